This design comes from an exercise in tuning for small area on the open sky130 flow, not from production work. RTL that was checked went through simulation tests only; none was proved equivalent to the original. Order is by start time. A run may have started before the one above it ended, and the first run may already hold edits. The series may have gaps, and a smaller design here may also do less where the tests do not look. Only the layout flow was run in run 9; the RTL was not checked for function there.

===== flow/run.sh =====
#!/bin/bash
# synth_recipe.tcl (not shown) runs the flow's synth.tcl, then flattens the netlist and writes it again
# the make line also repeats each setting of config.mk as NAME=value (left out here)
make -C /OpenROAD-flow-scripts/flow DESIGN_CONFIG=/design/flow/config.mk WORK_HOME=/design/flow/orfs CLKGATE_MAP_FILE= SYNTH_SCRIPT=/design/flow/synth_recipe.tcl finish

===== flow/config.mk =====
export PLATFORM = sky130hd
export DESIGN_NAME = calc_entry_fsm
export DESIGN_NICKNAME = calc_entry_fsm
export VERILOG_FILES = /design/flow/design.v
export SDC_FILE = /design/flow/constraint.sdc
export NUM_CORES = 4
export LEC_CHECK = 0
export CAP_MARGIN = 20
export CORE_MARGIN = 2
export CORE_UTILIZATION = 40
export SLEW_MARGIN = 20

===== flow/constraint.sdc =====
create_clock -name core_clock -period 10.0 [get_ports {clk}]
set_input_delay 2.0000 -clock core_clock [delete_from_list [all_inputs] [get_ports {clk}]]
set_output_delay 2.0000 -clock core_clock [all_outputs]
set_load 0.01 [all_outputs]

===== flow/design.v =====
module calc_entry_fsm (
    input  logic        clk,
    input  logic        rst_n,
    input  logic [3:0]  key_val,
    input  logic        key_pressed,
    output logic [26:0] disp_mag,
    output logic        disp_neg,
    output logic        err,
    output logic        busy
);
    typedef enum logic [2:0] {ENTER_A, ENTER_B, CALC, SHOW, ERR} state_t;
    typedef enum logic [1:0] {OP_ADD, OP_SUB, OP_MUL, OP_DIV} op_t;
    localparam logic signed [41:0] MAX_MAG = 42'sd99_999_999;
    state_t             state, state_nx;
    logic signed [27:0] a_reg, a_nx;
    logic [13:0]        b_reg, b_nx;
    logic [2:0]         cnt_a, cnt_a_nx;
    logic [2:0]         cnt_b, cnt_b_nx;
    logic               b_seen, b_seen_nx;
    op_t                op_reg, op_nx;
    op_t                chain_op, chain_op_nx;
    logic               chain, chain_nx;
    logic signed [27:0] res_reg, res_nx;
    logic is_digit, is_op, is_eq, is_clr;
    op_t  key_op;
    always_comb begin
        is_digit = key_pressed && (key_val <= 4'd9);
        is_clr   = key_pressed && (key_val == 4'd11);
        is_eq    = key_pressed && (key_val == 4'd15);
        is_op    = 1'b0;
        key_op   = OP_ADD;
        if (key_pressed) begin
            case (key_val)
                4'd12: begin is_op = 1'b1; key_op = OP_ADD; end
                4'd13: begin is_op = 1'b1; key_op = OP_SUB; end
                4'd14: begin is_op = 1'b1; key_op = OP_MUL; end
                4'd10: begin is_op = 1'b1; key_op = OP_DIV; end
                default: ;
            endcase
        end
    end
    logic [27:0]        a_u;
    logic signed [27:0] a_dig;
    logic [2:0]         cnt_a_dig;
    logic [13:0]        b_dig;
    logic [2:0]         cnt_b_dig;
    always_comb begin
        a_u       = a_reg;
        a_dig     = a_reg;
        cnt_a_dig = cnt_a;
        if (cnt_a != 3'd4 && !(a_reg == 28'sd0 && key_val == 4'd0)) begin
            a_dig     = a_u * 28'd10 + {24'd0, key_val};
            cnt_a_dig = cnt_a + 3'd1;
        end
        b_dig     = b_reg;
        cnt_b_dig = cnt_b;
        if (cnt_b != 3'd4 && !(b_reg == 14'd0 && key_val == 4'd0)) begin
            b_dig     = b_reg * 14'd10 + {10'd0, key_val};
            cnt_b_dig = cnt_b + 3'd1;
        end
    end
    logic signed [41:0] a_w, b_w, ar_w;
    always_comb begin
        a_w = 42'(a_reg);
        b_w = $signed({28'd0, b_reg});
        case (op_reg)
            OP_ADD:  ar_w = a_w + b_w;
            OP_SUB:  ar_w = a_w - b_w;
            OP_MUL:  ar_w = a_w * b_w;
            default: ar_w = 42'sd0;
        endcase
    end
    logic [26:0]        dq_reg, dq_nx;
    logic [13:0]        dr_reg, dr_nx;
    logic [4:0]         dcnt_reg, dcnt_nx;
    logic               dneg_reg, dneg_nx;
    logic [26:0]        a_mag;
    logic [14:0]        d_sh;
    logic [13:0]        d_rstep;
    logic [26:0]        d_qstep;
    logic signed [41:0] div_w;
    always_comb begin
        a_mag = a_reg[27] ? 27'(-a_reg) : a_reg[26:0];
        d_sh  = {dr_reg, dq_reg[26]};
        if (d_sh >= {1'b0, b_reg}) begin
            d_rstep = 14'(d_sh - {1'b0, b_reg});
            d_qstep = {dq_reg[25:0], 1'b1};
        end else begin
            d_rstep = d_sh[13:0];
            d_qstep = {dq_reg[25:0], 1'b0};
        end
        div_w = dneg_reg ? -$signed({15'd0, d_qstep}) : $signed({15'd0, d_qstep});
    end
    logic               fin;
    logic signed [41:0] fin_val;
    always_comb begin
        state_nx    = state;
        a_nx        = a_reg;
        b_nx        = b_reg;
        cnt_a_nx    = cnt_a;
        cnt_b_nx    = cnt_b;
        b_seen_nx   = b_seen;
        op_nx       = op_reg;
        chain_op_nx = chain_op;
        chain_nx    = chain;
        res_nx      = res_reg;
        fin         = 1'b0;
        fin_val     = 42'sd0;
        dq_nx       = dq_reg;
        dr_nx       = dr_reg;
        dcnt_nx     = dcnt_reg;
        dneg_nx     = dneg_reg;
        if (is_clr) begin
            state_nx  = ENTER_A;
            a_nx      = '0;
            b_nx      = '0;
            cnt_a_nx  = '0;
            cnt_b_nx  = '0;
            b_seen_nx = 1'b0;
            op_nx     = OP_ADD;
            chain_nx  = 1'b0;
            res_nx    = '0;
            dq_nx     = '0;
            dr_nx     = '0;
            dcnt_nx   = '0;
            dneg_nx   = 1'b0;
        end else begin
            case (state)
                ENTER_A: begin
                    if (is_digit) begin
                        a_nx     = a_dig;
                        cnt_a_nx = cnt_a_dig;
                    end else if (is_op) begin
                        op_nx     = key_op;
                        b_nx      = '0;
                        cnt_b_nx  = '0;
                        b_seen_nx = 1'b0;
                        state_nx  = ENTER_B;
                    end
                end
                ENTER_B: begin
                    if (is_digit) begin
                        b_nx      = b_dig;
                        cnt_b_nx  = cnt_b_dig;
                        b_seen_nx = 1'b1;
                    end else if ((is_op || is_eq) && (cnt_b != 3'd0 || b_seen)) begin
                        state_nx    = CALC;
                        chain_nx    = is_op;
                        chain_op_nx = key_op;
                        dq_nx       = a_mag;
                        dr_nx       = '0;
                        dcnt_nx     = '0;
                        dneg_nx     = a_reg[27];
                    end else if (is_op) begin
                        op_nx = key_op;
                    end
                end
                CALC: begin
                    fin     = 1'b1;
                    fin_val = ar_w;
                    if (op_reg == OP_DIV) begin
                        fin = 1'b0;
                        if (b_reg == 14'd0) begin
                            state_nx = ERR;
                        end else begin
                            dq_nx   = d_qstep;
                            dr_nx   = d_rstep;
                            dcnt_nx = dcnt_reg + 5'd1;
                            if (dcnt_reg == 5'd26) begin
                                fin     = 1'b1;
                                fin_val = div_w;
                            end
                        end
                    end
                    if (fin) begin
                        if (fin_val > MAX_MAG || fin_val < -MAX_MAG) begin
                            state_nx = ERR;
                        end else if (chain) begin
                            res_nx    = 28'(fin_val);
                            a_nx      = 28'(fin_val);
                            b_nx      = '0;
                            cnt_b_nx  = '0;
                            b_seen_nx = 1'b0;
                            op_nx     = chain_op;
                            chain_nx  = 1'b0;
                            state_nx  = ENTER_B;
                        end else begin
                            res_nx   = 28'(fin_val);
                            state_nx = SHOW;
                        end
                    end
                end
                SHOW: begin
                    if (is_digit) begin
                        a_nx      = {24'd0, key_val};
                        cnt_a_nx  = (key_val != 4'd0) ? 3'd1 : 3'd0;
                        b_nx      = '0;
                        cnt_b_nx  = '0;
                        b_seen_nx = 1'b0;
                        state_nx  = ENTER_A;
                    end else if (is_op) begin
                        a_nx      = res_reg;
                        b_nx      = '0;
                        cnt_b_nx  = '0;
                        b_seen_nx = 1'b0;
                        op_nx     = key_op;
                        state_nx  = ENTER_B;
                    end
                end
                default: ;
            endcase
        end
    end
    always_ff @(posedge clk or negedge rst_n) begin
        if (!rst_n) begin
            state    <= ENTER_A;
            a_reg    <= '0;
            b_reg    <= '0;
            cnt_a    <= '0;
            cnt_b    <= '0;
            b_seen   <= 1'b0;
            op_reg   <= OP_ADD;
            chain_op <= OP_ADD;
            chain    <= 1'b0;
            res_reg  <= '0;
        end else begin
            state    <= state_nx;
            a_reg    <= a_nx;
            b_reg    <= b_nx;
            cnt_a    <= cnt_a_nx;
            cnt_b    <= cnt_b_nx;
            b_seen   <= b_seen_nx;
            op_reg   <= op_nx;
            chain_op <= chain_op_nx;
            chain    <= chain_nx;
            res_reg  <= res_nx;
        end
    end
    always_ff @(posedge clk or negedge rst_n) begin
        if (!rst_n) begin
            dq_reg   <= '0;
            dr_reg   <= '0;
            dcnt_reg <= '0;
            dneg_reg <= 1'b0;
        end else begin
            dq_reg   <= dq_nx;
            dr_reg   <= dr_nx;
            dcnt_reg <= dcnt_nx;
            dneg_reg <= dneg_nx;
        end
    end
    logic signed [27:0] disp_val;
    always_comb begin
        case (state)
            ENTER_A:    disp_val = a_reg;
            ENTER_B:    disp_val = (cnt_b != 3'd0) ? $signed({14'd0, b_reg}) : a_reg;
            CALC, SHOW: disp_val = res_reg;
            default:    disp_val = '0;
        endcase
        disp_neg = disp_val[27];
        disp_mag = disp_val[27] ? 27'(-disp_val) : disp_val[26:0];
        err      = (state == ERR);
        busy     = (state == CALC);
    end
endmodule

==> results of run 1 <==
## placed cells by master, fill, tap and decap left out, types with 29 or more instances in the layout
| cell type | instances |
|---|---|
| xor2_1 | 98 |
| buf_4 | 108 |
| nor2_1 | 267 |
| a211oi_1 | 53 |
| nor3_1 | 52 |
| o211ai_1 | 37 |
| dfrtp_1 | 131 |
| clkdlybuf4s50_1 | 35 |
| nand3_1 | 63 |
| nand4_1 | 29 |
| a21o_1 | 40 |
| o21ai_0 | 159 |
| fa_1 | 365 |
| a21oi_1 | 164 |
| ha_1 | 219 |
| inv_1 | 476 |
| xnor2_1 | 94 |
| and2_1 | 183 |
| nand2_1 | 345 |
## worst max-delay path by stage
stage | from | endpoint | depth (start not counted)
finish | b_reg[0]$_DFFE_PN0P_ | res_reg[7]$_DFFE_PN0P_ | 27
global route | b_reg[0]$_DFFE_PN0P_ | res_reg[1]$_DFFE_PN0P_ | 27
CTS | b_reg[0]$_DFFE_PN0P_ | a_reg[8]$_DFFE_PN0P_ | 26
detailed placement | b_reg[0]$_DFFE_PN0P_ | a_reg[8]$_DFFE_PN0P_ | 26
global placement | b_reg[0]$_DFFE_PN0P_ | b_reg[8]$_DFFE_PN0P_ | 27
floorplan | a_reg[27]$_DFFE_PN0P_ | a_reg[3]$_DFFE_PN0P_ | 31
## area by class of cell
cell class | count | area [um2] | area share
Clock buffer | 17 | 425.4 | 0.01343
Inverter | 487 | 1828 | 0.05773
Sequential cell | 132 | 3304 | 0.1044
Multi-Input combinational cell | 2764 | 23530 | 0.7429
Timing Repair Buffer | 146 | 1220 | 0.03852
Clock inverter | 15 | 157.7 | 0.004978
Antenna cell | 2 | 5.005 | 0.0001580
Tap cell | 959 | 1200 | 0.03789
## critical path: stages, from the launching register on
cell and delay [ns]:
dfrtp_1 1.07, buf_4 0.31, and2_1 0.17, fa_1 0.45, inv_1 0.09, fa_1 0.40, inv_1 0.08, fa_1 0.43
fa_1 0.47, fa_1 0.55, inv_1 0.06, fa_1 0.52, inv_1 0.04, ha_1 0.40, a21oi_1 0.35, nand2_1 0.09
a41oi_1 0.45, o21ai_1 0.33, o41ai_1 0.64, mux2i_1 0.21, nor2_1 0.12, nor4b_1 0.24, nand4b_1 0.16, o21ai_0 0.44
a21oi_2 0.13, buf_4 0.20, nor2_4 0.52, a211oi_1 0.17
## logic make-up (layout without fill, tap and decap cells)
family,Yosys count,in the layout
buffers and inverters,705,665
AOI/OAI and AO/OA,807,807
adders and majority gates,585,585
other,0,2
muxes,51,51
and+or+nand+nor,1128,1128
DFF,132,132
xor gates and xnor gates,193,193
## metal layers
metal	share of wire	vias up	GRT usage
met3	0.088	260	0.05446
met5	0	-	0
li1	-	12030	-
met2	0.44	1246	0.4408
met4	0.047	0	0.1191
met1	0.42	13400	0.3913
## metrics by stage
step	hold slack, ns	utilization	instance area, um2
after floorplan	0.4497	-	29500
after global placement	0.4631	0.4256	31050
after detailed placement	0.4706	0.4256	31050
after CTS	0.4891	0.4336	31630
after global routing	0.5088	0.4340	31660
final	0.4914	0.4340	31670
==> reports/results.ini, run 1 <==
[yosys]
synth_compound_area_frac=0.1922
synth_xor_area_frac=0.05777
synth_fa_ha_area_frac=0.3409
ys_warn_count=1
synth_fp_nets=4192
synth.avg_cell_area_um2=8.192
netlist_top_cells_area=fa_1 (25%), dfrtp_1 (11%), ha_1 (9.3%)
yosysSeqAreaShare=0.1120
synth_top_area_share=0.2477
ys_types=105
async_flop_share=1.000
synth_edf_count=0
synth_area_um2=29500
postSynthCellCount=3601
ys_seq_elements=132
synth_comb_area_leader=adder cells
yosys-mux-area-fraction=0.01837
synth_commonest_cells=inv_1 (476), fa_1 (365), nand2_1 (345), nor2_1 (269), ha_1 (219)
yosys.area.top_type=fa_1
synthFlopType=dfrtp_1
synth_most_common_cell=inv_1
yosys.area_share.simple=0.1874

[run_status]
outcome=finished clean

[sta]
tightest_slew_ns=1.240
max_freq_mhz=107.5
hold_viol_final=0
clock-skew-final_ns=0.02047
setup_slack_ns=0.6969
min_period_over_period=0.9303
drv_slew=0
fin_setup_tns_ns=0
rsz0062_at_grt=no
period_needed_ns=9.303
relSlewSlack=0.1661
setup_viol=0

[placement]
port_buffers=36
dp_slack_ns=0.8421
gp_congestion=0.9799
dp_hpwl_um=82180
placed_cells=4487

[die]
die_width_um=275.6
start_util=0.4043
die_h_um=275.6
pin_count=37
coreArea_um2=72960
die_area_um2=75940
rows=99

[route]
routed_wl_um=106000
final_antenna_net_count=0
viasPerCell=5.956
num_vias=26930
drc=0
firstDrtPassIters=6
drt_iter0_markers=2866
wl_per_cell_um=23.43

[worst_hold_path]
hold_class=reg -> reg
hold-path-endpoint=chain_op[1]$_DFFE_PN0P_
min_from=chain_op[1]$_DFFE_PN0P_
min_path_cells=2

[grt]
grt_pass1_vias=27090
grt_max_degree=68
grt.total_usage=0.2854
antenna_found_initial=0
grt_pass1_wl_um=164500
grt_overflow=0

[critical_path]
critPathLaunchType=flop
cp_data_required_time_ns=10.28
path_max_fanout=19
worstRegToRegCells=27
cp.arrival_ns=9.58
critPathKind=reg -> reg
reg2reg_to=res_reg[7]$_DFFE_PN0P_
r2r-start=b_reg[0]$_DFFE_PN0P_
end_kind=flop
r2r_slack_ns=0.70

[clock_tree]
clockBufferDepth=2
cts_tree=built
clk_latency_ns=0.47
clk_pin_slew_worst_paths_ns=0.08
post_cts_buffers=0
cts_hold_buf=0
numClockSinks=132
cts_buffers=17
cts_resized=0
h-tree-depth=4
root_buffer=clkbuf_16

[final_layout]
nNetsFinal=4139
drive_above_1_share=0.06543
nFillCells=7380
area_growth_pct=7.346
layoutNonFillerInstCount=4522

[flow_run]
maxCapViolCount=0

Power of run 1 is left out: the tool's default activity adds up to more than one toggle a clock period on the data nets, which glitch-free logic cannot reach.
==> inputs of run 2 (changes only) <==
==> flow/design.v (replaced) <==
module calc_entry_fsm (
    input  logic        clk,
    input  logic        rst_n,
    input  logic [3:0]  key_val,
    input  logic        key_pressed,
    output logic [26:0] disp_mag,
    output logic        disp_neg,
    output logic        err,
    output logic        busy
);
    localparam logic [2:0] S_A = 3'd0, S_B = 3'd1, S_SHOW = 3'd2, S_ERR = 3'd3, S_CALC = 3'd4;
    localparam logic [1:0] OP_ADD = 2'd0, OP_SUB = 2'd1, OP_MUL = 2'd2, OP_DIV = 2'd3;
    localparam logic [30:0] MAX_MAG = 31'd99_999_999;
    logic [2:0]  st, st_nx;
    logic        a_s, a_s_nx;        
    logic [26:0] a_m, a_m_nx;        
    logic [13:0] b, b_nx;
    logic        r_s, r_s_nx;        
    logic [26:0] r_m, r_m_nx;        
    logic [26:0] p, p_nx;            
    logic        ovf, ovf_nx;        
    logic [1:0]  op, op_nx;
    logic [1:0]  cop, cop_nx;
    logic        chain, chain_nx;
    logic        bseen, bseen_nx;
    logic [4:0]  dcnt, dcnt_nx;
    logic       is_digit, is_op, is_eq, is_clr;
    logic [1:0] key_op;
    always_comb begin
        is_digit = key_pressed && (key_val <= 4'd9);
        is_clr   = key_pressed && (key_val == 4'd11);
        is_eq    = key_pressed && (key_val == 4'd15);
        is_op    = key_pressed && (key_val == 4'd10 || key_val == 4'd12 ||
                                   key_val == 4'd13 || key_val == 4'd14);
        key_op   = {key_val[1], key_val[0] | ~key_val[2]};
    end
    logic [9:0]  dx;
    logic [13:0] dy;
    logic        a_small, b_small, b_nz, b_one;
    always_comb begin
        dx      = (st == S_B) ? b[9:0] : a_m[9:0];
        dy      = {dx, 3'b000} + {3'b000, dx, 1'b0} + {10'd0, key_val};
        a_small = (a_m[13:0] < 14'd1000);
        b_small = (b < 14'd1000);
        b_nz    = (b != 14'd0);
        b_one   = (b == 14'd1);
    end
    logic [30:0] u2;
    logic        u2_ovf;
    always_comb begin
        u2 = {1'b0, p, 3'b000} + {3'b000, p, 1'b0}
           + (key_val[3] ? {1'b0, a_m, 3'b000} : key_val[2] ? {2'b00, a_m, 2'b00} : 31'd0)
           + (key_val[1] ? {3'b000, a_m, 1'b0} : 31'd0)
           + (key_val[0] ? {4'b0000, a_m} : 31'd0);
        u2_ovf = (u2 > MAX_MAG);
    end
    logic        divm, eff_sub, ge, invx, invy;
    logic [26:0] ax, by;
    logic [15:0] s_lo;
    logic [11:0] s_hi;
    logic [26:0] sum;
    logic        sum_ovf;
    always_comb begin
        divm    = (st == S_CALC);
        eff_sub = (op == OP_SUB) ^ a_s;
        ge      = (a_m >= {13'd0, b});
        invx    = ~divm & eff_sub & ~ge;
        invy    = divm | (eff_sub & ge);
        ax      = {a_m[26:14], a_m[13:0] ^ {14{invx}}};
        by      = {{13{invx | invy}}, b ^ {14{invy}}};
        s_lo    = {1'b0, ax[14:0]} + {1'b0, by[14:0]} + {15'd0, invx | invy};
        s_hi    = ax[26:15] + by[26:15] + {11'd0, s_lo[15]};
        sum     = {s_hi, s_lo[14:0]};
        sum_ovf = ~eff_sub & (sum > MAX_MAG[26:0]);
    end
    logic fin;
    always_comb begin
        st_nx    = st;
        a_s_nx   = a_s;
        a_m_nx   = a_m;
        b_nx     = b;
        r_s_nx   = r_s;
        r_m_nx   = r_m;
        p_nx     = '0;
        ovf_nx   = 1'b0;
        op_nx    = op;
        cop_nx   = cop;
        chain_nx = chain;
        bseen_nx = bseen;
        dcnt_nx  = '0;
        fin      = 1'b0;
        if (is_clr) begin
            st_nx  = S_A;
            a_s_nx = 1'b0;
            a_m_nx = '0;
            r_s_nx = 1'b0;
            r_m_nx = '0;
        end else begin
            case (st)
                S_A: begin
                    if (is_digit) begin
                        if (a_small) a_m_nx = {13'd0, dy};
                    end else if (is_op) begin
                        op_nx    = key_op;
                        b_nx     = '0;
                        bseen_nx = 1'b0;
                        st_nx    = S_B;
                    end
                end
                S_B: begin
                    p_nx   = p;
                    ovf_nx = ovf;
                    if (is_digit) begin
                        bseen_nx = 1'b1;
                        if (b_small) begin
                            b_nx   = dy;
                            p_nx   = u2[26:0];
                            ovf_nx = ovf | u2_ovf;
                        end
                    end else if ((is_op || is_eq) && bseen) begin
                        st_nx    = S_CALC;
                        chain_nx = is_op;
                        cop_nx   = key_op;
                        dcnt_nx  = '0;
                        case (op)
                            OP_ADD, OP_SUB: begin
                                p_nx   = sum;
                                ovf_nx = sum_ovf;
                                a_s_nx = a_s ^ invx;
                            end
                            OP_DIV: begin
                                p_nx   = {a_m[25:0], a_m[26] & b_one};
                                ovf_nx = 1'b0;
                                a_m_nx = {25'd0, a_m[26] & ~b_one, a_m[25]};
                            end
                            default: ;
                        endcase
                    end else if (is_op) begin
                        op_nx = key_op;
                    end
                end
                S_CALC: begin
                    ovf_nx = ovf;
                    fin    = 1'b1;
                    if (op == OP_DIV) begin
                        fin = 1'b0;
                        if (!b_nz) begin
                            st_nx = S_ERR;
                        end else if (dcnt == 5'd26) begin
                            fin = 1'b1;
                        end else begin
                            dcnt_nx = dcnt + 5'd1;
                            p_nx    = {p[25:0], s_lo[15]};
                            a_m_nx  = {12'd0, s_lo[15] ? s_lo[13:0] : a_m[13:0], p[25]};
                        end
                    end
                    if (fin) begin
                        if (ovf) begin
                            st_nx  = S_ERR;
                            r_s_nx = 1'b0;
                            r_m_nx = '0;
                        end else begin
                            r_s_nx = a_s;
                            r_m_nx = p;
                            a_m_nx = p;
                            if (chain) begin
                                b_nx     = '0;
                                bseen_nx = 1'b0;
                                op_nx    = cop;
                                st_nx    = S_B;
                            end else begin
                                st_nx = S_SHOW;
                            end
                        end
                    end else if (!b_nz && op == OP_DIV) begin
                        r_s_nx = 1'b0;
                        r_m_nx = '0;
                    end
                end
                S_SHOW: begin
                    if (is_digit) begin
                        a_s_nx = 1'b0;
                        a_m_nx = {23'd0, key_val};
                        st_nx  = S_A;
                    end else if (is_op) begin
                        op_nx    = key_op;
                        b_nx     = '0;
                        bseen_nx = 1'b0;
                        st_nx    = S_B;
                    end
                end
                default: ;
            endcase
        end
    end
    always_ff @(posedge clk or negedge rst_n) begin
        if (!rst_n) begin
            st  <= S_A;
            a_s <= 1'b0;
            a_m <= '0;
            r_s <= 1'b0;
            r_m <= '0;
        end else begin
            st  <= st_nx;
            a_s <= a_s_nx;
            a_m <= a_m_nx;
            r_s <= r_s_nx;
            r_m <= r_m_nx;
        end
    end
    always_ff @(posedge clk) begin
        b     <= b_nx;
        p     <= p_nx;
        ovf   <= ovf_nx;
        op    <= op_nx;
        cop   <= cop_nx;
        chain <= chain_nx;
        bseen <= bseen_nx;
        dcnt  <= dcnt_nx;
    end
    logic        d_s;
    always_comb begin
        if (st == S_A || (st == S_B && !b_nz)) begin
            d_s      = a_s;
            disp_mag = a_m;
        end else if (st == S_B) begin
            d_s      = 1'b0;
            disp_mag = {13'd0, b};
        end else begin
            d_s      = r_s;
            disp_mag = r_m;
        end
        disp_neg = d_s & (disp_mag != 27'd0);
        err      = (st == S_ERR);
        busy     = (st == S_CALC);
    end
endmodule
==> run 2 against run 1 <==
Effect of this change: largest cell class unchanged; sequential share of layout area increased by 9.6 points; still clean on timing, DRC and antenna; die area fell by 56%; count of clock-buffer cells in the layout fell by 7; final area fell by 57%; non-clock buffer count down 85; wire length shrank 57%; hold slack got worse by 0.017 ns; fmax grew 6.8%; via count fell by 56%; worst setup slack better by 0.59 ns; synthesized cell count shrank 57%; critical path depth rose by 5.
==> reports/results.ini, run 2 <==
[critical_path]
worstRegToRegCells=32
cp.depth=32
path_max_fanout=19
cp.arrival_ns=8.96
r2r-start=a_m[1]$_DFFE_PN0P_
r2r_slack_ns=1.29
reg2reg_to=ovf$_SDFFE_PP0P_
cp_data_required_time_ns=10.25
timing.critical_path.from=a_m[1]$_DFFE_PN0P_
crit_slowest_cell=nor2_2
cp_slowest_stage_delay_ns=0.75
cp_common_cell=o21a_1
critPathKind=reg -> reg
crit_family=compound AO/OA/AOI/OAI gates
end_kind=flop
critPathLaunchType=flop
cp.buffers_inverters=1
cp-endpoint=ovf$_SDFFE_PP0P_

[yosys]
yosys-mux-area-fraction=0.01276
yosys.area_share.simple=0.1740
synthFlopType=dfrtp_1
synth_top_area_share=0.1335
ys_types=92
synth_comb_area_leader=compound AO/OA/AOI/OAI gates
synth_area_um2=12750
synth.avg_cell_area_um2=8.284
ys_warn_count=1
synth_compound_area_frac=0.2554
synth_xor_area_frac=0.05427
synth_commonest_cells=nand2_1 (176), a21oi_1 (121), nor2_1 (112), inv_1 (99), ha_1 (90)
netlist_top_cells_area=fa_1 (13%), dfrtp_1 (12%), ha_1 (8.8%)
yosysSeqAreaShare=0.2147
async_flop_share=0.5268
synth_fa_ha_area_frac=0.2218
synth_fp_nets=1721
yosys.area.top_type=fa_1
postSynthCellCount=1539
synth_most_common_cell=nand2_1
synth_edf_count=20
ys_seq_elements=112

[die]
pin_count=37
start_util=0.4050
die_area_um2=33320
coreArea_um2=31470
die_h_um=182.5
die_width_um=182.5
rows=65

[sta]
setup_viol=0
clock-skew-final_ns=0.01230
min_period_over_period=0.8710
period_needed_ns=8.710
hold_viol_final=0
max_freq_mhz=114.8
fin_setup_tns_ns=0
tightest_slew_ns=1.040
drv_slew=0
rsz0062_at_grt=no
relSlewSlack=0.3062

[clock_tree]
h-tree-depth=3
clockBufferDepth=2
cts_hold_buf=0
numClockSinks=112
cts_resized=0
root_buffer=clkbuf_16
post_cts_buffers=0
cts_buffers=9
clk_latency_ns=0.38
cts_tree=built
clk_pin_slew_worst_paths_ns=0.09

[worst_hold_path]
hold_class=reg -> reg

[route]
firstDrtPassIters=6
viasPerCell=6.270
wl_per_cell_um=23.64
drt_iter0_markers=1192
num_vias=11960
routed_wl_um=45070
final_antenna_net_count=0
drc=0

[grt]
grt_pass1_wl_um=70170
grt.total_usage=0.2758
grt_pass1_vias=11670
grt_max_degree=60
grt_overflow=0
antenna_found_initial=0

[flow_run]
maxCapViolCount=0

[final_layout]
area_growth_pct=7.027
final_cell_mix=nand2_1 (176), a21oi_1 (120), nor2_1 (107), inv_1 (99), ha_1 (90)
drive_above_1_share=0.04784
final_common_cell=nand2_1
diodes=0
nNetsFinal=1682

[placement]
port_buffers=36
gp_congestion=0.9376
dp_hpwl_um=33990

[run_status]
outcome=finished clean

[run 2: cell count changes after synthesis, moves of 129 or more]
cell     change
nor2_1     -157
ha_1       -129
fa_1       -280
and2_1     -173
nand2_1    -169
inv_1      -377
[run 2: stage by stage]
| stage | instance area (um2) | setup WS, ns | cells | utilization | hold slack [ns] |
|---|---|---|---|---|---|
| after detailed placement | 13350 | 1.391 | 1891 | 0.4243 | 0.4569 |
| final | 13640 | 1.290 | 1907 | 0.4335 | 0.4746 |
| after global routing | 13640 | 0.6123 | 1907 | 0.4335 | 0.5061 |
| after floorplan | 12750 | 3.160 | 1539 | - | 0.4297 |
| after global placement | 13350 | 1.570 | 1891 | 0.4241 | 0.4475 |
| after CTS | 13640 | 1.361 | 1907 | 0.4335 | 0.4750 |
[run 2: cell type report]
| type | count | area (um2) |
|---|---|---|
| Tap cell | 402 | 503.0 |
| Timing Repair Buffer | 61 | 543.0 |
| Clock inverter | 6 | 61.31 |
| Clock buffer | 10 | 229.0 |
| Multi-Input combinational cell | 1216 | 9195 |
| Inverter | 100 | 375.4 |
| Sequential cell | 112 | 2738 |
| Fill cell | 3113 | 17830 |
[run 2: logic make-up (layout without fill, tap and decap cells)]
family	count (synthesis)	in the layout
buffers and inverters	211	177
DFF	112	112
muxes	16	16
and+or+nand+nor	471	471
adders and majority gates	175	175
AOI/OAI and AO/OA	475	475
xor gates and xnor gates	79	79
[run 2: worst min-delay path by stage]
stage                            start                 end  slack, ns  cells after the start
floorplan           dcnt[0]$_SDFF_PP0_  dcnt[0]$_SDFF_PP0_       0.43                      1
global placement    dcnt[0]$_SDFF_PP0_  dcnt[0]$_SDFF_PP0_       0.45                      1
detailed placement  dcnt[0]$_SDFF_PP0_  dcnt[0]$_SDFF_PP0_       0.46                      1
CTS                 dcnt[0]$_SDFF_PP0_  dcnt[0]$_SDFF_PP0_       0.48                      1
global route        dcnt[0]$_SDFF_PP0_  dcnt[0]$_SDFF_PP0_       0.51                      1
finish              dcnt[0]$_SDFF_PP0_  dcnt[0]$_SDFF_PP0_       0.47                      1
[run 2: layer usage]
| metal | wire, um | vias up | part of all wire | GRT usage |
|---|---|---|---|---|
| met2 | 19650 | 575 | 0.44 | 0.4170 |
| li1 | - | 5472 | - | - |
| met3 | 4357 | 78 | 0.097 | 0.07084 |
| met5 | 0 | - | 0 | 0 |
| met1 | 19590 | 5832 | 0.43 | 0.3807 |
| met4 | 1475 | 0 | 0.033 | 0.09903 |
Power of run 2 is left out for the same reason.
==> inputs of run 3 (changes only) <==
--- a/flow/design.v
+++ b/flow/design.v
@@ -9,5 +9,5 @@
     output logic        busy
 );
-    localparam logic [2:0] S_A = 3'd0, S_B = 3'd1, S_SHOW = 3'd2, S_ERR = 3'd3, S_CALC = 3'd4;
+    localparam logic [2:0] S_A = 3'd0, S_B = 3'd1, S_SHOW = 3'd2, S_ERR = 3'd3;
     localparam logic [1:0] OP_ADD = 2'd0, OP_SUB = 2'd1, OP_MUL = 2'd2, OP_DIV = 2'd3;
     localparam logic [30:0] MAX_MAG = 31'd99_999_999;
@@ -21,6 +21,4 @@
     logic        ovf, ovf_nx;        
     logic [1:0]  op, op_nx;
-    logic [1:0]  cop, cop_nx;
-    logic        chain, chain_nx;
     logic        bseen, bseen_nx;
     logic [4:0]  dcnt, dcnt_nx;
@@ -47,5 +45,5 @@
     end
     logic [30:0] u2;
-    logic        u2_ovf;
+    logic        u2_ovf, p_big;
     always_comb begin
         u2 = {1'b0, p, 3'b000} + {3'b000, p, 1'b0}
@@ -53,5 +51,6 @@
            + (key_val[1] ? {3'b000, a_m, 1'b0} : 31'd0)
            + (key_val[0] ? {4'b0000, a_m} : 31'd0);
-        u2_ovf = (u2 > MAX_MAG);
+        u2_ovf = (u2[30:27] != 4'd0);
+        p_big  = (p > MAX_MAG[26:0]);
     end
     logic        divm, eff_sub, ge, invx, invy;
@@ -60,7 +59,6 @@
     logic [11:0] s_hi;
     logic [26:0] sum;
-    logic        sum_ovf;
-    always_comb begin
-        divm    = (st == S_CALC);
+    always_comb begin
+        divm    = st[2];
         eff_sub = (op == OP_SUB) ^ a_s;
         ge      = (a_m >= {13'd0, b});
@@ -72,5 +70,4 @@
         s_hi    = ax[26:15] + by[26:15] + {11'd0, s_lo[15]};
         sum     = {s_hi, s_lo[14:0]};
-        sum_ovf = ~eff_sub & (sum > MAX_MAG[26:0]);
     end
     logic fin;
@@ -85,6 +82,4 @@
         ovf_nx   = 1'b0;
         op_nx    = op;
-        cop_nx   = cop;
-        chain_nx = chain;
         bseen_nx = bseen;
         dcnt_nx  = '0;
@@ -119,12 +114,11 @@
                         end
                     end else if ((is_op || is_eq) && bseen) begin
-                        st_nx    = S_CALC;
-                        chain_nx = is_op;
-                        cop_nx   = key_op;
+                        st_nx    = {1'b1, op == OP_DIV, is_op};
+                        op_nx    = key_op;
                         dcnt_nx  = '0;
                         case (op)
                             OP_ADD, OP_SUB: begin
                                 p_nx   = sum;
-                                ovf_nx = sum_ovf;
+                                ovf_nx = 1'b0;
                                 a_s_nx = a_s ^ invx;
                             end
@@ -140,8 +134,8 @@
                     end
                 end
-                S_CALC: begin
+                default: begin   
                     ovf_nx = ovf;
                     fin    = 1'b1;
-                    if (op == OP_DIV) begin
+                    if (st[1]) begin
                         fin = 1'b0;
                         if (!b_nz) begin
@@ -156,5 +150,5 @@
                     end
                     if (fin) begin
-                        if (ovf) begin
+                        if (ovf || p_big) begin
                             st_nx  = S_ERR;
                             r_s_nx = 1'b0;
@@ -164,8 +158,7 @@
                             r_m_nx = p;
                             a_m_nx = p;
-                            if (chain) begin
+                            if (st[0]) begin
                                 b_nx     = '0;
                                 bseen_nx = 1'b0;
-                                op_nx    = cop;
                                 st_nx    = S_B;
                             end else begin
@@ -173,5 +166,5 @@
                             end
                         end
-                    end else if (!b_nz && op == OP_DIV) begin
+                    end else if (!b_nz && st[1]) begin
                         r_s_nx = 1'b0;
                         r_m_nx = '0;
@@ -190,5 +183,5 @@
                     end
                 end
-                default: ;
+                S_ERR: ;
             endcase
         end
@@ -214,6 +207,4 @@
         ovf   <= ovf_nx;
         op    <= op_nx;
-        cop   <= cop_nx;
-        chain <= chain_nx;
         bseen <= bseen_nx;
         dcnt  <= dcnt_nx;
@@ -233,5 +224,5 @@
         disp_neg = d_s & (disp_mag != 27'd0);
         err      = (st == S_ERR);
-        busy     = (st == S_CALC);
+        busy     = st[2];
     end
 endmodule
==> run 3 against run 2 <==
Effect of this change: register-to-register slack improved by 0.98 ns; worst setup slack improved by 0.98 ns; non-clock buffer count is 3 higher; count of clock-buffer cells in the layout unchanged; clock skew rose by 0.0074 ns; synthesized cell count decreased by 3.7%; die area shrank 3.5%.
==> reports/results.ini, run 3 <==
[run_status]
outcome=finished clean

[sta]
clock-skew-final_ns=0.01973
tightest_slew_ns=1.091
fin_setup_tns_ns=0
rsz0062_at_grt=no
hold_slack_ns=0.4673
drv_slew=0
period_needed_ns=7.733
max_freq_mhz=129.3
setup_viol=0
hold_viol_final=0
relSlewSlack=0.2700
min_period_over_period=0.7733

[worst_hold_path]
min_path_cells=1
min_from=dcnt[0]$_SDFF_PP0_
hold_class=reg -> reg
hold-path-endpoint=dcnt[0]$_SDFF_PP0_

[grt]
grt_pass1_wl_um=65010
grt.total_usage=0.2653
grt_overflow=0
grt_max_degree=60
antenna_found_initial=0
grt_pass1_vias=11110

[yosys]
async_flop_share=0.5413
ys_warn_count=1
synth_edf_count=17
postSynthCellCount=1482
synth_fa_ha_area_frac=0.2300
synth_commonest_cells=nand2_1 (173), a21oi_1 (107), o21ai_0 (106), nor2_1 (99), inv_1 (95)
synth.avg_cell_area_um2=8.294
synth_comb_area_leader=compound AO/OA/AOI/OAI gates
synth_compound_area_frac=0.2572
ys_types=73
ys_seq_elements=109
netlist_top_cells_area=fa_1 (14%), dfrtp_1 (12%), ha_1 (9.2%)
synthFlopType=dfrtp_1
yosysSeqAreaShare=0.2154
synth_top_area_share=0.1384
yosys.area_share.simple=0.1536
yosys-mux-area-fraction=0.01965
synth_most_common_cell=nand2_1
synth_fp_nets=1664
synth_xor_area_frac=0.06128
synth_area_um2=12290
yosys.area.top_type=fa_1

[clock_tree]
root_buffer=clkbuf_16
cts_tree=built
clk_pin_slew_worst_paths_ns=0.08
cts_resized=0
numClockSinks=109
clk_latency_ns=0.38
cts_buffers=9
h-tree-depth=3
cts_hold_buf=0
clockBufferDepth=2
post_cts_buffers=0

[critical_path]
end_kind=flop
r2r_slack_ns=2.27
crit_slowest_cell=dfrtp_1
critPathLaunchType=flop
path_max_fanout=20
cp_data_required_time_ns=10.30
critPathKind=reg -> reg
reg2reg_to=p[25]$_SDFFE_PP0P_
cp.arrival_ns=8.04
worstRegToRegCells=28
r2r-start=a_m[0]$_DFFE_PN0P_
cp_slowest_stage_delay_ns=0.69

[route]
drc=0
viasPerCell=6.201
wl_per_cell_um=22.57
final_antenna_net_count=0
firstDrtPassIters=6
drt_iter0_markers=1174
num_vias=11520
routed_wl_um=41910

[final_layout]
final_common_cell=nand2_1
drive_above_1_share=0.04654
diodes=0
area_growth_pct=7.655
final_cell_mix=nand2_1 (172), o21ai_0 (106), a21oi_1 (105), nor2_1 (99), inv_1 (95)
nNetsFinal=1638

[flow_run]
maxCapViolCount=0

[die]
die_width_um=179.3
die_h_um=179.3
coreArea_um2=30430
pin_count=37
start_util=0.4039
die_area_um2=32150
rows=64

[placement]
port_buffers=36
dp_hpwl_um=30820
gp_congestion=0.9241

==> run 3: cell types whose count changed after synthesis, sizes merged, moves of 15 or more <==
cell and delta:
a21oi -15, a22oi +20, a31oi -16, nor2 -15, and3 -28, o21ai +38
==> run 3: critical path: cells and delay by family, from the launching register on <==
kind	cells	cell delay [ns]
flops	1	0.69
xor+xnor	2	0.44
compound gates	14	2.54
buf+inv	2	0.40
fa+ha+maj	4	1.56
simple gates	6	2.03
==> run 3: layer usage <==
layer	vias to the layer above	wire length [um]	GRT usage
li1	5249	-	-
met1	5601	18080	0.3640
met2	562	18770	0.4218
met3	104	3216	0.03584
met4	0	1839	0.1079
met5	-	0	0
==> run 3: cell type report <==
cell class / instances / area [um2]
Timing Repair Buffer: 64 / 560.5
Tap cell: 396 / 495.5
Clock buffer: 10 / 229.0
Multi-Input combinational cell: 1177 / 8896
Fill cell: 3048 / 17200
Inverter: 95 / 356.6
Clock inverter: 6 / 47.55
Sequential cell: 109 / 2648
==> run 3: how the worst max path moves through the flow <==
stage / startpoint / end / slack, ns / depth (start not counted)
final: a_m[0]$_DFFE_PN0P_ / p[25]$_SDFFE_PP0P_ / 2.27 / 28
after global routing: a_m[0]$_DFFE_PN0P_ / p[25]$_SDFFE_PP0P_ / 1.88 / 28
after CTS: key_val[3] / ovf$_SDFFE_PP0P_ / 1.95 / 19
after detailed placement: key_val[3] / ovf$_SDFFE_PP0P_ / 1.58 / 19
after global placement: key_val[3] / ovf$_SDFFE_PP0P_ / 1.75 / 19
after floorplan: key_val[2] / ovf$_SDFFE_PP0P_ / 3.28 / 19
==> run 3: logic make-up (layout without fill, tap and decap cells) <==
group,Yosys count,count (layout)
fa+ha+maj,175,175
xor+xnor,86,86
simple gates,419,419
compound gates,473,473
buf+inv,196,175
mux,24,24
flops,109,109
==> run 3: stage by stage <==
stage          instance area [um2]  std cells    util  setup WS [ns]
2_1_floorplan                12290       1482       -          3.281
3_3_place_gp                 12960       1841  0.4259          1.754
3_5_place_dp                 12960       1841  0.4259          1.576
4_1_cts                      13240       1857  0.4350          1.952
5_1_grt                      13230       1857  0.4349          1.884
6_report                     13230       1857  0.4349          2.267
Power of run 3 is left out for the same reason.
==> inputs of run 4 (changes only) <==
--- a/flow/design.v
+++ b/flow/design.v
@@ -11,5 +11,5 @@
     localparam logic [2:0] S_A = 3'd0, S_B = 3'd1, S_SHOW = 3'd2, S_ERR = 3'd3;
     localparam logic [1:0] OP_ADD = 2'd0, OP_SUB = 2'd1, OP_MUL = 2'd2, OP_DIV = 2'd3;
-    localparam logic [30:0] MAX_MAG = 31'd99_999_999;
+    localparam logic [26:0] MAX_MAG = 27'd99_999_999;
     logic [2:0]  st, st_nx;
     logic        a_s, a_s_nx;        
@@ -37,5 +37,5 @@
     logic        a_small, b_small, b_nz, b_one;
     always_comb begin
-        dx      = (st == S_B) ? b[9:0] : a_m[9:0];
+        dx      = (st == S_B) ? b[9:0] : (st == S_A) ? a_m[9:0] : 10'd0;
         dy      = {dx, 3'b000} + {3'b000, dx, 1'b0} + {10'd0, key_val};
         a_small = (a_m[13:0] < 14'd1000);
@@ -44,30 +44,28 @@
         b_one   = (b == 14'd1);
     end
-    logic [30:0] u2;
-    logic        u2_ovf, p_big;
-    always_comb begin
-        u2 = {1'b0, p, 3'b000} + {3'b000, p, 1'b0}
-           + (key_val[3] ? {1'b0, a_m, 3'b000} : key_val[2] ? {2'b00, a_m, 2'b00} : 31'd0)
-           + (key_val[1] ? {3'b000, a_m, 1'b0} : 31'd0)
-           + (key_val[0] ? {4'b0000, a_m} : 31'd0);
-        u2_ovf = (u2[30:27] != 4'd0);
-        p_big  = (p > MAX_MAG[26:0]);
-    end
-    logic        divm, eff_sub, ge, invx, invy;
-    logic [26:0] ax, by;
-    logic [15:0] s_lo;
-    logic [11:0] s_hi;
-    logic [26:0] sum;
-    always_comb begin
-        divm    = st[2];
+    logic        dmode, eff_sub, ge, invx, invy, cin;
+    logic [26:0] pg;
+    logic [30:0] r0, r1, r2, r3, r4, u2;
+    logic        u2_ovf, p_big, dge;
+    always_comb begin
+        dmode   = (st == S_B) && is_digit;
         eff_sub = (op == OP_SUB) ^ a_s;
         ge      = (a_m >= {13'd0, b});
-        invx    = ~divm & eff_sub & ~ge;
-        invy    = divm | (eff_sub & ge);
-        ax      = {a_m[26:14], a_m[13:0] ^ {14{invx}}};
-        by      = {{13{invx | invy}}, b ^ {14{invy}}};
-        s_lo    = {1'b0, ax[14:0]} + {1'b0, by[14:0]} + {15'd0, invx | invy};
-        s_hi    = ax[26:15] + by[26:15] + {11'd0, s_lo[15]};
-        sum     = {s_hi, s_lo[14:0]};
+        invx    = ~st[2] & eff_sub & ~ge;
+        invy    = st[2] | (eff_sub & ge);
+        cin     = ~dmode & (invx | invy);
+        pg      = st[2] ? 27'd0 : p;
+        r0      = {1'b0, pg, 3'b000};
+        r1      = {3'b000, pg, cin};
+        r2      = (dmode && key_val[3]) ? {1'b0, a_m, 3'b000} :
+                  (dmode && key_val[2]) ? {2'b00, a_m, 2'b00} : 31'd0;
+        r3      = dmode ? (key_val[1] ? {3'b000, a_m, 1'b0} : 31'd0)
+                        : {{17{invx | invy}}, b ^ {14{invy}}};
+        r4      = (dmode && !key_val[0]) ? 31'd0
+                                         : {4'b0000, a_m[26:14], a_m[13:0] ^ {14{invx & ~dmode}}};
+        u2      = r0 + r1 + r2 + r3 + r4;
+        u2_ovf  = (u2[30:27] != 4'd0);
+        p_big   = (p > MAX_MAG);
+        dge     = ~u2[15];
     end
     logic fin;
@@ -109,7 +107,9 @@
                         bseen_nx = 1'b1;
                         if (b_small) begin
-                            b_nx   = dy;
-                            p_nx   = u2[26:0];
-                            ovf_nx = ovf | u2_ovf;
+                            b_nx = dy;
+                            if (op == OP_MUL) begin
+                                p_nx   = u2[26:0];
+                                ovf_nx = ovf | u2_ovf;
+                            end
                         end
                     end else if ((is_op || is_eq) && bseen) begin
@@ -119,5 +119,5 @@
                         case (op)
                             OP_ADD, OP_SUB: begin
-                                p_nx   = sum;
+                                p_nx   = u2[26:0];
                                 ovf_nx = 1'b0;
                                 a_s_nx = a_s ^ invx;
@@ -145,6 +145,6 @@
                         end else begin
                             dcnt_nx = dcnt + 5'd1;
-                            p_nx    = {p[25:0], s_lo[15]};
-                            a_m_nx  = {12'd0, s_lo[15] ? s_lo[13:0] : a_m[13:0], p[25]};
+                            p_nx    = {p[25:0], dge};
+                            a_m_nx  = {12'd0, dge ? u2[13:0] : a_m[13:0], p[25]};
                         end
                     end
@@ -174,5 +174,5 @@
                     if (is_digit) begin
                         a_s_nx = 1'b0;
-                        a_m_nx = {23'd0, key_val};
+                        a_m_nx = {13'd0, dy};
                         st_nx  = S_A;
                     end else if (is_op) begin
==> run 4 against run 3 <==
Effect of this change: non-clock buffer count shrank 7; via count shrank 11%; sequential cell count unchanged; final area down 7.0%; cell count shrank 10%; wire length down 9.2%; critical endpoint is now a_m[12]$_DFFE_PN0P_; fmax decreased by 8.5%; critical path type is now in -> reg; worst setup slack lost 0.72 ns; global-route usage shrank 1.1 points; die area fell by 7.2%; hold slack better by 0.0096 ns.
==> reports/results.ini, run 4 <==
[run_status]
outcome=finished clean

[placement]
gp_congestion=0.9121
dp_hpwl_um=28060
dp_slack_ns=1.224
port_buffers=36

[critical_path]
r2r-start=a_m[1]$_DFFE_PN0P_
end_kind=flop
cp_data_required_time_ns=10.25
cp_common_cell=fa_1
reg2reg_to=a_m[12]$_DFFE_PN0P_
cp_slowest_stage_delay_ns=0.73
critPathKind=in -> reg
cp.arrival_ns=8.71
cp.buffers_inverters=5
cp.depth=24
worstRegToRegCells=26
path_cells=clkdlybuf4s50_1 -> o21ai_1 -> nand2_1 -> nor2_1 -> buf_4 -> nand4b_1 -> nand2_1 -> mux2i_1 -> fa_1 -> inv_1 -> fa_1 -> fa_1 -> inv_1 -> ha_1 -> inv_1 -> fa_1 -> nor2b_1 -> o31a_1 -> o2111ai_4 -> a31oi_4 -> mux2i_1 -> a21oi_1 -> a21oi_1 -> o31ai_2
path_max_fanout=18
crit_slowest_cell=a31oi_4
critPathLaunchType=input port
r2r_slack_ns=2.26
crit_family=compound AO/OA/AOI/OAI gates

[worst_hold_path]
hold-path-endpoint=dcnt[0]$_SDFF_PP0_
hold_class=reg -> reg
min_from=dcnt[0]$_SDFF_PP0_
min_path_cells=1

[route]
routed_wl_um=38040
num_vias=10210
wl_met1_um=15900
dr_wl_met3_um=2720
dr.max_layer_used=met4
drc=0
viasPerCell=6.140
wl_met2_um=18180
final_antenna_net_count=0
drt_iter0_markers=1041
wl_per_cell_um=22.87
firstDrtPassIters=9

[clock_tree]
cts_resized=0
post_cts_buffers=0
cts_tree=built
h-tree-depth=3
clk_latency_ns=0.38
clk_pin_slew_worst_paths_ns=0.09
numClockSinks=109
root_buffer=clkbuf_16
cts_hold_buf=0
cts_buffers=9
clockBufferDepth=2

[grt]
grt_pass1_wl_um=59850
grt_pass1_vias=10040
grt.total_usage=0.2542
antenna_found_initial=1
grt_overflow=0
grt_max_degree=60

[final_layout]
area_growth_pct=8.086
nNetsFinal=1439
diodes=0
final_cell_mix=nand2_1 (137), nor2_1 (104), a21oi_1 (91), fa_1 (83), a22o_1 (81)
final_common_cell=nand2_1
drive_above_1_share=0.05603

[yosys]
yosys.area.top_type=fa_1
yosysSeqAreaShare=0.2325
synth.avg_cell_area_um2=8.688
netlist_top_cells_area=fa_1 (15%), dfrtp_1 (13%), ha_1 (7.6%)
synth_area_um2=11390
synth_edf_count=17
synthFlopType=dfrtp_1
ys_warn_count=1
synth_commonest_cells=nand2_1 (137), nor2_1 (105), a21oi_1 (92), fa_1 (83), a22o_1 (81)
synth_top_area_share=0.1459
ys_types=82
synth_fp_nets=1470
async_flop_share=0.5413
postSynthCellCount=1311
synth_most_common_cell=nand2_1
ys_seq_elements=109

[sta]
period_needed_ns=8.452
setup_viol=0
max_freq_mhz=118.3
clock-skew-final_ns=0.02065
tightest_slew_ns=1.051
hold_viol_final=0
rsz0062_at_grt=no
fin_setup_tns_ns=0
min_period_over_period=0.8452
relSlewSlack=0.2929
hold_slack_ns=0.4769
drv_slew=0
setup_slack_ns=1.548

[die]
coreArea_um2=27930
die_width_um=172.7
start_util=0.4077
rows=61
die_h_um=172.7
die_area_um2=29840
pin_count=37

[flow_run]
maxCapViolCount=0

run 4: how the worst max path moves through the flow:
stage                from             endpoint  slack [ns]
2_1_floorplan  key_val[2]   a_m[6]$_DFFE_PN0P_        2.74
3_3_place_gp   key_val[2]  a_m[12]$_DFFE_PN0P_        1.48
3_5_place_dp   key_val[2]  a_m[12]$_DFFE_PN0P_        1.22
4_1_cts        key_val[2]  a_m[12]$_DFFE_PN0P_        1.63
5_1_grt        key_val[2]  a_m[12]$_DFFE_PN0P_        1.16
6_report       key_val[2]  a_m[12]$_DFFE_PN0P_        1.55
run 4: kinds of logic (layout without fill, tap and decap cells):
kind of cell             after synthesis  after routing  synth area share
XOR/XNOR                              48             48           0.03691
adder cells (fa/ha/maj)              152            152            0.2217
AO/OA/AOI/OAI                        406            406            0.2533
flip-flops                           109            109            0.2325
AND/OR/NAND/NOR                      394            394            0.1628
multiplexers                          40             40           0.03559
buffers and inverters                162            136           0.05723
run 4: through the flow:
step / cell area (um2) / utilization / instances
floorplan: 11390 / - / 1311
CTS: 12310 / 0.4407 / 1663
global placement: 11990 / 0.4294 / 1647
global route: 12310 / 0.4407 / 1663
finish: 12310 / 0.4407 / 1663
detailed placement: 11990 / 0.4294 / 1647
run 4: final cells by class:
class / instances / area (um2)
flip-flops and latches: 109 / 2648
clock buffers: 9 / 225.2
inverters: 63 / 236.5
fillers: 2813 / 15620
multi-input cells: 1040 / 8124
repair buffers: 57 / 513.0
well taps: 378 / 473.0
clock inverters: 7 / 91.34
run 4: worst reg2reg max path, stage by stage, from the launching register on:
cell,delay [ns]
dfrtp_1,0.71
ha_1,0.35
nor2b_1,0.13
o21a_1,0.16
o21a_1,0.16
o21ai_1,0.12
a21oi_1,0.12
o41ai_4,0.63
nand4b_1,0.64
nand2_1,0.59
mux2i_1,0.17
fa_1,0.40
inv_1,0.08
fa_1,0.19
fa_1,0.41
inv_1,0.07
ha_1,0.20
inv_1,0.07
fa_1,0.40
nor2b_1,0.16
o31a_1,0.31
o2111ai_4,0.19
a31oi_4,0.73
mux2i_1,0.27
a21oi_1,0.09
a21oi_1,0.22
o31ai_2,0.07
run 4: layer usage:
layer / global-route usage / vias to the layer above
met4: 0.08757 / 0
met3: 0.03958 / 84
met1: 0.3422 / 5025
met2: 0.4173 / 443
met5: 0 / -
li1: - / 4659
Power of run 4 is left out for the same reason.
==> inputs of run 5 (changes only) <==
--- a/flow/design.v
+++ b/flow/design.v
@@ -12,4 +12,5 @@
     localparam logic [1:0] OP_ADD = 2'd0, OP_SUB = 2'd1, OP_MUL = 2'd2, OP_DIV = 2'd3;
     localparam logic [26:0] MAX_MAG = 27'd99_999_999;
+    localparam logic [4:0]  LFSR_START = 5'b00001, LFSR_END = 5'b10101;
     logic [2:0]  st, st_nx;
     logic        a_s, a_s_nx;        
@@ -22,5 +23,4 @@
     logic [1:0]  op, op_nx;
     logic        bseen, bseen_nx;
-    logic [4:0]  dcnt, dcnt_nx;
     logic       is_digit, is_op, is_eq, is_clr;
     logic [1:0] key_op;
@@ -34,9 +34,19 @@
     end
     logic [9:0]  dx;
-    logic [13:0] dy;
+    logic [13:0] dy, dq_a, dq_b, dq_c, dq_s, dq_k;
+    logic        dc;
     logic        a_small, b_small, b_nz, b_one;
     always_comb begin
         dx      = (st == S_B) ? b[9:0] : (st == S_A) ? a_m[9:0] : 10'd0;
-        dy      = {dx, 3'b000} + {3'b000, dx, 1'b0} + {10'd0, key_val};
+        dq_a    = {1'b0, dx, 3'b000};
+        dq_b    = {3'b000, dx, 1'b0};
+        dq_c    = {10'd0, key_val};
+        dq_s    = dq_a ^ dq_b ^ dq_c;
+        dq_k    = {(dq_a[12:0] & dq_b[12:0]) | (dq_a[12:0] & dq_c[12:0]) | (dq_b[12:0] & dq_c[12:0]), 1'b0};
+        dc      = 1'b0;
+        for (int i = 0; i < 14; i++) begin
+            dy[i] = dq_s[i] ^ dq_k[i] ^ dc;
+            dc    = (dq_s[i] & dq_k[i]) | (dq_s[i] & dc) | (dq_k[i] & dc);
+        end
         a_small = (a_m[13:0] < 14'd1000);
         b_small = (b < 14'd1000);
@@ -47,4 +57,6 @@
     logic [26:0] pg;
     logic [30:0] r0, r1, r2, r3, r4, u2;
+    logic [30:0] t1, t2, t3, k1, k2, k3, x0, x1;
+    logic        ca, c0, c1;
     logic        u2_ovf, p_big, dge;
     always_comb begin
@@ -64,8 +76,37 @@
         r4      = (dmode && !key_val[0]) ? 31'd0
                                          : {4'b0000, a_m[26:14], a_m[13:0] ^ {14{invx & ~dmode}}};
-        u2      = r0 + r1 + r2 + r3 + r4;
+        t1      = r0 ^ r1 ^ r4;
+        k1      = {(r0[29:0] & r1[29:0]) | (r0[29:0] & r4[29:0]) | (r1[29:0] & r4[29:0]), 1'b0};
+        t2      = t1 ^ k1 ^ r3;
+        k2      = {(t1[29:0] & k1[29:0]) | (t1[29:0] & r3[29:0]) | (k1[29:0] & r3[29:0]), 1'b0};
+        t3      = t2 ^ k2 ^ r2;
+        k3      = {(t2[29:0] & k2[29:0]) | (t2[29:0] & r2[29:0]) | (k2[29:0] & r2[29:0]), 1'b0};
+        ca = 1'b0;
+        for (int i = 0; i < 10; i++) begin
+            u2[i] = t3[i] ^ k3[i] ^ ca;
+            ca    = (t3[i] & k3[i]) | (t3[i] & ca) | (k3[i] & ca);
+        end
+        c0 = 1'b0;
+        c1 = 1'b1;
+        for (int i = 10; i < 20; i++) begin
+            x0[i] = t3[i] ^ k3[i] ^ c0;
+            x1[i] = t3[i] ^ k3[i] ^ c1;
+            c0    = (t3[i] & k3[i]) | (t3[i] & c0) | (k3[i] & c0);
+            c1    = (t3[i] & k3[i]) | (t3[i] & c1) | (k3[i] & c1);
+        end
+        for (int i = 10; i < 20; i++) u2[i] = ca ? x1[i] : x0[i];
+        ca = ca ? c1 : c0;
+        c0 = 1'b0;
+        c1 = 1'b1;
+        for (int i = 20; i < 31; i++) begin
+            x0[i] = t3[i] ^ k3[i] ^ c0;
+            x1[i] = t3[i] ^ k3[i] ^ c1;
+            c0    = (t3[i] & k3[i]) | (t3[i] & c0) | (k3[i] & c0);
+            c1    = (t3[i] & k3[i]) | (t3[i] & c1) | (k3[i] & c1);
+        end
+        for (int i = 20; i < 31; i++) u2[i] = ca ? x1[i] : x0[i];
         u2_ovf  = (u2[30:27] != 4'd0);
         p_big   = (p > MAX_MAG);
-        dge     = ~u2[15];
+        dge     = ~(u2[15] ^ a_m[15]);
     end
     logic fin;
@@ -81,5 +122,4 @@
         op_nx    = op;
         bseen_nx = bseen;
-        dcnt_nx  = '0;
         fin      = 1'b0;
         if (is_clr) begin
@@ -116,5 +156,4 @@
                         st_nx    = {1'b1, op == OP_DIV, is_op};
                         op_nx    = key_op;
-                        dcnt_nx  = '0;
                         case (op)
                             OP_ADD, OP_SUB: begin
@@ -126,5 +165,5 @@
                                 p_nx   = {a_m[25:0], a_m[26] & b_one};
                                 ovf_nx = 1'b0;
-                                a_m_nx = {25'd0, a_m[26] & ~b_one, a_m[25]};
+                                a_m_nx = {7'd0, LFSR_START, 13'd0, a_m[26] & ~b_one, a_m[25]};
                             end
                             default: ;
@@ -141,10 +180,10 @@
                         if (!b_nz) begin
                             st_nx = S_ERR;
-                        end else if (dcnt == 5'd26) begin
+                        end else if (a_m[19:15] == LFSR_END) begin
                             fin = 1'b1;
                         end else begin
-                            dcnt_nx = dcnt + 5'd1;
                             p_nx    = {p[25:0], dge};
-                            a_m_nx  = {12'd0, dge ? u2[13:0] : a_m[13:0], p[25]};
+                            a_m_nx  = {7'd0, a_m[18:15], a_m[19] ^ a_m[17],
+                                       dge ? u2[13:0] : a_m[13:0], p[25]};
                         end
                     end
@@ -208,5 +247,4 @@
         op    <= op_nx;
         bseen <= bseen_nx;
-        dcnt  <= dcnt_nx;
     end
     logic        d_s;
==> run 5 against run 4 <==
Effect of this change: still clean; fmax down 13%; cell count is 7.0% higher; worst setup slack lost 1.3 ns; hold slack gained 0.034 ns; wire length up 5.6%; final area rose by 4.0%; highest routed layer unchanged.
==> reports/results.ini, run 5 <==
[final_layout]
area_growth_pct=11.45
drive_above_1_share=0.08746
fin_area_um2=12800
nNetsFinal=1549
diodes=0
nFillCells=2849
utilization=0.4498
final_cell_mix=inv_1 (152), nand2_1 (147), fa_1 (97), nor2_1 (91), a21oi_1 (79)
final_common_cell=inv_1

[sta]
max_freq_mhz=102.7
min_period_over_period=0.9740
hold_viol_final=0
setup_viol=0
clock-skew-final_ns=0.01232
fin_setup_tns_ns=0
drv_slew=0
tightest_slew_ns=1.100
period_needed_ns=9.740
relSlewSlack=0.2639

[grt]
grt_pass1_vias=10540
grt_pass1_wl_um=63250
grt_max_degree=60
antenna_found_initial=0
grt_overflow=0
grt.total_usage=0.2713

[yosys]
ys_warn_count=1
synth_comb_area_leader=adder cells
async_flop_share=0.5673
yosys.area.top_type=fa_1
synthFlopType=dfrtp_1
postSynthCellCount=1375
synth_most_common_cell=inv_1
synth_fa_ha_area_frac=0.2289
synth_xor_area_frac=0.02505
synth_fp_nets=1534
synth_compound_area_frac=0.2219
yosysSeqAreaShare=0.2217
ys_seq_elements=104
synth.avg_cell_area_um2=8.356
synth_area_um2=11490
yosys.area_share.simple=0.1717
yosys-mux-area-fraction=0.04508
ys_types=77
synth_commonest_cells=inv_1 (152), nand2_1 (147), fa_1 (97), nor2_1 (95), clkbuf_1 (84)
synth_edf_count=17
netlist_top_cells_area=fa_1 (17%), dfrtp_1 (13%), ha_1 (6.0%)
synth_top_area_share=0.1690

[critical_path]
cp.arrival_ns=10.00
cp.buffers_inverters=5
critPathKind=in -> reg
end_kind=flop
reg2reg_to=a_m[11]$_DFFE_PN0P_
cp_common_cell=fa_1
cp_slowest_stage_delay_ns=0.57
cp_data_required_time_ns=10.26
timing.critical_path.from=key_val[1]
crit_slowest_cell=fa_1
path_max_fanout=6
crit_family=adder cells
r2r-start=b[8]$_SDFFCE_PN0P_
r2r_slack_ns=0.64
worstRegToRegCells=31
critPathLaunchType=input port

[clock_tree]
clockBufferDepth=2
cts_hold_buf=0
clk_pin_slew_worst_paths_ns=0.08
cts_buffers=9
clk_latency_ns=0.37
root_buffer=clkbuf_16
numClockSinks=104
cts_tree=built
h-tree-depth=3

[route]
routed_wl_um=40180
wl_met1_um=16840
wl_per_cell_um=22.59
firstDrtPassIters=6
num_vias=10630
dr_wl_met3_um=3476
wl_met2_um=18400
final_antenna_net_count=0
dr.max_layer_used=met4
drt_iter0_markers=962
drc=0
viasPerCell=5.978

[die]
die_area_um2=30100
start_util=0.4036
rows=62
die_width_um=173.5
coreArea_um2=28470
pin_count=37
die_h_um=173.5

[placement]
dp_hpwl_um=29240
port_buffers=36
placed_cell_area_um2=12490
gp_congestion=0.9233

[worst_hold_path]
hold-path-endpoint=r_s$_DFFE_PN0P_
min_from=r_s$_DFFE_PN0P_
hold_class=reg -> reg
min_path_cells=1

[run_status]
outcome=finished clean

[flow_run]
maxCapViolCount=0

[run 5: cell types whose count changed after synthesis, sizes merged, moves of 11 or more]
| cell | before | now |
|---|---|---|
| a21o | 18 | 3 |
| nor3 | 23 | 38 |
| and3 | 12 | 26 |
| inv | 63 | 152 |
| a21oi | 95 | 83 |
| a22o | 81 | 63 |
| ha | 69 | 55 |
| fa | 83 | 97 |
| o21a | 14 | 3 |
| nor2 | 109 | 95 |
[run 5: layout make-up]
type	count	area, um2	area share
clock buffer	10	229.0	0.01788
clock inverter	6	50.05	0.003909
inverter	152	570.5	0.04456
multi-input combinational	1017	8034	0.6274
sequential	104	2547	0.1989
tap	384	480.5	0.03752
timing repair buffer	106	893.4	0.06977
[run 5: worst max path at each step]
stage / end / slack, ns / cells after the start
after floorplan: a_m[10]$_DFFE_PN0P_ / 0.02 / 32
after global placement: a_m[1]$_DFFE_PN0P_ / -0.08 / 27
after detailed placement: a_m[1]$_DFFE_PN0P_ / -0.16 / 27
after CTS: a_m[1]$_DFFE_PN0P_ / 0.21 / 27
after global routing: a_m[11]$_DFFE_PN0P_ / -0.01 / 28
final: a_m[11]$_DFFE_PN0P_ / 0.26 / 28
[run 5: repair_timing]
action | in CTS | in global routing
setup buffers | 0 | 1
endpoints found under the setup margin | 0 | 18
gates resized for setup | 0 | 5
[run 5: kinds of logic (layout without fill, tap and decap cells)]
family / Yosys count / after routing
DFF: 104 / 104
xor gates and xnor gates: 32 / 32
buffers and inverters: 254 / 274
AOI/OAI and AO/OA: 368 / 368
muxes: 51 / 51
adders and majority gates: 152 / 152
and+or+nand+nor: 414 / 414
[run 5: worst reg2reg max path, delay by kind of cell (launching register included)]
| kind | cells | cell delay (ns) |
|---|---|---|
| fa+ha+maj | 11 | 4.83 |
| compound gates | 6 | 1.58 |
| simple gates | 5 | 0.84 |
| mux | 3 | 0.65 |
| buf+inv | 5 | 0.63 |
| flops | 1 | 0.59 |
| xor+xnor | 1 | 0.14 |
[run 5: routing by layer]
| layer | vias up | global-route usage |
|---|---|---|
| met2 | 520 | 0.4332 |
| met1 | 5203 | 0.3671 |
| met4 | 0 | 0.09393 |
| met3 | 86 | 0.05482 |
| li1 | 4825 | - |
| met5 | - | 0 |
[run 5: through the flow]
step           hold slack, ns  std cells  worst slack (ns)
6_report               0.5112       1779            0.2603
5_1_grt                0.5228       1779          -0.01485
4_1_cts                0.5097       1778            0.2127
3_5_place_dp           0.4810       1762           -0.1577
3_3_place_gp           0.4840       1762          -0.08404
2_1_floorplan          0.4656       1375           0.01533
Power of run 5 is left out for the same reason.
==> inputs of run 6 (changes only) <==
--- a/flow/design.v
+++ b/flow/design.v
@@ -34,19 +34,9 @@
     end
     logic [9:0]  dx;
-    logic [13:0] dy, dq_a, dq_b, dq_c, dq_s, dq_k;
-    logic        dc;
+    logic [13:0] dy;
     logic        a_small, b_small, b_nz, b_one;
     always_comb begin
         dx      = (st == S_B) ? b[9:0] : (st == S_A) ? a_m[9:0] : 10'd0;
-        dq_a    = {1'b0, dx, 3'b000};
-        dq_b    = {3'b000, dx, 1'b0};
-        dq_c    = {10'd0, key_val};
-        dq_s    = dq_a ^ dq_b ^ dq_c;
-        dq_k    = {(dq_a[12:0] & dq_b[12:0]) | (dq_a[12:0] & dq_c[12:0]) | (dq_b[12:0] & dq_c[12:0]), 1'b0};
-        dc      = 1'b0;
-        for (int i = 0; i < 14; i++) begin
-            dy[i] = dq_s[i] ^ dq_k[i] ^ dc;
-            dc    = (dq_s[i] & dq_k[i]) | (dq_s[i] & dc) | (dq_k[i] & dc);
-        end
+        dy      = {dx, 3'b000} + {3'b000, dx, 1'b0} + {10'd0, key_val};
         a_small = (a_m[13:0] < 14'd1000);
         b_small = (b < 14'd1000);
@@ -57,6 +47,4 @@
     logic [26:0] pg;
     logic [30:0] r0, r1, r2, r3, r4, u2;
-    logic [30:0] t1, t2, t3, k1, k2, k3, x0, x1;
-    logic        ca, c0, c1;
     logic        u2_ovf, p_big, dge;
     always_comb begin
@@ -76,34 +64,5 @@
         r4      = (dmode && !key_val[0]) ? 31'd0
                                          : {4'b0000, a_m[26:14], a_m[13:0] ^ {14{invx & ~dmode}}};
-        t1      = r0 ^ r1 ^ r4;
-        k1      = {(r0[29:0] & r1[29:0]) | (r0[29:0] & r4[29:0]) | (r1[29:0] & r4[29:0]), 1'b0};
-        t2      = t1 ^ k1 ^ r3;
-        k2      = {(t1[29:0] & k1[29:0]) | (t1[29:0] & r3[29:0]) | (k1[29:0] & r3[29:0]), 1'b0};
-        t3      = t2 ^ k2 ^ r2;
-        k3      = {(t2[29:0] & k2[29:0]) | (t2[29:0] & r2[29:0]) | (k2[29:0] & r2[29:0]), 1'b0};
-        ca = 1'b0;
-        for (int i = 0; i < 10; i++) begin
-            u2[i] = t3[i] ^ k3[i] ^ ca;
-            ca    = (t3[i] & k3[i]) | (t3[i] & ca) | (k3[i] & ca);
-        end
-        c0 = 1'b0;
-        c1 = 1'b1;
-        for (int i = 10; i < 20; i++) begin
-            x0[i] = t3[i] ^ k3[i] ^ c0;
-            x1[i] = t3[i] ^ k3[i] ^ c1;
-            c0    = (t3[i] & k3[i]) | (t3[i] & c0) | (k3[i] & c0);
-            c1    = (t3[i] & k3[i]) | (t3[i] & c1) | (k3[i] & c1);
-        end
-        for (int i = 10; i < 20; i++) u2[i] = ca ? x1[i] : x0[i];
-        ca = ca ? c1 : c0;
-        c0 = 1'b0;
-        c1 = 1'b1;
-        for (int i = 20; i < 31; i++) begin
-            x0[i] = t3[i] ^ k3[i] ^ c0;
-            x1[i] = t3[i] ^ k3[i] ^ c1;
-            c0    = (t3[i] & k3[i]) | (t3[i] & c0) | (k3[i] & c0);
-            c1    = (t3[i] & k3[i]) | (t3[i] & c1) | (k3[i] & c1);
-        end
-        for (int i = 20; i < 31; i++) u2[i] = ca ? x1[i] : x0[i];
+        u2      = r0 + r1 + r2 + r3 + r4;
         u2_ovf  = (u2[30:27] != 4'd0);
         p_big   = (p > MAX_MAG);
==> run 6 against run 5 <==
Effect of this change: still clean; synthesized cell count up 3.4%; die area grew 2.0%; clock skew grew 0.0099 ns.
==> reports/results.ini, run 6 <==
[clock_tree]
root_buffer=clkbuf_16
clockBufferDepth=2
h-tree-depth=3
cts_buffers=9
clk_latency_ns=0.38
numClockSinks=104
cts_resized=0
cts_tree=built
post_cts_buffers=0
clk_pin_slew_worst_paths_ns=0.08
cts_hold_buf=0

[sta]
rsz0062_at_grt=no
min_period_over_period=0.8629
max_freq_mhz=115.9
drv_slew=0
hold_viol_final=0
tightest_slew_ns=1.124
fin_setup_tns_ns=0
clock-skew-final_ns=0.02222
relSlewSlack=0.2504
setup_viol=0
period_needed_ns=8.629

[flow_run]
maxCapViolCount=0

[yosys]
synth_commonest_cells=nand2_1 (177), nor2_1 (125), a21oi_1 (96), clkbuf_1 (85), fa_1 (83)
ys_warn_count=1
synthFlopType=dfrtp_1
synth_most_common_cell=nand2_1
yosysSeqAreaShare=0.2173
ys_types=90
async_flop_share=0.5673
synth_edf_count=17
synth_area_um2=11720
synth_top_area_share=0.1418
netlist_top_cells_area=fa_1 (14%), dfrtp_1 (13%), ha_1 (7.2%)
postSynthCellCount=1422
ys_seq_elements=104
synth.avg_cell_area_um2=8.243
synth_fp_nets=1579
yosys.area.top_type=fa_1

[route]
drt_iter0_markers=1504
final_antenna_net_count=0
num_vias=11170
viasPerCell=6.302
firstDrtPassIters=5
routed_wl_um=41690
drc=0
wl_per_cell_um=23.51

[final_layout]
final_common_cell=nand2_1
drive_above_1_share=0.05403
nNetsFinal=1540
final_cell_mix=nand2_1 (177), nor2_1 (123), a21oi_1 (94), fa_1 (83), a22o_1 (79)
register_area_um2=2547
multi_input_area_um2=8461
area_growth_pct=7.675
layoutNonFillerInstCount=1773
nFillCells=2895

[placement]
port_buffers=36
dp_hpwl_um=30800
gp_congestion=0.9130
placed_cells=1756

[worst_hold_path]
hold_class=reg -> reg

[die]
start_util=0.4073
die_area_um2=30690
die_width_um=175.2
die_h_um=175.2
coreArea_um2=28780
rows=62
pin_count=37

[critical_path]
path_max_fanout=14
end_kind=flop
cp_data_required_time_ns=10.27
critPathKind=in -> reg
critPathLaunchType=input port
cp.arrival_ns=8.90

[grt]
antenna_found_initial=1
grt.total_usage=0.2765
grt_max_degree=60
grt_pass1_wl_um=65320
grt_pass1_vias=10730
grt_overflow=0

[run_status]
outcome=finished clean

## run 6: changes by cell type in the layout (fill, tap and decap cells not counted), moves of 15 or more
cell and change:
nor2_1 +32, mux2i_1 -29, inv_1 -76, buf_4 -43
and3_1 -21, and2_1 +17, a21o_1 +15, o21ai_1 -16
xor2_1 +15, a21oi_1 +15, nand2_1 +30, a22o_1 +16
## run 6: worst paths after layout
path	startpoint	end	slack, ns	depth (start not counted)
worst max-delay path	key_val[1]	a_m[12]$_DFFE_PN0P_	1.37	25
worst min-delay path	r_m[3]$_DFFE_PN0P_	r_m[3]$_DFFE_PN0P_	0.50	1
worst max register to register	a_m[1]$_DFFE_PN0P_	a_m[12]$_DFFE_PN0P_	2.22	26
worst min register to register	r_m[3]$_DFFE_PN0P_	r_m[3]$_DFFE_PN0P_	0.50	1
max in group asynchronous	rst_n	r_m[7]$_DFFE_PN0P_	7.63	2
min in group asynchronous	rst_n	r_m[19]$_DFFE_PN0P_	1.80	2
## run 6: final cells by class
class                           instances  share of cell area
Clock buffer                            9             0.01784
Clock inverter                          7            0.005155
Tap cell                              384             0.03807
Sequential cell                       104              0.2018
Multi-Input combinational cell       1129              0.6704
Inverter                               77             0.02290
Antenna cell                            1           0.0001983
Timing Repair Buffer                   62             0.04362
## run 6: metrics by stage
stage / setup slack (ns) / area (um2) / util / hold WS, ns
final: 1.371 / 12620 / 0.4385 / 0.4980
after global routing: 0.9951 / 12620 / 0.4384 / 0.5229
after CTS: 1.473 / 12620 / 0.4384 / 0.5038
after detailed placement: 1.072 / 12330 / 0.4284 / 0.4824
after global placement: 1.282 / 12330 / 0.4284 / 0.4842
after floorplan: 2.267 / 11720 / - / 0.4657
## run 6: kinds of logic after synthesis
logic type,synth area share
adders and majority gates,0.2133
buffers and inverters,0.06522
DFF,0.2173
and+or+nand+nor,0.1898
AOI/OAI and AO/OA,0.2532
muxes,0.01569
xor gates and xnor gates,0.04547
## run 6: worst max-delay path, stage by stage
cell and delay, ns:
clkdlybuf4s50_1 0.64, o21ai_0 0.53, nand2_1 0.31, or3_1 0.42, and3_1 0.18, buf_4 0.22, xnor2_1 0.15, nor2_1 0.13
fa_1 0.18, inv_1 0.06, fa_1 0.41, fa_1 0.46, inv_1 0.07, ha_1 0.18, inv_1 0.06, fa_1 0.40
nand2b_1 0.19, a21o_1 0.20, a21o_2 0.24, a311oi_4 0.60, xnor2_1 0.44, nor2_1 0.19, a21oi_1 0.05, or3_1 0.33
a32o_1 0.22
## run 6: routing by layer
layer	vias to the layer above	track usage	share of wire
met5	-	0	0
met4	0	0.08958	0.031
met3	87	0.04983	0.089
met2	566	0.4378	0.46
met1	5515	0.3822	0.42
li1	5006	-	-
Power of run 6 is left out for the same reason.
==> inputs of run 7 (changes only) <==
--- a/flow/design.v
+++ b/flow/design.v
@@ -44,5 +44,5 @@
         b_one   = (b == 14'd1);
     end
-    logic        dmode, eff_sub, ge, invx, invy, cin;
+    logic        dmode, divb, eff_sub, ge, invx, invy, cin, sel2m, sely, zero4;
     logic [26:0] pg;
     logic [30:0] r0, r1, r2, r3, r4, u2;
@@ -50,9 +50,13 @@
     always_comb begin
         dmode   = (st == S_B) && is_digit;
+        divb    = (st == S_B) && !is_digit && (op == OP_DIV);
         eff_sub = (op == OP_SUB) ^ a_s;
         ge      = (a_m >= {13'd0, b});
-        invx    = ~st[2] & eff_sub & ~ge;
-        invy    = st[2] | (eff_sub & ge);
-        cin     = ~dmode & (invx | invy);
+        invx    = (st == S_B) & ~dmode & ~divb & eff_sub & ~ge;
+        invy    = st[2] ? ~a_m[15] : (eff_sub & ge);
+        cin     = dmode ? 1'b0 : divb ? (a_m[26] & b_one) : (invx | invy);
+        sel2m   = dmode ? key_val[1] : divb;
+        sely    = ~dmode & ~divb;
+        zero4   = dmode ? ~key_val[0] : divb;
         pg      = st[2] ? 27'd0 : p;
         r0      = {1'b0, pg, 3'b000};
@@ -60,12 +64,11 @@
         r2      = (dmode && key_val[3]) ? {1'b0, a_m, 3'b000} :
                   (dmode && key_val[2]) ? {2'b00, a_m, 2'b00} : 31'd0;
-        r3      = dmode ? (key_val[1] ? {3'b000, a_m, 1'b0} : 31'd0)
-                        : {{17{invx | invy}}, b ^ {14{invy}}};
-        r4      = (dmode && !key_val[0]) ? 31'd0
-                                         : {4'b0000, a_m[26:14], a_m[13:0] ^ {14{invx & ~dmode}}};
+        r3      = sel2m ? {3'b000, a_m, 1'b0} :
+                  sely  ? {{17{invx | invy}}, b ^ {14{invy}}} : 31'd0;
+        r4      = zero4 ? 31'd0 : {4'b0000, a_m[26:14], a_m[13:0] ^ {14{invx}}};
         u2      = r0 + r1 + r2 + r3 + r4;
         u2_ovf  = (u2[30:27] != 4'd0);
         p_big   = (p > MAX_MAG);
-        dge     = ~(u2[15] ^ a_m[15]);
+        dge     = ~u2[15];
     end
     logic fin;
@@ -122,7 +125,7 @@
                             end
                             OP_DIV: begin
-                                p_nx   = {a_m[25:0], a_m[26] & b_one};
+                                p_nx   = u2[26:0];
                                 ovf_nx = 1'b0;
-                                a_m_nx = {7'd0, LFSR_START, 13'd0, a_m[26] & ~b_one, a_m[25]};
+                                a_m_nx = {6'd0, LFSR_START, 14'd0, a_m[26] & ~b_one, a_m[25]};
                             end
                             default: ;
@@ -139,10 +142,9 @@
                         if (!b_nz) begin
                             st_nx = S_ERR;
-                        end else if (a_m[19:15] == LFSR_END) begin
+                        end else if (a_m[20:16] == LFSR_END) begin
                             fin = 1'b1;
                         end else begin
                             p_nx    = {p[25:0], dge};
-                            a_m_nx  = {7'd0, a_m[18:15], a_m[19] ^ a_m[17],
-                                       dge ? u2[13:0] : a_m[13:0], p[25]};
+                            a_m_nx  = {6'd0, a_m[19:16], a_m[20] ^ a_m[18], u2[14:0], p[25]};
                         end
                     end
==> run 7 against run 6 <==
Effect of this change: critical endpoint is now ovf$_SDFFE_PP0P_; count of clock-buffer cells in the layout up 1; largest cell class unchanged; wire length down 8.6%; highest routed layer unchanged; worst setup slack better by 0.79 ns; still clean on timing, DRC and antenna.
==> reports/results.ini, run 7 <==
[die]
coreArea_um2=27710
die_h_um=171.3
die_area_um2=29350
die_width_um=171.3
rows=61
pin_count=37
start_util=0.4042

[placement]
dp_hpwl_um=28060
dp_slack_ns=1.810
placed_cell_area_um2=11830
gp_congestion=0.9317
port_buffers=36

[yosys]
synth_fp_nets=1424
ys_warn_count=1
ys_seq_elements=104
async_flop_share=0.5673
ys_types=87
synth_area_um2=11200
synthFlopType=dfrtp_1
synth_top_area_share=0.1484
yosysSeqAreaShare=0.2275
yosys.area.top_type=fa_1
synth_commonest_cells=nand2_1 (114), nor2_1 (101), fa_1 (83), a22o_1 (76), o21ai_0 (70)
postSynthCellCount=1267
synth_edf_count=17
synth.avg_cell_area_um2=8.839
netlist_top_cells_area=fa_1 (15%), dfrtp_1 (13%), ha_1 (7.5%)
synth_most_common_cell=nand2_1

[flow_run]
maxCapViolCount=0

[sta]
clock-skew-final_ns=0.02060
drv_slew=0
fin_setup_tns_ns=0
max_freq_mhz=127.5
period_needed_ns=7.843
min_period_over_period=0.7843
tightest_slew_ns=1.118
hold_viol_final=0
setup_viol=0
relSlewSlack=0.2548
rsz0062_at_grt=no
setup_slack_ns=2.157

[critical_path]
critPathKind=in -> reg
critPathLaunchType=input port
cp-endpoint=ovf$_SDFFE_PP0P_
reg2reg_to=ovf$_SDFFE_PP0P_
cp_data_required_time_ns=10.26
r2r_slack_ns=2.53
cp.arrival_ns=8.10
end_kind=flop
path_max_fanout=20
timing.critical_path.from=key_val[1]
worstRegToRegCells=23
r2r-start=st[1]$_DFFE_PN0P_

[route]
viasPerCell=6.217
final_antenna_net_count=0
wl_per_cell_um=23.36
drt_iter0_markers=947
routed_wl_um=38120
num_vias=10150
drc=0
firstDrtPassIters=5

[final_layout]
drive_above_1_share=0.06624
nNetsFinal=1405
multi_input_area_um2=8050
final_cell_mix=nand2_1 (114), nor2_1 (99), fa_1 (83), a22o_1 (76), o21ai_0 (70)
area_growth_pct=8.412
final_common_cell=nand2_1
utilization=0.4382
fin_area_um2=12140
register_area_um2=2547
nFillCells=2712

[grt]
grt_max_degree=60
grt.total_usage=0.2669
grt_overflow=0
grt_pass1_wl_um=59620
antenna_found_initial=1
grt_pass1_vias=9972

[worst_hold_path]
min_from=r_m[12]$_DFFE_PN0P_
hold_class=reg -> reg

[run_status]
outcome=finished clean

[clock_tree]
clk_latency_ns=0.38
root_buffer=clkbuf_16
cts_hold_buf=0
clk_pin_slew_worst_paths_ns=0.09
post_cts_buffers=0
clockBufferDepth=2
numClockSinks=104
h-tree-depth=3
cts_buffers=9
cts_tree=built
cts_resized=0

-- run 7: how the worst min path moves through the flow --
stage,to,slack (ns),depth (start not counted)
global route,r_m[13]$_DFFE_PN0P_,0.52,1
CTS,r_m[12]$_DFFE_PN0P_,0.51,1
global placement,r_m[2]$_DFFE_PN0P_,0.48,1
floorplan,r_m[6]$_DFFE_PN0P_,0.47,1
detailed placement,r_m[13]$_DFFE_PN0P_,0.48,1
finish,r_m[12]$_DFFE_PN0P_,0.50,1
-- run 7: layer usage --
metal | global-route usage | up-vias | share of wire
met1 | 0.3447 | 4979 | 0.41
li1 | - | 4564 | -
met4 | 0.1076 | 0 | 0.041
met2 | 0.4355 | 511 | 0.46
met3 | 0.05729 | 92 | 0.091
met5 | 0 | - | 0
-- run 7: cells by family (layout without fill, tap and decap cells) --
group	after synthesis	count (layout)	synth area share
compound gates	375	375	0.2385
other cells	0	1	0
simple gates	382	382	0.1686
buf+inv	156	142	0.05753
fa+ha+maj	150	150	0.2232
mux	42	42	0.03933
flops	104	104	0.2275
xor+xnor	58	58	0.04536
-- run 7: layout make-up --
class	count	share of cell area
Multi-Input combinational cell	1007	0.6630
Sequential cell	104	0.2098
Timing Repair Buffer	57	0.04287
Tap cell	378	0.03895
Inverter	69	0.02133
Clock buffer	10	0.01886
Clock inverter	6	0.004946
Antenna cell	1	0.0002061
-- run 7: metrics by stage --
stage | hold WS (ns) | cells
floorplan | 0.4656 | 1267
global placement | 0.4828 | 1614
detailed placement | 0.4841 | 1614
CTS | 0.5058 | 1630
global route | 0.5181 | 1631
finish | 0.5048 | 1632
-- run 7: critical path, cell delays in order --
cell	delay [ns]
clkdlybuf4s50_1	0.55
o21ai_0	0.25
nand2_1	0.25
nor3_2	0.63
buf_4	0.36
a22o_1	0.18
fa_1	0.44
fa_1	0.51
fa_1	0.48
ha_1	0.37
a21oi_1	0.29
or3_1	0.17
nand3_1	0.13
o2111ai_1	0.31
a21oi_1	0.13
or4_1	0.47
a2111oi_0	0.43
a31oi_1	0.13
Power of run 7 is left out for the same reason.
==> inputs of run 8 (changes only) <==
==> flow/flow/run.sh (new file) <==
#!/bin/bash
# Standard ORFS layout (standard.sh, standard synthesis unchanged),
# except that the port buffers that global placement inserts use the
# smallest buffer cell instead of the resizer's default pick.
set -euo pipefail
export BUFFER_PORTS_ARGS="-buffer_cell sky130_fd_sc_hd__buf_1"
bash standard.sh > orfs_flow.log 2>&1
==> flow/standard.sh (new file) <==
#!/bin/bash
# synth_recipe.tcl (not shown) runs the flow's synth.tcl, then flattens the netlist and writes it again
# the make line also repeats each setting of config.mk as NAME=value (left out here)
make -C /OpenROAD-flow-scripts/flow DESIGN_CONFIG=/design/flow/config.mk WORK_HOME=/design/flow/orfs CLKGATE_MAP_FILE= SYNTH_SCRIPT=/design/flow/synth_recipe.tcl "${@:-finish}"
removed: flow/run.sh
==> run 8 against run 7 <==
Effect of this change: still clean; die area unchanged; wire length up 0.46%; count of clock-buffer cells in the layout down 1; global-route usage up 0.080 points; final area is 1.6% lower; critical path depth increased by 5; via count is 0.76% higher; non-clock buffer count increased by 3; fmax grew 4.2%; hold slack gained 0.0049 ns; critical endpoint unchanged; largest cell class unchanged.
==> reports/results.ini, run 8 <==
[run_status]
outcome=finished clean

[yosys]
synth.avg_cell_area_um2=8.839
synth_most_common_cell=nand2_1
ys_seq_elements=104
synth_top_area_share=0.1484
yosysSeqAreaShare=0.2275
async_flop_share=0.5673
ys_warn_count=1
netlist_top_cells_area=fa_1 (15%), dfrtp_1 (13%), ha_1 (7.5%)
postSynthCellCount=1267
synth_fp_nets=1424
yosys.area.top_type=fa_1
synth_area_um2=11200
synth_edf_count=17
synthFlopType=dfrtp_1
ys_types=87
synth_commonest_cells=nand2_1 (114), nor2_1 (101), fa_1 (83), a22o_1 (76), o21ai_0 (70)

[worst_hold_path]
min_from=r_m[0]$_DFFE_PN0P_
hold_class=reg -> reg
hold-path-endpoint=r_m[0]$_DFFE_PN0P_
min_path_cells=1

[grt]
grt_busiest_layer=met2
grt_use_met1=0.3649
grt_max_degree=60
antenna_found_initial=0
grt_overflow=0
grt_pass1_wl_um=59290
grt.total_usage=0.2677
grt_pass1_vias=9909
use_met2=0.4253
use_met3=0.04694

[die]
rows=61
die_area_um2=29350
die_width_um=171.3
start_util=0.4042
pin_count=37
coreArea_um2=27710
die_h_um=171.3

[clock_tree]
post_cts_buffers=0
clk_latency_ns=0.38
cts_tree=built
clockBufferDepth=2
h-tree-depth=3
root_buffer=clkbuf_16
cts_hold_buf=0
cts_buffers=9
numClockSinks=104
cts_resized=0
clk_pin_slew_worst_paths_ns=0.09

[sta]
rsz0062_at_grt=no
drv_slew=0
setup_viol=0
relSlewSlack=0.3351
tightest_slew_ns=0.9952
min_period_over_period=0.7528
fin_setup_tns_ns=0
period_needed_ns=7.528
hold_slack_ns=0.5097
clock-skew-final_ns=0.01500
max_freq_mhz=132.8
hold_viol_final=0

[flow_run]
maxCapViolCount=0

[route]
firstDrtPassIters=6
wl_per_cell_um=23.44
drt_iter0_markers=957
drc=0
routed_wl_um=38300
viasPerCell=6.256
final_antenna_net_count=0
num_vias=10220

[critical_path]
reg2reg_to=ovf$_SDFFE_PP0P_
r2r_slack_ns=2.67
cp.arrival_ns=7.78
end_kind=flop
r2r-start=st[2]$_DFFE_PN0P_
critPathLaunchType=input port
worstRegToRegCells=24
path_max_fanout=27
cp_data_required_time_ns=10.25
critPathKind=in -> reg

[final_layout]
utilization=0.4310
drive_above_1_share=0.06847
nFillCells=2759
diodes=0
nNetsFinal=1408
area_growth_pct=6.625
final_cell_mix=nand2_1 (114), nor2_1 (99), fa_1 (83), a22o_1 (76), o21ai_0 (70)
final_common_cell=nand2_1

[placement]
port_buffers=36
gp_congestion=0.9108
dp_hpwl_um=28130

[run 8: cell types whose count changed in the layout (fill, tap and decap cells not counted)]
| cell | delta |
|---|---|
| buf_8 | -1 |
| buf_1 | +35 |
| buf_4 | +4 |
| a21boi_1 | +1 |
| clkdlybuf4s50_1 | -35 |
| clkbuf_1 | -1 |
| diode_2 | -1 |
| inv_6 | -1 |
| inv_4 | +1 |
| buf_2 | -1 |
| clkinv_8 | +1 |
| a21boi_2 | -1 |
| clkbuf_2 | +1 |
[run 8: logic make-up (layout without fill, tap and decap cells)]
family,count (synthesis),in the layout,share of synthesized area
AND/OR/NAND/NOR,382,382,0.1686
AO/OA/AOI/OAI,375,375,0.2385
buffers and inverters,156,145,0.05753
adder cells (fa/ha/maj),150,150,0.2232
flip-flops,104,104,0.2275
XOR/XNOR,58,58,0.04536
multiplexers,42,42,0.03933
[run 8: worst max-delay path by stage]
stage	start	end	slack [ns]	cells past startpoint
after floorplan	key_val[2]	ovf$_SDFFE_PP0P_	2.89	18
final	key_val[2]	ovf$_SDFFE_PP0P_	2.47	23
after global routing	key_val[2]	ovf$_SDFFE_PP0P_	2.00	19
after detailed placement	key_val[2]	ovf$_SDFFE_PP0P_	2.17	23
after global placement	key_val[2]	ovf$_SDFFE_PP0P_	2.30	23
after CTS	key_val[2]	ovf$_SDFFE_PP0P_	2.57	23
[run 8: through the flow]
step,instances,worst slack (ns),instance area [um2]
after detailed placement,1618,2.167,11640
final,1634,2.472,11940
after global routing,1634,2.001,11940
after CTS,1634,2.566,11940
after global placement,1618,2.295,11640
after floorplan,1267,2.890,11200
[run 8: critical path: stages]
cell       delay, ns
buf_1           0.17
o21ai_0         0.25
nand2_1         0.24
and2_1          0.28
a21oi_1         0.24
nor2_2          0.05
buf_4           0.25
a22oi_1         0.25
fa_1            0.47
fa_1            0.46
fa_1            0.51
inv_1           0.04
ha_1            0.23
inv_1           0.08
fa_1            0.21
nand2b_1        0.14
a21oi_1         0.13
o211a_1         0.29
o2111ai_1       0.28
a21oi_1         0.14
or4_1           0.48
a2111oi_0       0.43
a31oi_1         0.13
[run 8: layout make-up]
cell class	count	area (um2)	share of cell area
clock buffer	9	225.2	0.01886
sequential	104	2547	0.2133
clock inverter	7	73.82	0.006182
inverter	69	259.0	0.02169
timing repair buffer	60	316.6	0.02651
multi-input combinational	1007	8046	0.6738
tap	378	473.0	0.03961
[run 8: layer usage]
metal	routed length, um	part of all wire
met4	1440	0.038
met5	0	0
met3	3081	0.080
met1	16370	0.43
met2	17410	0.45
Power of run 8 is left out for the same reason.
==> inputs of run 9 (changes only) <==
--- a/flow/design.v
+++ b/flow/design.v
@@ -46,6 +46,6 @@
     logic        dmode, divb, eff_sub, ge, invx, invy, cin, sel2m, sely, zero4;
     logic [26:0] pg;
-    logic [30:0] r0, r1, r2, r3, r4, u2;
-    logic        u2_ovf, p_big, dge;
+    logic [27:0] r0, r1, r2, r3, r4, u2;
+    logic        u2_ovf, p_big, p_7, m_ovf, dge;
     always_comb begin
         dmode   = (st == S_B) && is_digit;
@@ -60,13 +60,16 @@
         zero4   = dmode ? ~key_val[0] : divb;
         pg      = st[2] ? 27'd0 : p;
-        r0      = {1'b0, pg, 3'b000};
-        r1      = {3'b000, pg, cin};
-        r2      = (dmode && key_val[3]) ? {1'b0, a_m, 3'b000} :
-                  (dmode && key_val[2]) ? {2'b00, a_m, 2'b00} : 31'd0;
-        r3      = sel2m ? {3'b000, a_m, 1'b0} :
-                  sely  ? {{17{invx | invy}}, b ^ {14{invy}}} : 31'd0;
-        r4      = zero4 ? 31'd0 : {4'b0000, a_m[26:14], a_m[13:0] ^ {14{invx}}};
+        r0      = {pg[24:0], 3'b000};
+        r1      = {pg, cin};
+        r2      = (dmode && key_val[3]) ? {a_m[24:0], 3'b000} :
+                  (dmode && key_val[2]) ? {a_m[25:0], 2'b00} : 28'd0;
+        r3      = sel2m ? {a_m, 1'b0} :
+                  sely  ? {{14{invx | invy}}, b ^ {14{invy}}} : 28'd0;
+        r4      = zero4 ? 28'd0 : {1'b0, a_m[26:14], a_m[13:0] ^ {14{invx}}};
         u2      = r0 + r1 + r2 + r3 + r4;
-        u2_ovf  = (u2[30:27] != 4'd0);
+        p_7     = (p >= 27'd10_000_000);
+        m_ovf   = ((a_m[26:24] != 3'd0) && (key_val[3] || (key_val[2] && key_val[1]))) ||
+                  ((a_m[26:25] != 2'd0) && (key_val[3] || key_val[2] || (key_val[1] && key_val[0])));
+        u2_ovf  = u2[27] | p_7 | m_ovf;
         p_big   = (p > MAX_MAG);
         dge     = ~u2[15];
--- a/flow/config.mk
+++ b/flow/config.mk
@@ -6,6 +6,6 @@
 export NUM_CORES = 4
 export LEC_CHECK = 0
-export CAP_MARGIN = 20
+export CAP_MARGIN = 0
 export CORE_MARGIN = 2
 export CORE_UTILIZATION = 40
-export SLEW_MARGIN = 20
+export SLEW_MARGIN = 0
==> run 9 against run 8 <==
Effect of this change: still clean on timing, DRC and antenna; clock skew up 0.0011 ns; cell count down 4.9%; final area fell by 4.8%; critical path depth up 1; synthesized cell count is 2.3% lower; wire length decreased by 4.8%; fmax decreased by 5.3%; non-clock buffer count is 3 lower; die area down 4.3%; global-route usage shrank 0.50 points.
==> reports/results.ini, run 9 <==
[run_status]
outcome=finished clean

[yosys]
ys_types=73
ys_seq_elements=104
synth_commonest_cells=nor2_1 (136), nand2_1 (118), fa_1 (79), clkbuf_1 (71), o21ai_0 (71)
synth_area_um2=10700
async_flop_share=0.5673
yosysSeqAreaShare=0.2380
yosys.area.top_type=fa_1
synthFlopType=dfrtp_1
ys_warn_count=1
netlist_top_cells_area=fa_1 (15%), dfrtp_1 (14%), ha_1 (6.9%)
postSynthCellCount=1238
synth.avg_cell_area_um2=8.645
synth_top_area_share=0.1478
synth_edf_count=17
synth_most_common_cell=nor2_1
synth_fp_nets=1383

[die]
die_area_um2=28080
pin_count=37
die_width_um=167.6
coreArea_um2=26130
start_util=0.4096
rows=59
die_h_um=167.6

[critical_path]
path_max_fanout=18
cp.arrival_ns=8.22
path_cells=buf_1 -> o21ai_0 -> and2_1 -> nor3_1 -> and3_1 -> inv_1 -> a21oi_2 -> a41oi_1 -> fa_1 -> inv_1 -> ha_1 -> ha_1 -> ha_1 -> inv_1 -> fa_1 -> nand2b_1 -> a21oi_1 -> o41ai_2 -> o21a_1 -> nor3_1 -> a21oi_1 -> a21oi_1 -> xnor2_1 -> a31o_1
cp_slowest_stage_delay_ns=0.86
cp.buffers_inverters=4
crit_family=compound AO/OA/AOI/OAI gates
crit_slowest_cell=and3_1
end_kind=flop
critPathKind=in -> reg
cp_data_required_time_ns=10.27
critPathLaunchType=input port

[grt]
grt_max_degree=60
grt_pass1_vias=9528
grt_pass1_wl_um=56790
antenna_found_initial=0
grt_overflow=0
grt.total_usage=0.2627

[clock_tree]
numClockSinks=104
root_buffer=clkbuf_16
cts_hold_buf=0
cts_tree=built
clockBufferDepth=2
clk_pin_slew_worst_paths_ns=0.09
cts_buffers=9
cts_resized=0
clk_latency_ns=0.38
h-tree-depth=3
post_cts_buffers=0

[route]
routed_wl_um=36460
wl_per_cell_um=23.46
drt_iter0_markers=983
final_antenna_net_count=0
firstDrtPassIters=6
num_vias=9718
viasPerCell=6.254
drc=0

[sta]
min_period_over_period=0.7950
fin_setup_tns_ns=0
setup_viol=0
hold_viol_final=0
clock-skew-final_ns=0.01614
drv_slew=0
relSlewSlack=0.1783
period_needed_ns=7.950
max_freq_mhz=125.8
rsz0062_at_grt=no
tightest_slew_ns=1.220

[placement]
gp_congestion=0.9475
port_buffers=36
dp_hpwl_um=26610

[worst_hold_path]
hold_class=reg -> reg

[flow_run]
maxCapViolCount=0

[final_layout]
nNetsFinal=1359
drive_above_1_share=0.05578
area_growth_pct=6.231
diodes=0
final_common_cell=nor2_1
nFillCells=2663
final_cell_mix=nor2_1 (134), nand2_1 (117), fa_1 (79), o21ai_0 (70), a22o_1 (67)

[run 9: cell types whose count changed in the layout (fill, tap and decap cells not counted), moves of 8 or more]
cell,delta
a22o_1,-9
ha_1,-8
nor2_1,+35
xor2_1,-8
inv_1,-13
nor4_1,+8
xnor2_1,+12
o211ai_1,-8
and2_1,-10
[run 9: cells by family after synthesis]
group,synth area share
flops,0.2380
mux,0.03192
compound gates,0.2322
xor+xnor,0.05074
fa+ha+maj,0.2167
simple gates,0.1744
buf+inv,0.05600
[run 9: path summary, 6_finish.rpt]
| kind | from | end | slack (ns) | cells past startpoint |
|---|---|---|---|---|
| max | key_val[2] | ovf$_SDFFE_PP0P_ | 2.05 | 24 |
| min | r_m[1]$_DFFE_PN0P_ | r_m[1]$_DFFE_PN0P_ | 0.51 | 1 |
| min reg2reg | r_m[1]$_DFFE_PN0P_ | r_m[1]$_DFFE_PN0P_ | 0.51 | 1 |
| min in group asynchronous | rst_n | a_m[22]$_DFFE_PN0P_ | 1.79 | 2 |
| max in group asynchronous | rst_n | r_m[5]$_DFFE_PN0P_ | 7.61 | 2 |
| max reg2reg | a_m[8]$_DFFE_PN0P_ | ovf$_SDFFE_PP0P_ | 2.33 | 24 |
[run 9: routing by layer]
layer | up-vias | global-route usage | wire [um] | share of wire
met5 | - | 0 | 0 | 0
met4 | 0 | 0.1210 | 1688 | 0.046
met3 | 108 | 0.04845 | 3115 | 0.085
met2 | 499 | 0.4083 | 16160 | 0.44
met1 | 4740 | 0.3563 | 15490 | 0.42
li1 | 4371 | - | - | -
[run 9: area by class of cell]
type	instances	area, um2	area share
well taps	335	419.2	0.03687
multi-input cells	987	7589	0.6674
inverters	55	206.4	0.01816
flip-flops and latches	104	2547	0.2241
clock inverters	7	88.84	0.007813
clock buffers	9	225.2	0.01981
repair buffers	57	294.0	0.02586
[run 9: worst register-to-register path, stage by stage, from the launching register on]
cell       delay [ns]
dfrtp_1          0.65
ha_1             0.35
a211oi_1         0.27
nor2_1           0.08
o31a_1           0.27
a2111oi_1        0.58
a31o_1           0.88
xnor2_1          0.14
a22oi_1          0.20
fa_1             0.48
fa_1             0.45
fa_1             0.46
inv_1            0.07
ha_1             0.19
inv_1            0.06
fa_1             0.39
nand2b_1         0.20
a21oi_1          0.21
o41ai_2          0.13
o21a_1           0.24
nor3_1           0.48
a21oi_1          0.23
a21oi_1          0.22
xnor2_1          0.10
a31o_1           0.22
[run 9: metrics by stage]
stage / worst slack [ns] / util / instances / hold WS (ns) / area, um2
6_report: 2.050 / 0.4351 / 1554 / 0.5103 / 11370
2_1_floorplan: 2.981 / - / 1238 / 0.4731 / 10700
5_1_grt: 1.536 / 0.4351 / 1554 / 0.5269 / 11370
3_5_place_dp: 1.718 / 0.4231 / 1538 / 0.4916 / 11060
3_3_place_gp: 1.876 / 0.4231 / 1538 / 0.4877 / 11060
4_1_cts: 2.113 / 0.4351 / 1554 / 0.5148 / 11370
Power of run 9 is left out for the same reason.
==> inputs of run 10 (changes only) <==
--- a/flow/design.v
+++ b/flow/design.v
@@ -14,4 +14,5 @@
     localparam logic [4:0]  LFSR_START = 5'b00001, LFSR_END = 5'b10101;
     logic [2:0]  st, st_nx;
+    logic        init;               
     logic        a_s, a_s_nx;        
     logic [26:0] a_m, a_m_nx;        
@@ -189,21 +190,25 @@
             endcase
         end
+        if (!init) begin
+            a_s_nx = 1'b0;
+            r_s_nx = 1'b0;
+            r_m_nx = '0;
+        end
     end
     always_ff @(posedge clk or negedge rst_n) begin
         if (!rst_n) begin
-            st  <= S_A;
-            a_s <= 1'b0;
-            a_m <= '0;
-            r_s <= 1'b0;
-            r_m <= '0;
+            st   <= S_A;
+            a_m  <= '0;
+            init <= 1'b0;
         end else begin
-            st  <= st_nx;
-            a_s <= a_s_nx;
-            a_m <= a_m_nx;
-            r_s <= r_s_nx;
-            r_m <= r_m_nx;
+            st   <= st_nx;
+            a_m  <= a_m_nx;
+            init <= 1'b1;
         end
     end
     always_ff @(posedge clk) begin
+        a_s   <= a_s_nx;
+        r_s   <= r_s_nx;
+        r_m   <= r_m_nx;
         b     <= b_nx;
         p     <= p_nx;
--- a/flow/config.mk
+++ b/flow/config.mk
@@ -9,3 +9,4 @@
 export CORE_MARGIN = 2
 export CORE_UTILIZATION = 40
+export CTS_BUF_LIST = sky130_fd_sc_hd__clkbuf_8 sky130_fd_sc_hd__clkbuf_16
 export SLEW_MARGIN = 0
==> run 10 against run 9 <==
Effect of this change: sequential share of layout area down 0.85 points; register-to-register slack gained 0.52 ns; cell count is 1.4% higher; first-iteration DRC count is 21% higher; non-clock buffer count shrank 1; synthesized cell count is 2.0% higher; sequential cell count up 1; worst setup slack better by 0.56 ns; global-route usage fell by 0.21 points; critical path depth decreased by 1; critical path type unchanged.
==> reports/results.ini, run 10 <==
[yosys]
synth_most_common_cell=nor2_1
yosys.area.top_type=fa_1
netlist_top_cells_area=fa_1 (15%), dfxtp_1 (11%), dfrtp_1 (7.3%)
synth_commonest_cells=nor2_1 (115), nand2_1 (114), a21oi_1 (103), fa_1 (79), o21ai_0 (74)
synth_top_area_share=0.1483
ys_warn_count=1
ys_types=81
async_flop_share=0.2952
synth_area_um2=10660
postSynthCellCount=1263
synth_edf_count=17
synthFlopType=dfxtp_1
yosysSeqAreaShare=0.2276
synth.avg_cell_area_um2=8.442
synth_fp_nets=1408
ys_seq_elements=105

[critical_path]
cp_slowest_stage_delay_ns=0.49
cp_common_cell=fa_1
critPathKind=in -> reg
r2r_slack_ns=2.85
critPathLaunchType=input port
worstRegToRegCells=25
end_kind=flop
r2r-start=b[13]$_SDFFCE_PN0P_
reg2reg_to=p[25]$_SDFFE_PP0P_
path_max_fanout=27
cp.arrival_ns=7.69
cp_data_required_time_ns=10.30
path_cells=buf_1 -> o21ai_0 -> nand2_1 -> nand2_1 -> a21oi_2 -> buf_4 -> a22oi_1 -> fa_1 -> fa_1 -> fa_1 -> inv_1 -> ha_1 -> inv_1 -> fa_1 -> nor2b_1 -> o2111ai_1 -> a21oi_1 -> o31ai_1 -> a2111oi_0 -> nor2_1 -> o21ai_1 -> xnor2_1 -> a211oi_1
crit_slowest_cell=fa_1

[final_layout]
final_common_cell=nor2_1
nNetsFinal=1381
drive_above_1_share=0.05157
utilization=0.4310
diodes=0
fin_area_um2=11260
area_growth_pct=5.632
final_cell_mix=nor2_1 (115), nand2_1 (114), a21oi_1 (103), fa_1 (79), o21ai_0 (74)

[sta]
setup_slack_ns=2.607
hold_viol_final=0
fin_setup_tns_ns=0
min_period_over_period=0.7393
rsz0062_at_grt=no
setup_viol=0
relSlewSlack=0.1467
period_needed_ns=7.393
max_freq_mhz=135.3
clock-skew-final_ns=0.01970
tightest_slew_ns=1.279
drv_slew=0

[route]
num_vias=9815
drc=0
viasPerCell=6.228
wl_per_cell_um=23.01
routed_wl_um=36260
drt_iter0_markers=1190
firstDrtPassIters=5
final_antenna_net_count=0

[placement]
dp_slack_ns=2.267
placed_cell_area_um2=10980
port_buffers=36
gp_congestion=0.9492
dp_hpwl_um=26910

[die]
die_width_um=167.3
rows=59
start_util=0.4080
die_area_um2=27980
die_h_um=167.3
coreArea_um2=26130
pin_count=37

[flow_run]
maxCapViolCount=0

[clock_tree]
numClockSinks=105
clockBufferDepth=2
root_buffer=clkbuf_16
cts_tree=built
cts_resized=0
clk_pin_slew_worst_paths_ns=0.09
cts_buffers=9
cts_hold_buf=0
post_cts_buffers=0
h-tree-depth=3
clk_latency_ns=0.38

[grt]
grt_busiest_layer=met2
grt_use_met1=0.3653
grt_max_degree=49
grt_pass1_wl_um=56550
grt_pass1_vias=9479
antenna_found_initial=0
use_met2=0.3956
grt_overflow=0
use_met3=0.05909
grt.total_usage=0.2606

[worst_hold_path]
min_path_cells=2
min_from=r_m[20]$_SDFFE_PP0P_
hold-path-endpoint=r_m[20]$_SDFFE_PP0P_
hold_class=reg -> reg

[run_status]
outcome=finished clean

run 10: cell count changes after synthesis, sizes merged, moves of 13 or more:
| cell | before | now |
|---|---|---|
| a31oi | 21 | 4 |
| dfrtp | 59 | 31 |
| buf | 21 | 39 |
| nor2 | 136 | 118 |
| dfxtp | 28 | 57 |
| a21oi | 64 | 106 |
| clkbuf | 71 | 55 |
| nand3 | 11 | 38 |
| a22o | 67 | 54 |
run 10: cells by family after synthesis:
family / Yosys count / share of synthesized area
compound gates: 376 / 0.2404
xor+xnor: 62 / 0.05093
fa+ha+maj: 138 / 0.2176
buf+inv: 152 / 0.05949
flops: 105 / 0.2276
mux: 18 / 0.01713
other cells: 1 / 0.0003517
simple gates: 411 / 0.1865
run 10: area by class of cell:
class,instances,area (um2)
clock inverter,7,60.06
multi-input combinational,1006,7627
inverter,58,217.7
sequential,105,2427
timing repair buffer,56,286.5
clock buffer,9,225.2
tap,335,419.2
fill,2661,14870
run 10: how the worst max path moves through the flow:
stage | depth (start not counted) | end | slack [ns] | start
floorplan | 24 | p[25]$_SDFFE_PP0P_ | 2.87 | key_val[2]
detailed placement | 23 | p[25]$_SDFFE_PP0P_ | 2.27 | key_val[2]
global placement | 23 | p[25]$_SDFFE_PP0P_ | 2.44 | key_val[2]
finish | 23 | p[25]$_SDFFE_PP0P_ | 2.61 | key_val[2]
CTS | 23 | p[25]$_SDFFE_PP0P_ | 2.66 | key_val[2]
global route | 23 | p[25]$_SDFFE_PP0P_ | 2.16 | key_val[2]
run 10: critical path: cells and delay by family:
kind	cells	cell delay [ns]
AO/OA/AOI/OAI	9	1.91
XOR/XNOR	1	0.08
buffers and inverters	4	0.83
adder cells (fa/ha/maj)	5	2.04
AND/OR/NAND/NOR	4	0.81
run 10: per-stage QoR:
step	instances	hold WS, ns
floorplan	1263	0.4322
global placement	1560	0.4387
detailed placement	1560	0.4489
CTS	1576	0.4605
global route	1576	0.4791
finish	1576	0.4618
run 10: routing by layer:
metal | wire, um | vias to the layer above
met5 | 0 | -
met4 | 1162 | 0
met3 | 3880 | 85
met2 | 15520 | 551
met1 | 15700 | 4727
li1 | - | 4452
Power of run 10 is left out for the same reason.
==> inputs of run 11 (changes only) <==
--- a/flow/config.mk
+++ b/flow/config.mk
@@ -6,7 +6,9 @@
 export NUM_CORES = 4
 export LEC_CHECK = 0
-export CAP_MARGIN = 0
+export CAP_MARGIN = 20
 export CORE_MARGIN = 2
 export CORE_UTILIZATION = 40
-export CTS_BUF_LIST = sky130_fd_sc_hd__clkbuf_8 sky130_fd_sc_hd__clkbuf_16
-export SLEW_MARGIN = 0
+export CTS_BUF_LIST = sky130_fd_sc_hd__clkbuf_8
+export CTS_CLUSTER_DIAMETER = 50
+export CTS_CLUSTER_SIZE = 10
+export SLEW_MARGIN = 20
==> run 11 against run 10 <==
Effect of this change: sequential cell count unchanged; count of clock-buffer cells in the layout unchanged; cell count did not move; still clean on timing, DRC and antenna; first-iteration DRC count is 5.2% higher; hold slack better by 0.0038 ns; non-clock buffer count unchanged; final area is 0.83% lower; die area did not move; largest cell class unchanged.
==> reports/results.ini, run 11 <==
[clock_tree]
root_buffer=clkbuf_8
post_cts_buffers=0
clockBufferDepth=2
numClockSinks=105
h-tree-depth=3
clk_pin_slew_worst_paths_ns=0.12
cts_tree=built
cts_buffers=9
cts_hold_buf=0
cts_resized=0
clk_latency_ns=0.41

[yosys]
yosysSeqAreaShare=0.2276
async_flop_share=0.2952
ys_types=81
postSynthCellCount=1263
ys_seq_elements=105
yosys.area.top_type=fa_1
synth_most_common_cell=nor2_1
synth_area_um2=10660
synth_commonest_cells=nor2_1 (115), nand2_1 (114), a21oi_1 (103), fa_1 (79), o21ai_0 (74)
synthFlopType=dfxtp_1
synth_edf_count=17
synth.avg_cell_area_um2=8.442
ys_warn_count=1
synth_top_area_share=0.1483
netlist_top_cells_area=fa_1 (15%), dfxtp_1 (11%), dfrtp_1 (7.3%)
synth_fp_nets=1408

[grt]
antenna_found_initial=0
grt_overflow=0
grt_max_degree=49
grt_pass1_wl_um=56080
grt.total_usage=0.2587
grt_pass1_vias=9414

[placement]
port_buffers=36
dp_slack_ns=2.286
dp_hpwl_um=26900
gp_congestion=0.9492

[route]
drc=0
firstDrtPassIters=7
final_antenna_net_count=0
viasPerCell=6.242
drt_iter0_markers=1252
num_vias=9837
routed_wl_um=36200
wl_per_cell_um=22.97

[sta]
setup_slack_ns=2.638
hold_viol_final=0
period_needed_ns=7.362
tightest_slew_ns=1.043
drv_slew=0
setup_viol=0
min_period_over_period=0.7362
relSlewSlack=0.3031
max_freq_mhz=135.8
clock-skew-final_ns=0.02001
hold_slack_ns=0.4655
rsz0062_at_grt=no
fin_setup_tns_ns=0

[die]
die_area_um2=27980
coreArea_um2=26130
die_width_um=167.3
start_util=0.4080
pin_count=37
rows=59
die_h_um=167.3

[critical_path]
cp_data_required_time_ns=10.34
crit_family=adder cells
crit_slowest_cell=fa_1
cp_common_cell=fa_1
worstRegToRegCells=25
end_kind=flop
critPathKind=in -> reg
cp.depth=23
cp.arrival_ns=7.70
cp_slowest_stage_delay_ns=0.49
path_max_fanout=27
cp.buffers_inverters=4
path_cells=buf_1 -> o21ai_0 -> nand2_1 -> nand2_1 -> a21oi_2 -> buf_4 -> a22oi_1 -> fa_1 -> fa_1 -> fa_1 -> inv_1 -> ha_1 -> inv_1 -> fa_1 -> nor2b_1 -> o2111ai_1 -> a21oi_1 -> o31ai_1 -> a2111oi_0 -> nor2_1 -> o21ai_1 -> xnor2_1 -> a211oi_1
critPathLaunchType=input port

[worst_hold_path]
min_path_cells=2
hold_class=reg -> reg

[final_layout]
final_cell_mix=nor2_1 (115), nand2_1 (113), a21oi_1 (103), fa_1 (79), o21ai_0 (74)
nNetsFinal=1381
diodes=0
final_common_cell=nor2_1
area_growth_pct=4.753
drive_above_1_share=0.05238

[run_status]
outcome=finished clean

[flow_run]
maxCapViolCount=0

## run 11: changes by cell type in the layout (fill, tap and decap cells not counted)
cell,previous run,this run
nor2_2,3,2
clkbuf_16,9,0
nand2_2,0,1
nand2_1,114,113
clkbuf_8,0,9
nor2_4,0,1
## run 11: final timing paths
path / end / from / slack [ns]
worst max-delay path: p[25]$_SDFFE_PP0P_ / key_val[1] / 2.64
worst min-delay path: r_m[12]$_SDFFE_PP0P_ / r_m[12]$_SDFFE_PP0P_ / 0.47
worst max register to register: p[25]$_SDFFE_PP0P_ / b[13]$_SDFFCE_PN0P_ / 2.81
worst min register to register: r_m[12]$_SDFFE_PP0P_ / r_m[12]$_SDFFE_PP0P_ / 0.47
max in group asynchronous: a_m[11]$_DFFE_PN0P_ / rst_n / 7.72
min in group asynchronous: init$_DFF_PN0_ / rst_n / 1.69
## run 11: logic make-up after synthesis
logic type	after synthesis	share of synthesized area
and+or+nand+nor	411	0.1865
AOI/OAI and AO/OA	376	0.2404
buffers and inverters	152	0.05949
adders and majority gates	138	0.2176
DFF	105	0.2276
xor gates and xnor gates	62	0.05093
muxes	18	0.01713
other	1	0.0003517
## run 11: routing by layer
| layer | track usage | vias to the layer above | routed length, um |
|---|---|---|---|
| met2 | 0.3917 | 508 | 15370 |
| met5 | 0 | - | 0 |
| met4 | 0.09868 | 0 | 1253 |
| li1 | - | 4456 | - |
| met3 | 0.05223 | 85 | 3531 |
| met1 | 0.3649 | 4788 | 16050 |
## run 11: tightest hold or removal path: stages (launching register included)
cell and delay, ns:
dfxtp_1 0.33, nand2_1 0.05, a21oi_1 0.05
## run 11: final cells by class
| type | count | area, um2 |
|---|---|---|
| clock buffers | 9 | 123.9 |
| clock inverters | 7 | 60.06 |
| fillers | 2679 | 14960 |
| inverters | 58 | 217.7 |
| multi-input cells | 1006 | 7635 |
| flip-flops and latches | 105 | 2427 |
| well taps | 335 | 419.2 |
| repair buffers | 56 | 286.5 |
## run 11: metrics by stage
| step | utilization | cells | area, um2 |
|---|---|---|---|
| 2_1_floorplan | - | 1263 | 10660 |
| 3_3_place_gp | 0.4201 | 1560 | 10980 |
| 3_5_place_dp | 0.4203 | 1560 | 10980 |
| 4_1_cts | 0.4273 | 1576 | 11170 |
| 5_1_grt | 0.4274 | 1576 | 11170 |
| 6_report | 0.4274 | 1576 | 11170 |
Power of run 11 is left out for the same reason.
==> inputs of run 12 (changes only) <==
--- a/flow/config.mk
+++ b/flow/config.mk
@@ -10,5 +10,5 @@
 export CORE_UTILIZATION = 40
 export CTS_BUF_LIST = sky130_fd_sc_hd__clkbuf_8
-export CTS_CLUSTER_DIAMETER = 50
-export CTS_CLUSTER_SIZE = 10
+export CTS_CLUSTER_DIAMETER = 40
+export CTS_CLUSTER_SIZE = 8
 export SLEW_MARGIN = 20
==> run 12 against run 11 <==
Effect of this change: still clean on timing, DRC and antenna; die area is the same; final area is the same; fmax is the same; clock skew is the same; core utilization is the same; global-route usage is the same; critical path depth is the same; worst setup slack is the same; sequential share of layout area is the same; count of clock-buffer cells in the layout is the same; via count is the same; non-clock buffer count is the same; highest routed layer unchanged.
==> reports/results.ini, run 12 <==
[final_layout]
nFillCells=2679
final_cell_mix=nor2_1 (115), nand2_1 (113), a21oi_1 (103), fa_1 (79), o21ai_0 (74)
area_growth_pct=4.753
final_common_cell=nor2_1
diodes=0
drive_above_1_share=0.05238
utilization=0.4274
nNetsFinal=1381

[yosys]
synth_xor_area_frac=0.05093
synth_fa_ha_area_frac=0.2176
ys_seq_elements=105
synth_edf_count=17
async_flop_share=0.2952
synth_area_um2=10660
ys_types=81
yosys.area_share.simple=0.1865
postSynthCellCount=1263
synth.avg_cell_area_um2=8.442
synth_top_area_share=0.1483
synth_commonest_cells=nor2_1 (115), nand2_1 (114), a21oi_1 (103), fa_1 (79), o21ai_0 (74)
yosys-mux-area-fraction=0.01713
netlist_top_cells_area=fa_1 (15%), dfxtp_1 (11%), dfrtp_1 (7.3%)
yosys.area.top_type=fa_1
synth_comb_area_leader=compound AO/OA/AOI/OAI gates
synth_fp_nets=1408
synthFlopType=dfxtp_1
synth_compound_area_frac=0.2404
ys_warn_count=1
synth_most_common_cell=nor2_1
yosysSeqAreaShare=0.2276

[clock_tree]
post_cts_buffers=0
root_buffer=clkbuf_8
cts_hold_buf=0
clk_pin_slew_worst_paths_ns=0.12
cts_buffers=9
numClockSinks=105
cts_resized=0
clockBufferDepth=2
clk_latency_ns=0.41
h-tree-depth=3
cts_tree=built

[grt]
antenna_found_initial=0
grt_use_met1=0.3649
grt_max_degree=49
use_met2=0.3917
grt_pass1_wl_um=56080
grt.total_usage=0.2587
grt_overflow=0
grt_busiest_layer=met2
use_met3=0.05223
grt_pass1_vias=9414

[critical_path]
end_kind=flop
worstRegToRegCells=25
cp_data_required_time_ns=10.34
critPathKind=in -> reg
r2r_slack_ns=2.81
cp.arrival_ns=7.70
reg2reg_to=p[25]$_SDFFE_PP0P_
critPathLaunchType=input port
r2r-start=b[13]$_SDFFCE_PN0P_
cp-endpoint=p[25]$_SDFFE_PP0P_
timing.critical_path.from=key_val[1]
path_max_fanout=27

[die]
die_h_um=167.3
coreArea_um2=26130
pin_count=37
die_width_um=167.3
die_area_um2=27980
rows=59
start_util=0.4080

[placement]
port_buffers=36
dp_slack_ns=2.286
dp_hpwl_um=26900
gp_congestion=0.9492

[sta]
drv_slew=0
setup_viol=0
relSlewSlack=0.3031
fin_setup_tns_ns=0
max_freq_mhz=135.8
hold_viol_final=0
min_period_over_period=0.7362
clock-skew-final_ns=0.02001
setup_slack_ns=2.638
rsz0062_at_grt=no
period_needed_ns=7.362
tightest_slew_ns=1.043

[route]
drt_iter0_markers=1252
routed_wl_um=36200
firstDrtPassIters=7
num_vias=9837
wl_per_cell_um=22.97
drc=0
final_antenna_net_count=0
viasPerCell=6.242

[worst_hold_path]
hold_class=reg -> reg

[run_status]
outcome=finished clean

[flow_run]
maxCapViolCount=0

==> run 12: cell counts after synthesis <==
Identical to the previous run, type by type.
==> run 12: worst min-delay path by stage <==
| stage | start | to | cells past startpoint |
|---|---|---|---|
| 2_1_floorplan | r_m[23]$_SDFFE_PP0P_ | r_m[23]$_SDFFE_PP0P_ | 2 |
| 3_3_place_gp | r_m[26]$_SDFFE_PP0P_ | r_m[26]$_SDFFE_PP0P_ | 2 |
| 3_5_place_dp | r_m[12]$_SDFFE_PP0P_ | r_m[12]$_SDFFE_PP0P_ | 2 |
| 4_1_cts | r_m[12]$_SDFFE_PP0P_ | r_m[12]$_SDFFE_PP0P_ | 2 |
| 5_1_grt | r_m[1]$_SDFFE_PP0P_ | r_m[1]$_SDFFE_PP0P_ | 2 |
| 6_report | r_m[12]$_SDFFE_PP0P_ | r_m[12]$_SDFFE_PP0P_ | 2 |
==> run 12: critical path, stage by stage <==
cell	delay (ns)
buf_1	0.35
o21ai_0	0.19
nand2_1	0.34
nand2_1	0.14
a21oi_2	0.14
buf_4	0.31
a22oi_1	0.17
fa_1	0.49
fa_1	0.46
fa_1	0.47
inv_1	0.07
ha_1	0.21
inv_1	0.07
fa_1	0.41
nor2b_1	0.16
o2111ai_1	0.16
a21oi_1	0.25
o31ai_1	0.18
a2111oi_0	0.47
nor2_1	0.19
o21ai_1	0.19
xnor2_1	0.08
a211oi_1	0.18
==> run 12: per-stage QoR <==
stage / std cells / hold WS (ns) / area (um2)
floorplan: 1263 / 0.4322 / 10660
global placement: 1560 / 0.4387 / 10980
detailed placement: 1560 / 0.4457 / 10980
CTS: 1576 / 0.4629 / 11170
global route: 1576 / 0.4848 / 11170
finish: 1576 / 0.4655 / 11170
==> run 12: final cells by class <==
| type | instances | area [um2] | area share |
|---|---|---|---|
| inverter | 58 | 217.7 | 0.01949 |
| timing repair buffer | 56 | 286.5 | 0.02565 |
| sequential | 105 | 2427 | 0.2173 |
| tap | 335 | 419.2 | 0.03753 |
| clock buffer | 9 | 123.9 | 0.01109 |
| multi-input combinational | 1006 | 7635 | 0.6835 |
| clock inverter | 7 | 60.06 | 0.005377 |
==> run 12: cells by family after synthesis <==
logic type / Yosys count
and+or+nand+nor: 411
AOI/OAI and AO/OA: 376
buffers and inverters: 152
adders and majority gates: 138
DFF: 105
xor gates and xnor gates: 62
muxes: 18
other: 1
==> run 12: routing by layer <==
layer / part of all wire / vias to the layer above
li1: - / 4456
met1: 0.44 / 4788
met2: 0.42 / 508
met3: 0.098 / 85
met4: 0.035 / 0
met5: 0 / -
Power of run 12 is left out for the same reason.
==> inputs of run 13 (changes only) <==
==> flow/flow/run.sh (replaced) <==
#!/bin/bash
# Standard ORFS layout (standard.sh, standard synthesis unchanged),
# with two layout settings of ORFS's own scripts changed:
#  - the port buffers that global placement inserts use the smallest buffer
#    cell instead of the resizer's default pick;
#  - after global routing's timing repair, ORFS's power recovery downsizes
#    cells on paths with positive slack (RECOVER_POWER, percent of paths).
set -euo pipefail
export BUFFER_PORTS_ARGS="-buffer_cell sky130_fd_sc_hd__buf_1"
export RECOVER_POWER=100
bash standard.sh > orfs_flow.log 2>&1
--- a/flow/config.mk
+++ b/flow/config.mk
@@ -10,5 +10,5 @@
 export CORE_UTILIZATION = 40
 export CTS_BUF_LIST = sky130_fd_sc_hd__clkbuf_8
-export CTS_CLUSTER_DIAMETER = 40
-export CTS_CLUSTER_SIZE = 8
+export CTS_CLUSTER_DIAMETER = 50
+export CTS_CLUSTER_SIZE = 10
 export SLEW_MARGIN = 20
==> run 13 against run 12 <==
Effect of this change: sequential share of layout area rose by 0.081 points; critical path type is now reg -> reg; core utilization fell by 0.16 points; global-route usage did not move; the layout now fails its checks (max-capacitance violations, max-slew violations); critical endpoint unchanged; cell count did not move; via count barely moved; largest cell class unchanged; synthesized cell count did not move; final area fell by 0.37%; non-clock buffer count did not move.
==> reports/results.ini, run 13 <==
[placement]
gp_congestion=0.9492
dp_hpwl_um=26900
port_buffers=36
placed_cells=1560

[critical_path]
cp_slowest_stage_delay_ns=1.39
cp.arrival_ns=8.76
critPathLaunchType=flop
crit_slowest_cell=clkbuf_1
end_kind=flop
cp_common_cell=fa_1
cp_data_required_time_ns=10.33
critPathKind=reg -> reg
path_cells=clkbuf_1 -> clkinv_1 -> nor2_1 -> nor2_2 -> xnor2_1 -> a22oi_1 -> fa_1 -> fa_1 -> fa_1 -> inv_1 -> ha_1 -> inv_1 -> fa_1 -> nor2b_1 -> o2111ai_1 -> a21oi_1 -> o31ai_1 -> a2111oi_0 -> nor2_1 -> o21ai_0 -> xnor2_1 -> a211oi_1
path_max_fanout=34

[yosys]
synth_most_common_cell=nor2_1
synth_fa_ha_area_frac=0.2176
synth_xor_area_frac=0.05093
netlist_top_cells_area=fa_1 (15%), dfxtp_1 (11%), dfrtp_1 (7.3%)
postSynthCellCount=1263
synth_compound_area_frac=0.2404
ys_types=81
synth_comb_area_leader=compound AO/OA/AOI/OAI gates
synth_commonest_cells=nor2_1 (115), nand2_1 (114), a21oi_1 (103), fa_1 (79), o21ai_0 (74)
ys_seq_elements=105
yosysSeqAreaShare=0.2276
synthFlopType=dfxtp_1
synth_top_area_share=0.1483
yosys.area_share.simple=0.1865
synth.avg_cell_area_um2=8.442
yosys.area.top_type=fa_1
ys_warn_count=1
yosys-mux-area-fraction=0.01713
synth_edf_count=17
synth_fp_nets=1408
synth_area_um2=10660
async_flop_share=0.2952

[grt]
grt_max_degree=49
grt_pass1_vias=9414
grt.total_usage=0.2587
grt_pass1_wl_um=56080
antenna_found_initial=0
grt_overflow=0

[flow_run]
maxCapViolCount=2

[route]
drt_iter0_markers=1136
routed_wl_um=36250
wl_met2_um=15470
wl_per_cell_um=23.00
firstDrtPassIters=7
dr_wl_met3_um=3725
viasPerCell=6.247
num_vias=9846
drc=0
wl_met1_um=15850
dr.max_layer_used=met4
final_antenna_net_count=0

[final_layout]
nNetsFinal=1381
drive_above_1_share=0.04512
area_growth_pct=4.365
nFillCells=2689
layoutNonFillerInstCount=1576
diodes=0
utilization=0.4258
final_common_cell=nor2_1
final_cell_mix=nor2_1 (115), nand2_1 (114), a21oi_1 (103), fa_1 (79), o21ai_0 (78)

[sta]
clock-skew-final_ns=0.02238
min_period_over_period=0.8429
period_needed_ns=8.429
tightest_slew_ns=1.966
rsz0062_at_grt=no
relSlewSlack=-0.3110
setup_viol=0
fin_setup_tns_ns=0
max_freq_mhz=118.6
drv_slew=67
hold_viol_final=0

[clock_tree]
cts_resized=0
root_buffer=clkbuf_8
clk_pin_slew_worst_paths_ns=0.12
cts_hold_buf=0
cts_tree=built
numClockSinks=105
h-tree-depth=3
clockBufferDepth=2
cts_buffers=9
clk_latency_ns=0.41
post_cts_buffers=0

[run_status]
violations=max-capacitance violations, max-slew violations
outcome=failed layout checks

[die]
pin_count=37
start_util=0.4080
die_h_um=167.3
die_width_um=167.3
rows=59
die_area_um2=27980
coreArea_um2=26130

[worst_hold_path]
hold_class=reg -> reg

## run 13: changes by cell type in the layout (fill, tap and decap cells not counted), moves of 3 or more
| cell | before | now |
|---|---|---|
| and2_0 | 0 | 5 |
| and2_1 | 24 | 19 |
| buf_1 | 35 | 32 |
| buf_4 | 20 | 17 |
| clkbuf_1 | 0 | 7 |
| o21ai_0 | 74 | 78 |
| o21ai_1 | 7 | 3 |
## run 13: worst paths after layout
| path | cells past startpoint | endpoint | from | slack [ns] |
|---|---|---|---|---|
| worst max-delay path | 22 | p[25]$_SDFFE_PP0P_ | st[2]$_DFFE_PN0P_ | 1.57 |
| min in group asynchronous | 1 | init$_DFF_PN0_ | rst_n | 2.12 |
| worst max register to register | 22 | p[25]$_SDFFE_PP0P_ | st[2]$_DFFE_PN0P_ | 1.57 |
| worst min register to register | 2 | r_m[12]$_SDFFE_PP0P_ | r_m[12]$_SDFFE_PP0P_ | 0.46 |
| max in group asynchronous | 1 | a_m[13]$_DFFE_PN0P_ | rst_n | 6.73 |
| worst min-delay path | 2 | r_m[12]$_SDFFE_PP0P_ | r_m[12]$_SDFFE_PP0P_ | 0.46 |
## run 13: worst max-delay path, delay by kind of cell (launching register included)
kind / cells / cell delay (ns)
buf+inv: 4 / 2.74
fa+ha+maj: 5 / 2.04
compound gates: 7 / 1.74
simple gates: 4 / 1.13
flops: 1 / 0.39
xor+xnor: 2 / 0.32
## run 13: cell type report
| type | count | area (um2) | area share |
|---|---|---|---|
| Tap cell | 335 | 419.2 | 0.03767 |
| Multi-Input combinational cell | 1006 | 7606 | 0.6835 |
| Inverter | 58 | 217.7 | 0.01956 |
| Clock buffer | 9 | 123.9 | 0.01113 |
| Clock inverter | 7 | 60.06 | 0.005397 |
| Timing Repair Buffer | 56 | 274.0 | 0.02462 |
| Sequential cell | 105 | 2427 | 0.2181 |
## run 13: per-layer routing
layer / up-vias / track usage
li1: 4453 / -
met1: 4789 / 0.3649
met2: 525 / 0.3917
met3: 79 / 0.05223
met4: 0 / 0.09868
met5: - / 0
## run 13: metrics by stage
step / setup WS, ns / hold slack [ns] / cell area (um2)
global route: 1.162 / 0.4848 / 11130
global placement: 2.443 / 0.4387 / 10980
CTS: 2.717 / 0.4629 / 11170
finish: 1.571 / 0.4640 / 11130
detailed placement: 2.286 / 0.4457 / 10980
floorplan: 2.872 / 0.4322 / 10660
## run 13: cells by family after synthesis
family                   after synthesis
AND/OR/NAND/NOR                      411
AO/OA/AOI/OAI                        376
buffers and inverters                152
adder cells (fa/ha/maj)              138
flip-flops                           105
XOR/XNOR                              62
multiplexers                          18
other                                  1
Power of run 13 is left out for the same reason.
==> inputs of run 14 (changes only) <==
==> flow/flow/run.sh (replaced) <==
#!/bin/bash
# Standard ORFS layout (standard.sh, standard synthesis unchanged),
# except that the port buffers that global placement inserts use the
# smallest buffer cell instead of the resizer's default pick.
set -euo pipefail
export BUFFER_PORTS_ARGS="-buffer_cell sky130_fd_sc_hd__buf_1"
bash standard.sh > orfs_flow.log 2>&1
--- a/flow/config.mk
+++ b/flow/config.mk
@@ -8,5 +8,5 @@
 export CAP_MARGIN = 20
 export CORE_MARGIN = 2
-export CORE_UTILIZATION = 40
+export CORE_UTILIZATION = 55
 export CTS_BUF_LIST = sky130_fd_sc_hd__clkbuf_8
 export CTS_CLUSTER_DIAMETER = 50
==> run 14 against run 13 <==
Effect of this change: now clean on timing, DRC and antenna; register-to-register slack improved by 1.3 ns; worst setup slack improved by 0.99 ns; core utilization rose by 16 points; synthesized cell count did not move; final area fell by 0.21%; clock skew fell by 0.0034 ns; cell count fell by 4.6%; fmax rose by 13%; sequential cell count did not move; wire length fell by 0.50%; largest cell class unchanged; hold slack got worse by 0.0053 ns.
==> reports/results.ini, run 14 <==
[grt]
antenna_found_initial=0
grt_overflow=0
grt_max_degree=49
grt.total_usage=0.3614
grt_pass1_wl_um=56030
grt_pass1_vias=9553

[route]
num_vias=9837
firstDrtPassIters=6
final_antenna_net_count=0
drt_iter0_markers=1156
wl_per_cell_um=24.00
drc=0
viasPerCell=6.545
routed_wl_um=36070

[sta]
relSlewSlack=0.2881
clock-skew-final_ns=0.01894
drv_slew=0
min_period_over_period=0.7435
setup_slack_ns=2.565
hold_viol_final=0
setup_viol=0
fin_setup_tns_ns=0
period_needed_ns=7.435
tightest_slew_ns=1.065
max_freq_mhz=134.5
rsz0062_at_grt=no

[yosys]
ys_types=81
synth_commonest_cells=nor2_1 (115), nand2_1 (114), a21oi_1 (103), fa_1 (79), o21ai_0 (74)
postSynthCellCount=1263
netlist_top_cells_area=fa_1 (15%), dfxtp_1 (11%), dfrtp_1 (7.3%)
synthFlopType=dfxtp_1
yosysSeqAreaShare=0.2276
synth_top_area_share=0.1483
synth_edf_count=17
ys_warn_count=1
synth_fp_nets=1408
synth.avg_cell_area_um2=8.442
ys_seq_elements=105
synth_most_common_cell=nor2_1
async_flop_share=0.2952
synth_area_um2=10660
yosys.area.top_type=fa_1

[critical_path]
cp.arrival_ns=7.76
path_cells=buf_1 -> o21ai_0 -> nand2_1 -> o21ai_0 -> nand2_1 -> nand2_1 -> fa_1 -> fa_1 -> fa_1 -> inv_1 -> ha_1 -> inv_1 -> fa_1 -> nor2b_1 -> o2111ai_1 -> a21oi_1 -> o31ai_1 -> a2111oi_0 -> nor2_1 -> o21ai_1 -> xnor2_1 -> a211oi_1
path_max_fanout=17
crit_family=compound AO/OA/AOI/OAI gates
cp_slowest_stage_delay_ns=0.55
cp_data_required_time_ns=10.33
critPathLaunchType=input port
crit_slowest_cell=nand2_1
cp_common_cell=fa_1
cp.buffers_inverters=3
end_kind=flop
critPathKind=in -> reg
r2r_slack_ns=2.90

[die]
die_area_um2=20520
rows=50
coreArea_um2=18890
die_width_um=143.2
die_h_um=143.2
start_util=0.5644
pin_count=37

[placement]
gp_congestion=0.9495
placed_cells=1487
port_buffers=36
dp_hpwl_um=26990
dp_slack_ns=2.247

[clock_tree]
clockBufferDepth=2
cts_buffers=9
cts_resized=0
post_cts_buffers=0
clk_pin_slew_worst_paths_ns=0.11
h-tree-depth=3
cts_hold_buf=0
clk_latency_ns=0.41
numClockSinks=105
root_buffer=clkbuf_8
cts_tree=built

[final_layout]
diodes=0
drive_above_1_share=0.05390
layoutNonFillerInstCount=1503
area_growth_pct=4.142
final_cell_mix=nor2_1 (115), nand2_1 (113), a21oi_1 (103), fa_1 (79), o21ai_0 (74)
final_common_cell=nor2_1
nNetsFinal=1383

[worst_hold_path]
hold_class=reg -> reg

[run_status]
outcome=finished clean

[flow_run]
maxCapViolCount=0

run 14: worst paths after layout:
check                                    startpoint                  end  depth (start not counted)
worst max-delay path                     key_val[1]   p[25]$_SDFFE_PP0P_                         22
worst min-delay path            r_m[7]$_SDFFE_PP0P_  r_m[7]$_SDFFE_PP0P_                          2
worst max register to register   a_m[8]$_DFFE_PN0P_   p[25]$_SDFFE_PP0P_                         24
worst min register to register  r_m[7]$_SDFFE_PP0P_  r_m[7]$_SDFFE_PP0P_                          2
max in group asynchronous                     rst_n   a_m[5]$_DFFE_PN0P_                          1
min in group asynchronous                     rst_n       init$_DFF_PN0_                          1
run 14: cell families (layout without fill, tap and decap cells):
group,after synthesis,after routing,synth area share
AOI/OAI and AO/OA,376,376,0.2404
xor gates and xnor gates,62,62,0.05093
adders and majority gates,138,138,0.2176
buffers and inverters,152,132,0.05949
DFF,105,105,0.2276
muxes,18,18,0.01713
other,1,1,0.0003517
and+or+nand+nor,411,411,0.1865
run 14: worst register-to-register path, delay by kind of cell, from the launching register on:
family	cells	cell delay (ns)
buf+inv	2	0.13
xor+xnor	2	0.27
simple gates	4	1.32
flops	1	0.68
compound gates	10	2.42
fa+ha+maj	6	2.21
run 14: area by class of cell:
class	instances	area [um2]
flip-flops and latches	105	2427
well taps	260	325.3
fillers	1784	7789
clock buffers	9	123.9
multi-input cells	1006	7627
clock inverters	7	81.33
repair buffers	58	301.5
inverters	58	217.7
run 14: per-layer routing:
layer	GRT usage	vias to the layer above	wire, um
met5	0	-	0
met3	0.07814	58	4031
li1	-	4460	-
met1	0.5346	4768	15920
met2	0.5326	551	15370
met4	0.09907	0	753
run 14: stage by stage:
step	util	instance area (um2)	hold WS [ns]
2_1_floorplan	-	10660	0.4322
3_3_place_gp	0.5765	10890	0.4397
3_5_place_dp	0.5768	10900	0.4439
4_1_cts	0.5876	11100	0.4589
5_1_grt	0.5877	11100	0.4821
6_report	0.5877	11100	0.4587
Power of run 14 is left out for the same reason.
==> inputs of run 15 (changes only) <==
==> flow/run.sh (new file) <==
#!/bin/bash
# synth_recipe.tcl (not shown) runs the flow's synth.tcl, then flattens the netlist and writes it again
# the make line also repeats each setting of config.mk as NAME=value (left out here)
make -C /OpenROAD-flow-scripts/flow DESIGN_CONFIG=/design/flow/config.mk WORK_HOME=/design/flow/orfs CLKGATE_MAP_FILE= SYNTH_SCRIPT=/design/flow/synth_recipe.tcl finish
--- a/flow/config.mk
+++ b/flow/config.mk
@@ -8,7 +8,4 @@
 export CAP_MARGIN = 20
 export CORE_MARGIN = 2
-export CORE_UTILIZATION = 55
-export CTS_BUF_LIST = sky130_fd_sc_hd__clkbuf_8
-export CTS_CLUSTER_DIAMETER = 50
-export CTS_CLUSTER_SIZE = 10
+export CORE_UTILIZATION = 40
 export SLEW_MARGIN = 20
removed: flow/flow/run.sh
removed: flow/standard.sh
==> run 15 against run 14 <==
Effect of this change: still clean on timing, DRC and antenna; final area is 3.8% higher; core utilization is 15 points lower; clock skew is 0.0071 ns lower; synthesized cell count stayed put; count of clock-buffer cells in the layout is 1 higher; sequential cell count stayed put; die area is 36% higher; critical path depth is 1 higher; area after synthesis stayed put; fmax is 4.6% lower.
==> reports/results.ini, run 15 <==
[clock_tree]
clk_latency_ns=0.37
clk_pin_slew_worst_paths_ns=0.08
numClockSinks=105
cts_resized=0
cts_tree=built
post_cts_buffers=0
h-tree-depth=3
cts_buffers=9
clockBufferDepth=2
root_buffer=clkbuf_16
cts_hold_buf=0

[placement]
port_buffers=36
dp_slack_ns=1.974
gp_congestion=0.9637
dp_hpwl_um=26920

[final_layout]
final_common_cell=nor2_1
diodes=0
final_cell_mix=nor2_1 (115), nand2_1 (114), a21oi_1 (103), fa_1 (79), o21ai_0 (74)
nFillCells=2647
area_growth_pct=8.097
drive_above_1_share=0.05077
utilization=0.4411
nNetsFinal=1381

[critical_path]
end_kind=flop
path_max_fanout=17
cp.arrival_ns=8.07
critPathKind=in -> reg
cp_data_required_time_ns=10.28
critPathLaunchType=input port

[yosys]
synth_fp_nets=1408
ys_warn_count=1
netlist_top_cells_area=fa_1 (15%), dfxtp_1 (11%), dfrtp_1 (7.3%)
ys_types=81
yosys.area.top_type=fa_1
synth.avg_cell_area_um2=8.442
postSynthCellCount=1263
synth_most_common_cell=nor2_1
synth_area_um2=10660
synth_edf_count=17
synth_top_area_share=0.1483
ys_seq_elements=105
async_flop_share=0.2952
yosysSeqAreaShare=0.2276
synth_commonest_cells=nor2_1 (115), nand2_1 (114), a21oi_1 (103), fa_1 (79), o21ai_0 (74)
synthFlopType=dfxtp_1

[grt]
grt.total_usage=0.2605
grt_overflow=0
grt_pass1_vias=9507
grt_pass1_wl_um=56770
grt_max_degree=61
antenna_found_initial=0

[route]
drt_iter0_markers=940
num_vias=9854
viasPerCell=6.253
wl_met2_um=15870
final_antenna_net_count=0
firstDrtPassIters=6
routed_wl_um=36310
wl_per_cell_um=23.04
dr.max_layer_used=met4
dr_wl_met3_um=3232
wl_met1_um=16090
drc=0

[worst_hold_path]
hold_class=reg -> reg

[sta]
relSlewSlack=0.3100
rsz0062_at_grt=no
max_freq_mhz=128.3
hold_slack_ns=0.4530
period_needed_ns=7.792
tightest_slew_ns=1.035
hold_viol_final=0
clock-skew-final_ns=0.01186
fin_setup_tns_ns=0
setup_viol=0
min_period_over_period=0.7792
drv_slew=0
setup_slack_ns=2.208

[die]
die_width_um=167.3
pin_count=37
coreArea_um2=26130
die_h_um=167.3
rows=59
die_area_um2=27980
start_util=0.4080

[flow_run]
maxCapViolCount=0

[run_status]
outcome=finished clean

## run 15: cell counts after synthesis
Identical to the previous run, type by type.
## run 15: worst max-delay path, stage by stage
cell             delay, ns
clkdlybuf4s50_1       0.61
o21ai_0               0.29
nand2_1               0.28
nand2_1               0.17
o21ai_0               0.12
nand2_1               0.57
nand2_1               0.15
fa_1                  0.44
fa_1                  0.43
fa_1                  0.46
inv_1                 0.07
ha_1                  0.18
inv_1                 0.06
fa_1                  0.40
nor2b_1               0.17
o2111ai_1             0.16
a21oi_1               0.24
o31ai_1               0.17
a2111oi_0             0.44
nor2_1                0.17
o21ai_1               0.19
xnor2_1               0.08
a211oi_1              0.21
## run 15: layer usage
metal	up-vias	global-route usage
met2	470	0.3994
met1	4856	0.3771
met3	71	0.04160
met5	-	0
met4	0	0.08242
li1	4457	-
## run 15: stage by stage
stage | std cells | area [um2]
after floorplan | 1263 | 10660
after global placement | 1559 | 11190
after detailed placement | 1560 | 11210
after CTS | 1576 | 11520
after global routing | 1576 | 11530
final | 1576 | 11530
## run 15: kinds of logic after synthesis
| kind of cell | after synthesis | synth area share |
|---|---|---|
| fa+ha+maj | 138 | 0.2176 |
| simple gates | 411 | 0.1865 |
| mux | 18 | 0.01713 |
| compound gates | 376 | 0.2404 |
| other cells | 1 | 0.0003517 |
| xor+xnor | 62 | 0.05093 |
| flops | 105 | 0.2276 |
| buf+inv | 152 | 0.05949 |
## run 15: final timing paths
path / from / endpoint / slack (ns) / cells after the start
setup / recovery: key_val[2] / p[25]$_SDFFE_PP0P_ / 2.21 / 23
hold / removal: r_m[7]$_SDFFE_PP0P_ / r_m[7]$_SDFFE_PP0P_ / 0.45 / 2
setup reg to reg: b[9]$_SDFFCE_PN0P_ / p[25]$_SDFFE_PP0P_ / 2.83 / 25
hold reg to reg: r_m[7]$_SDFFE_PP0P_ / r_m[7]$_SDFFE_PP0P_ / 0.45 / 2
max in group asynchronous: rst_n / a_m[6]$_DFFE_PN0P_ / 7.61 / 2
min in group asynchronous: rst_n / a_m[20]$_DFFE_PN0P_ / 2.03 / 2
## run 15: area by class of cell
class	count	area [um2]	share of cell area
Inverter	58	217.7	0.01889
Multi-Input combinational cell	1006	7637	0.6626
Clock inverter	6	56.30	0.004885
Clock buffer	10	250.2	0.02171
Sequential cell	105	2427	0.2106
Timing Repair Buffer	56	518.0	0.04494
Tap cell	335	419.2	0.03637
Power of run 15 is left out for the same reason.
==> inputs of run 16 (changes only) <==
==> flow/flow/run.sh (new file) <==
#!/bin/bash
# Standard ORFS layout (standard.sh, standard synthesis unchanged),
# except that the port buffers that global placement inserts use the
# smallest buffer cell instead of the resizer's default pick.
set -euo pipefail
export BUFFER_PORTS_ARGS="-buffer_cell sky130_fd_sc_hd__buf_1"
bash standard.sh > orfs_flow.log 2>&1
==> flow/standard.sh (new file) <==
#!/bin/bash
# synth_recipe.tcl (not shown) runs the flow's synth.tcl, then flattens the netlist and writes it again
# the make line also repeats each setting of config.mk as NAME=value (left out here)
make -C /OpenROAD-flow-scripts/flow DESIGN_CONFIG=/design/flow/config.mk WORK_HOME=/design/flow/orfs CLKGATE_MAP_FILE= SYNTH_SCRIPT=/design/flow/synth_recipe.tcl "${@:-finish}"
--- a/flow/config.mk
+++ b/flow/config.mk
@@ -9,3 +9,7 @@
 export CORE_MARGIN = 2
 export CORE_UTILIZATION = 40
+export CTS_BUF_LIST = sky130_fd_sc_hd__clkbuf_8
+export CTS_CLUSTER_DIAMETER = 50
+export CTS_CLUSTER_SIZE = 10
+export PLACE_DENSITY = 0.75
 export SLEW_MARGIN = 20
removed: flow/run.sh
==> run 16 against run 15 <==
Effect of this change: still clean on timing, DRC and antenna; sequential cell count unchanged; global-route usage down 1.8 points; clock skew up 0.0027 ns; critical path depth unchanged; worst setup slack better by 0.27 ns; area after synthesis unchanged; critical endpoint unchanged; largest cell class unchanged.
==> reports/results.ini, run 16 <==
[run_status]
outcome=finished clean

[die]
start_util=0.4080
rows=59
coreArea_um2=26130
die_h_um=167.3
die_area_um2=27980
die_width_um=167.3
pin_count=37

[yosys]
synth.avg_cell_area_um2=8.442
ys_types=81
yosysSeqAreaShare=0.2276
postSynthCellCount=1263
synth_fp_nets=1408
synth_top_area_share=0.1483
ys_warn_count=1
synth_area_um2=10660
ys_seq_elements=105
netlist_top_cells_area=fa_1 (15%), dfxtp_1 (11%), dfrtp_1 (7.3%)
synth_commonest_cells=nor2_1 (115), nand2_1 (114), a21oi_1 (103), fa_1 (79), o21ai_0 (74)
synth_edf_count=17
synth_most_common_cell=nor2_1
async_flop_share=0.2952
synthFlopType=dfxtp_1
yosys.area.top_type=fa_1

[placement]
dp_slack_ns=2.129
port_buffers=36
dp_hpwl_um=25430
gp_congestion=0.9662

[final_layout]
area_growth_pct=4.306
register_area_um2=2427
nFillCells=2615
drive_above_1_share=0.04854
nNetsFinal=1376
diodes=0
final_cell_mix=nor2_1 (114), nand2_1 (114), a21oi_1 (103), fa_1 (79), o21ai_0 (74)
multi_input_area_um2=7634

[grt]
grt_overflow=0
grt_pass1_vias=9799
grt_max_degree=60
grt.total_usage=0.2426
antenna_found_initial=0
grt_pass1_wl_um=54050

[route]
firstDrtPassIters=7
drt_iter0_markers=1138
num_vias=10010
wl_per_cell_um=21.86
wl_met2_um=15450
final_antenna_net_count=0
routed_wl_um=34350
dr_wl_met3_um=4002
drc=0
viasPerCell=6.374
dr.max_layer_used=met4
wl_met1_um=13100

[critical_path]
cp_slowest_stage_delay_ns=0.55
critPathKind=in -> reg
r2r_slack_ns=2.58
path_max_fanout=27
r2r-start=a_m[8]$_DFFE_PN0P_
path_cells=buf_1 -> o21ai_0 -> nand2_1 -> nand2_1 -> a21oi_2 -> buf_4 -> a22oi_1 -> fa_1 -> fa_1 -> fa_1 -> inv_1 -> ha_1 -> inv_1 -> fa_1 -> nor2b_1 -> o2111ai_1 -> a21oi_1 -> o31ai_1 -> a2111oi_0 -> nor2_1 -> o21ai_1 -> xnor2_1 -> a211oi_1
cp.arrival_ns=7.84
end_kind=flop
reg2reg_to=p[25]$_SDFFE_PP0P_
worstRegToRegCells=24
crit_slowest_cell=o31ai_1
cp_data_required_time_ns=10.32
cp_common_cell=fa_1
critPathLaunchType=input port

[clock_tree]
clockBufferDepth=2
cts_tree=built
post_cts_buffers=0
h-tree-depth=3
numClockSinks=105
root_buffer=clkbuf_8
clk_latency_ns=0.39
clk_pin_slew_worst_paths_ns=0.11
cts_buffers=9
cts_hold_buf=0
cts_resized=0

[sta]
period_needed_ns=7.517
tightest_slew_ns=1.094
max_freq_mhz=133.0
fin_setup_tns_ns=0
drv_slew=0
relSlewSlack=0.2688
rsz0062_at_grt=no
setup_viol=0
min_period_over_period=0.7517
hold_slack_ns=0.4592
clock-skew-final_ns=0.01461
setup_slack_ns=2.483
hold_viol_final=0

[worst_hold_path]
min_from=r_m[7]$_SDFFE_PP0P_
hold_class=reg -> reg
hold-path-endpoint=r_m[7]$_SDFFE_PP0P_
min_path_cells=2

[flow_run]
maxCapViolCount=0

-- run 16: cell types whose count changed in the layout (fill, tap and decap cells not counted), moves of 4 or more --
cell	change
clkbuf_16	-10
clkdlybuf4s50_1	-36
buf_4	-4
clkbuf_8	+9
buf_1	+35
-- run 16: metrics by stage --
stage / cells / utilization / area [um2]
global placement: 1555 / 0.4186 / 10940
CTS: 1571 / 0.4255 / 11120
finish: 1571 / 0.4256 / 11120
floorplan: 1263 / - / 10660
global route: 1571 / 0.4256 / 11120
detailed placement: 1555 / 0.4188 / 10940
-- run 16: worst max-delay path, delay by kind of cell --
family	cells	cell delay [ns]
buf+inv	4	0.87
xor+xnor	1	0.14
fa+ha+maj	5	1.92
compound gates	9	1.97
simple gates	4	0.91
-- run 16: cells by family (layout without fill, tap and decap cells) --
logic type                 after synthesis  in the layout  synth area share
and+or+nand+nor                        411            411            0.1865
AOI/OAI and AO/OA                      376            376            0.2404
buffers and inverters                  152            125           0.05949
adders and majority gates              138            138            0.2176
DFF                                    105            105            0.2276
xor gates and xnor gates                62             62           0.05093
muxes                                   18             18           0.01713
other                                    1              1         0.0003517
-- run 16: layout make-up --
cell class	instances	share of cell area
inverters	58	0.01957
repair buffers	51	0.02239
well taps	335	0.03769
multi-input cells	1006	0.6864
flip-flops and latches	105	0.2182
clock inverters	7	0.004612
clock buffers	9	0.01114
-- run 16: worst max path at each step --
stage | startpoint | end | slack (ns)
final | key_val[1] | p[25]$_SDFFE_PP0P_ | 2.48
after global routing | key_val[1] | p[25]$_SDFFE_PP0P_ | 2.06
after CTS | key_val[1] | p[25]$_SDFFE_PP0P_ | 2.56
after detailed placement | key_val[1] | p[25]$_SDFFE_PP0P_ | 2.13
after global placement | key_val[1] | p[25]$_SDFFE_PP0P_ | 2.31
after floorplan | key_val[2] | p[25]$_SDFFE_PP0P_ | 2.87
-- run 16: metal layers --
metal / global-route usage / vias to the layer above
met5: 0 / -
met4: 0.1176 / 0
met3: 0.05767 / 141
met2: 0.3861 / 684
met1: 0.3110 / 4756
li1: - / 4433
Power of run 16 is left out for the same reason.

re-timing with driven ports:
In the flow no input, the clock included, has a driving cell. The finished layouts below were timed again as built, in two steps.
Step 1 assumes that a clkbuf_16 drives the clock port and a buf_2 every other input.
Step 2 also shifts input and output timing later by t, the mid clock arrival at the registers, as if the neighbouring blocks saw the same clock.
a / b / c = ideal / step 1 / step 2; a / b = the first two.
run | shift t [ns] | setup WS [ns] | worst setup path at the end | pins driven straight from the clock port
run 1 | 0.517 | 0.697 / 0.697 / 0.697 | register to register | 1
run 2 | 0.421 | 1.290 / 1.290 / 1.290 | register to register | 1
run 3 | 0.412 | 2.267 / 2.267 / 2.023 | input to register | 1
run 4 | 0.419 | 1.548 / 1.572 / 1.153 | input to register | 1
run 5 | 0.416 | 0.260 / 0.280 / -0.136 | input to register | 1
run 6 | 0.414 | 1.371 / 1.387 / 0.973 | input to register | 1
run 7 | 0.419 | 2.157 / 2.186 / 1.767 | input to register | 1
run 8 | 0.419 | 2.472 / 2.500 / 2.080 | input to register | 1
run 9 | 0.416 | 2.050 / 2.074 / 1.658 | input to register | 1
run 10 | 0.413 | 2.607 / 2.625 / 2.212 | input to register | 1
run 11 | 0.441 | 2.638 / 2.649 / 2.208 | input to register | 1
run 12 | 0.441 | 2.638 / 2.649 / 2.208 | input to register | 1
run 13 | 0.439 | 1.571 / 1.571 / 1.571 | register to register | 1
run 14 | 0.444 | 2.565 / 2.582 / 2.139 | input to register | 1
run 15 | 0.410 | 2.208 / 2.226 / 1.816 | input to register | 1
run 16 | 0.427 | 2.483 / 2.498 / 2.071 | input to register | 1
Met with ideal ports but missed after step 2: setup timing in run 5.
